Context: an optimization exercise on an open-source flow, tuned for small area, a short achievable clock period and few clock cycles. The choices shown serve that exercise and are no tape-out recipe.
At most, simulation tests tie the RTL to the original design; equivalence was not proved.
Runs are listed by start time; runs that overlapped did not see each other's results, and the first one shown may already differ from the original design.
Not every run is shown, and edits may drop behaviour that the tests do not exercise.
No functional check of the RTL was part of runs 5 to 8 and 12.

===== constraint.sdc =====
create_clock -name core_clock -period 10.0 [get_ports {clk_i}]
set_input_delay 2.0000 -clock core_clock [delete_from_list [all_inputs] [get_ports {clk_i}]]
set_output_delay 2.0000 -clock core_clock [all_outputs]
set_load 0.01 [all_outputs]

===== design.v =====
package smdv_pkg;
  localparam int VALUE_W = 16;
  localparam int DIM_W   = 6;
  localparam int MEAN_W  = 16;
  localparam int VAR_W   = 31;
  localparam int DIMS_DEF       = 39;
  localparam int MAX_FRAMES_DEF = 1024;
  localparam longint MEAN_MAX     = 32767;
  localparam longint MEAN_NEG_MAG = 32768;
  localparam longint VAR_MAX      = 64'h7FFF_FFFF;
  localparam logic [1:0] MODE_PUSH   = 2'd0;
  localparam logic [1:0] MODE_REPORT = 2'd1;
  localparam logic [1:0] MODE_CLEAR  = 2'd2;
  typedef struct packed {
    logic [1:0]                mode;
    logic signed [VALUE_W-1:0] value;
  } in_t;
  typedef struct packed {
    logic [DIM_W-1:0]         dimension;
    logic signed [MEAN_W-1:0] mean;
    logic [VAR_W-1:0]         variance;
    logic                     empty_res;
    logic                     dropped;
    logic                     last;
  } out_t;
  typedef enum logic {
    ALU_MUL = 1'b0,
    ALU_DIV = 1'b1
  } alu_op_e;
  typedef struct packed {
    logic    start;
    alu_op_e op;
  } alu_ctl_t;
  typedef struct packed {
    logic done;
    logic rem_nz;
  } alu_sts_t;
  typedef struct packed {
    logic rd_en;
    logic wr_en;
    logic clr;
  } mem_ctl_t;
endpackage
module smdv_alu #(
  parameter int W = 54
) (
  input  logic               clk_i,
  input  logic               rst_ni,
  input  smdv_pkg::alu_ctl_t ctl_i,
  input  logic [W-1:0]       a_i,
  input  logic [W-1:0]       b_i,
  input  logic [$clog2(W+1)-1:0] steps_i,
  output logic [W-1:0]       res_o,
  output smdv_pkg::alu_sts_t sts_o
);
  localparam int CW = $clog2(W + 1);
  smdv_pkg::alu_op_e op_q;
  logic [W-1:0]  acc_q, acc_d;
  logic [W-1:0]  mcd_q, mcd_d;
  logic [W-1:0]  mpl_q, mpl_d;
  logic [CW-1:0] cnt_q;
  logic          run_q;
  logic          done_q;
  logic          is_div;
  logic [W:0]    add_x;
  logic [W:0]    add_y;
  logic [W+1:0]  add_s;
  logic          ge;
  assign is_div = (op_q == smdv_pkg::ALU_DIV);
  assign add_x  = is_div ? {acc_q, mpl_q[W-1]} : {1'b0, acc_q};
  assign add_y  = is_div ? ~{1'b0, mcd_q} : {1'b0, mcd_q};
  assign add_s  = {1'b0, add_x} + {1'b0, add_y} + {{(W+1){1'b0}}, is_div};
  assign ge     = add_s[W+1];
  always_comb begin
    acc_d = acc_q;
    mcd_d = mcd_q;
    mpl_d = mpl_q;
    if (is_div) begin
      acc_d = ge ? add_s[W-1:0] : add_x[W-1:0];
      mpl_d = {mpl_q[W-2:0], ge};
    end else begin
      acc_d = mpl_q[0] ? add_s[W-1:0] : acc_q;
      mcd_d = {mcd_q[W-2:0], 1'b0};
      mpl_d = {1'b0, mpl_q[W-1:1]};
    end
  end
  always_ff @(posedge clk_i) begin
    if (ctl_i.start) begin
      acc_q <= '0;
      mcd_q <= (ctl_i.op == smdv_pkg::ALU_DIV) ? b_i : a_i;
      mpl_q <= (ctl_i.op == smdv_pkg::ALU_DIV) ? a_i : b_i;
    end else if (run_q) begin
      acc_q <= acc_d;
      mcd_q <= mcd_d;
      mpl_q <= mpl_d;
    end
  end
  always_ff @(posedge clk_i or negedge rst_ni) begin
    if (!rst_ni) begin
      op_q   <= smdv_pkg::ALU_MUL;
      cnt_q  <= '0;
      run_q  <= 1'b0;
      done_q <= 1'b0;
    end else if (ctl_i.start) begin
      op_q   <= ctl_i.op;
      cnt_q  <= steps_i;
      run_q  <= 1'b1;
      done_q <= 1'b0;
    end else begin
      done_q <= run_q && (cnt_q == CW'(1));
      if (run_q) begin
        cnt_q <= cnt_q - CW'(1);
        if (cnt_q == CW'(1)) begin
          run_q <= 1'b0;
        end
      end
    end
  end
  assign res_o        = is_div ? mpl_q : acc_q;
  assign sts_o.done   = done_q;
  assign sts_o.rem_nz = |acc_q;
endmodule
module smdv_store #(
  parameter int DIMS  = 39,
  parameter int AW    = 6,
  parameter int SUM_W = 27,
  parameter int SQ_W  = 41
) (
  input  logic                    clk_i,
  input  logic                    rst_ni,
  input  smdv_pkg::mem_ctl_t      ctl_i,
  input  logic [AW-1:0]           rd_addr_i,
  input  logic [AW-1:0]           wr_addr_i,
  input  logic signed [SUM_W-1:0] wr_sum_i,
  input  logic [SQ_W-1:0]         wr_sq_i,
  output logic signed [SUM_W-1:0] rd_sum_o,
  output logic [SQ_W-1:0]         rd_sq_o
);
  logic signed [SUM_W-1:0] sum_mem [DIMS];
  logic [SQ_W-1:0]         sq_mem  [DIMS];
  logic [DIMS-1:0]         vld_q;
  logic signed [SUM_W-1:0] rd_sum_q;
  logic [SQ_W-1:0]         rd_sq_q;
  logic                    rd_vld_q;
  always_ff @(posedge clk_i) begin
    if (ctl_i.wr_en) begin
      sum_mem[wr_addr_i] <= wr_sum_i;
      sq_mem[wr_addr_i]  <= wr_sq_i;
    end
    if (ctl_i.rd_en) begin
      rd_sum_q <= sum_mem[rd_addr_i];
      rd_sq_q  <= sq_mem[rd_addr_i];
    end
  end
  always_ff @(posedge clk_i or negedge rst_ni) begin
    if (!rst_ni) begin
      vld_q    <= '0;
      rd_vld_q <= 1'b0;
    end else begin
      if (ctl_i.clr) begin
        vld_q <= '0;
      end else if (ctl_i.wr_en) begin
        vld_q[wr_addr_i] <= 1'b1;
      end
      if (ctl_i.rd_en) begin
        rd_vld_q <= vld_q[rd_addr_i];
      end
    end
  end
  assign rd_sum_o = rd_vld_q ? rd_sum_q : '0;
  assign rd_sq_o  = rd_vld_q ? rd_sq_q : '0;
endmodule
module segment_mean_diag_variance_top #(
  parameter int DIMS       = smdv_pkg::DIMS_DEF,
  parameter int MAX_FRAMES = smdv_pkg::MAX_FRAMES_DEF
) (
  input  logic           clk_i,
  input  logic           rst_ni,
  input  logic           start_i,
  input  smdv_pkg::in_t  in_i,
  output logic           busy_o,
  output logic           out_valid_o,
  output smdv_pkg::out_t out_o
);
  localparam int VALUE_W = smdv_pkg::VALUE_W;
  localparam int DIM_W   = smdv_pkg::DIM_W;
  localparam int MEAN_W  = smdv_pkg::MEAN_W;
  localparam int VAR_W   = smdv_pkg::VAR_W;
  localparam int AW      = (DIMS > 1) ? $clog2(DIMS) : 1;
  localparam int CNT_W   = $clog2(MAX_FRAMES + 1);
  localparam int SUM_W   = VALUE_W + CNT_W;
  localparam int SQ_W    = 2 * VALUE_W - 2 + CNT_W;
  localparam int MW      = 2 * CNT_W + 2 * VALUE_W;
  localparam int CW      = $clog2(MW + 1);
  typedef enum logic [8:0] {
    S_IDLE = 9'b000000001,
    S_PSQ  = 9'b000000010,
    S_RNN  = 9'b000000100,
    S_RRD  = 9'b000001000,
    S_RS1  = 9'b000010000,
    S_RNS  = 9'b000100000,
    S_RVD  = 9'b001000000,
    S_RMD  = 9'b010000000,
    S_RZ   = 9'b100000000
  } state_e;
  state_e state_q, state_d;
  logic [AW-1:0]             pos_q, pos_d;
  logic [CNT_W-1:0]          frame_cnt_q, frame_cnt_d;
  logic                      ovf_q, ovf_d;
  logic [AW-1:0]             d_q, d_d;
  logic signed [VALUE_W-1:0] v_q, v_d;
  logic [SUM_W-1:0]          abs_s1_q, abs_s1_d;
  logic                      s1_neg_q, s1_neg_d;
  logic [SQ_W-1:0]           s2_q, s2_d;
  logic [MW-1:0]             sq1_q, sq1_d;
  logic [2*CNT_W-1:0]        nn_q, nn_d;
  logic [VAR_W-1:0]          var_q, var_d;
  logic                      out_valid_q;
  smdv_pkg::out_t            out_q, out_d;
  logic                      emit;
  smdv_pkg::alu_ctl_t        alu_ctl;
  smdv_pkg::alu_sts_t        alu_sts;
  logic [MW-1:0]             alu_a, alu_b, alu_res;
  logic [CW-1:0]             alu_steps;
  smdv_pkg::mem_ctl_t        mem_ctl;
  logic [AW-1:0]             mem_rd_addr;
  logic signed [SUM_W-1:0]   mem_rd_sum, mem_wr_sum;
  logic [SQ_W-1:0]           mem_rd_sq, mem_wr_sq;
  logic                      full;
  logic                      pos_wrap;
  logic [AW-1:0]             pos_inc;
  logic                      d_last;
  logic [VALUE_W:0]          val_ext, abs_in;
  logic [SUM_W-1:0]          abs_rd;
  logic [MW-1:0]             n_ext;
  logic [MW-1:0]             mean_dvd;
  logic                      num_pos;
  logic [MW-1:0]             num;
  logic [SUM_W-1:0]          quo;
  logic [SUM_W:0]            mag;
  logic [SUM_W:0]            neg_full;
  logic [MEAN_W-1:0]         mean_val;
  logic [VAR_W-1:0]          var_sat;
  smdv_alu #(
    .W (MW)
  ) u_alu (
    .clk_i   (clk_i),
    .rst_ni  (rst_ni),
    .ctl_i   (alu_ctl),
    .a_i     (alu_a),
    .b_i     (alu_b),
    .steps_i (alu_steps),
    .res_o   (alu_res),
    .sts_o   (alu_sts)
  );
  smdv_store #(
    .DIMS  (DIMS),
    .AW    (AW),
    .SUM_W (SUM_W),
    .SQ_W  (SQ_W)
  ) u_store (
    .clk_i     (clk_i),
    .rst_ni    (rst_ni),
    .ctl_i     (mem_ctl),
    .rd_addr_i (mem_rd_addr),
    .wr_addr_i (pos_q),
    .wr_sum_i  (mem_wr_sum),
    .wr_sq_i   (mem_wr_sq),
    .rd_sum_o  (mem_rd_sum),
    .rd_sq_o   (mem_rd_sq)
  );
  assign full     = (frame_cnt_q >= CNT_W'(MAX_FRAMES));
  assign pos_wrap = (pos_q == AW'(DIMS - 1));
  assign pos_inc  = pos_wrap ? '0 : pos_q + AW'(1);
  assign d_last   = (d_q == AW'(DIMS - 1));
  assign val_ext  = {in_i.value[VALUE_W-1], in_i.value};
  assign abs_in   = val_ext[VALUE_W] ? (VALUE_W+1)'(0) - val_ext : val_ext;
  assign abs_rd   = mem_rd_sum[SUM_W-1] ? SUM_W'(0) - SUM_W'(mem_rd_sum)
                                        : SUM_W'(mem_rd_sum);
  assign n_ext    = MW'(frame_cnt_q);
  assign mean_dvd = {abs_s1_q, {(MW-SUM_W){1'b0}}};
  assign num_pos  = (alu_res > sq1_q);
  assign num      = alu_res - sq1_q;
  assign mem_wr_sum = mem_rd_sum + {{(SUM_W-VALUE_W){v_q[VALUE_W-1]}}, v_q};
  assign mem_wr_sq  = mem_rd_sq + alu_res[SQ_W-1:0];
  assign quo      = alu_res[SUM_W-1:0];
  assign mag      = {1'b0, quo} + {{SUM_W{1'b0}}, alu_sts.rem_nz};
  assign neg_full = (SUM_W+1)'(0) - mag;
  always_comb begin
    if (!s1_neg_q) begin
      mean_val = (quo > SUM_W'(smdv_pkg::MEAN_MAX)) ? MEAN_W'(smdv_pkg::MEAN_MAX)
                                                    : quo[MEAN_W-1:0];
    end else begin
      mean_val = (mag > (SUM_W+1)'(smdv_pkg::MEAN_NEG_MAG))
                 ? MEAN_W'(smdv_pkg::MEAN_NEG_MAG) : neg_full[MEAN_W-1:0];
    end
  end
  assign var_sat = (alu_res > MW'(smdv_pkg::VAR_MAX)) ? VAR_W'(smdv_pkg::VAR_MAX)
                                                      : alu_res[VAR_W-1:0];
  always_comb begin
    state_d     = state_q;
    pos_d       = pos_q;
    frame_cnt_d = frame_cnt_q;
    ovf_d       = ovf_q;
    d_d         = d_q;
    v_d         = v_q;
    abs_s1_d    = abs_s1_q;
    s1_neg_d    = s1_neg_q;
    s2_d        = s2_q;
    sq1_d       = sq1_q;
    nn_d        = nn_q;
    var_d       = var_q;
    out_d       = out_q;
    emit        = 1'b0;
    alu_ctl.start = 1'b0;
    alu_ctl.op    = smdv_pkg::ALU_MUL;
    alu_a       = '0;
    alu_b       = '0;
    alu_steps   = '0;
    mem_ctl     = '0;
    mem_rd_addr = d_q;
    unique case (state_q)
      S_IDLE: begin
        if (start_i) begin
          unique case (in_i.mode)
            smdv_pkg::MODE_PUSH: begin
              if (full) begin
                ovf_d = 1'b1;
                pos_d = pos_inc;
              end else begin
                v_d           = in_i.value;
                mem_ctl.rd_en = 1'b1;
                mem_rd_addr   = pos_q;
                alu_ctl.start = 1'b1;
                alu_a         = MW'(abs_in);
                alu_b         = MW'(abs_in);
                alu_steps     = CW'(VALUE_W);
                state_d       = S_PSQ;
              end
            end
            smdv_pkg::MODE_REPORT: begin
              d_d = '0;
              if (frame_cnt_q == '0) begin
                state_d = S_RZ;
              end else begin
                alu_ctl.start = 1'b1;
                alu_a         = n_ext;
                alu_b         = n_ext;
                alu_steps     = CW'(CNT_W);
                state_d       = S_RNN;
              end
            end
            smdv_pkg::MODE_CLEAR: begin
              mem_ctl.clr = 1'b1;
              pos_d       = '0;
              frame_cnt_d = '0;
              ovf_d       = 1'b0;
            end
            default: ;
          endcase
        end
      end
      S_PSQ: begin
        if (alu_sts.done) begin
          mem_ctl.wr_en = 1'b1;
          pos_d         = pos_inc;
          if (pos_wrap) begin
            frame_cnt_d = frame_cnt_q + CNT_W'(1);
          end
          state_d = S_IDLE;
        end
      end
      S_RNN: begin
        if (alu_sts.done) begin
          nn_d          = alu_res[2*CNT_W-1:0];
          mem_ctl.rd_en = 1'b1;
          state_d       = S_RRD;
        end
      end
      S_RRD: begin
        abs_s1_d      = abs_rd;
        s1_neg_d      = mem_rd_sum[SUM_W-1];
        s2_d          = mem_rd_sq;
        alu_ctl.start = 1'b1;
        alu_a         = MW'(abs_rd);
        alu_b         = MW'(abs_rd);
        alu_steps     = CW'(SUM_W);
        state_d       = S_RS1;
      end
      S_RS1: begin
        if (alu_sts.done) begin
          sq1_d         = alu_res;
          alu_ctl.start = 1'b1;
          alu_a         = MW'(s2_q);
          alu_b         = n_ext;
          alu_steps     = CW'(CNT_W);
          state_d       = S_RNS;
        end
      end
      S_RNS: begin
        if (alu_sts.done) begin
          alu_ctl.start = 1'b1;
          alu_ctl.op    = smdv_pkg::ALU_DIV;
          if (num_pos) begin
            alu_a     = num;
            alu_b     = MW'(nn_q);
            alu_steps = CW'(MW);
            state_d   = S_RVD;
          end else begin
            var_d     = '0;
            alu_a     = mean_dvd;
            alu_b     = n_ext;
            alu_steps = CW'(SUM_W);
            state_d   = S_RMD;
          end
        end
      end
      S_RVD: begin
        if (alu_sts.done) begin
          var_d         = var_sat;
          alu_ctl.start = 1'b1;
          alu_ctl.op    = smdv_pkg::ALU_DIV;
          alu_a         = mean_dvd;
          alu_b         = n_ext;
          alu_steps     = CW'(SUM_W);
          state_d       = S_RMD;
        end
      end
      S_RMD: begin
        if (alu_sts.done) begin
          emit            = 1'b1;
          out_d.dimension = DIM_W'(d_q);
          out_d.mean      = mean_val;
          out_d.variance  = var_q;
          out_d.empty_res = 1'b0;
          out_d.dropped   = ovf_q;
          out_d.last      = d_last;
          if (d_last) begin
            state_d = S_IDLE;
          end else begin
            d_d           = d_q + AW'(1);
            mem_ctl.rd_en = 1'b1;
            mem_rd_addr   = d_q + AW'(1);
            state_d       = S_RRD;
          end
        end
      end
      S_RZ: begin
        emit            = 1'b1;
        out_d.dimension = DIM_W'(d_q);
        out_d.mean      = '0;
        out_d.variance  = '0;
        out_d.empty_res = 1'b1;
        out_d.dropped   = ovf_q;
        out_d.last      = d_last;
        if (d_last) begin
          state_d = S_IDLE;
        end else begin
          d_d = d_q + AW'(1);
        end
      end
      default: begin
        state_d = S_IDLE;
      end
    endcase
  end
  always_ff @(posedge clk_i or negedge rst_ni) begin
    if (!rst_ni) begin
      state_q     <= S_IDLE;
      pos_q       <= '0;
      frame_cnt_q <= '0;
      ovf_q       <= 1'b0;
      d_q         <= '0;
      out_valid_q <= 1'b0;
    end else begin
      state_q     <= state_d;
      pos_q       <= pos_d;
      frame_cnt_q <= frame_cnt_d;
      ovf_q       <= ovf_d;
      d_q         <= d_d;
      out_valid_q <= emit;
    end
  end
  always_ff @(posedge clk_i) begin
    v_q      <= v_d;
    abs_s1_q <= abs_s1_d;
    s1_neg_q <= s1_neg_d;
    s2_q     <= s2_d;
    sq1_q    <= sq1_d;
    nn_q     <= nn_d;
    var_q    <= var_d;
    out_q    <= out_d;
  end
  assign busy_o      = (state_q != S_IDLE);
  assign out_valid_o = out_valid_q;
  assign out_o       = out_q;
endmodule
module smdv_top (
  input  logic        clk_i,
  input  logic        rst_ni,
  input  logic        start_i,
  input  logic [17:0] in_i,
  output logic        busy_o,
  output logic        out_valid_o,
  output logic [55:0] out_o
);
  smdv_pkg::in_t  in_s;
  smdv_pkg::out_t out_s;
  assign in_s  = in_i;
  assign out_o = out_s;
  segment_mean_diag_variance_top u_core (
    .clk_i       (clk_i),
    .rst_ni      (rst_ni),
    .start_i     (start_i),
    .in_i        (in_s),
    .busy_o      (busy_o),
    .out_valid_o (out_valid_o),
    .out_o       (out_s)
  );
endmodule

===== run.sh =====
#!/bin/bash
# synth_recipe.tcl (not shown) runs the flow's synth.tcl, then flattens the netlist and writes it again
# the make line also repeats each setting of config.mk as NAME=value (left out here)
make -C /OpenROAD-flow-scripts/flow DESIGN_CONFIG=/design/flow/config.mk WORK_HOME=/design/flow/orfs CLKGATE_MAP_FILE= SYNTH_SCRIPT=/design/flow/synth_recipe.tcl finish

===== config.mk =====
export PLATFORM = sky130hd
export DESIGN_NAME = smdv_top
export DESIGN_NICKNAME = smdv_top
export VERILOG_FILES = /design/flow/design.v
export SDC_FILE = /design/flow/constraint.sdc
export NUM_CORES = 4
export LEC_CHECK = 0
export CAP_MARGIN = 20
export CORE_MARGIN = 2
export CORE_UTILIZATION = 40
export SLEW_MARGIN = 20

==> results.py, run 1 <==
metrics = {
    "finish": {
        "regArea_um2": 95500,
        "multiInputGateArea_um2": 40500,
        "area_growth_pct": 12.9,
        "finalNetCount": 9228,
        "drive_above_1_share_pct": 15.2,
        "nFillCells": 29630,
    },
    "floorplan": {
        "std_cell_rows": 215,
        "die_w_um": 592,
        "die_area_um2": 350000,
        "initial_core_util_pct": 40.2,
        "io_pins": 79,
        "core_region_area_um2": 343000,
        "die_y_um": 592,
    },
    "placed_design": {
        "place.gp.congestion": 0.943,
        "portBuffers": 78,
        "hpwl_um": 239000,
    },
    "clocking": {
        "cts_sinks": 3213,
        "cts_resized": 0,
        "postCtsHoldBufs": 0,
        "cts_setup_buffers": 0,
        "h-tree-depth": 5,
        "cts_buffers": 336,
        "cts_tree": "done",
        "root_buffer": "clkbuf_16",
        "cts.clk_slew.worst_paths_ns": 0.06,
        "clockBufferDepth": 4,
        "clock_latency_ns": 0.96,
    },
    "sta": {
        "finalHoldViolations": 0,
        "post-route-period-util_pct": 68.4,
        "fin_tns_setup_ns": 0,
        "skew_ns": 0.0989,
        "final-max-slew-violation-count": 0,
        "setup_viol": 0,
        "tightest_slew_ns": 1.16,
        "period_needed_ns": 6.84,
        "rsz0062_at_grt": "false",
        "fmax_mhz": 146,
        "relSlewSlack_pct": 22.3,
    },
    "global_route": {
        "grt-ovfl-total": 0,
        "grt_usage_pct": 23.1,
        "grt_pass1_vias": 80259,
        "grt_pass1_wl_um": 587000,
        "antenna_found_initial": 28,
        "grt_max_degree": 188,
    },
    "yosys": {
        "syn_avg_cell_area_um2": 15.6,
        "seq_area_frac_synth_pct": 69.2,
        "syn-cell-area_um2": 138000,
        "synth_edf_count": 3076,
        "synth_cell_type_count": 104,
        "synthArstFlopShare_pct": 2.58,
        "synth_area_leader_cell": "edfxtp_1",
        "synth_commonest_cells": "edfxtp_1 (3076), nand2_1 (963), mux4_2 (549)",
        "syn_inst": 8866,
        "synth_ff_type": "edfxtp_1",
        "yosys.area.top_type_share_pct": 66.9,
        "ys_top_cells_by_area": "edfxtp_1 (67%), mux4_2 (9.0%), nand2_1 (2.6%)",
        "ys_ff_latch": 3213,
        "synth.most_common_cell": "edfxtp_1",
        "yosysWarningCount": 3,
    },
    "drt": {
        "viasPerCell": 5.99,
        "routed_wl_um": 412000,
        "vias": 82839,
        "drc": 0,
        "drtIter0Drc": 11139,
        "firstDrtPassIters": 6,
        "ant_nets": 0,
        "wl_per_cell_um": 29.8,
    },
    "worst_setup_path": {
        "rr_endpoint": "u_core.out_q[36]",
        "cp-start-kind": "flop",
        "endpoint_kind": "flop",
        "path_class": "flop to flop",
        "cp.required_ns": 10.55,
        "reg2reg_from": "u_core.u_alu.op_q",
        "cp_max_fo": 47,
        "reg2reg_depth": 16,
        "worstPathArrival_ns": 7.39,
        "r2r_slack_ns": 3.16,
    },
    "status": {
        "outcome": "timing/DRC/antenna clean",
    },
    "job": {
        "cap_violations": 0,
    },
    "worst_hold_path": {
        "hp-start": "u_core.ovf_q",
        "holdPathEnd": "u_core.out_q[1]",
        "hp-class": "flop to flop",
        "holdPathStages": 0,
    },
}
==> flip-flops by register name, summed over array words and instances, names as in the netlist, 6 cells and up <==
name,flops
u_core.var_q,31
u_core.v_q,16
u_core.u_alu.acc_q,54
u_core.state_q,9
u_core.d_q,6
u_core.u_alu.mpl_q,54
u_core.sq1_q,54
u_core.u_store.sq_mem,1599
u_core.s2_q,41
u_core.u_store.rd_sum_q,27
u_core.pos_q,6
u_core.u_alu.mcd_q,54
u_core.frame_cnt_q,11
u_core.nn_q,22
u_core.u_store.rd_sq_q,41
u_core.u_alu.cnt_q,6
u_core.u_store.sum_mem,1053
u_core.u_store.vld_q,39
u_core.out_q,56
u_core.abs_s1_q,27
==> worst max-delay path, stage by stage, from the launching register on <==
cell,delay (ns)
dfrtp_4,0.81
buf_4,0.47
mux2i_1,0.14
buf_4,0.23
inv_1,0.27
ha_1,0.23
ha_1,0.22
o221a_1,0.41
and3_1,0.52
inv_1,0.22
or4_1,0.53
mux2i_1,0.14
nor2_1,0.11
a41oi_1,0.08
a2111oi_4,0.80
o21ai_2,0.29
a221oi_1,0.93
==> logic make-up (layout without fill, tap and decap cells) <==
family / after synthesis / after routing / share of synthesized area [%]
other: 0 / 6 / 0
buffers and inverters: 668 / 1075 / 2.24
and+or+nand+nor: 2193 / 2193 / 7.31
AOI/OAI and AO/OA: 1590 / 1590 / 7.46
DFF: 3213 / 3213 / 69.2
xor gates and xnor gates: 272 / 272 / 1.72
muxes: 733 / 733 / 10.3
adders and majority gates: 197 / 197 / 1.81
==> cell usage in the layout (no fill, tap or decap), drive strengths merged, types with 77 or more instances in the layout <==
cell type,instances
edfxtp,3076
nand2,963
mux4,549
a21oi,508
clkbuf,422
nor2,395
o21ai,303
nand3,259
buf,222
ha,193
inv,190
mux2i,172
and2,163
xor2,142
clkinv,136
xnor2,130
a31oi,106
a21o,106
a311oi,101
nand2b,101
dfrtp,82
clkdlybuf4s50,77
==> metal layers <==
metal	up-vias	part of all wire, %	wire length [um]	track usage [%]
li1	35002	-	-	-
met1	43134	42	172000	33.1
met2	4025	47	192000	36.5
met3	666	8.5	35000	3.39
met4	12	3.2	13200	7.15
met5	-	0.019	77	0
==> area by class of cell <==
cell class                 count  area share, %
antenna                        6        0.00963
clock buffer                 422           5.75
clock inverter               179          0.951
inverter                     175          0.422
multi-input combinational   4985           26.0
sequential                  3213           61.3
tap                         4557           3.66
timing repair buffer         299           1.97
==> how the worst max path moves through the flow <==
stage | start | endpoint | slack (ns) | depth (start not counted)
after floorplan | u_core.u_alu.op_q | u_core.u_alu.mcd_q[0] | 3.25 | 13
after global placement | in_i[16] | u_core.u_store.rd_sum_q[26] | 3.07 | 12
after detailed placement | in_i[16] | u_core.u_store.rd_sq_q[35] | 3.18 | 12
after CTS | u_core.u_alu.op_q | u_core.out_q[36] | 3.26 | 16
after global routing | u_core.u_alu.op_q | u_core.u_store.sq_mem[32][33] | 2.91 | 16
final | u_core.u_alu.op_q | u_core.out_q[36] | 3.16 | 16
==> per-stage QoR <==
stage / std cells / area [um^2] / worst slack, ns / util (%) / hold WS, ns
after floorplan: 8866 / 138000 / 3.25 / - / 0.423
after CTS: 13828 / 156000 / 3.26 / 45.4 / 0.483
after global placement: 13223 / 145000 / 3.07 / 42.3 / 0.451
after global routing: 13831 / 156000 / 2.91 / 45.4 / 0.503
after detailed placement: 13227 / 145000 / 3.18 / 42.4 / 0.464
final: 13836 / 156000 / 3.16 / 45.4 / 0.491
Testbench counts, summed over its fixed seeds: cycles 374,736.
Power of run 1 is not shown: the default activity estimate is doubtful for this run.
==> inputs of run 2 (changes only) <==
==> design.v (replaced) <==
package smdv_pkg;
  localparam int DIMS_DEF       = 39;
  localparam int MAX_FRAMES_DEF = 1024;
endpackage
module smdv_top (
  input  logic        clk_i,
  input  logic        rst_ni,
  input  logic        start_i,
  input  logic [17:0] in_i,
  output logic        busy_o,
  output logic        out_valid_o,
  output logic [55:0] out_o
);
  localparam int D  = 39;
  localparam int L  = 21;    
  localparam int NV = 11;    
  function automatic logic [10:0] dstep(input logic [9:0] rem, input logic b,
                                        input logic [10:0] dv);
    logic [10:0] t;
    logic [11:0] df;
    t  = {rem, b};
    df = {1'b0, t} - {1'b0, dv};
    dstep = df[11] ? {1'b0, t[9:0]} : {1'b1, df[9:0]};
  endfunction
  logic        busy_q;
  logic        c_vld_q;
  logic [1:0]  c_mode_q;
  logic [15:0] c_val_q;
  logic [5:0]  hd_q, pos_q, sw_q, rb_q, rt_q, od_q;
  logic [10:0] n_q;
  logic        drop_q;
  logic        a_vld_q;
  logic [15:0] a_v_q;
  logic [30:0] a_sq_q;
  logic        acc, full, al, c_push, c_rpt, c_clr, c_spr;
  logic        push_add, push_drop, rpt_go, c_done, c_stall;
  logic [5:0]  hd_nx, pos_inc, hd_d, pos_d, sw_d, rb_d, rt_d, hd_d_nx;
  logic [10:0] n_d;
  logic        drop_d, c_vld_d, busy_d, al_d;
  logic [1:0]  c_mode_d;
  assign acc       = start_i & ~busy_q;
  assign hd_nx     = (hd_q == 6'd38) ? 6'd0 : hd_q + 6'd1;
  assign pos_inc   = (pos_q == 6'd38) ? 6'd0 : pos_q + 6'd1;
  assign full      = n_q[10];
  assign c_push    = c_vld_q & (c_mode_q == 2'd0);
  assign c_rpt     = c_vld_q & (c_mode_q == 2'd1);
  assign c_clr     = c_vld_q & (c_mode_q == 2'd2);
  assign c_spr     = c_vld_q & (c_mode_q == 2'd3);
  assign al        = (hd_nx == pos_q);
  assign push_add  = c_push & ~full & al;
  assign push_drop = c_push & full;
  assign rpt_go    = c_rpt & (sw_q == 6'd0) & (hd_nx == 6'd0);
  assign c_done    = push_add | push_drop | rpt_go | c_clr | c_spr;
  assign c_stall   = c_vld_q & ~c_done;
  assign hd_d   = c_clr ? 6'd38 : hd_nx;
  assign pos_d  = c_clr ? 6'd0 : (push_add | push_drop) ? pos_inc : pos_q;
  assign n_d    = c_clr ? 11'd0 : (push_add && pos_q == 6'd38) ? n_q + 11'd1 : n_q;
  assign drop_d = c_clr ? 1'b0 : (push_drop | drop_q);
  assign sw_d   = c_clr ? 6'd39 : (sw_q != 6'd0) ? sw_q - 6'd1 : 6'd0;
  assign rt_d   = rpt_go ? 6'd39 : (rt_q != 6'd0) ? rt_q - 6'd1 : 6'd0;
  assign rb_d   = rpt_go ? 6'(L + 38) : (rb_q != 6'd0) ? rb_q - 6'd1 : 6'd0;
  assign c_vld_d  = acc | c_stall;
  assign c_mode_d = acc ? in_i[17:16] : c_mode_q;
  assign hd_d_nx  = (hd_d == 6'd38) ? 6'd0 : hd_d + 6'd1;
  assign al_d     = (hd_d_nx == pos_d);
  assign busy_d   = (rb_d != 6'd0)
                  | (c_vld_d & (c_mode_d == 2'd1))
                  | (c_vld_d & (c_mode_d == 2'd0) & ~n_d[10] & ~al_d);
  always_ff @(posedge clk_i or negedge rst_ni) begin
    if (!rst_ni) begin
      busy_q   <= 1'b0;
      c_vld_q  <= 1'b0;
      c_mode_q <= 2'd0;
      hd_q     <= 6'd37;
      pos_q    <= 6'd0;
      sw_q     <= 6'd39;
      rb_q     <= 6'd0;
      rt_q     <= 6'd0;
      n_q      <= 11'd0;
      drop_q   <= 1'b0;
      a_vld_q  <= 1'b0;
    end else begin
      busy_q   <= busy_d;
      c_vld_q  <= c_vld_d;
      c_mode_q <= c_mode_d;
      hd_q     <= hd_d;
      pos_q    <= pos_d;
      sw_q     <= sw_d;
      rb_q     <= rb_d;
      rt_q     <= rt_d;
      n_q      <= n_d;
      drop_q   <= drop_d;
      a_vld_q  <= push_add;
    end
  end
  always_ff @(posedge clk_i) begin
    if (acc) c_val_q <= in_i[15:0];
    a_v_q  <= c_val_q;
    a_sq_q <= 31'(signed'(c_val_q) * signed'(c_val_q));
  end
  logic signed [25:0] s1r [D];
  logic [40:0]        s2r [D];
  logic               zero;
  assign zero = (sw_q != 6'd0);
  always_ff @(posedge clk_i) begin
    for (int i = 0; i < D - 1; i++) begin
      s1r[i] <= s1r[i+1];
      s2r[i] <= s2r[i+1];
    end
    s1r[D-1] <= (zero ? 26'sd0 : s1r[0])
              + (a_vld_q ? {{10{a_v_q[15]}}, a_v_q} : 26'd0);
    s2r[D-1] <= (zero ? 41'd0 : s2r[0])
              + (a_vld_q ? {10'd0, a_sq_q} : 41'd0);
  end
  logic [L:1] pv_q;
  always_ff @(posedge clk_i or negedge rst_ni) begin
    if (!rst_ni) pv_q <= '0;
    else         pv_q <= {pv_q[L-1:1], (rt_q != 6'd0)};
  end
  logic signed [25:0] t0;
  logic [11:0]        bh;
  logic               unf0, ovf0;
  logic [10:0]        st0a, st0b;
  assign t0   = s1r[0];
  assign bh   = {{2{t0[25]}}, t0[25:16]} + {1'b0, n_q};
  assign unf0 = bh[11];
  assign ovf0 = ~bh[11] & ({1'b0, bh[10:1]} >= n_q);
  assign st0a = dstep(bh[10:1], bh[0], n_q);
  assign st0b = dstep(st0a[9:0], t0[15], n_q);
  logic [9:0]  mr_q [1:6];
  logic [16:0] mq_q [1:6];
  logic        unf_q [1:7];
  logic        ovf_q [1:7];
  always_ff @(posedge clk_i) begin
    mr_q[1]  <= st0b[9:0];
    mq_q[1]  <= {st0a[10], st0b[10], 15'd0};
    unf_q[1] <= unf0;
    ovf_q[1] <= ovf0;
  end
  for (genvar s = 1; s <= 5; s++) begin : g_mean
    logic [25:0] tap;
    logic [10:0] a, b, c;
    assign tap = s1r[D-s];
    assign a = dstep(mr_q[s],  tap[17-3*s], n_q);
    assign b = dstep(a[9:0],   tap[16-3*s], n_q);
    assign c = dstep(b[9:0],   tap[15-3*s], n_q);
    always_ff @(posedge clk_i) begin
      mr_q[s+1]  <= c[9:0];
      mq_q[s+1]  <= mq_q[s] | (17'({a[10], b[10], c[10]}) << (15 - 3*s));
      unf_q[s+1] <= unf_q[s];
      ovf_q[s+1] <= ovf_q[s];
    end
  end
  logic signed [16:0] m6;
  logic signed [27:0] z7_q;
  logic signed [16:0] m_q [7:18];
  logic [9:0]         r_q [7:18];
  assign m6 = {~mq_q[6][16], mq_q[6][15:0]};
  always_ff @(posedge clk_i) begin
    z7_q     <= 28'(m6 * signed'({1'b0, mr_q[6]})) <<< 1;
    m_q[7]   <= m6;
    r_q[7]   <= mr_q[6];
    unf_q[7] <= unf_q[6];
    ovf_q[7] <= ovf_q[6];
  end
  logic signed [41:0] y7;
  logic [31:0] yq_q [8:19];
  logic [9:0]  vr_q [8:19];
  logic        zf_q [8:19];
  logic signed [15:0] mean_q [8:20];
  assign y7 = signed'({1'b0, s2r[D-7]}) - 42'(z7_q);
  function automatic logic [15:0] mean_sat(input logic signed [16:0] m,
                                            input logic unf, input logic ovf);
    if (unf)                    mean_sat = 16'h8000;
    else if (ovf)               mean_sat = 16'h7fff;
    else if (m > 17'sd32767)    mean_sat = 16'h7fff;
    else if (m < -17'sd32768)   mean_sat = 16'h8000;
    else                        mean_sat = m[15:0];
  endfunction
  always_ff @(posedge clk_i) begin
    yq_q[8]   <= y7[31:0];
    vr_q[8]   <= y7[41:32];
    zf_q[8]   <= unf_q[7] | ovf_q[7] | y7[41];
    m_q[8]    <= m_q[7];
    r_q[8]    <= r_q[7];
    mean_q[8] <= mean_sat(m_q[7], unf_q[7], ovf_q[7]);
  end
  for (genvar s = 8; s < 8 + NV; s++) begin : g_var
    localparam int K = (s == 8 + NV - 1) ? 2 : 3;
    logic [9:0]  rem [0:3];
    logic [31:0] q   [0:3];
    logic [10:0] st  [1:3];
    assign rem[0] = vr_q[s];
    assign q[0]   = yq_q[s];
    for (genvar k = 1; k <= 3; k++) begin : g_st
      if (k <= K) begin : g_do
        assign st[k]  = dstep(rem[k-1], q[k-1][31], n_q);
        assign rem[k] = st[k][9:0];
        assign q[k]   = {q[k-1][30:0], st[k][10]};
      end else begin : g_skip
        assign st[k]  = '0;
        assign rem[k] = rem[k-1];
        assign q[k]   = q[k-1];
      end
    end
    always_ff @(posedge clk_i) begin
      yq_q[s+1]   <= q[3];
      vr_q[s+1]   <= rem[3];
      zf_q[s+1]   <= zf_q[s];
      mean_q[s+1] <= mean_q[s];
    end
    if (s < 8 + NV - 1) begin : g_mr
      always_ff @(posedge clk_i) begin
        m_q[s+1] <= m_q[s];
        r_q[s+1] <= r_q[s];
      end
    end
  end
  logic [32:0] msq19_q;
  logic [19:0] rsq_q [19:20];
  always_ff @(posedge clk_i) begin
    msq19_q   <= 33'(m_q[18] * m_q[18]);
    rsq_q[19] <= r_q[18] * r_q[18];
  end
  logic signed [33:0] d20_q;
  logic [20:0]        nx20_q;
  logic               zf20_q;
  always_ff @(posedge clk_i) begin
    d20_q      <= signed'({2'b0, yq_q[19]}) - signed'({1'b0, msq19_q});
    nx20_q     <= n_q * vr_q[19];
    zf20_q     <= zf_q[19];
    rsq_q[20]  <= rsq_q[19];
    mean_q[20] <= mean_q[19];
  end
  logic signed [33:0] v20;
  logic [30:0]        var20;
  assign v20   = d20_q - 34'(nx20_q < {1'b0, rsq_q[20]});
  assign var20 = (zf20_q | v20[33]) ? 31'd0
               : (v20 > 34'sh7fff_ffff) ? 31'h7fff_ffff : v20[30:0];
  logic        empty;
  logic        ov_q;
  logic [55:0] out_q;
  assign empty = (n_q == 11'd0);
  always_ff @(posedge clk_i or negedge rst_ni) begin
    if (!rst_ni) begin
      ov_q <= 1'b0;
      od_q <= 6'd0;
    end else begin
      ov_q <= pv_q[L-1];
      if (rpt_go)          od_q <= 6'd0;
      else if (pv_q[L-1])  od_q <= od_q + 6'd1;
    end
  end
  always_ff @(posedge clk_i) begin
    if (pv_q[L-1]) begin
      out_q <= {od_q,
                empty ? 16'd0 : mean_q[20],
                empty ? 31'd0 : var20,
                empty, drop_q, (od_q == 6'd38)};
    end
  end
  assign busy_o      = busy_q;
  assign out_valid_o = ov_q;
  assign out_o       = out_q;
endmodule
==> run 2 against run 1 <==
Against the previous run: still clean; sequential cell count increased by 912; synthesized area increased by 7.9%; critical path depth increased by 18; count of clock-buffer cells in the layout increased by 97; via count decreased by 3.3%; register-to-register slack got worse by 2.0 ns; critical endpoint is now vr_q[16][5].
==> results.py, run 2 <==
metrics = {
    "status": {
        "outcome": "timing/DRC/antenna clean",
    },
    "clocking": {
        "root_buffer": "clkbuf_16",
        "clockBufferDepth": 4,
        "postCtsHoldBufs": 0,
        "cts_resized": 0,
        "cts_buffers": 385,
        "clock_latency_ns": 0.98,
        "cts.clk_slew.worst_paths_ns": 0.06,
        "h-tree-depth": 5,
        "cts_tree": "done",
        "cts_sinks": 4125,
        "cts_setup_buffers": 0,
    },
    "yosys": {
        "synth_ff_type": "dfxtp_1",
        "synth_edf_count": 72,
        "synth_cell_type_count": 85,
        "yosys.area.top_type_share_pct": 53.5,
        "ys_ff_latch": 4125,
        "seq_area_frac_synth_pct": 56.2,
        "synth.most_common_cell": "dfxtp_1",
        "syn-cell-area_um2": 149000,
        "ys_top_cells_by_area": "dfxtp_1 (53%), fa_1 (11%), ha_1 (8.8%)",
        "yosysWarningCount": 47,
        "syn_avg_cell_area_um2": 12.1,
        "synth_commonest_cells": "dfxtp_1 (3979), inv_1 (1435), ha_1 (1052)",
        "synth_area_leader_cell": "dfxtp_1",
        "synthArstFlopShare_pct": 1.79,
        "syn_inst": 12323,
    },
    "drt": {
        "ant_nets": 0,
        "routed_wl_um": 273000,
        "viasPerCell": 4.45,
        "drc": 0,
        "wl_per_cell_um": 15.1,
        "drtIter0Drc": 3401,
        "vias": 80145,
        "firstDrtPassIters": 7,
    },
    "floorplan": {
        "core_region_area_um2": 371000,
        "initial_core_util_pct": 40.1,
        "die_area_um2": 377000,
        "io_pins": 79,
        "die_w_um": 614,
        "std_cell_rows": 224,
        "die_y_um": 614,
    },
    "job": {
        "cap_violations": 0,
    },
    "global_route": {
        "grt_max_degree": 64,
        "grt-ovfl-total": 0,
        "grt_pass1_wl_um": 441000,
        "grt_pass1_vias": 81631,
        "antenna_found_initial": 11,
        "grt_usage_pct": 14.6,
    },
    "placed_design": {
        "place_area_um2": 156000,
        "placedCellCount": 17302,
        "portBuffers": 78,
        "hpwl_um": 200000,
        "place.gp.congestion": 0.841,
    },
    "worst_setup_path": {
        "rr_endpoint": "vr_q[16][5]",
        "cp-start-kind": "flop",
        "cpPeakStageDelay_ns": 0.67,
        "worstPathArrival_ns": 9.69,
        "r2r_slack_ns": 1.11,
        "worst_path_max_delay_cell": "dfrtp_1",
        "reg2reg_depth": 34,
        "startpoint": "n_q[2]",
        "endpoint_kind": "flop",
        "reg2reg_from": "n_q[2]",
        "cp.required_ns": 10.79,
        "cp_max_fo": 14,
        "cp_common_cell": "o21ai_0",
        "path_class": "flop to flop",
    },
    "worst_hold_path": {
        "hp-class": "flop to flop",
        "holdPathStages": 0,
        "hp-start": "rsq_q[19][6]",
        "holdPathEnd": "rsq_q[20][6]",
    },
    "finish": {
        "largest_register": "s2r",
        "largest_register_ffs": 1599,
        "final_common_cell": "dfxtp_1",
        "finalNetCount": 14609,
        "layout_common_cells": "dfxtp_1 (3979), inv_1 (1425), ha_1 (1052)",
        "post-route-util_pct": 45.8,
        "area_growth_pct": 14.2,
        "fin_cells": 18025,
        "drive_above_1_share_pct": 9.40,
        "design_area_um2": 170000,
        "reg.largest.list": "s2r: 1599 flops, s1r: 1014 flops, yq_q: 373 flops",
    },
    "sta": {
        "rsz0062_at_grt": "false",
        "relSlewSlack_pct": 23.4,
        "post-route-period-util_pct": 88.9,
        "finalHoldViolations": 0,
        "skew_ns": 0.108,
        "period_needed_ns": 8.89,
        "tightest_slew_ns": 1.14,
        "setup_viol": 0,
        "fin_tns_setup_ns": 0,
        "fmax_mhz": 112,
        "final-max-slew-violation-count": 0,
    },
}
-- run 2: changes by cell type after synthesis, sizes merged, moves of 549 or more --
cell,change
inv,+1263
fa,+814
dfxtp,+3925
ha,+859
edfxtp,-3004
mux4,-549
-- run 2: worst max path at each step --
stage | end | cells after the start
2_1_floorplan | vr_q[11][2] | 36
3_3_place_gp | vr_q[14][9] | 36
3_5_place_dp | vr_q[16][5] | 34
4_1_cts | vr_q[16][9] | 34
5_1_grt | vr_q[16][9] | 36
6_report | vr_q[16][5] | 34
-- run 2: through the flow --
| stage | hold slack [ns] | worst slack [ns] |
|---|---|---|
| 2_1_floorplan | 0.310 | 0.00651 |
| 3_3_place_gp | 0.310 | 1.39 |
| 3_5_place_dp | 0.312 | 1.25 |
| 4_1_cts | 0.227 | 1.10 |
| 5_1_grt | 0.227 | 0.271 |
| 6_report | 0.229 | 1.11 |
-- run 2: critical path, delay by kind of cell, from the launching register on --
kind / cells / cell delay (ns)
fa+ha+maj: 3 / 0.96
simple gates: 3 / 0.38
mux: 3 / 1.15
flops: 1 / 0.67
buf+inv: 3 / 0.84
compound gates: 22 / 4.72
-- run 2: cell type report --
class | instances | area [um^2]
Clock inverter | 192 | 2710
Tap cell | 4972 | 6220
Fill cell | 33618 | 201000
Multi-Input combinational cell | 6575 | 59300
Inverter | 1435 | 5390
Clock buffer | 519 | 11000
Timing Repair Buffer | 196 | 1760
Antenna cell | 11 | 27.5
Sequential cell | 4125 | 83700
-- run 2: layer usage --
layer  up-vias  part of all wire (%)  global-route usage, %
li1      40558                     -                      -
met1     38141                    49                   20.2
met2      1026                    45                   23.5
met3       420                   3.7                   2.20
met4         0                   2.7                   4.17
met5         -                     0                      0
-- run 2: cells by family (layout without fill, tap and decap cells) --
group	after synthesis	after routing	share of synthesized area, %
AOI/OAI and AO/OA	1431	1431	5.90
xor gates and xnor gates	597	597	3.51
adders and majority gates	1885	1885	19.9
buffers and inverters	1623	2342	4.10
DFF	4125	4125	56.2
muxes	419	419	3.13
other	0	11	0
and+or+nand+nor	2243	2243	7.25
Testbench counts for the RTL of run 2, summed over its fixed seeds: cycles 15,840.
Power of run 2 is not shown: default switching activity piles up to over one toggle a cycle in this logic, so the estimate is an artifact.
==> inputs of run 3 (changes only) <==
==> design.v (replaced) <==
package smdv_pkg;
  localparam int DIMS_DEF       = 39;
  localparam int MAX_FRAMES_DEF = 1024;
endpackage
module smdv_top (
  input  logic        clk_i,
  input  logic        rst_ni,
  input  logic        start_i,
  input  logic [17:0] in_i,
  output logic        busy_o,
  output logic        out_valid_o,
  output logic [55:0] out_o
);
  localparam int D  = 39;
  localparam int L  = 29;    
  function automatic logic [10:0] dstep(input logic [9:0] rem, input logic b,
                                        input logic [10:0] dv);
    logic [10:0] t;
    logic [11:0] df;
    t  = {rem, b};
    df = {1'b0, t} - {1'b0, dv};
    dstep = df[11] ? {1'b0, t[9:0]} : {1'b1, df[9:0]};
  endfunction
  logic        busy_q;
  logic        c_vld_q;
  logic [1:0]  c_mode_q;
  logic [15:0] c_val_q;
  logic [5:0]  hd_q, pos_q, sw_q, rt_q, od_q;
  logic [6:0]  rb_q, rb_d;
  logic [10:0] n_q;
  logic        drop_q;
  logic        a_vld_q;
  logic [15:0] a_v_q;
  logic        acc, full, al, c_push, c_rpt, c_clr, c_spr;
  logic        push_add, push_drop, rpt_go, c_done, c_stall;
  logic [5:0]  hd_nx, pos_inc, hd_d, pos_d, sw_d, rt_d, hd_d_nx;
  logic [10:0] n_d;
  logic        drop_d, c_vld_d, busy_d, al_d;
  logic [1:0]  c_mode_d;
  assign acc       = start_i & ~busy_q;
  assign hd_nx     = (hd_q == 6'd38) ? 6'd0 : hd_q + 6'd1;
  assign pos_inc   = (pos_q == 6'd38) ? 6'd0 : pos_q + 6'd1;
  assign full      = n_q[10];
  assign c_push    = c_vld_q & (c_mode_q == 2'd0);
  assign c_rpt     = c_vld_q & (c_mode_q == 2'd1);
  assign c_clr     = c_vld_q & (c_mode_q == 2'd2);
  assign c_spr     = c_vld_q & (c_mode_q == 2'd3);
  assign al        = (hd_nx == pos_q);
  assign push_add  = c_push & ~full & al;
  assign push_drop = c_push & full;
  assign rpt_go    = c_rpt & (sw_q == 6'd0) & (hd_nx == 6'd0);
  assign c_done    = push_add | push_drop | rpt_go | c_clr | c_spr;
  assign c_stall   = c_vld_q & ~c_done;
  assign hd_d   = c_clr ? 6'd38 : hd_nx;
  assign pos_d  = c_clr ? 6'd0 : (push_add | push_drop) ? pos_inc : pos_q;
  assign n_d    = c_clr ? 11'd0 : (push_add && pos_q == 6'd38) ? n_q + 11'd1 : n_q;
  assign drop_d = c_clr ? 1'b0 : (push_drop | drop_q);
  assign sw_d   = c_clr ? 6'd39 : (sw_q != 6'd0) ? sw_q - 6'd1 : 6'd0;
  assign rt_d   = rpt_go ? 6'd39 : (rt_q != 6'd0) ? rt_q - 6'd1 : 6'd0;
  assign rb_d   = rpt_go ? 7'(L + 38) : (rb_q != 7'd0) ? rb_q - 7'd1 : 7'd0;
  assign c_vld_d  = acc | c_stall;
  assign c_mode_d = acc ? in_i[17:16] : c_mode_q;
  assign hd_d_nx  = (hd_d == 6'd38) ? 6'd0 : hd_d + 6'd1;
  assign al_d     = (hd_d_nx == pos_d);
  assign busy_d   = (rb_d != 7'd0)
                  | (c_vld_d & (c_mode_d == 2'd1))
                  | (c_vld_d & (c_mode_d == 2'd0) & ~n_d[10] & ~al_d);
  always_ff @(posedge clk_i or negedge rst_ni) begin
    if (!rst_ni) begin
      busy_q   <= 1'b0;
      c_vld_q  <= 1'b0;
      c_mode_q <= 2'd0;
      hd_q     <= 6'd37;
      pos_q    <= 6'd0;
      sw_q     <= 6'd39;
      rb_q     <= 7'd0;
      rt_q     <= 6'd0;
      n_q      <= 11'd0;
      drop_q   <= 1'b0;
      a_vld_q  <= 1'b0;
    end else begin
      busy_q   <= busy_d;
      c_vld_q  <= c_vld_d;
      c_mode_q <= c_mode_d;
      hd_q     <= hd_d;
      pos_q    <= pos_d;
      sw_q     <= sw_d;
      rb_q     <= rb_d;
      rt_q     <= rt_d;
      n_q      <= n_d;
      drop_q   <= drop_d;
      a_vld_q  <= push_add;
    end
  end
  logic signed [7:0]  vh;
  logic        [7:0]  vl;
  logic        [14:0] a_hh_q;
  logic signed [16:0] a_hl_q;
  logic        [15:0] a_ll_q;
  assign vh = c_val_q[15:8];
  assign vl = c_val_q[7:0];
  always_ff @(posedge clk_i) begin
    if (acc) c_val_q <= in_i[15:0];
    a_v_q  <= c_val_q;
    a_hh_q <= 15'(vh * vh);
    a_hl_q <= 17'(vh * signed'({1'b0, vl}));
    a_ll_q <= vl * vl;
  end
  logic signed [25:0] s1r [D];
  logic [40:0]        s2r [D];
  logic               zero;
  assign zero = (sw_q != 6'd0);
  always_ff @(posedge clk_i) begin
    for (int i = 0; i < D - 1; i++) begin
      s1r[i] <= s1r[i+1];
      s2r[i] <= s2r[i+1];
    end
    s1r[D-1] <= (zero ? 26'sd0 : s1r[0])
              + (a_vld_q ? {{10{a_v_q[15]}}, a_v_q} : 26'd0);
    s2r[D-1] <= (zero ? 41'd0 : s2r[0])
              + (a_vld_q ? {10'd0, a_hh_q, a_ll_q} : 41'd0)
              + (a_vld_q ? {{15{a_hl_q[16]}}, a_hl_q, 9'd0} : 41'd0);
  end
  localparam int PZ = 9;           
  localparam int PY = 10;          
  localparam int PV = 11;          
  localparam int NV = 16;          
  localparam int PF = PV + NV;     
  logic [L:1] pv_q;
  always_ff @(posedge clk_i or negedge rst_ni) begin
    if (!rst_ni) pv_q <= '0;
    else         pv_q <= {pv_q[L-1:1], (rt_q != 6'd0)};
  end
  localparam int NC = 8;
  logic [10:0] nc_q [0:NC-1];
  always_ff @(posedge clk_i) begin
    nc_q[0] <= n_q;
    for (int i = 1; i < NC; i++) nc_q[i] <= nc_q[i-1];
  end
  function automatic int ncopy(input int p);
    ncopy = (p < 2) ? 0 : (p < 5) ? 1 : (p < 9) ? 2 : (p < 13) ? 3
          : (p < 17) ? 4 : (p < 21) ? 5 : (p < 25) ? 6 : 7;
  endfunction
  logic signed [25:0] t0;
  logic [11:0]        bh;
  logic               unf0, ovf0;
  logic [10:0]        st0a;
  assign t0   = s1r[0];
  assign bh   = {{2{t0[25]}}, t0[25:16]} + {1'b0, nc_q[0]};
  assign unf0 = bh[11];
  assign ovf0 = ~bh[11] & ({1'b0, bh[10:1]} >= nc_q[0]);
  assign st0a = dstep(bh[10:1], bh[0], nc_q[0]);
  logic [9:0]  mr_q [1:PZ];
  logic [16:0] mq_q [1:PZ];
  logic        unf_q [1:PF];
  logic        ovf_q [1:PF];
  always_ff @(posedge clk_i) begin
    mr_q[1]  <= st0a[9:0];
    mq_q[1]  <= {st0a[10], 16'd0};
    unf_q[1] <= unf0;
    ovf_q[1] <= ovf0;
  end
  for (genvar s = 1; s <= 8; s++) begin : g_mean
    logic [25:0] tap;
    logic [10:0] a, b;
    assign tap = s1r[D-s];
    assign a = dstep(mr_q[s], tap[17-2*s], nc_q[ncopy(s)]);
    assign b = dstep(a[9:0],  tap[16-2*s], nc_q[ncopy(s)]);
    always_ff @(posedge clk_i) begin
      mr_q[s+1]  <= b[9:0];
      mq_q[s+1]  <= mq_q[s] | (17'({a[10], b[10]}) << (16 - 2*s));
      unf_q[s+1] <= unf_q[s];
      ovf_q[s+1] <= ovf_q[s];
    end
  end
  logic signed [16:0] mz;
  logic signed [21:0] zl_q, zh_q;
  logic signed [16:0] m_q [PY:PF-1];
  logic [9:0]         r_q [PY:PF-1];
  assign mz = {~mq_q[PZ][16], mq_q[PZ][15:0]};
  always_ff @(posedge clk_i) begin
    zl_q      <= 22'(mz * signed'({1'b0, mr_q[PZ][4:0]}));
    zh_q      <= 22'(mz * signed'({1'b0, mr_q[PZ][9:5]}));
    m_q[PY]   <= mz;
    r_q[PY]   <= mr_q[PZ];
    unf_q[PY] <= unf_q[PZ];
    ovf_q[PY] <= ovf_q[PZ];
  end
  logic signed [41:0] yy;
  logic [31:0] yq_q [PV:PF];
  logic [9:0]  vr_q [PV:PF];
  logic        yn_q [PV:PF];
  assign yy = signed'({1'b0, s2r[D-PY]}) - (42'(zl_q) <<< 1) - (42'(zh_q) <<< 6);
  always_ff @(posedge clk_i) begin
    yq_q[PV]  <= yy[31:0];
    vr_q[PV]  <= yy[41:32];
    yn_q[PV]  <= yy[41];
    m_q[PV]   <= m_q[PY];
    r_q[PV]   <= r_q[PY];
    unf_q[PV] <= unf_q[PY];
    ovf_q[PV] <= ovf_q[PY];
  end
  for (genvar s = PV; s < PF; s++) begin : g_var
    logic [10:0] a, b;
    assign a = dstep(vr_q[s], yq_q[s][31], nc_q[ncopy(s)]);
    assign b = dstep(a[9:0],  yq_q[s][30], nc_q[ncopy(s)]);
    always_ff @(posedge clk_i) begin
      yq_q[s+1]  <= {yq_q[s][29:0], a[10], b[10]};
      vr_q[s+1]  <= b[9:0];
      yn_q[s+1]  <= yn_q[s];
      unf_q[s+1] <= unf_q[s];
      ovf_q[s+1] <= ovf_q[s];
    end
    if (s < PF - 1) begin : g_mr
      always_ff @(posedge clk_i) begin
        m_q[s+1] <= m_q[s];
        r_q[s+1] <= r_q[s];
      end
    end
  end
  function automatic logic [15:0] mean_sat(input logic signed [16:0] m,
                                            input logic unf, input logic ovf);
    if (unf)                    mean_sat = 16'h8000;
    else if (ovf)               mean_sat = 16'h7fff;
    else if (m > 17'sd32767)    mean_sat = 16'h7fff;
    else if (m < -17'sd32768)   mean_sat = 16'h8000;
    else                        mean_sat = m[15:0];
  endfunction
  logic signed [7:0]  mh;
  logic        [8:0]  ml;
  logic        [4:0]  rh, rl;
  logic        [14:0] p_mhh_q;
  logic signed [16:0] p_mhl_q;
  logic        [17:0] p_mll_q;
  logic        [9:0]  p_rhh_q, p_rhl_q, p_rll_q;
  logic        [15:0] mean_q [PF:PF+1];
  logic               zf_q [PF:PF+1];
  assign mh = m_q[PF-1][16:9];
  assign ml = m_q[PF-1][8:0];
  assign rh = r_q[PF-1][9:5];
  assign rl = r_q[PF-1][4:0];
  always_ff @(posedge clk_i) begin
    p_mhh_q    <= 15'(mh * mh);
    p_mhl_q    <= 17'(mh * signed'({1'b0, ml}));
    p_mll_q    <= ml * ml;
    p_rhh_q    <= rh * rh;
    p_rhl_q    <= rh * rl;
    p_rll_q    <= rl * rl;
    mean_q[PF] <= mean_sat(m_q[PF-1], unf_q[PF-1], ovf_q[PF-1]);
  end
  logic signed [33:0] dd_q, dm_q;
  logic        [19:0] rsq_q;
  logic        [15:0] nxl_q, nxh_q;
  always_ff @(posedge clk_i) begin
    dd_q         <= signed'({2'b0, yq_q[PF]}) - signed'({1'b0, p_mhh_q, p_mll_q})
                  - (34'(p_mhl_q) <<< 10);
    dm_q         <= signed'({2'b0, yq_q[PF]}) - signed'({1'b0, p_mhh_q, p_mll_q})
                  - (34'(p_mhl_q) <<< 10) - 34'sd1;
    rsq_q        <= {p_rhh_q, 10'd0} + {3'd0, p_rhl_q, 6'd0} + {10'd0, p_rll_q};
    nxl_q        <= nc_q[NC-1] * vr_q[PF][4:0];
    nxh_q        <= nc_q[NC-1] * vr_q[PF][9:5];
    zf_q[PF+1]   <= unf_q[PF] | ovf_q[PF] | yn_q[PF];
    mean_q[PF+1] <= mean_q[PF];
  end
  logic               bb;
  logic signed [33:0] vv;
  logic [30:0]        vres;
  assign bb   = ({5'd0, nxl_q} + {nxh_q, 5'd0}) < {1'b0, rsq_q};
  assign vv   = bb ? dm_q : dd_q;
  assign vres = (zf_q[PF+1] | vv[33]) ? 31'd0
              : (vv[32:31] != 2'd0) ? 31'h7fff_ffff : vv[30:0];
  logic        empty;
  logic        ov_q;
  logic [55:0] out_q;
  assign empty = (n_q == 11'd0);
  always_ff @(posedge clk_i or negedge rst_ni) begin
    if (!rst_ni) begin
      ov_q <= 1'b0;
      od_q <= 6'd0;
    end else begin
      ov_q <= pv_q[L-1];
      if (rpt_go)          od_q <= 6'd0;
      else if (pv_q[L-1])  od_q <= od_q + 6'd1;
    end
  end
  always_ff @(posedge clk_i) begin
    if (pv_q[L-1]) begin
      out_q <= {od_q,
                empty ? 16'd0 : mean_q[PF+1],
                empty ? 31'd0 : vres,
                empty, drop_q, (od_q == 6'd38)};
    end
  end
  assign busy_o      = busy_q;
  assign out_valid_o = ov_q;
  assign out_o       = out_q;
endmodule
==> run 3 against run 2 <==
Against the previous run: utilization is essentially flat; fmax grew 45%; die area increased by 3.5%; sequential share of layout area increased by 3.7 points; hold slack gained 0.046 ns; highest routed layer unchanged.
==> results.py, run 3 <==
metrics = {
    "finish": {
        "nFillCells": 34561,
        "area_growth_pct": 14.3,
        "reg.largest.list": "s2r: 1599 flops, s1r: 1014 flops, yq_q: 544 flops",
        "largest_register": "s2r",
        "drive_above_1_share_pct": 8.86,
        "design_area_um2": 176000,
        "layout_common_cells": "dfxtp_1 (4447), inv_1 (1167), ha_1 (1143)",
        "finalNetCount": 14658,
        "final_common_cell": "dfxtp_1",
        "largest_register_ffs": 1599,
    },
    "yosys": {
        "synthArstFlopShare_pct": 1.80,
        "syn_inst": 12585,
        "synth_compound_area_share_pct": 6.45,
        "synth_xor_area_share_pct": 3.96,
        "syn-cell-area_um2": 154000,
        "yosys.area_share.adder_pct": 16.2,
        "synth.most_common_cell": "dfxtp_1",
        "seq_area_frac_synth_pct": 60.5,
        "yosys.area.top_type_share_pct": 57.7,
        "syn_avg_cell_area_um2": 12.3,
        "synth_cell_type_count": 96,
        "synth_simple_gate_area_share_pct": 6.91,
        "ys_ff_latch": 4602,
        "synth_commonest_cells": "dfxtp_1 (4447), inv_1 (1167), ha_1 (1143)",
        "synth_comb_area_leader": "adder cells",
        "ys_top_cells_by_area": "dfxtp_1 (58%), ha_1 (9.3%), fa_1 (6.9%)",
        "synth.mux.area_fraction_pct": 2.63,
        "synth_area_leader_cell": "dfxtp_1",
        "yosysWarningCount": 15,
        "synth_ff_type": "dfxtp_1",
        "synth_edf_count": 72,
    },
    "drt": {
        "drtIter0Drc": 3213,
        "viasPerCell": 4.40,
        "vias": 80906,
        "ant_nets": 0,
        "drc": 0,
        "firstDrtPassIters": 5,
        "routed_wl_um": 266000,
        "wl_per_cell_um": 14.5,
    },
    "clocking": {
        "postCtsHoldBufs": 0,
        "h-tree-depth": 5,
        "clockBufferDepth": 4,
        "root_buffer": "clkbuf_16",
        "cts_sinks": 4602,
        "cts.clk_slew.worst_paths_ns": 0.06,
        "cts_resized": 0,
        "cts_tree": "done",
        "cts_buffers": 425,
        "clock_latency_ns": 0.97,
        "cts_setup_buffers": 0,
    },
    "global_route": {
        "grt-ovfl-total": 0,
        "antenna_found_initial": 12,
        "grt_max_degree": 76,
        "grt_pass1_vias": 80683,
        "grt_usage_pct": 13.6,
        "grt_pass1_wl_um": 429000,
    },
    "worst_setup_path": {
        "critical_path.top_delay_family": "compound AO/OA/AOI/OAI gates",
        "path_class": "flop to flop",
        "cp_common_cell": "o21ai_0",
        "reg2reg_depth": 25,
        "cp.required_ns": 10.73,
        "rr_endpoint": "out_q[5]",
        "r2r_slack_ns": 3.86,
        "cpPeakStageDelay_ns": 0.71,
        "critPathCapture": "out_q[5]",
        "worst_path_max_delay_cell": "or3_1",
        "worstPathArrival_ns": 6.87,
        "crit_buf_inv": 2,
        "worst-path-stages": 25,
        "endpoint_kind": "flop",
        "cp-start-kind": "flop",
        "reg2reg_from": "nxl_q[5]",
        "cp_max_fo": 34,
        "startpoint": "nxl_q[5]",
    },
    "placed_design": {
        "hpwl_um": 189000,
        "place_ws_ns": 3.84,
        "place_area_um2": 161000,
        "portBuffers": 78,
        "place.gp.congestion": 0.800,
    },
    "sta": {
        "relSlewSlack_pct": 31.8,
        "finalHoldViolations": 0,
        "post-route-period-util_pct": 61.4,
        "period_needed_ns": 6.14,
        "tightest_slew_ns": 1.02,
        "fin_hold_ws_ns": 0.275,
        "fin_ws_ns": 3.86,
        "setup_viol": 0,
        "fin_tns_setup_ns": 0,
        "fmax_mhz": 163,
        "rsz0062_at_grt": "false",
        "skew_ns": 0.0785,
        "final-max-slew-violation-count": 0,
    },
    "job": {
        "cap_violations": 0,
    },
    "floorplan": {
        "io_pins": 79,
        "initial_core_util_pct": 40.1,
        "die_y_um": 625,
        "std_cell_rows": 228,
        "die_area_um2": 391000,
        "core_region_area_um2": 385000,
        "die_w_um": 625,
    },
    "worst_hold_path": {
        "hp-start": "s2r[5][30]",
        "hp-class": "flop to flop",
    },
    "status": {
        "outcome": "timing/DRC/antenna clean",
    },
}
[run 3: kinds of logic (layout without fill, tap and decap cells)]
| family | Yosys count | in the layout |
|---|---|---|
| DFF | 4602 | 4602 |
| and+or+nand+nor | 2225 | 2225 |
| adders and majority gates | 1678 | 1678 |
| AOI/OAI and AO/OA | 1621 | 1621 |
| buffers and inverters | 1389 | 2128 |
| xor gates and xnor gates | 698 | 698 |
| muxes | 370 | 370 |
| other | 2 | 9 |
[run 3: layout make-up]
cell class / instances / area (um^2) / share of cell area [%]
Multi-Input combinational cell: 6595 / 55800 / 31.6
Sequential cell: 4602 / 93300 / 52.9
Clock inverter: 188 / 2600 / 1.47
Inverter: 1168 / 4380 / 2.49
Clock buffer: 599 / 12400 / 7.03
Timing Repair Buffer: 173 / 1520 / 0.859
Tap cell: 5060 / 6330 / 3.59
Antenna cell: 6 / 15.0 / 0.00852
[run 3: metrics by stage]
stage,cells,util [%]
after floorplan,12586,-
after global placement,17596,41.9
after detailed placement,17596,41.9
after CTS,18383,45.8
after global routing,18386,45.8
final,18391,45.8
[run 3: worst reg2reg max path, stage by stage (launching register included)]
cell and delay [ns]:
dfxtp_1 0.32, ha_1 0.17, inv_1 0.06, fa_1 0.39
nor2b_1 0.12, o21ai_0 0.11, a21boi_0 0.25, o21ai_0 0.14
a21boi_0 0.27, o21ai_0 0.15, a21boi_0 0.31, o21ai_0 0.14
a21boi_0 0.32, nor2_1 0.09, ha_1 0.29, nor2b_1 0.13
o21ai_0 0.15, nand2b_1 0.07, a21oi_1 0.15, nor2b_1 0.06
o31a_1 0.27, nor3_4 0.11, buf_4 0.50, mux2_2 0.42
or3_1 0.71, a21oi_1 0.29
[run 3: layer usage]
layer | global-route usage, % | up-vias | part of all wire, %
li1 | - | 41658 | -
met1 | 18.4 | 37721 | 48
met2 | 22.1 | 1072 | 45
met3 | 2.03 | 455 | 3.7
met4 | 5.07 | 0 | 3.5
met5 | 0 | - | 0
[run 3: worst min path at each step]
stage                  endpoint  slack, ns  depth (start not counted)
finish               s2r[4][30]       0.27                          0
global route         m_q[11][1]       0.28                          0
CTS                 s1r[19][13]       0.29                          0
detailed placement   s1r[11][2]       0.31                          0
global placement     s2r[2][15]       0.31                          0
floorplan            m_q[11][0]       0.31                          0
Testbench counts for the RTL of run 3, summed over its fixed seeds: cycles 16,032.
Power of run 3 is left out for the same reason.
==> inputs of run 4 (changes only) <==
--- a/config.mk
+++ b/config.mk
@@ -10,2 +10,3 @@
 export CORE_UTILIZATION = 40
+export SETUP_SLACK_MARGIN = 5
 export SLEW_MARGIN = 20
==> run 4 against run 3 <==
Against the previous run: still clean; clock skew up 0.0011 ns; first-iteration DRC count up 9.5%; critical path depth is 1 higher; hold slack lost 0.024 ns; sequential cell count unchanged; final cell count grew 1.6%; register-to-register slack gained 1.3 ns; largest cell class unchanged.
==> results.py, run 4 <==
metrics = {
    "sta": {
        "setup_viol": 0,
        "final-max-slew-violation-count": 0,
        "fmax_mhz": 206,
        "tightest_slew_ns": 1.04,
        "skew_ns": 0.0796,
        "fin_tns_setup_ns": 0,
        "period_needed_ns": 4.86,
        "rsz0062_at_grt": "true",
        "finalHoldViolations": 0,
        "post-route-period-util_pct": 48.6,
        "relSlewSlack_pct": 30.9,
    },
    "clocking": {
        "cts_buffers": 426,
        "clock_latency_ns": 0.98,
        "clockBufferDepth": 4,
        "cts_tree": "done",
        "cts_sinks": 4602,
        "root_buffer": "clkbuf_16",
        "cts.clk_slew.worst_paths_ns": 0.06,
        "h-tree-depth": 5,
        "postCtsHoldBufs": 0,
    },
    "yosys": {
        "synth_compound_area_share_pct": 6.45,
        "synth_simple_gate_area_share_pct": 6.91,
        "yosysWarningCount": 15,
        "synth.mux.area_fraction_pct": 2.63,
        "synth_edf_count": 72,
        "synth_cell_type_count": 96,
        "synth_comb_area_leader": "adder cells",
        "ys_ff_latch": 4602,
        "yosys.area_share.adder_pct": 16.2,
        "synth_ff_type": "dfxtp_1",
        "syn_inst": 12585,
        "synthArstFlopShare_pct": 1.80,
        "synth_area_leader_cell": "dfxtp_1",
        "yosys.area.top_type_share_pct": 57.7,
        "syn_avg_cell_area_um2": 12.3,
        "synth_commonest_cells": "dfxtp_1 (4447), inv_1 (1167), ha_1 (1143)",
        "ys_top_cells_by_area": "dfxtp_1 (58%), ha_1 (9.3%), fa_1 (6.9%)",
        "syn-cell-area_um2": 154000,
        "seq_area_frac_synth_pct": 60.5,
        "synth.most_common_cell": "dfxtp_1",
        "synth_xor_area_share_pct": 3.96,
    },
    "job": {
        "cap_violations": 0,
    },
    "finish": {
        "reg.largest.list": "s2r: 1599 flops, s1r: 1014 flops, yq_q: 544 flops",
        "largest_register_ffs": 1599,
        "finalNetCount": 14946,
        "design_area_um2": 181000,
        "final_common_cell": "dfxtp_1",
        "area_growth_pct": 17.4,
        "largest_register": "s2r",
        "drive_above_1_share_pct": 13.1,
        "layout_common_cells": "dfxtp_1 (4404), inv_1 (1147), ha_1 (1125)",
    },
    "global_route": {
        "grt_max_degree": 77,
        "antenna_found_initial": 13,
        "grt_pass1_wl_um": 439000,
        "grt_usage_pct": 14.0,
        "grt_pass1_vias": 82119,
        "grt-ovfl-total": 0,
    },
    "drt": {
        "routed_wl_um": 277000,
        "firstDrtPassIters": 5,
        "wl_per_cell_um": 14.8,
        "ant_nets": 0,
        "viasPerCell": 4.43,
        "drtIter0Drc": 3519,
        "vias": 82806,
        "drc": 0,
    },
    "worst_setup_path": {
        "endpoint_kind": "flop",
        "path_class": "flop to flop",
        "cp-start-kind": "flop",
        "cp.required_ns": 10.82,
        "cp_max_fo": 5,
        "worstPathArrival_ns": 5.67,
    },
    "floorplan": {
        "die_area_um2": 391000,
        "core_region_area_um2": 385000,
        "std_cell_rows": 228,
        "die_w_um": 625,
        "die_y_um": 625,
        "io_pins": 79,
        "initial_core_util_pct": 40.1,
    },
    "placed_design": {
        "place.gp.congestion": 0.803,
        "place_area_um2": 161000,
        "portBuffers": 78,
        "hpwl_um": 188000,
    },
    "worst_hold_path": {
        "hp-class": "flop to flop",
    },
    "status": {
        "outcome": "timing/DRC/antenna clean",
    },
}
==> run 4: changes by cell type in the layout (fill, tap and decap cells not counted), sizes merged <==
cell,before,now
or3,20,23
clkbuf,599,590
clkinvlp,26,40
bufinv,44,50
buf,96,363
o21ai,403,414
bufbuf,0,1
o31ai,41,42
clkinv,84,94
diode,6,21
inv,1202,1185
==> run 4: what timing repair did <==
item	in CTS	in global routing
pin swaps	46	253
setup buffers	142	158
endpoints found under the hold margin	0	0
cloned	16	14
resized for setup	232	436
setup endpoints to repair	348	327
==> run 4: metal layers <==
metal | part of all wire (%) | global-route usage (%) | wire length (um) | vias up
li1 | - | - | - | 42329
met1 | 48 | 18.9 | 133000 | 38992
met2 | 46 | 23.1 | 128000 | 1015
met3 | 3.1 | 1.84 | 8530 | 470
met4 | 2.7 | 4.50 | 7600 | 0
met5 | 0 | 0 | 0 | -
==> run 4: cells by family after synthesis <==
kind of cell | after synthesis
AOI/OAI and AO/OA | 1621
xor gates and xnor gates | 698
other | 2
muxes | 370
and+or+nand+nor | 2225
adders and majority gates | 1678
buffers and inverters | 1389
DFF | 4602
==> run 4: metrics by stage <==
stage	worst slack (ns)	hold WS, ns	std cells	util (%)
after floorplan	4.92	0.310	12586	-
after detailed placement	3.55	0.312	17555	41.9
final	5.14	0.250	18693	47.1
after global routing	4.83	0.247	18684	47.1
after CTS	4.93	0.244	18500	46.3
after global placement	3.59	0.310	17555	41.9
==> run 4: critical path, stage by stage (launching register included) <==
cell and delay (ns):
dfxtp_2 0.35, clkinvlp_4 0.13, buf_4 0.16, buf_6 0.11, ha_1 0.26, nor2b_2 0.15, o21ai_2 0.17, a21boi_2 0.09
o21ai_2 0.17, a21boi_2 0.09, o21ai_2 0.17, a21oi_2 0.10, o41ai_4 0.38, buf_4 0.20, mux2i_4 0.22, ha_1 0.24
nor2b_1 0.13, o21ai_1 0.19, a21boi_2 0.08, o21ai_1 0.13, nand2b_1 0.11, a21oi_2 0.12, o21bai_1 0.10, a21o_1 0.19
a21oi_4 0.24, o21ai_4 0.13, mux2_4 0.33
==> run 4: final timing paths <==
check,slack (ns),from,to,depth (start not counted)
max,5.14,nc_q[4][1],vr_q[14][7],26
min,0.25,s2r[22][26],s2r[21][26],0
max reg2reg,5.14,nc_q[4][1],vr_q[14][7],26
min reg2reg,0.25,s2r[22][26],s2r[21][26],0
max in group asynchronous,7.82,rst_ni,pv_q[27],2
min in group asynchronous,0.88,rst_ni,od_q[2],1
==> run 4: cell type report <==
class,count,area [um^2]
flip-flops and latches,4602,93400
clock inverters,201,2890
inverters,1168,4450
multi-input cells,6610,57900
well taps,5060,6330
clock buffers,586,12100
diodes,21,52.6
repair buffers,445,4040
fillers,34242,204000
Power of run 4 is left out for the same reason.
==> inputs of run 5 (changes only) <==
--- a/design.v
+++ b/design.v
@@ -27,5 +27,5 @@
   logic [15:0] c_val_q;
-  logic [5:0]  hd_q, pos_q, sw_q, rt_q, od_q;
-  logic [6:0]  rb_q, rb_d;
-  logic [10:0] n_q;
+  logic [5:0]  hd_q, pos_q, dl_q, sw_q, rt_q, od_q;
+  logic [6:0]  rb_q;
+  logic [10:0] n_q, n1_q;
   logic        drop_q;
@@ -33,11 +33,7 @@
   logic [15:0] a_v_q;
-  logic        acc, full, al, c_push, c_rpt, c_clr, c_spr;
+  logic        acc, full, al, c_push, c_rpt, c_clr, c_spr, pc, wrap;
   logic        push_add, push_drop, rpt_go, c_done, c_stall;
-  logic [5:0]  hd_nx, pos_inc, hd_d, pos_d, sw_d, rt_d, hd_d_nx;
-  logic [10:0] n_d;
-  logic        drop_d, c_vld_d, busy_d, al_d;
+  logic        c_vld_d, busy_d, al_d, n10_d;
   logic [1:0]  c_mode_d;
   assign acc       = start_i & ~busy_q;
-  assign hd_nx     = (hd_q == 6'd38) ? 6'd0 : hd_q + 6'd1;
-  assign pos_inc   = (pos_q == 6'd38) ? 6'd0 : pos_q + 6'd1;
   assign full      = n_q[10];
@@ -47,22 +43,17 @@
   assign c_spr     = c_vld_q & (c_mode_q == 2'd3);
-  assign al        = (hd_nx == pos_q);
+  assign al        = (dl_q == 6'd1);
   assign push_add  = c_push & ~full & al;
   assign push_drop = c_push & full;
-  assign rpt_go    = c_rpt & (sw_q == 6'd0) & (hd_nx == 6'd0);
-  assign c_done    = push_add | push_drop | rpt_go | c_clr | c_spr;
+  assign pc        = push_add | push_drop;
+  assign wrap      = push_add & (pos_q == 6'd38);
+  assign rpt_go    = c_rpt & (sw_q == 6'd0) & (hd_q == 6'd38);
+  assign c_done    = pc | rpt_go | c_clr | c_spr;
   assign c_stall   = c_vld_q & ~c_done;
-  assign hd_d   = c_clr ? 6'd38 : hd_nx;
-  assign pos_d  = c_clr ? 6'd0 : (push_add | push_drop) ? pos_inc : pos_q;
-  assign n_d    = c_clr ? 11'd0 : (push_add && pos_q == 6'd38) ? n_q + 11'd1 : n_q;
-  assign drop_d = c_clr ? 1'b0 : (push_drop | drop_q);
-  assign sw_d   = c_clr ? 6'd39 : (sw_q != 6'd0) ? sw_q - 6'd1 : 6'd0;
-  assign rt_d   = rpt_go ? 6'd39 : (rt_q != 6'd0) ? rt_q - 6'd1 : 6'd0;
-  assign rb_d   = rpt_go ? 7'(L + 38) : (rb_q != 7'd0) ? rb_q - 7'd1 : 7'd0;
   assign c_vld_d  = acc | c_stall;
   assign c_mode_d = acc ? in_i[17:16] : c_mode_q;
-  assign hd_d_nx  = (hd_d == 6'd38) ? 6'd0 : hd_d + 6'd1;
-  assign al_d     = (hd_d_nx == pos_d);
-  assign busy_d   = (rb_d != 7'd0)
+  assign al_d     = c_clr | (pc ? (dl_q == 6'd1) : (dl_q == 6'd2));
+  assign n10_d    = ~c_clr & (wrap ? n1_q[10] : n_q[10]);
+  assign busy_d   = rpt_go | (rb_q > 7'd1)
                   | (c_vld_d & (c_mode_d == 2'd1))
-                  | (c_vld_d & (c_mode_d == 2'd0) & ~n_d[10] & ~al_d);
+                  | (c_vld_d & (c_mode_d == 2'd0) & ~n10_d & ~al_d);
   always_ff @(posedge clk_i or negedge rst_ni) begin
@@ -74,2 +65,3 @@
       pos_q    <= 6'd0;
+      dl_q     <= 6'd2;
       sw_q     <= 6'd39;
@@ -78,2 +70,3 @@
       n_q      <= 11'd0;
+      n1_q     <= 11'd1;
       drop_q   <= 1'b0;
@@ -84,9 +77,14 @@
       c_mode_q <= c_mode_d;
-      hd_q     <= hd_d;
-      pos_q    <= pos_d;
-      sw_q     <= sw_d;
-      rb_q     <= rb_d;
-      rt_q     <= rt_d;
-      n_q      <= n_d;
-      drop_q   <= drop_d;
+      hd_q     <= c_clr ? 6'd38 : (hd_q == 6'd38) ? 6'd0 : hd_q + 6'd1;
+      if (c_clr)   pos_q <= 6'd0;
+      else if (pc) pos_q <= (pos_q == 6'd38) ? 6'd0 : pos_q + 6'd1;
+      if (c_clr)    dl_q <= 6'd1;
+      else if (!pc) dl_q <= (dl_q == 6'd0) ? 6'd38 : dl_q - 6'd1;
+      sw_q     <= c_clr ? 6'd39 : (sw_q != 6'd0) ? sw_q - 6'd1 : 6'd0;
+      rb_q     <= rpt_go ? 7'(L + 38) : (rb_q != 7'd0) ? rb_q - 7'd1 : 7'd0;
+      rt_q     <= rpt_go ? 6'd39 : (rt_q != 6'd0) ? rt_q - 6'd1 : 6'd0;
+      if (c_clr)     n_q <= 11'd0;
+      else if (wrap) n_q <= n1_q;
+      n1_q     <= n_q + 11'd1;
+      drop_q   <= ~c_clr & (push_drop | drop_q);
       a_vld_q  <= push_add;
@@ -248,3 +246,3 @@
     p_rll_q    <= rl * rl;
-    mean_q[PF] <= mean_sat(m_q[PF-1], unf_q[PF-1], ovf_q[PF-1]);
+    mean_q[PF] <= (n_q == 11'd0) ? 16'd0 : mean_sat(m_q[PF-1], unf_q[PF-1], ovf_q[PF-1]);
   end
@@ -261,3 +259,3 @@
     nxh_q        <= nc_q[NC-1] * vr_q[PF][9:5];
-    zf_q[PF+1]   <= unf_q[PF] | ovf_q[PF] | yn_q[PF];
+    zf_q[PF+1]   <= unf_q[PF] | ovf_q[PF] | yn_q[PF] | (n_q == 11'd0);
     mean_q[PF+1] <= mean_q[PF];
@@ -267,6 +265,7 @@
   logic [30:0]        vres;
+  function automatic logic [30:0] clampv(input logic signed [33:0] x, input logic z);
+    clampv = (z | x[33]) ? 31'd0 : (x[32:31] != 2'd0) ? 31'h7fff_ffff : x[30:0];
+  endfunction
   assign bb   = ({5'd0, nxl_q} + {nxh_q, 5'd0}) < {1'b0, rsq_q};
-  assign vv   = bb ? dm_q : dd_q;
-  assign vres = (zf_q[PF+1] | vv[33]) ? 31'd0
-              : (vv[32:31] != 2'd0) ? 31'h7fff_ffff : vv[30:0];
+  assign vres = bb ? clampv(dm_q, zf_q[PF+1]) : clampv(dd_q, zf_q[PF+1]);
   logic        empty;
@@ -286,8 +285,3 @@
   always_ff @(posedge clk_i) begin
-    if (pv_q[L-1]) begin
-      out_q <= {od_q,
-                empty ? 16'd0 : mean_q[PF+1],
-                empty ? 31'd0 : vres,
-                empty, drop_q, (od_q == 6'd38)};
-    end
+    out_q <= {od_q, mean_q[PF+1], vres, empty, drop_q, (od_q == 6'd38)};
   end
==> run 5 against run 4 <==
Against the previous run: fmax down 3.0%; first-iteration DRC count shrank 8.9%; non-clock buffer count shrank 1; register-to-register slack worse by 0.15 ns; cell area is 0.99% lower; via count fell by 1.6%.
==> results.py, run 5 <==
metrics = {
    "clocking": {
        "root_buffer": "clkbuf_16",
        "cts_buffers": 427,
        "h-tree-depth": 5,
        "cts.clk_slew.worst_paths_ns": 0.06,
        "postCtsHoldBufs": 0,
        "cts_tree": "done",
        "clock_latency_ns": 0.98,
        "cts_sinks": 4619,
        "clockBufferDepth": 4,
    },
    "placed_design": {
        "place.gp.congestion": 0.807,
        "hpwl_um": 183000,
        "portBuffers": 78,
    },
    "worst_setup_path": {
        "cp-start-kind": "flop",
        "cpPeakStageDelay_ns": 0.40,
        "cp.required_ns": 10.81,
        "cp_common_cell": "o21ai_1",
        "critical_path.top_delay_family": "compound AO/OA/AOI/OAI gates",
        "path_class": "flop to flop",
        "cp_max_fo": 5,
        "crit_buf_inv": 4,
        "worst_path_max_delay_cell": "o41ai_4",
        "worstPathArrival_ns": 5.82,
        "endpoint_kind": "flop",
    },
    "sta": {
        "finalHoldViolations": 0,
        "period_needed_ns": 5.01,
        "setup_viol": 0,
        "post-route-period-util_pct": 50.1,
        "skew_ns": 0.0699,
        "fmax_mhz": 200,
        "relSlewSlack_pct": 31.1,
        "rsz0062_at_grt": "true",
        "final-max-slew-violation-count": 0,
        "tightest_slew_ns": 1.03,
        "fin_tns_setup_ns": 0,
    },
    "yosys": {
        "synth.most_common_cell": "dfxtp_1",
        "ys_ff_latch": 4619,
        "yosys.area_share.adder_pct": 16.3,
        "synth_area_leader_cell": "dfxtp_1",
        "synth_compound_area_share_pct": 6.44,
        "synth_comb_area_leader": "adder cells",
        "synth_cell_type_count": 87,
        "syn_inst": 12514,
        "yosys.area.top_type_share_pct": 58.8,
        "synthArstFlopShare_pct": 2.16,
        "synth_commonest_cells": "dfxtp_1 (4503), inv_1 (1177), ha_1 (1147)",
        "synth.mux.area_fraction_pct": 2.46,
        "synth_edf_count": 16,
        "synth_ff_type": "dfxtp_1",
        "ys_top_cells_by_area": "dfxtp_1 (59%), ha_1 (9.4%), fa_1 (6.9%)",
        "seq_area_frac_synth_pct": 60.7,
        "yosysWarningCount": 15,
        "syn-cell-area_um2": 153000,
        "synth_simple_gate_area_share_pct": 6.68,
        "synth_xor_area_share_pct": 4.02,
        "syn_avg_cell_area_um2": 12.3,
    },
    "status": {
        "outcome": "timing/DRC/antenna clean",
    },
    "finish": {
        "layout_common_cells": "dfxtp_1 (4459), inv_1 (1154), ha_1 (1138)",
        "largest_register": "s2r",
        "regArea_um2": 93200,
        "multiInputGateArea_um2": 56500,
        "final_common_cell": "dfxtp_1",
        "area_growth_pct": 16.9,
        "drive_above_1_share_pct": 12.9,
        "largest_register_ffs": 1599,
        "reg.largest.list": "s2r: 1599 flops, s1r: 1014 flops, yq_q: 544 flops",
        "post-route-util_pct": 46.9,
        "finalNetCount": 14878,
        "nFillCells": 34006,
    },
    "worst_hold_path": {
        "hp-class": "flop to flop",
    },
    "global_route": {
        "grt-ovfl-total": 0,
        "grt_max_degree": 56,
        "grt_pass1_vias": 81228,
        "grt_pass1_wl_um": 433000,
        "use_met2_pct": 22.1,
        "grtUsageMet3_pct": 1.80,
        "use_met1_pct": 19.1,
        "antenna_found_initial": 13,
        "grt_usage_pct": 13.8,
        "busiest_layer": "met2",
    },
    "floorplan": {
        "std_cell_rows": 227,
        "core_region_area_um2": 382000,
        "io_pins": 79,
        "die_w_um": 623,
        "die_y_um": 623,
        "die_area_um2": 388000,
        "initial_core_util_pct": 40.1,
    },
    "drt": {
        "vias": 81486,
        "viasPerCell": 4.38,
        "firstDrtPassIters": 7,
        "drc": 0,
        "drtIter0Drc": 3205,
        "ant_nets": 0,
        "routed_wl_um": 271000,
        "wl_per_cell_um": 14.6,
    },
    "job": {
        "cap_violations": 0,
    },
}
==> run 5: changes by cell type after synthesis, moves of 11 or more <==
cell      before   now
and2_1       412   384
o21a_1        51    40
dfxtp_1     4447  4503
xor2_1       203   214
nand2_1      746   734
dfrtp_1       76    91
mux2i_1       82    43
edfxtp_1      72    16
o21bai_1     144   159
a21boi_0     100    84
o22ai_1        5    34
==> run 5: per-layer routing <==
layer	part of all wire [%]	vias to the layer above
li1	-	41948
met1	49	38076
met2	44	992
met3	3.1	468
met4	3.2	2
met5	0.0048	-
==> run 5: final cells by class <==
cell class              instances  area share (%)
diodes                         16          0.0223
clock buffers                 599            6.88
clock inverters               188            1.42
inverters                    1177            2.50
multi-input cells            6512            31.5
flip-flops and latches       4619            52.0
well taps                    5038            3.52
repair buffers                444            2.19
==> run 5: metrics by stage <==
stage	hold WS [ns]	std cells	area [um^2]	worst slack (ns)
finish	0.265	18593	179000	5.00
detailed placement	0.312	17491	160000	3.53
global placement	0.310	17490	160000	3.48
global route	0.272	18584	179000	4.75
floorplan	0.310	12515	154000	5.00
CTS	0.244	18444	177000	4.94
==> run 5: path summary, 6_finish.rpt <==
check / depth (start not counted) / start / endpoint / slack, ns
worst max-delay path: 26 / nc_q[4][1] / vr_q[14][1] / 5.00
worst min-delay path: 0 / s1r[11][20] / s1r[10][20] / 0.26
worst max register to register: 26 / nc_q[4][1] / vr_q[14][1] / 5.00
worst min register to register: 0 / s1r[11][20] / s1r[10][20] / 0.26
max in group asynchronous: 2 / rst_ni / a_vld_q / 7.74
min in group asynchronous: 1 / rst_ni / busy_q / 1.08
==> run 5: logic make-up (layout without fill, tap and decap cells) <==
logic type      Yosys count  in the layout
compound gates         1620           1623
xor+xnor                703            703
fa+ha+maj              1676           1676
buf+inv                1389           2408
flops                  4619           4619
mux                     340            340
other cells               2             19
simple gates           2165           2167
==> run 5: what timing repair did <==
item | 4_1_cts | 5_1_grt
setup endpoints to repair | 335 | 329
pin swaps | 49 | 174
gates resized for setup | 237 | 385
setup buffers | 157 | 118
gates cloned | 9 | 15
endpoints found under the hold margin | 0 | 0
Power of run 5 is left out for the same reason.
==> inputs of run 6 (changes only) <==
--- a/design.v
+++ b/design.v
@@ -102,6 +102,12 @@
     a_v_q  <= c_val_q;
-    a_hh_q <= 15'(vh * vh);
-    a_hl_q <= 17'(vh * signed'({1'b0, vl}));
-    a_ll_q <= vl * vl;
-  end
+    a_hh_q <= a_hh;
+    a_hl_q <= a_hl;
+    a_ll_q <= a_ll;
+  end
+  logic [14:0] a_hh;
+  logic [16:0] a_hl;
+  logic [15:0] a_ll;
+  smdv_mul #(.WA(8), .WB(8), .WP(15), .SA(1), .SB(1)) u_mhh (.a_i(vh), .b_i(vh), .p_o(a_hh));
+  smdv_mul #(.WA(8), .WB(8), .WP(17), .SA(1), .SB(0)) u_mhl (.a_i(vh), .b_i(vl), .p_o(a_hl));
+  smdv_mul #(.WA(8), .WB(8), .WP(16), .SA(0), .SB(0)) u_mll (.a_i(vl), .b_i(vl), .p_o(a_ll));
   logic signed [25:0] s1r [D];
@@ -110,2 +116,7 @@
   assign zero = (sw_q != 6'd0);
+  logic [25:0] s1_in;
+  logic [40:0] s2_in;
+  smdv_acc u_acc (.s1_i(s1r[0]), .s2_i(s2r[0]), .zero_i(zero), .vld_i(a_vld_q),
+                  .v_i(a_v_q), .hh_i(a_hh_q), .hl_i(a_hl_q), .ll_i(a_ll_q),
+                  .s1_o(s1_in), .s2_o(s2_in));
   always_ff @(posedge clk_i) begin
@@ -115,7 +126,4 @@
     end
-    s1r[D-1] <= (zero ? 26'sd0 : s1r[0])
-              + (a_vld_q ? {{10{a_v_q[15]}}, a_v_q} : 26'd0);
-    s2r[D-1] <= (zero ? 41'd0 : s2r[0])
-              + (a_vld_q ? {10'd0, a_hh_q, a_ll_q} : 41'd0)
-              + (a_vld_q ? {{15{a_hl_q[16]}}, a_hl_q, 9'd0} : 41'd0);
+    s1r[D-1] <= s1_in;
+    s2r[D-1] <= s2_in;
   end
@@ -162,9 +170,10 @@
     logic [25:0] tap;
-    logic [10:0] a, b;
+    logic [9:0]  rn;
+    logic [1:0]  qb;
     assign tap = s1r[D-s];
-    assign a = dstep(mr_q[s], tap[17-2*s], nc_q[ncopy(s)]);
-    assign b = dstep(a[9:0],  tap[16-2*s], nc_q[ncopy(s)]);
+    smdv_dstep2 u_ds (.rem_i(mr_q[s]), .bit_i(tap[17-2*s -: 2]), .dv_i(nc_q[ncopy(s)]),
+                      .rem_o(rn), .q_o(qb));
     always_ff @(posedge clk_i) begin
-      mr_q[s+1]  <= b[9:0];
-      mq_q[s+1]  <= mq_q[s] | (17'({a[10], b[10]}) << (16 - 2*s));
+      mr_q[s+1]  <= rn;
+      mq_q[s+1]  <= mq_q[s] | (17'(qb) << (16 - 2*s));
       unf_q[s+1] <= unf_q[s];
@@ -178,5 +187,8 @@
   assign mz = {~mq_q[PZ][16], mq_q[PZ][15:0]};
+  logic [21:0] zl, zh;
+  smdv_mul #(.WA(17), .WB(5), .WP(22), .SA(1), .SB(0)) u_zl (.a_i(mz), .b_i(mr_q[PZ][4:0]), .p_o(zl));
+  smdv_mul #(.WA(17), .WB(5), .WP(22), .SA(1), .SB(0)) u_zh (.a_i(mz), .b_i(mr_q[PZ][9:5]), .p_o(zh));
   always_ff @(posedge clk_i) begin
-    zl_q      <= 22'(mz * signed'({1'b0, mr_q[PZ][4:0]}));
-    zh_q      <= 22'(mz * signed'({1'b0, mr_q[PZ][9:5]}));
+    zl_q      <= zl;
+    zh_q      <= zh;
     m_q[PY]   <= mz;
@@ -190,3 +202,3 @@
   logic        yn_q [PV:PF];
-  assign yy = signed'({1'b0, s2r[D-PY]}) - (42'(zl_q) <<< 1) - (42'(zh_q) <<< 6);
+  smdv_ysub u_ysub (.s2_i(s2r[D-PY]), .zl_i(zl_q), .zh_i(zh_q), .y_o(yy));
   always_ff @(posedge clk_i) begin
@@ -201,8 +213,9 @@
   for (genvar s = PV; s < PF; s++) begin : g_var
-    logic [10:0] a, b;
-    assign a = dstep(vr_q[s], yq_q[s][31], nc_q[ncopy(s)]);
-    assign b = dstep(a[9:0],  yq_q[s][30], nc_q[ncopy(s)]);
+    logic [9:0]  rn;
+    logic [1:0]  qb;
+    smdv_dstep2 u_ds (.rem_i(vr_q[s]), .bit_i(yq_q[s][31:30]), .dv_i(nc_q[ncopy(s)]),
+                      .rem_o(rn), .q_o(qb));
     always_ff @(posedge clk_i) begin
-      yq_q[s+1]  <= {yq_q[s][29:0], a[10], b[10]};
-      vr_q[s+1]  <= b[9:0];
+      yq_q[s+1]  <= {yq_q[s][29:0], qb};
+      vr_q[s+1]  <= rn;
       yn_q[s+1]  <= yn_q[s];
@@ -239,11 +252,29 @@
   assign rl = r_q[PF-1][4:0];
+  logic [14:0] p_mhh;
+  logic [16:0] p_mhl;
+  logic [17:0] p_mll;
+  logic [9:0]  p_rhh, p_rhl, p_rll;
+  smdv_mul #(.WA(8), .WB(8), .WP(15), .SA(1), .SB(1)) u_pmhh (.a_i(mh), .b_i(mh), .p_o(p_mhh));
+  smdv_mul #(.WA(8), .WB(9), .WP(17), .SA(1), .SB(0)) u_pmhl (.a_i(mh), .b_i(ml), .p_o(p_mhl));
+  smdv_mul #(.WA(9), .WB(9), .WP(18), .SA(0), .SB(0)) u_pmll (.a_i(ml), .b_i(ml), .p_o(p_mll));
+  smdv_mul #(.WA(5), .WB(5), .WP(10), .SA(0), .SB(0)) u_prhh (.a_i(rh), .b_i(rh), .p_o(p_rhh));
+  smdv_mul #(.WA(5), .WB(5), .WP(10), .SA(0), .SB(0)) u_prhl (.a_i(rh), .b_i(rl), .p_o(p_rhl));
+  smdv_mul #(.WA(5), .WB(5), .WP(10), .SA(0), .SB(0)) u_prll (.a_i(rl), .b_i(rl), .p_o(p_rll));
   always_ff @(posedge clk_i) begin
-    p_mhh_q    <= 15'(mh * mh);
-    p_mhl_q    <= 17'(mh * signed'({1'b0, ml}));
-    p_mll_q    <= ml * ml;
-    p_rhh_q    <= rh * rh;
-    p_rhl_q    <= rh * rl;
-    p_rll_q    <= rl * rl;
+    p_mhh_q    <= p_mhh;
+    p_mhl_q    <= p_mhl;
+    p_mll_q    <= p_mll;
+    p_rhh_q    <= p_rhh;
+    p_rhl_q    <= p_rhl;
+    p_rll_q    <= p_rll;
     mean_q[PF] <= (n_q == 11'd0) ? 16'd0 : mean_sat(m_q[PF-1], unf_q[PF-1], ovf_q[PF-1]);
   end
+  logic signed [33:0] dd, dm;
+  logic        [19:0] rsq;
+  logic        [15:0] nxl, nxh;
+  smdv_fin1 u_fin1 (.c_i(yq_q[PF]), .mhh_i(p_mhh_q), .mhl_i(p_mhl_q), .mll_i(p_mll_q),
+                    .rhh_i(p_rhh_q), .rhl_i(p_rhl_q), .rll_i(p_rll_q),
+                    .dd_o(dd), .dm_o(dm), .rsq_o(rsq));
+  smdv_mul #(.WA(11), .WB(5), .WP(16), .SA(0), .SB(0)) u_nxl (.a_i(nc_q[NC-1]), .b_i(vr_q[PF][4:0]), .p_o(nxl));
+  smdv_mul #(.WA(11), .WB(5), .WP(16), .SA(0), .SB(0)) u_nxh (.a_i(nc_q[NC-1]), .b_i(vr_q[PF][9:5]), .p_o(nxh));
   logic signed [33:0] dd_q, dm_q;
@@ -252,9 +283,7 @@
   always_ff @(posedge clk_i) begin
-    dd_q         <= signed'({2'b0, yq_q[PF]}) - signed'({1'b0, p_mhh_q, p_mll_q})
-                  - (34'(p_mhl_q) <<< 10);
-    dm_q         <= signed'({2'b0, yq_q[PF]}) - signed'({1'b0, p_mhh_q, p_mll_q})
-                  - (34'(p_mhl_q) <<< 10) - 34'sd1;
-    rsq_q        <= {p_rhh_q, 10'd0} + {3'd0, p_rhl_q, 6'd0} + {10'd0, p_rll_q};
-    nxl_q        <= nc_q[NC-1] * vr_q[PF][4:0];
-    nxh_q        <= nc_q[NC-1] * vr_q[PF][9:5];
+    dd_q         <= dd;
+    dm_q         <= dm;
+    rsq_q        <= rsq;
+    nxl_q        <= nxl;
+    nxh_q        <= nxh;
     zf_q[PF+1]   <= unf_q[PF] | ovf_q[PF] | yn_q[PF] | (n_q == 11'd0);
@@ -262,10 +291,6 @@
   end
-  logic               bb;
   logic signed [33:0] vv;
   logic [30:0]        vres;
-  function automatic logic [30:0] clampv(input logic signed [33:0] x, input logic z);
-    clampv = (z | x[33]) ? 31'd0 : (x[32:31] != 2'd0) ? 31'h7fff_ffff : x[30:0];
-  endfunction
-  assign bb   = ({5'd0, nxl_q} + {nxh_q, 5'd0}) < {1'b0, rsq_q};
-  assign vres = bb ? clampv(dm_q, zf_q[PF+1]) : clampv(dd_q, zf_q[PF+1]);
+  smdv_fin2 u_fin2 (.nxl_i(nxl_q), .nxh_i(nxh_q), .rsq_i(rsq_q), .dd_i(dd_q), .dm_i(dm_q),
+                    .zf_i(zf_q[PF+1]), .v_o(vres));
   logic        empty;
@@ -291 +316,98 @@
 endmodule
+module smdv_dstep2 (
+  input  logic [9:0]  rem_i,
+  input  logic [1:0]  bit_i,
+  input  logic [10:0] dv_i,
+  output logic [9:0]  rem_o,
+  output logic [1:0]  q_o
+);
+  function automatic logic [10:0] dstep(input logic [9:0] rem, input logic b,
+                                        input logic [10:0] dv);
+    logic [10:0] t;
+    logic [11:0] df;
+    t  = {rem, b};
+    df = {1'b0, t} - {1'b0, dv};
+    dstep = df[11] ? {1'b0, t[9:0]} : {1'b1, df[9:0]};
+  endfunction
+  logic [10:0] a, b;
+  assign a = dstep(rem_i, bit_i[1], dv_i);
+  assign b = dstep(a[9:0], bit_i[0], dv_i);
+  assign rem_o = b[9:0];
+  assign q_o   = {a[10], b[10]};
+endmodule
+module smdv_mul #(
+  parameter int WA = 8,
+  parameter int WB = 8,
+  parameter int WP = 16,
+  parameter bit SA = 1'b0,
+  parameter bit SB = 1'b0
+) (
+  input  logic [WA-1:0] a_i,
+  input  logic [WB-1:0] b_i,
+  output logic [WP-1:0] p_o
+);
+  logic signed [WA:0] a;
+  logic signed [WB:0] b;
+  assign a   = {SA & a_i[WA-1], a_i};
+  assign b   = {SB & b_i[WB-1], b_i};
+  assign p_o = WP'(a * b);
+endmodule
+module smdv_acc (
+  input  logic [25:0] s1_i,
+  input  logic [40:0] s2_i,
+  input  logic        zero_i,
+  input  logic        vld_i,
+  input  logic [15:0] v_i,
+  input  logic [14:0] hh_i,
+  input  logic [16:0] hl_i,
+  input  logic [15:0] ll_i,
+  output logic [25:0] s1_o,
+  output logic [40:0] s2_o
+);
+  assign s1_o = (zero_i ? 26'd0 : s1_i) + (vld_i ? {{10{v_i[15]}}, v_i} : 26'd0);
+  assign s2_o = (zero_i ? 41'd0 : s2_i)
+              + (vld_i ? {10'd0, hh_i, ll_i} : 41'd0)
+              + (vld_i ? {{15{hl_i[16]}}, hl_i, 9'd0} : 41'd0);
+endmodule
+module smdv_ysub (
+  input  logic [40:0] s2_i,
+  input  logic [21:0] zl_i,
+  input  logic [21:0] zh_i,
+  output logic [41:0] y_o
+);
+  assign y_o = {1'b0, s2_i} - {{19{zl_i[21]}}, zl_i, 1'b0} - {{14{zh_i[21]}}, zh_i, 6'b0};
+endmodule
+module smdv_fin1 (
+  input  logic [31:0] c_i,
+  input  logic [14:0] mhh_i,
+  input  logic [16:0] mhl_i,
+  input  logic [17:0] mll_i,
+  input  logic [9:0]  rhh_i,
+  input  logic [9:0]  rhl_i,
+  input  logic [9:0]  rll_i,
+  output logic [33:0] dd_o,
+  output logic [33:0] dm_o,
+  output logic [19:0] rsq_o
+);
+  logic [33:0] msq;
+  assign msq   = {1'b0, mhh_i, mll_i} + {{7{mhl_i[16]}}, mhl_i, 10'd0};
+  assign dd_o  = {2'b0, c_i} - msq;
+  assign dm_o  = {2'b0, c_i} - msq - 34'd1;
+  assign rsq_o = {rhh_i, 10'd0} + {3'd0, rhl_i, 6'd0} + {10'd0, rll_i};
+endmodule
+module smdv_fin2 (
+  input  logic [15:0] nxl_i,
+  input  logic [15:0] nxh_i,
+  input  logic [19:0] rsq_i,
+  input  logic [33:0] dd_i,
+  input  logic [33:0] dm_i,
+  input  logic        zf_i,
+  output logic [30:0] v_o
+);
+  function automatic logic [30:0] clampv(input logic [33:0] x, input logic z);
+    clampv = (z | x[33]) ? 31'd0 : (x[32:31] != 2'd0) ? 31'h7fff_ffff : x[30:0];
+  endfunction
+  logic bb;
+  assign bb  = ({5'd0, nxl_i} + {nxh_i, 5'd0}) < {1'b0, rsq_i};
+  assign v_o = bb ? clampv(dm_i, zf_i) : clampv(dd_i, zf_i);
+endmodule
--- a/config.mk
+++ b/config.mk
@@ -12 +12,2 @@
 export SLEW_MARGIN = 20
+export SYNTH_HIERARCHICAL = 1
==> run 6 against run 5 <==
Against the previous run: register-to-register slack improved by 0.23 ns; count of clock-buffer cells in the layout is 2 lower; clock skew is 0.033 ns higher; critical path depth decreased by 12; hold slack got worse by 0.030 ns; critical endpoint is now p_mhl_q[13]; final cell count grew 6.7%; setup slack better by 0.23 ns; via count increased by 9.9%; routed wire length rose by 6.0%; non-clock buffer count decreased by 336.
==> results.py, run 6 <==
metrics = {
    "status": {
        "outcome": "timing/DRC/antenna clean",
    },
    "yosys": {
        "ys_top_cells_by_area": "dfxtp_1 (55%), ha_1 (9.0%), fa_1 (7.2%)",
        "synth_edf_count": 16,
        "synth.mux.area_fraction_pct": 2.93,
        "synth_simple_gate_area_share_pct": 8.11,
        "syn_avg_cell_area_um2": 12.0,
        "synth_area_leader_cell": "dfxtp_1",
        "yosys.area.top_type_share_pct": 55.1,
        "synth_compound_area_share_pct": 8.11,
        "syn_inst": 13636,
        "synth_ff_type": "dfxtp_1",
        "synth.most_common_cell": "dfxtp_1",
        "synthArstFlopShare_pct": 2.16,
        "seq_area_frac_synth_pct": 56.9,
        "synth_xor_area_share_pct": 3.86,
        "synth_cell_type_count": 134,
        "ys_ff_latch": 4628,
        "yosys.area_share.adder_pct": 16.2,
        "synth_commonest_cells": "dfxtp_1 (4512), inv_1 (1405), ha_1 (1183)",
        "synth_comb_area_leader": "adder cells",
        "yosysWarningCount": 37,
        "syn-cell-area_um2": 164000,
    },
    "sta": {
        "fmax_mhz": 209,
        "finalHoldViolations": 0,
        "final-max-slew-violation-count": 0,
        "post-route-period-util_pct": 47.7,
        "setup_viol": 0,
        "fin_tns_setup_ns": 0,
        "skew_ns": 0.103,
        "period_needed_ns": 4.77,
        "rsz0062_at_grt": "false",
        "tightest_slew_ns": 0.895,
        "relSlewSlack_pct": 40.3,
    },
    "worst_setup_path": {
        "worst_path_max_delay_cell": "dfxtp_1",
        "worstPathArrival_ns": 5.58,
        "cp_common_cell": "fa_1",
        "endpoint_kind": "flop",
        "timing.critical_path.cells": "nand2_1 -> fa_1 -> fa_1 -> inv_1 -> fa_1 -> inv_1 -> fa_1 -> inv_1 -> ha_1 -> a21o_1 -> a21oi_2 -> a21oi_2 -> o311ai_0 -> o211ai_1",
        "path_class": "flop to flop",
        "crit_buf_inv": 3,
        "cp_max_fo": 28,
        "cpPeakStageDelay_ns": 0.90,
        "cp-start-kind": "flop",
        "critical_path.top_delay_family": "adder cells",
        "cp.required_ns": 10.81,
    },
    "finish": {
        "largest_register_ffs": 1599,
        "largest_register": "s2r",
        "nFillCells": 37102,
        "area_growth_pct": 13.9,
        "layout_common_cells": "dfxtp_1 (4492), inv_1 (1404), ha_1 (1183)",
        "final_common_cell": "dfxtp_1",
        "design_area_um2": 187000,
        "reg.largest.list": "s2r: 1599 flops, s1r: 1014 flops, yq_q: 544 flops",
        "finalNetCount": 15795,
        "drive_above_1_share_pct": 9.45,
    },
    "floorplan": {
        "std_cell_rows": 235,
        "die_y_um": 644,
        "core_region_area_um2": 409000,
        "io_pins": 79,
        "die_w_um": 644,
        "initial_core_util_pct": 40.1,
        "die_area_um2": 415000,
    },
    "clocking": {
        "clock_latency_ns": 0.98,
        "cts_sinks": 4628,
        "cts_buffers": 437,
        "clockBufferDepth": 4,
        "postCtsHoldBufs": 0,
        "cts_tree": "done",
        "root_buffer": "clkbuf_16",
        "cts.clk_slew.worst_paths_ns": 0.06,
        "h-tree-depth": 5,
    },
    "drt": {
        "wl_met1_um": 137000,
        "vias": 89586,
        "viasPerCell": 4.52,
        "routed_wl_um": 287000,
        "ant_nets": 0,
        "top_layer_used": "met4",
        "firstDrtPassIters": 5,
        "drc": 0,
        "wl_met2_um": 131000,
        "routed-wl-met3_um": 9970,
        "wl_per_cell_um": 14.5,
        "drtIter0Drc": 3870,
    },
    "global_route": {
        "grt_usage_pct": 13.7,
        "antenna_found_initial": 17,
        "grt_pass1_vias": 90245,
        "grt_max_degree": 68,
        "grt-ovfl-total": 0,
        "grt_pass1_wl_um": 468000,
    },
    "placed_design": {
        "place_area_um2": 171000,
        "place.gp.congestion": 0.830,
        "portBuffers": 78,
        "hpwl_um": 205000,
    },
    "worst_hold_path": {
        "hp-class": "flop to flop",
    },
    "job": {
        "cap_violations": 0,
    },
}
==> run 6: path summary, 6_finish.rpt <==
path | to | from | slack, ns | cells past startpoint
worst max-delay path | p_mhl_q[13] | m_q[26][15] | 5.23 | 14
worst min-delay path | s2r[22][9] | s2r[23][9] | 0.23 | 0
worst max register to register | p_mhl_q[13] | m_q[26][15] | 5.23 | 14
worst min register to register | s2r[22][9] | s2r[23][9] | 0.23 | 0
max in group asynchronous | a_vld_q | rst_ni | 7.75 | 2
min in group asynchronous | rt_q[4] | rst_ni | 1.04 | 1
==> run 6: cell type report <==
| class | instances | area, um^2 | share of cell area, % |
|---|---|---|---|
| Inverter | 1406 | 5280 | 2.83 |
| Clock inverter | 212 | 2970 | 1.59 |
| Multi-Input combinational cell | 7422 | 64700 | 34.7 |
| Clock buffer | 597 | 12500 | 6.68 |
| Timing Repair Buffer | 108 | 1070 | 0.573 |
| Sequential cell | 4628 | 93300 | 50.0 |
| Antenna cell | 7 | 17.5 | 0.00938 |
| Tap cell | 5451 | 6820 | 3.65 |
==> run 6: modules after synthesis (local to each module, per instance), excerpt <==
module	flops+latches	times used	area (um^2)
smdv_acc	0	1	5120
smdv_dstep2	0	24	1120
smdv_fin1	0	1	4130
smdv_fin2	0	1	1830
smdv_top	4628	1	96400
smdv_ysub	0	1	3360
==> run 6: cells by family after synthesis <==
group | after synthesis
and+or+nand+nor | 2577
adders and majority gates | 1771
xor gates and xnor gates | 722
DFF | 4628
muxes | 404
AOI/OAI and AO/OA | 1948
buffers and inverters | 1586
==> run 6: worst register-to-register path: cells and delay by family, from the launching register on <==
kind | cells | cell delay, ns
AND/OR/NAND/NOR | 1 | 0.17
flip-flops | 1 | 0.90
buffers and inverters | 3 | 0.15
adder cells (fa/ha/maj) | 5 | 2.47
AO/OA/AOI/OAI | 5 | 0.95
==> run 6: layer usage <==
layer,up-vias,track usage (%)
met1,42155,18.3
met4,0,4.52
met3,507,1.92
met2,1166,22.8
li1,45758,-
met5,-,0
==> run 6: metrics by stage <==
| step | util, % | instances | hold slack (ns) | worst slack (ns) |
|---|---|---|---|---|
| 5_1_grt | 45.7 | 19828 | 0.228 | 4.92 |
| 6_report | 45.7 | 19831 | 0.234 | 5.23 |
| 2_1_floorplan | - | 13636 | 0.310 | 5.47 |
| 3_5_place_dp | 41.7 | 18999 | 0.312 | 4.80 |
| 4_1_cts | 45.6 | 19808 | 0.224 | 5.00 |
| 3_3_place_gp | 41.7 | 18999 | 0.310 | 4.88 |
==> run 6: timing repair <==
item	in CTS	in global routing
setup endpoints to repair	92	288
resized for setup	22	48
setup buffers	0	15
pin swaps	0	0
gates cloned	0	0
Power of run 6 is left out for the same reason.
==> inputs of run 7 (changes only) <==
--- a/config.mk
+++ b/config.mk
@@ -10,2 +10,4 @@
 export CORE_UTILIZATION = 40
+export CTS_CLUSTER_DIAMETER = 120
+export CTS_CLUSTER_SIZE = 30
 export SETUP_SLACK_MARGIN = 5
==> run 7 against run 6 <==
Against the previous run: still clean; setup slack better by 0.013 ns; register-to-register slack hardly changed; non-clock buffer count is 14 higher; sequential share of layout area increased by 2.7 points; largest cell class unchanged; highest routed layer unchanged.
==> results.py, run 7 <==
metrics = {
    "yosys": {
        "synth_cell_type_count": 134,
        "syn-cell-area_um2": 164000,
        "syn_inst": 13636,
        "synthArstFlopShare_pct": 2.16,
        "synth_commonest_cells": "dfxtp_1 (4512), inv_1 (1405), ha_1 (1183)",
        "synth_edf_count": 16,
        "yosys.area.top_type_share_pct": 55.1,
        "yosysWarningCount": 37,
        "synth.most_common_cell": "dfxtp_1",
        "ys_ff_latch": 4628,
        "seq_area_frac_synth_pct": 56.9,
        "synth_ff_type": "dfxtp_1",
        "syn_avg_cell_area_um2": 12.0,
        "ys_top_cells_by_area": "dfxtp_1 (55%), ha_1 (9.0%), fa_1 (7.2%)",
        "synth_area_leader_cell": "dfxtp_1",
    },
    "placed_design": {
        "place.gp.congestion": 0.830,
        "portBuffers": 78,
        "place_ws_ns": 4.80,
        "hpwl_um": 205000,
        "placedCellCount": 18999,
        "place_area_um2": 171000,
    },
    "clocking": {
        "cts_buffers": 189,
        "root_buffer": "clkbuf_16",
        "clockBufferDepth": 4,
        "cts_tree": "done",
        "clock_latency_ns": 0.97,
        "cts_sinks": 4628,
        "h-tree-depth": 4,
        "cts.clk_slew.worst_paths_ns": 0.11,
    },
    "floorplan": {
        "core_region_area_um2": 409000,
        "die_w_um": 644,
        "die_y_um": 644,
        "io_pins": 79,
        "std_cell_rows": 235,
        "die_area_um2": 415000,
        "initial_core_util_pct": 40.1,
    },
    "worst_setup_path": {
        "cp-start-kind": "flop",
        "startpoint": "c_val_q[11]",
        "reg2reg_from": "c_val_q[11]",
        "path_class": "flop to flop",
        "worstPathArrival_ns": 5.57,
        "r2r_slack_ns": 5.24,
        "cp_max_fo": 14,
        "cp.required_ns": 10.81,
        "endpoint_kind": "flop",
        "reg2reg_depth": 15,
        "critPathCapture": "a_hh_q[13]",
        "rr_endpoint": "a_hh_q[13]",
    },
    "drt": {
        "viasPerCell": 4.54,
        "vias": 87488,
        "ant_nets": 0,
        "drtIter0Drc": 4129,
        "routed_wl_um": 282000,
        "wl_per_cell_um": 14.6,
        "firstDrtPassIters": 5,
        "drc": 0,
    },
    "finish": {
        "area_growth_pct": 7.99,
        "design_area_um2": 177000,
        "finalNetCount": 15561,
        "reg.largest.list": "s2r: 1599 flops, s1r: 1014 flops, yq_q: 544 flops",
        "largest_register_ffs": 1599,
        "largest_register": "s2r",
        "final_common_cell": "dfxtp_1",
        "layout_common_cells": "dfxtp_1 (4491), inv_1 (1404), ha_1 (1183)",
        "fin_cells": 19282,
        "drive_above_1_share_pct": 6.36,
    },
    "worst_hold_path": {
        "hp-class": "flop to flop",
        "holdPathStages": 0,
    },
    "sta": {
        "fmax_mhz": 210,
        "fin_tns_setup_ns": 0,
        "setup_viol": 0,
        "rsz0062_at_grt": "false",
        "relSlewSlack_pct": 42.8,
        "tightest_slew_ns": 0.857,
        "skew_ns": 0.106,
        "post-route-period-util_pct": 47.6,
        "fin_ws_ns": 5.24,
        "period_needed_ns": 4.76,
        "final-max-slew-violation-count": 0,
        "finalHoldViolations": 0,
    },
    "global_route": {
        "grt-ovfl-total": 0,
        "use_met1_pct": 18.3,
        "grt_max_degree": 68,
        "grt_pass1_vias": 87066,
        "grtUsageMet3_pct": 1.62,
        "grt_pass1_wl_um": 458000,
        "antenna_found_initial": 18,
        "grt_usage_pct": 13.4,
        "use_met2_pct": 22.7,
        "busiest_layer": "met2",
    },
    "status": {
        "outcome": "timing/DRC/antenna clean",
    },
    "job": {
        "cap_violations": 0,
    },
}
-- run 7: worst max-delay path, stage by stage, from the launching register on --
cell and delay, ns:
edfxtp_1 0.67, buf_6 0.28, and2_1 0.17, fa_1 0.54, inv_1 0.05, fa_1 0.48, inv_1 0.06, fa_1 0.53
inv_1 0.06, fa_1 0.52, inv_1 0.04, ha_1 0.33, o21ai_0 0.30, o21ai_2 0.14, nand4_1 0.09, or3b_1 0.34
-- run 7: metrics by stage --
stage	hold WS [ns]	util (%)
after global routing	0.252	43.3
final	0.243	43.3
after CTS	0.254	43.2
after floorplan	0.310	-
after global placement	0.310	41.7
after detailed placement	0.312	41.7
-- run 7: how the worst min path moves through the flow --
| stage | from | end | slack (ns) |
|---|---|---|---|
| detailed placement | s1r[21][21] | s1r[20][21] | 0.31 |
| CTS | s1r[12][16] | s1r[11][16] | 0.25 |
| global placement | m_q[17][5] | m_q[18][5] | 0.31 |
| global route | s1r[12][16] | s1r[11][16] | 0.25 |
| finish | s1r[12][16] | s1r[11][16] | 0.24 |
| floorplan | m_q[10][0] | m_q[11][0] | 0.31 |
-- run 7: what timing repair did --
| action | in CTS | in global routing |
|---|---|---|
| setup buffers | 2 | 27 |
| resized for setup | 26 | 50 |
| gates cloned | 0 | 0 |
| pin swaps | 0 | 0 |
| hold buffers | 0 | 0 |
| setup endpoints to repair | 112 | 290 |
-- run 7: area by class of cell --
| type | instances | area (um^2) |
|---|---|---|
| Antenna cell | 3 | 7.51 |
| Inverter | 1406 | 5280 |
| Sequential cell | 4628 | 93300 |
| Tap cell | 5451 | 6820 |
| Multi-Input combinational cell | 7422 | 64700 |
| Clock buffer | 204 | 4850 |
| Timing Repair Buffer | 122 | 1160 |
| Fill cell | 37995 | 232000 |
| Clock inverter | 46 | 769 |
-- run 7: layer usage --
| layer | vias up | wire (um) |
|---|---|---|
| li1 | 44932 | - |
| met1 | 41401 | 137000 |
| met2 | 843 | 130000 |
| met3 | 312 | 8630 |
| met4 | 0 | 6000 |
| met5 | - | 0 |
-- run 7: kinds of logic after synthesis --
group,Yosys count,share of synthesized area (%)
buffers and inverters,1586,3.83
adder cells (fa/ha/maj),1771,16.2
flip-flops,4628,56.9
AND/OR/NAND/NOR,2577,8.11
multiplexers,404,2.93
XOR/XNOR,722,3.86
AO/OA/AOI/OAI,1948,8.11
-- run 7: per-module statistics from Yosys (local to each module, per instance), excerpt --
module / cells / flops+latches / cell area, um^2
smdv_acc: 747 / 0 / 5120
smdv_ysub: 437 / 0 / 3360
smdv_top: 5102 / 4628 / 96400
smdv_fin2: 262 / 0 / 1830
smdv_fin1: 583 / 0 / 4130
smdv_dstep2: 144 / 0 / 1120
Power of run 7 is left out for the same reason.
==> inputs of run 8 (changes only) <==
==> flow/run.sh (new file) <==
#!/bin/bash
cp standard.sh standard_sh.log 2>/dev/null
export SETUP_SLACK_MARGIN=6.4
bash standard.sh > standard.log 2>&1
==> standard.sh (new file) <==
#!/bin/bash
# synth_recipe.tcl (not shown) runs the flow's synth.tcl, then flattens the netlist and writes it again
# the make line also repeats each setting of config.mk as NAME=value (left out here)
make -C /OpenROAD-flow-scripts/flow DESIGN_CONFIG=/design/flow/config.mk WORK_HOME=/design/flow/orfs CLKGATE_MAP_FILE= SYNTH_SCRIPT=/design/flow/synth_recipe.tcl "${@:-finish}"
--- a/config.mk
+++ b/config.mk
@@ -10,5 +10,2 @@
 export CORE_UTILIZATION = 40
-export CTS_CLUSTER_DIAMETER = 120
-export CTS_CLUSTER_SIZE = 30
-export SETUP_SLACK_MARGIN = 5
 export SLEW_MARGIN = 20
removed: run.sh
==> run 8 against run 7 <==
Against the previous run: still clean; critical path type unchanged; highest routed layer is now met5; first-iteration DRC count down 0.99%; setup slack better by 0.55 ns; utilization up 7.7 points.
==> results.py, run 8 <==
metrics = {
    "worst_setup_path": {
        "cp-start-kind": "flop",
        "worstPathArrival_ns": 4.99,
        "worst_path_max_delay_cell": "fa_1",
        "cpPeakStageDelay_ns": 0.57,
        "crit_buf_inv": 3,
        "cp_max_fo": 12,
        "reg2reg_depth": 14,
        "critical_path.top_delay_family": "adder cells",
        "endpoint_kind": "flop",
        "timing.critical_path.cells": "buf_12 -> and2_1 -> fa_1 -> fa_1 -> fa_1 -> inv_1 -> fa_1 -> inv_2 -> ha_4 -> a21oi_2 -> nand2_2 -> o2111a_1 -> o211ai_1 -> nand4b_1",
        "cp.required_ns": 10.78,
        "path_class": "flop to flop",
        "worst-path-stages": 14,
        "cp_common_cell": "fa_1",
    },
    "yosys": {
        "synth_area_leader_cell": "dfxtp_1",
        "synth_ff_type": "dfxtp_1",
        "synthArstFlopShare_pct": 2.16,
        "synth.most_common_cell": "dfxtp_1",
        "synth_commonest_cells": "dfxtp_1 (4512), inv_1 (1405), ha_1 (1183)",
        "synth_cell_type_count": 134,
        "yosysWarningCount": 37,
        "syn_avg_cell_area_um2": 12.0,
        "syn-cell-area_um2": 164000,
        "ys_ff_latch": 4628,
        "seq_area_frac_synth_pct": 56.9,
        "synth_edf_count": 16,
        "syn_inst": 13636,
        "yosys.area.top_type_share_pct": 55.1,
        "ys_top_cells_by_area": "dfxtp_1 (55%), ha_1 (9.0%), fa_1 (7.2%)",
    },
    "sta": {
        "tightest_slew_ns": 1.09,
        "skew_ns": 0.131,
        "post-route-period-util_pct": 42.1,
        "finalHoldViolations": 0,
        "rsz0062_at_grt": "true",
        "fin_tns_setup_ns": 0,
        "relSlewSlack_pct": 27.2,
        "fmax_mhz": 237,
        "final-max-slew-violation-count": 0,
        "period_needed_ns": 4.21,
        "setup_viol": 0,
    },
    "finish": {
        "finalNetCount": 16786,
        "largest_register_ffs": 1599,
        "post-route-util_pct": 51.0,
        "fin_cells": 20818,
        "drive_above_1_share_pct": 26.7,
        "nFillCells": 34945,
        "final_common_cell": "dfxtp_1",
        "layout_common_cells": "dfxtp_1 (4342), inv_1 (1189), ha_1 (702)",
        "largest_register": "s2r",
        "regArea_um2": 93900,
        "multiInputGateArea_um2": 76500,
        "reg.largest.list": "s2r: 1599 flops, s1r: 1014 flops, yq_q: 544 flops",
        "area_growth_pct": 27.2,
    },
    "drt": {
        "ant_nets": 0,
        "vias": 95665,
        "firstDrtPassIters": 5,
        "routed_wl_um": 324000,
        "wl_per_cell_um": 15.6,
        "viasPerCell": 4.60,
        "drtIter0Drc": 4088,
        "drc": 0,
    },
    "status": {
        "outcome": "timing/DRC/antenna clean",
    },
    "clocking": {
        "clock_latency_ns": 1.01,
        "root_buffer": "clkbuf_16",
        "cts.clk_slew.worst_paths_ns": 0.08,
        "cts_tree": "done",
        "clockBufferDepth": 4,
        "cts_buffers": 434,
        "h-tree-depth": 5,
        "cts_sinks": 4628,
    },
    "global_route": {
        "grt_pass1_vias": 95914,
        "grt_pass1_wl_um": 505000,
        "grt_max_degree": 65,
        "grt_usage_pct": 15.0,
        "antenna_found_initial": 19,
        "grt-ovfl-total": 0,
    },
    "placed_design": {
        "hpwl_um": 207000,
        "placedCellCount": 18996,
        "portBuffers": 78,
        "place.gp.congestion": 0.820,
    },
    "floorplan": {
        "io_pins": 79,
        "die_w_um": 644,
        "die_area_um2": 415000,
        "initial_core_util_pct": 40.1,
        "die_y_um": 644,
        "core_region_area_um2": 409000,
        "std_cell_rows": 235,
    },
    "worst_hold_path": {
        "hp-class": "flop to flop",
        "holdPathStages": 0,
    },
    "job": {
        "cap_violations": 0,
    },
}
==> run 8: logic make-up after synthesis <==
family,synth area share (%)
flops,56.9
simple gates,8.11
xor+xnor,3.86
mux,2.93
buf+inv,3.83
fa+ha+maj,16.2
compound gates,8.11
==> run 8: worst reg2reg max path: cells and delay by family, from the launching register on <==
family	cells	cell delay, ns
fa+ha+maj	5	2.28
compound gates	3	0.60
simple gates	3	0.44
flops	1	0.43
buf+inv	3	0.29
==> run 8: final timing paths <==
path	slack (ns)	end	startpoint
max	5.79	a_hl_q[13]	c_val_q[3]
min	0.24	s1r[31][0]	s1r[32][0]
max reg2reg	5.79	a_hl_q[13]	c_val_q[3]
min reg2reg	0.24	s1r[31][0]	s1r[32][0]
max in group asynchronous	7.74	a_vld_q	rst_ni
min in group asynchronous	0.99	pv_q[9]	rst_ni
==> run 8: area by class of cell <==
cell class                 count  share of cell area, %
multi-input combinational   7424                   36.7
clock buffer                 597                   5.99
antenna                       10                 0.0120
inverter                    1406                   2.61
timing repair inverter         2                0.00781
sequential                  4628                   45.0
timing repair buffer        1098                   5.06
tap                         5451                   3.27
clock inverter               202                   1.28
==> run 8: what timing repair did <==
action	in CTS	in global routing
setup buffers	603	391
setup endpoints to repair	548	446
pin swaps	469	676
hold buffers	0	0
gates cloned	13	6
resized for setup	1476	1279
==> run 8: per-stage QoR <==
stage,setup slack [ns],area [um^2],hold WS (ns)
after global routing,5.64,208000,0.241
after floorplan,5.84,165000,0.309
after global placement,5.15,172000,0.310
after detailed placement,5.11,172000,0.312
final,5.79,208000,0.243
after CTS,5.82,199000,0.231
==> run 8: layer usage <==
metal / wire, um / global-route usage, %
met1: 148000 / 19.5
met2: 153000 / 25.2
met3: 12800 / 2.54
met4: 10000 / 4.70
met5: 37 / 0
==> run 8: Yosys stat by module, one instance, submodules excluded, excerpt <==
module,flip-flops and latches,cells
smdv_acc,0,747
smdv_top,4628,5102
smdv_ysub,0,437
smdv_fin1,0,583
smdv_fin2,0,262
smdv_dstep2,0,144
Power of run 8 is left out for the same reason.
==> inputs of run 9 (changes only) <==
--- a/design.v
+++ b/design.v
@@ -14,3 +14,3 @@
   localparam int D  = 39;
-  localparam int L  = 29;    
+  localparam int L  = 31;    
   function automatic logic [10:0] dstep(input logic [9:0] rem, input logic b,
@@ -31,3 +31,3 @@
   logic        drop_q;
-  logic        a_vld_q;
+  logic        a_vld_q, b_vld_q;
   logic [15:0] a_v_q;
@@ -43,3 +43,3 @@
   assign c_spr     = c_vld_q & (c_mode_q == 2'd3);
-  assign al        = (dl_q == 6'd1);
+  assign al        = (dl_q == 6'd2);
   assign push_add  = c_push & ~full & al;
@@ -48,3 +48,3 @@
   assign wrap      = push_add & (pos_q == 6'd38);
-  assign rpt_go    = c_rpt & (sw_q == 6'd0) & (hd_q == 6'd38);
+  assign rpt_go    = c_rpt & (sw_q == 6'd0) & (hd_q == 6'd38) & ~a_vld_q;
   assign c_done    = pc | rpt_go | c_clr | c_spr;
@@ -53,3 +53,3 @@
   assign c_mode_d = acc ? in_i[17:16] : c_mode_q;
-  assign al_d     = c_clr | (pc ? (dl_q == 6'd1) : (dl_q == 6'd2));
+  assign al_d     = c_clr | (pc ? (dl_q == 6'd2) : (dl_q == 6'd3));
   assign n10_d    = ~c_clr & (wrap ? n1_q[10] : n_q[10]);
@@ -63,5 +63,5 @@
       c_mode_q <= 2'd0;
-      hd_q     <= 6'd37;
+      hd_q     <= 6'd36;
       pos_q    <= 6'd0;
-      dl_q     <= 6'd2;
+      dl_q     <= 6'd3;
       sw_q     <= 6'd39;
@@ -73,2 +73,3 @@
       a_vld_q  <= 1'b0;
+      b_vld_q  <= 1'b0;
     end else begin
@@ -77,6 +78,6 @@
       c_mode_q <= c_mode_d;
-      hd_q     <= c_clr ? 6'd38 : (hd_q == 6'd38) ? 6'd0 : hd_q + 6'd1;
+      hd_q     <= c_clr ? 6'd37 : (hd_q == 6'd38) ? 6'd0 : hd_q + 6'd1;
       if (c_clr)   pos_q <= 6'd0;
       else if (pc) pos_q <= (pos_q == 6'd38) ? 6'd0 : pos_q + 6'd1;
-      if (c_clr)    dl_q <= 6'd1;
+      if (c_clr)    dl_q <= 6'd2;
       else if (!pc) dl_q <= (dl_q == 6'd0) ? 6'd38 : dl_q - 6'd1;
@@ -90,2 +91,3 @@
       a_vld_q  <= push_add;
+      b_vld_q  <= a_vld_q & ~c_clr;
     end
@@ -94,20 +96,23 @@
   logic        [7:0]  vl;
-  logic        [14:0] a_hh_q;
-  logic signed [16:0] a_hl_q;
-  logic        [15:0] a_ll_q;
+  logic        [11:0] pa_q [6];
+  logic        [15:0] b_v_q;
+  logic        [30:0] a_sq_q, a_sq;
+  logic        [11:0] pa [6];
   assign vh = c_val_q[15:8];
   assign vl = c_val_q[7:0];
+  smdv_mul #(.WA(8), .WB(4), .WP(12), .SA(1), .SB(1)) u_p0 (.a_i(vh), .b_i(vh[7:4]), .p_o(pa[0]));
+  smdv_mul #(.WA(8), .WB(4), .WP(12), .SA(1), .SB(0)) u_p1 (.a_i(vh), .b_i(vh[3:0]), .p_o(pa[1]));
+  smdv_mul #(.WA(8), .WB(4), .WP(12), .SA(1), .SB(0)) u_p2 (.a_i(vh), .b_i(vl[7:4]), .p_o(pa[2]));
+  smdv_mul #(.WA(8), .WB(4), .WP(12), .SA(1), .SB(0)) u_p3 (.a_i(vh), .b_i(vl[3:0]), .p_o(pa[3]));
+  smdv_mul #(.WA(8), .WB(4), .WP(12), .SA(0), .SB(0)) u_p4 (.a_i(vl), .b_i(vl[7:4]), .p_o(pa[4]));
+  smdv_mul #(.WA(8), .WB(4), .WP(12), .SA(0), .SB(0)) u_p5 (.a_i(vl), .b_i(vl[3:0]), .p_o(pa[5]));
   always_ff @(posedge clk_i) begin
     if (acc) c_val_q <= in_i[15:0];
-    a_v_q  <= c_val_q;
-    a_hh_q <= a_hh;
-    a_hl_q <= a_hl;
-    a_ll_q <= a_ll;
-  end
-  logic [14:0] a_hh;
-  logic [16:0] a_hl;
-  logic [15:0] a_ll;
-  smdv_mul #(.WA(8), .WB(8), .WP(15), .SA(1), .SB(1)) u_mhh (.a_i(vh), .b_i(vh), .p_o(a_hh));
-  smdv_mul #(.WA(8), .WB(8), .WP(17), .SA(1), .SB(0)) u_mhl (.a_i(vh), .b_i(vl), .p_o(a_hl));
-  smdv_mul #(.WA(8), .WB(8), .WP(16), .SA(0), .SB(0)) u_mll (.a_i(vl), .b_i(vl), .p_o(a_ll));
+    for (int k = 0; k < 6; k++) pa_q[k] <= pa[k];
+    b_v_q  <= c_val_q;
+    a_v_q  <= b_v_q;
+    a_sq_q <= a_sq;
+  end
+  smdv_sqsum u_sqsum (.p0_i(pa_q[0]), .p1_i(pa_q[1]), .p2_i(pa_q[2]), .p3_i(pa_q[3]),
+                      .p4_i(pa_q[4]), .p5_i(pa_q[5]), .sq_o(a_sq));
   logic signed [25:0] s1r [D];
@@ -118,4 +123,4 @@
   logic [40:0] s2_in;
-  smdv_acc u_acc (.s1_i(s1r[0]), .s2_i(s2r[0]), .zero_i(zero), .vld_i(a_vld_q),
-                  .v_i(a_v_q), .hh_i(a_hh_q), .hl_i(a_hl_q), .ll_i(a_ll_q),
+  smdv_acc u_acc (.s1_i(s1r[0]), .s2_i(s2r[0]), .zero_i(zero), .vld_i(b_vld_q),
+                  .v_i(a_v_q), .sq_i(a_sq_q),
                   .s1_o(s1_in), .s2_o(s2_in));
@@ -130,4 +135,4 @@
   localparam int PZ = 9;           
-  localparam int PY = 10;          
-  localparam int PV = 11;          
+  localparam int PY = 11;          
+  localparam int PV = 12;          
   localparam int NV = 16;          
@@ -182,17 +187,30 @@
   end
+  localparam int PZ2 = PZ + 1;     
   logic signed [16:0] mz;
-  logic signed [21:0] zl_q, zh_q;
-  logic signed [16:0] m_q [PY:PF-1];
-  logic [9:0]         r_q [PY:PF-1];
+  logic signed [20:0] z0_q, z1_q, z2_q;
+  logic signed [26:0] z_q;
+  logic signed [16:0] m_q [PZ2:PF-2];
+  logic [9:0]         r_q [PZ2:PF-2];
+  logic [20:0]        z0, z1, z2;
   assign mz = {~mq_q[PZ][16], mq_q[PZ][15:0]};
-  logic [21:0] zl, zh;
-  smdv_mul #(.WA(17), .WB(5), .WP(22), .SA(1), .SB(0)) u_zl (.a_i(mz), .b_i(mr_q[PZ][4:0]), .p_o(zl));
-  smdv_mul #(.WA(17), .WB(5), .WP(22), .SA(1), .SB(0)) u_zh (.a_i(mz), .b_i(mr_q[PZ][9:5]), .p_o(zh));
-  always_ff @(posedge clk_i) begin
-    zl_q      <= zl;
-    zh_q      <= zh;
-    m_q[PY]   <= mz;
-    r_q[PY]   <= mr_q[PZ];
-    unf_q[PY] <= unf_q[PZ];
-    ovf_q[PY] <= ovf_q[PZ];
+  smdv_mul #(.WA(17), .WB(4), .WP(21), .SA(1), .SB(0)) u_z0 (.a_i(mz), .b_i(mr_q[PZ][3:0]), .p_o(z0));
+  smdv_mul #(.WA(17), .WB(3), .WP(21), .SA(1), .SB(0)) u_z1 (.a_i(mz), .b_i(mr_q[PZ][6:4]), .p_o(z1));
+  smdv_mul #(.WA(17), .WB(3), .WP(21), .SA(1), .SB(0)) u_z2 (.a_i(mz), .b_i(mr_q[PZ][9:7]), .p_o(z2));
+  always_ff @(posedge clk_i) begin
+    z0_q       <= z0;
+    z1_q       <= z1;
+    z2_q       <= z2;
+    m_q[PZ2]   <= mz;
+    r_q[PZ2]   <= mr_q[PZ];
+    unf_q[PZ2] <= unf_q[PZ];
+    ovf_q[PZ2] <= ovf_q[PZ];
+  end
+  logic [26:0] zs;
+  smdv_zsum u_zsum (.z0_i(z0_q), .z1_i(z1_q), .z2_i(z2_q), .z_o(zs));
+  always_ff @(posedge clk_i) begin
+    z_q       <= zs;
+    m_q[PY]   <= m_q[PZ2];
+    r_q[PY]   <= r_q[PZ2];
+    unf_q[PY] <= unf_q[PZ2];
+    ovf_q[PY] <= ovf_q[PZ2];
   end
@@ -202,3 +220,3 @@
   logic        yn_q [PV:PF];
-  smdv_ysub u_ysub (.s2_i(s2r[D-PY]), .zl_i(zl_q), .zh_i(zh_q), .y_o(yy));
+  smdv_ysub u_ysub (.s2_i(s2r[D-PY]), .z_i(z_q), .y_o(yy));
   always_ff @(posedge clk_i) begin
@@ -224,3 +242,3 @@
     end
-    if (s < PF - 1) begin : g_mr
+    if (s < PF - 2) begin : g_mr
       always_ff @(posedge clk_i) begin
@@ -239,51 +257,63 @@
   endfunction
-  logic signed [7:0]  mh;
-  logic        [8:0]  ml;
-  logic        [4:0]  rh, rl;
-  logic        [14:0] p_mhh_q;
-  logic signed [16:0] p_mhl_q;
-  logic        [17:0] p_mll_q;
-  logic        [9:0]  p_rhh_q, p_rhl_q, p_rll_q;
-  logic        [15:0] mean_q [PF:PF+1];
-  logic               zf_q [PF:PF+1];
-  assign mh = m_q[PF-1][16:9];
-  assign ml = m_q[PF-1][8:0];
-  assign rh = r_q[PF-1][9:5];
-  assign rl = r_q[PF-1][4:0];
-  logic [14:0] p_mhh;
-  logic [16:0] p_mhl;
-  logic [17:0] p_mll;
-  logic [9:0]  p_rhh, p_rhl, p_rll;
-  smdv_mul #(.WA(8), .WB(8), .WP(15), .SA(1), .SB(1)) u_pmhh (.a_i(mh), .b_i(mh), .p_o(p_mhh));
-  smdv_mul #(.WA(8), .WB(9), .WP(17), .SA(1), .SB(0)) u_pmhl (.a_i(mh), .b_i(ml), .p_o(p_mhl));
-  smdv_mul #(.WA(9), .WB(9), .WP(18), .SA(0), .SB(0)) u_pmll (.a_i(ml), .b_i(ml), .p_o(p_mll));
-  smdv_mul #(.WA(5), .WB(5), .WP(10), .SA(0), .SB(0)) u_prhh (.a_i(rh), .b_i(rh), .p_o(p_rhh));
-  smdv_mul #(.WA(5), .WB(5), .WP(10), .SA(0), .SB(0)) u_prhl (.a_i(rh), .b_i(rl), .p_o(p_rhl));
-  smdv_mul #(.WA(5), .WB(5), .WP(10), .SA(0), .SB(0)) u_prll (.a_i(rl), .b_i(rl), .p_o(p_rll));
-  always_ff @(posedge clk_i) begin
-    p_mhh_q    <= p_mhh;
-    p_mhl_q    <= p_mhl;
-    p_mll_q    <= p_mll;
-    p_rhh_q    <= p_rhh;
-    p_rhl_q    <= p_rhl;
-    p_rll_q    <= p_rll;
-    mean_q[PF] <= (n_q == 11'd0) ? 16'd0 : mean_sat(m_q[PF-1], unf_q[PF-1], ovf_q[PF-1]);
-  end
-  logic signed [33:0] dd, dm;
-  logic        [19:0] rsq;
-  logic        [15:0] nxl, nxh;
-  smdv_fin1 u_fin1 (.c_i(yq_q[PF]), .mhh_i(p_mhh_q), .mhl_i(p_mhl_q), .mll_i(p_mll_q),
-                    .rhh_i(p_rhh_q), .rhl_i(p_rhl_q), .rll_i(p_rll_q),
-                    .dd_o(dd), .dm_o(dm), .rsq_o(rsq));
-  smdv_mul #(.WA(11), .WB(5), .WP(16), .SA(0), .SB(0)) u_nxl (.a_i(nc_q[NC-1]), .b_i(vr_q[PF][4:0]), .p_o(nxl));
-  smdv_mul #(.WA(11), .WB(5), .WP(16), .SA(0), .SB(0)) u_nxh (.a_i(nc_q[NC-1]), .b_i(vr_q[PF][9:5]), .p_o(nxh));
-  logic signed [33:0] dd_q, dm_q;
-  logic        [19:0] rsq_q;
-  logic        [15:0] nxl_q, nxh_q;
-  always_ff @(posedge clk_i) begin
-    dd_q         <= dd;
-    dm_q         <= dm;
-    rsq_q        <= rsq;
-    nxl_q        <= nxl;
-    nxh_q        <= nxh;
+  logic [4:0]  ma;
+  logic [5:0]  mb, mc;
+  logic [4:0]  rh, rl;
+  logic [9:0]  paa, prhh, prhl, prll;
+  logic [10:0] pab, pac;
+  logic [11:0] pbb, pbc, pcc;
+  logic [9:0]  paa_q, prhh_q, prhl_q, prll_q;
+  logic [10:0] pab_q, pac_q;
+  logic [11:0] pbb_q, pbc_q, pcc_q;
+  logic [15:0] mean_q [PF-1:PF+2];
+  assign ma = m_q[PF-2][16:12];
+  assign mb = m_q[PF-2][11:6];
+  assign mc = m_q[PF-2][5:0];
+  assign rh = r_q[PF-2][9:5];
+  assign rl = r_q[PF-2][4:0];
+  smdv_mul #(.WA(5), .WB(5), .WP(10), .SA(1), .SB(1)) u_paa (.a_i(ma), .b_i(ma), .p_o(paa));
+  smdv_mul #(.WA(5), .WB(6), .WP(11), .SA(1), .SB(0)) u_pab (.a_i(ma), .b_i(mb), .p_o(pab));
+  smdv_mul #(.WA(5), .WB(6), .WP(11), .SA(1), .SB(0)) u_pac (.a_i(ma), .b_i(mc), .p_o(pac));
+  smdv_mul #(.WA(6), .WB(6), .WP(12), .SA(0), .SB(0)) u_pbb (.a_i(mb), .b_i(mb), .p_o(pbb));
+  smdv_mul #(.WA(6), .WB(6), .WP(12), .SA(0), .SB(0)) u_pbc (.a_i(mb), .b_i(mc), .p_o(pbc));
+  smdv_mul #(.WA(6), .WB(6), .WP(12), .SA(0), .SB(0)) u_pcc (.a_i(mc), .b_i(mc), .p_o(pcc));
+  smdv_mul #(.WA(5), .WB(5), .WP(10), .SA(0), .SB(0)) u_prhh (.a_i(rh), .b_i(rh), .p_o(prhh));
+  smdv_mul #(.WA(5), .WB(5), .WP(10), .SA(0), .SB(0)) u_prhl (.a_i(rh), .b_i(rl), .p_o(prhl));
+  smdv_mul #(.WA(5), .WB(5), .WP(10), .SA(0), .SB(0)) u_prll (.a_i(rl), .b_i(rl), .p_o(prll));
+  always_ff @(posedge clk_i) begin
+    paa_q  <= paa;
+    pab_q  <= pab;
+    pac_q  <= pac;
+    pbb_q  <= pbb;
+    pbc_q  <= pbc;
+    pcc_q  <= pcc;
+    prhh_q <= prhh;
+    prhl_q <= prhl;
+    prll_q <= prll;
+    mean_q[PF-1] <= (n_q == 11'd0) ? 16'd0 : mean_sat(m_q[PF-2], unf_q[PF-2], ovf_q[PF-2]);
+  end
+  logic [32:0] msq, msq_q;
+  logic [19:0] rsq, rsq_q [PF:PF+1];
+  smdv_sqfin u_sqfin (.paa_i(paa_q), .pab_i(pab_q), .pac_i(pac_q), .pbb_i(pbb_q),
+                      .pbc_i(pbc_q), .pcc_i(pcc_q), .rhh_i(prhh_q), .rhl_i(prhl_q),
+                      .rll_i(prll_q), .msq_o(msq), .rsq_o(rsq));
+  always_ff @(posedge clk_i) begin
+    msq_q      <= msq;
+    rsq_q[PF]  <= rsq;
+    mean_q[PF] <= mean_q[PF-1];
+  end
+  logic [33:0] dd, dd_q [PF+1:PF+2];
+  logic [14:0] nx0, nx0_q;
+  logic [13:0] nx1, nx2, nx1_q, nx2_q;
+  logic        zf_q [PF+1:PF+2];
+  logic        bb_q;
+  assign dd = {2'b0, yq_q[PF]} - {1'b0, msq_q};
+  smdv_mul #(.WA(11), .WB(4), .WP(15), .SA(0), .SB(0)) u_nx0 (.a_i(nc_q[NC-1]), .b_i(vr_q[PF][3:0]), .p_o(nx0));
+  smdv_mul #(.WA(11), .WB(3), .WP(14), .SA(0), .SB(0)) u_nx1 (.a_i(nc_q[NC-1]), .b_i(vr_q[PF][6:4]), .p_o(nx1));
+  smdv_mul #(.WA(11), .WB(3), .WP(14), .SA(0), .SB(0)) u_nx2 (.a_i(nc_q[NC-1]), .b_i(vr_q[PF][9:7]), .p_o(nx2));
+  always_ff @(posedge clk_i) begin
+    dd_q[PF+1]   <= dd;
+    nx0_q        <= nx0;
+    nx1_q        <= nx1;
+    nx2_q        <= nx2;
+    rsq_q[PF+1]  <= rsq_q[PF];
     zf_q[PF+1]   <= unf_q[PF] | ovf_q[PF] | yn_q[PF] | (n_q == 11'd0);
@@ -291,6 +321,12 @@
   end
-  logic signed [33:0] vv;
-  logic [30:0]        vres;
-  smdv_fin2 u_fin2 (.nxl_i(nxl_q), .nxh_i(nxh_q), .rsq_i(rsq_q), .dd_i(dd_q), .dm_i(dm_q),
-                    .zf_i(zf_q[PF+1]), .v_o(vres));
+  logic bb;
+  smdv_lt u_lt (.x0_i(nx0_q), .x1_i(nx1_q), .x2_i(nx2_q), .r_i(rsq_q[PF+1]), .lt_o(bb));
+  always_ff @(posedge clk_i) begin
+    bb_q         <= bb;
+    dd_q[PF+2]   <= dd_q[PF+1];
+    zf_q[PF+2]   <= zf_q[PF+1];
+    mean_q[PF+2] <= mean_q[PF+1];
+  end
+  logic [30:0] vres;
+  smdv_clamp u_clamp (.d_i(dd_q[PF+2]), .b_i(bb_q), .z_i(zf_q[PF+2]), .v_o(vres));
   logic        empty;
@@ -310,3 +346,3 @@
   always_ff @(posedge clk_i) begin
-    out_q <= {od_q, mean_q[PF+1], vres, empty, drop_q, (od_q == 6'd38)};
+    out_q <= {od_q, mean_q[PF+2], vres, empty, drop_q, (od_q == 6'd38)};
   end
@@ -360,5 +396,3 @@
   input  logic [15:0] v_i,
-  input  logic [14:0] hh_i,
-  input  logic [16:0] hl_i,
-  input  logic [15:0] ll_i,
+  input  logic [30:0] sq_i,
   output logic [25:0] s1_o,
@@ -367,5 +401,18 @@
   assign s1_o = (zero_i ? 26'd0 : s1_i) + (vld_i ? {{10{v_i[15]}}, v_i} : 26'd0);
-  assign s2_o = (zero_i ? 41'd0 : s2_i)
-              + (vld_i ? {10'd0, hh_i, ll_i} : 41'd0)
-              + (vld_i ? {{15{hl_i[16]}}, hl_i, 9'd0} : 41'd0);
+  assign s2_o = (zero_i ? 41'd0 : s2_i) + (vld_i ? {10'd0, sq_i} : 41'd0);
+endmodule
+module smdv_sqsum (
+  input  logic [11:0] p0_i,
+  input  logic [11:0] p1_i,
+  input  logic [11:0] p2_i,
+  input  logic [11:0] p3_i,
+  input  logic [11:0] p4_i,
+  input  logic [11:0] p5_i,
+  output logic [30:0] sq_o
+);
+  logic [31:0] t;
+  assign t = {p0_i, 20'd0} + {{4{p1_i[11]}}, p1_i, 16'd0}
+           + {{7{p2_i[11]}}, p2_i, 13'd0} + {{11{p3_i[11]}}, p3_i, 9'd0}
+           + {16'd0, p4_i, 4'd0} + {20'd0, p5_i};
+  assign sq_o = t[30:0];
 endmodule
@@ -373,13 +420,22 @@
   input  logic [40:0] s2_i,
-  input  logic [21:0] zl_i,
-  input  logic [21:0] zh_i,
+  input  logic [26:0] z_i,
   output logic [41:0] y_o
 );
-  assign y_o = {1'b0, s2_i} - {{19{zl_i[21]}}, zl_i, 1'b0} - {{14{zh_i[21]}}, zh_i, 6'b0};
+  assign y_o = {1'b0, s2_i} - {{14{z_i[26]}}, z_i, 1'b0};
+endmodule
+module smdv_zsum (
+  input  logic [20:0] z0_i,
+  input  logic [20:0] z1_i,
+  input  logic [20:0] z2_i,
+  output logic [26:0] z_o
+);
+  assign z_o = {{6{z0_i[20]}}, z0_i} + {{2{z1_i[20]}}, z1_i, 4'd0} + {z2_i[19:0], 7'd0};
 endmodule
-module smdv_fin1 (
-  input  logic [31:0] c_i,
-  input  logic [14:0] mhh_i,
-  input  logic [16:0] mhl_i,
-  input  logic [17:0] mll_i,
+module smdv_sqfin (
+  input  logic [9:0]  paa_i,
+  input  logic [10:0] pab_i,
+  input  logic [10:0] pac_i,
+  input  logic [11:0] pbb_i,
+  input  logic [11:0] pbc_i,
+  input  logic [11:0] pcc_i,
   input  logic [9:0]  rhh_i,
@@ -387,27 +443,32 @@
   input  logic [9:0]  rll_i,
-  output logic [33:0] dd_o,
-  output logic [33:0] dm_o,
+  output logic [32:0] msq_o,
   output logic [19:0] rsq_o
 );
-  logic [33:0] msq;
-  assign msq   = {1'b0, mhh_i, mll_i} + {{7{mhl_i[16]}}, mhl_i, 10'd0};
-  assign dd_o  = {2'b0, c_i} - msq;
-  assign dm_o  = {2'b0, c_i} - msq - 34'd1;
-  assign rsq_o = {rhh_i, 10'd0} + {3'd0, rhl_i, 6'd0} + {10'd0, rll_i};
+  logic [34:0] t;
+  assign t = {1'b0, paa_i, 24'd0} + {{5{pab_i[10]}}, pab_i, 19'd0}
+           + {{11{pac_i[10]}}, pac_i, 13'd0} + {11'd0, pbb_i, 12'd0}
+           + {16'd0, pbc_i, 7'd0} + {23'd0, pcc_i};
+  assign msq_o = t[32:0];
+  assign rsq_o = {rhh_i, 10'd0} + {4'd0, rhl_i, 6'd0} + {10'd0, rll_i};
 endmodule
-module smdv_fin2 (
-  input  logic [15:0] nxl_i,
-  input  logic [15:0] nxh_i,
-  input  logic [19:0] rsq_i,
-  input  logic [33:0] dd_i,
-  input  logic [33:0] dm_i,
-  input  logic        zf_i,
+module smdv_lt (
+  input  logic [14:0] x0_i,
+  input  logic [13:0] x1_i,
+  input  logic [13:0] x2_i,
+  input  logic [19:0] r_i,
+  output logic        lt_o
+);
+  logic [21:0] x;
+  assign x    = {7'd0, x0_i} + {4'd0, x1_i, 4'd0} + {1'b0, x2_i, 7'd0};
+  assign lt_o = x < {2'b0, r_i};
+endmodule
+module smdv_clamp (
+  input  logic [33:0] d_i,
+  input  logic        b_i,
+  input  logic        z_i,
   output logic [30:0] v_o
 );
-  function automatic logic [30:0] clampv(input logic [33:0] x, input logic z);
-    clampv = (z | x[33]) ? 31'd0 : (x[32:31] != 2'd0) ? 31'h7fff_ffff : x[30:0];
-  endfunction
-  logic bb;
-  assign bb  = ({5'd0, nxl_i} + {nxh_i, 5'd0}) < {1'b0, rsq_i};
-  assign v_o = bb ? clampv(dm_i, zf_i) : clampv(dd_i, zf_i);
+  logic [33:0] v;
+  assign v   = d_i - {33'd0, b_i};
+  assign v_o = (z_i | v[33]) ? 31'd0 : (v[32:31] != 2'd0) ? 31'h7fff_ffff : v[30:0];
 endmodule
==> run.sh (new file) <==
#!/bin/bash
# synth_recipe.tcl (not shown) runs the flow's synth.tcl, then flattens the netlist and writes it again
# the make line also repeats each setting of config.mk as NAME=value (left out here)
make -C /OpenROAD-flow-scripts/flow DESIGN_CONFIG=/design/flow/config.mk WORK_HOME=/design/flow/orfs CLKGATE_MAP_FILE= SYNTH_SCRIPT=/design/flow/synth_recipe.tcl finish
--- a/config.mk
+++ b/config.mk
@@ -10,2 +10,5 @@
 export CORE_UTILIZATION = 40
+export CTS_CLUSTER_DIAMETER = 100
+export CTS_CLUSTER_SIZE = 24
+export SETUP_SLACK_MARGIN = 5
 export SLEW_MARGIN = 20
removed: flow/run.sh
removed: standard.sh
==> run 9 against run 8 <==
Against the previous run: first-iteration DRC count grew 12%; final cell count shrank 2.3%; via count shrank 1.8%; global-route usage shrank 1.2 points; still clean on timing, DRC and antenna; synthesized area grew 4.5%; sequential cell count grew 235; clock skew shrank 0.049 ns; die area grew 4.5%; register-to-register slack lost 0.55 ns; count of clock-buffer cells in the layout shrank 344.
==> results.py, run 9 <==
metrics = {
    "status": {
        "outcome": "timing/DRC/antenna clean",
    },
    "sta": {
        "setup_viol": 0,
        "post-route-period-util_pct": 47.6,
        "fin_ws_ns": 5.24,
        "relSlewSlack_pct": 27.6,
        "rsz0062_at_grt": "false",
        "fin_tns_setup_ns": 0,
        "skew_ns": 0.0819,
        "fin_hold_ws_ns": 0.269,
        "period_needed_ns": 4.76,
        "final-max-slew-violation-count": 0,
        "fmax_mhz": 210,
        "tightest_slew_ns": 1.08,
        "finalHoldViolations": 0,
    },
    "finish": {
        "reg.largest.list": "s2r: 1599 flops, s1r: 1014 flops, yq_q: 544 flops",
        "largest_register": "s2r",
        "layout_common_cells": "dfxtp_1 (4738), inv_1 (1395), ha_1 (1323)",
        "finalNetCount": 16366,
        "final_common_cell": "dfxtp_1",
        "fin_cells": 20335,
        "largest_register_ffs": 1599,
        "drive_above_1_share_pct": 6.72,
        "area_growth_pct": 8.23,
        "nFillCells": 39402,
    },
    "worst_hold_path": {
        "holdPathStages": 0,
        "holdPathEnd": "s2r[30][4]",
        "hp-class": "flop to flop",
        "hp-start": "s2r[31][4]",
    },
    "job": {
        "cap_violations": 0,
    },
    "floorplan": {
        "initial_core_util_pct": 40.1,
        "die_area_um2": 433000,
        "die_y_um": 658,
        "io_pins": 79,
        "core_region_area_um2": 427000,
        "std_cell_rows": 240,
        "die_w_um": 658,
    },
    "drt": {
        "ant_nets": 0,
        "viasPerCell": 4.62,
        "vias": 93933,
        "wl_met1_um": 146000,
        "routed-wl-met3_um": 9660,
        "top_layer_used": "met5",
        "drtIter0Drc": 4574,
        "wl_met2_um": 138000,
        "firstDrtPassIters": 6,
        "drc": 0,
        "wl_per_cell_um": 14.9,
        "routed_wl_um": 303000,
    },
    "clocking": {
        "cts_tree": "done",
        "cts_buffers": 235,
        "cts_sinks": 4863,
        "clock_latency_ns": 0.94,
        "root_buffer": "clkbuf_16",
        "h-tree-depth": 4,
        "cts.clk_slew.worst_paths_ns": 0.09,
        "clockBufferDepth": 4,
        "postCtsHoldBufs": 0,
    },
    "global_route": {
        "grt_usage_pct": 13.8,
        "grt_max_degree": 70,
        "antenna_found_initial": 21,
        "grt-ovfl-total": 0,
        "grt_pass1_wl_um": 488000,
        "grt_pass1_vias": 92584,
    },
    "placed_design": {
        "placedCellCount": 20036,
        "place_ws_ns": 4.77,
        "place.gp.congestion": 0.846,
        "hpwl_um": 222000,
        "portBuffers": 78,
    },
    "worst_setup_path": {
        "path_class": "flop to flop",
        "reg2reg_depth": 13,
        "cp_max_fo": 13,
        "reg2reg_from": "nc_q[4][2]",
        "rr_endpoint": "vr_q[14][8]",
        "cp.required_ns": 10.82,
        "worstPathArrival_ns": 5.58,
        "r2r_slack_ns": 5.24,
        "endpoint_kind": "flop",
        "cp-start-kind": "flop",
    },
    "yosys": {
        "syn_avg_cell_area_um2": 11.9,
        "syn-cell-area_um2": 171000,
        "syn_inst": 14418,
        "yosysWarningCount": 43,
    },
}
run 9: layer usage:
metal  track usage (%)  up-vias
li1                  -    48148
met1              18.6    44296
met2              23.2     1072
met3              1.49      415
met4              4.17        2
met5                 0        -
run 9: critical path: stages, from the launching register on:
cell and delay [ns]:
dfxtp_1 0.55, inv_1 0.14, ha_1 0.37, nand2_1 0.06, o21ai_0 0.41, a21oi_2 0.17, o21ai_2 0.60, mux2_2 0.43
ha_1 0.34, o211ai_1 0.10, a21oi_1 0.24, o2111ai_1 0.28, a32oi_4 0.53, mux2_2 0.40
run 9: cell type report:
class	instances	area, um^2	area share (%)
antenna	8	20.0	0.0108
tap	5687	7120	3.84
sequential	4863	98000	52.9
clock buffer	253	6050	3.27
clock inverter	35	515	0.278
inverter	1398	5250	2.83
timing repair buffer	116	1080	0.583
multi-input combinational	7975	67300	36.3
run 9: how the worst max path moves through the flow:
stage          startpoint     endpoint  slack, ns
6_report       nc_q[4][2]  vr_q[14][8]       5.24
3_5_place_dp   nc_q[7][1]  vr_q[26][8]       4.77
2_1_floorplan     sw_q[0]  s2r[38][38]       5.87
3_3_place_gp   nc_q[7][1]  vr_q[27][2]       4.85
5_1_grt        nc_q[2][2]   mr_q[9][8]       4.99
4_1_cts        nc_q[6][1]  vr_q[25][7]       5.01
run 9: per-stage QoR:
stage                     area [um^2]  utilization [%]
after global routing           185000             43.4
after detailed placement       178000             41.8
after floorplan                171000                -
after global placement         178000             41.8
final                          185000             43.4
after CTS                      185000             43.4
run 9: timing repair:
item,in CTS,in global routing
setup buffers,0,3
gates resized for setup,12,35
setup endpoints to repair,77,215
pin swaps,0,1
Testbench counts for the RTL of run 9, summed over its fixed seeds: cycles 16,104.
Power of run 9 is not shown: the default activity estimate is doubtful for this run.
==> inputs of run 10 (changes only) <==
==> flow/run.sh (new file) <==
#!/bin/bash
cp standard.sh standard_sh.log 2>/dev/null
export SETUP_SLACK_MARGIN=6.0
bash standard.sh > standard.log 2>&1
==> standard.sh (new file) <==
#!/bin/bash
# synth_recipe.tcl (not shown) runs the flow's synth.tcl, then flattens the netlist and writes it again
# the make line also repeats each setting of config.mk as NAME=value (left out here)
make -C /OpenROAD-flow-scripts/flow DESIGN_CONFIG=/design/flow/config.mk WORK_HOME=/design/flow/orfs CLKGATE_MAP_FILE= SYNTH_SCRIPT=/design/flow/synth_recipe.tcl "${@:-finish}"
--- a/config.mk
+++ b/config.mk
@@ -12,3 +12,2 @@
 export CTS_CLUSTER_SIZE = 24
-export SETUP_SLACK_MARGIN = 5
 export SLEW_MARGIN = 20
removed: run.sh
==> run 10 against run 9 <==
Against the previous run: still clean on timing, DRC and antenna; synthesized area did not move; count of clock-buffer cells in the layout fell by 4; routed wire length rose by 1.3%; hold slack got worse by 0.0075 ns; utilization rose by 0.70 points; final cell count rose by 0.76%; global-route usage rose by 0.085 points; die area did not move; register-to-register slack improved by 0.85 ns; critical path depth rose by 4; non-clock buffer count rose by 156; highest routed layer is now met4.
==> results.py, run 10 <==
metrics = {
    "worst_setup_path": {
        "cp.required_ns": 10.87,
        "cpPeakStageDelay_ns": 0.57,
        "path_class": "flop to flop",
        "critical_path.top_delay_family": "compound AO/OA/AOI/OAI gates",
        "rr_endpoint": "s2r[38][38]",
        "critPathCapture": "s2r[38][38]",
        "worst-path-stages": 17,
        "r2r_slack_ns": 6.09,
        "endpoint_kind": "flop",
        "reg2reg_depth": 17,
        "reg2reg_from": "sw_q[0]",
        "cp_max_fo": 5,
        "worst_path_max_delay_cell": "dfstp_2",
        "cp_common_cell": "ha_4",
        "timing.critical_path.cells": "inv_4 -> ha_4 -> and3b_2 -> inv_8 -> buf_16 -> nor2b_4 -> ha_4 -> fa_2 -> a21o_2 -> a22oi_2 -> o221ai_2 -> o21a_4 -> a41o_4 -> a221oi_4 -> buf_12 -> nor4_4 -> o21ba_1",
        "startpoint": "sw_q[0]",
        "cp-start-kind": "flop",
        "worstPathArrival_ns": 4.77,
        "crit_buf_inv": 4,
    },
    "sta": {
        "fmax_mhz": 256,
        "relSlewSlack_pct": 28.5,
        "period_needed_ns": 3.91,
        "fin_tns_setup_ns": 0,
        "final-max-slew-violation-count": 0,
        "tightest_slew_ns": 1.07,
        "skew_ns": 0.0846,
        "finalHoldViolations": 0,
        "rsz0062_at_grt": "true",
        "post-route-period-util_pct": 39.1,
        "setup_viol": 0,
    },
    "drt": {
        "firstDrtPassIters": 5,
        "routed_wl_um": 307000,
        "drc": 0,
        "ant_nets": 0,
        "vias": 94629,
        "viasPerCell": 4.62,
        "wl_per_cell_um": 15.0,
        "drtIter0Drc": 4414,
    },
    "yosys": {
        "syn_inst": 14418,
        "syn-cell-area_um2": 171000,
        "yosysWarningCount": 43,
        "syn_avg_cell_area_um2": 11.9,
    },
    "finish": {
        "final_common_cell": "dfxtp_1",
        "design_area_um2": 188000,
        "reg.largest.list": "s2r: 1599 flops, s1r: 1014 flops, yq_q: 544 flops",
        "drive_above_1_share_pct": 9.37,
        "fin_cells": 20490,
        "finalNetCount": 16523,
        "layout_common_cells": "dfxtp_1 (4641), inv_1 (1393), ha_1 (1297)",
        "largest_register_ffs": 1599,
        "area_growth_pct": 9.98,
        "largest_register": "s2r",
    },
    "global_route": {
        "grt_pass1_vias": 92840,
        "grt-ovfl-total": 0,
        "grt_usage_pct": 13.9,
        "grt_max_degree": 74,
        "busiest_layer": "met2",
        "grtUsageMet3_pct": 1.48,
        "antenna_found_initial": 16,
        "use_met2_pct": 23.7,
        "grt_pass1_wl_um": 492000,
        "use_met1_pct": 18.8,
    },
    "floorplan": {
        "io_pins": 79,
        "die_y_um": 658,
        "die_area_um2": 433000,
        "core_region_area_um2": 427000,
        "initial_core_util_pct": 40.1,
        "std_cell_rows": 240,
        "die_w_um": 658,
    },
    "clocking": {
        "root_buffer": "clkbuf_16",
        "cts_buffers": 236,
        "cts.clk_slew.worst_paths_ns": 0.10,
        "clockBufferDepth": 4,
        "postCtsHoldBufs": 0,
        "cts_tree": "done",
        "cts_sinks": 4863,
        "clock_latency_ns": 0.97,
        "h-tree-depth": 4,
    },
    "worst_hold_path": {
        "hp-start": "s1r[24][1]",
        "hp-class": "flop to flop",
    },
    "job": {
        "cap_violations": 0,
    },
    "placed_design": {
        "placedCellCount": 20039,
        "hpwl_um": 222000,
        "portBuffers": 78,
        "place_area_um2": 178000,
        "place.gp.congestion": 0.838,
    },
    "status": {
        "outcome": "timing/DRC/antenna clean",
    },
}
run 10: repair_timing:
item	4_1_cts	5_1_grt
gates cloned	2	1
setup buffers	112	41
resized for setup	193	238
pin swaps	55	49
setup endpoints to repair	342	302
run 10: how the worst min path moves through the flow:
stage | cells after the start | endpoint
floorplan | 0 | a_v_q[0]
global placement | 0 | yq_q[18][11]
detailed placement | 0 | mean_q[29][2]
CTS | 0 | s1r[23][1]
global route | 0 | s2r[32][3]
finish | 0 | s1r[23][1]
run 10: area by class of cell:
type                            count  area, um^2
Fill cell                       39453      238000
Sequential cell                  4863       98300
Multi-Input combinational cell   7975       68300
Tap cell                         5687        7120
Clock buffer                      249        5990
Inverter                         1398        5260
Timing Repair Buffer              272        2710
Clock inverter                     42         654
Antenna cell                        4        10.0
run 10: stage by stage:
stage / worst slack (ns) / hold WS (ns) / utilization (%)
floorplan: 6.06 / 0.310 / -
global placement: 4.80 / 0.309 / 41.8
detailed placement: 4.74 / 0.312 / 41.8
CTS: 6.00 / 0.250 / 43.8
global route: 5.90 / 0.257 / 44.1
finish: 6.09 / 0.261 / 44.1
run 10: layer usage:
layer	part of all wire (%)	up-vias
met3	2.8	381
met5	0	-
met2	46	1050
li1	-	48495
met4	2.5	0
met1	48	44703
Power of run 10 is not shown: the default activity estimate is doubtful for this run.
==> inputs of run 11 (changes only) <==
==> flow/run.sh (replaced) <==
#!/bin/bash
cp standard.sh standard_sh.log 2>/dev/null
export SETUP_SLACK_MARGIN=6.35
bash standard.sh > standard.log 2>&1
==> run 11 against run 10 <==
Against the previous run: register-to-register slack gained 0.21 ns; synthesized area is the same; die area stayed put; first-iteration DRC count is 3.7% higher; via count is 3.1% higher; fmax rose by 5.7%; hold slack worse by 0.016 ns; clock skew is 0.0052 ns higher; sequential cell count did not move; cell area up 5.6%; largest cell class unchanged; global-route usage up 0.40 points.
==> results.py, run 11 <==
metrics = {
    "drt": {
        "drtIter0Drc": 4577,
        "wl_per_cell_um": 15.4,
        "routed_wl_um": 323000,
        "ant_nets": 0,
        "firstDrtPassIters": 5,
        "drc": 0,
        "viasPerCell": 4.66,
        "vias": 97578,
    },
    "status": {
        "outcome": "timing/DRC/antenna clean",
    },
    "worst_setup_path": {
        "cp.required_ns": 10.80,
        "worstPathArrival_ns": 4.50,
        "cp_max_fo": 5,
        "cp-start-kind": "flop",
        "endpoint_kind": "flop",
        "r2r_slack_ns": 6.30,
        "path_class": "flop to flop",
    },
    "sta": {
        "relSlewSlack_pct": 38.4,
        "fin_tns_setup_ns": 0,
        "finalHoldViolations": 0,
        "rsz0062_at_grt": "true",
        "tightest_slew_ns": 0.918,
        "setup_viol": 0,
        "period_needed_ns": 3.70,
        "fmax_mhz": 270,
        "post-route-period-util_pct": 37.0,
        "skew_ns": 0.0898,
        "fin_ws_ns": 6.30,
        "final-max-slew-violation-count": 0,
        "fin_hold_ws_ns": 0.245,
    },
    "yosys": {
        "yosysWarningCount": 43,
        "syn_inst": 14418,
        "syn_avg_cell_area_um2": 11.9,
        "syn-cell-area_um2": 171000,
    },
    "floorplan": {
        "initial_core_util_pct": 40.1,
        "die_y_um": 658,
        "die_w_um": 658,
        "io_pins": 79,
        "std_cell_rows": 240,
        "die_area_um2": 433000,
        "core_region_area_um2": 427000,
    },
    "finish": {
        "finalNetCount": 16957,
        "layout_common_cells": "dfxtp_1 (4599), inv_1 (1309), ha_1 (965)",
        "largest_register": "s2r",
        "largest_register_ffs": 1599,
        "area_growth_pct": 16.2,
        "final_common_cell": "dfxtp_1",
        "reg.largest.list": "s2r: 1599 flops, s1r: 1014 flops, yq_q: 544 flops",
        "drive_above_1_share_pct": 17.2,
    },
    "placed_design": {
        "portBuffers": 78,
        "place_ws_ns": 5.15,
        "place.gp.congestion": 0.830,
        "hpwl_um": 222000,
    },
    "global_route": {
        "use_met2_pct": 24.5,
        "grt_max_degree": 64,
        "busiest_layer": "met2",
        "grt_pass1_wl_um": 506000,
        "grt-ovfl-total": 0,
        "use_met1_pct": 19.2,
        "grt_pass1_vias": 95580,
        "antenna_found_initial": 16,
        "grtUsageMet3_pct": 1.44,
        "grt_usage_pct": 14.3,
    },
    "clocking": {
        "cts_buffers": 237,
        "root_buffer": "clkbuf_16",
        "h-tree-depth": 4,
        "postCtsHoldBufs": 0,
        "cts.clk_slew.worst_paths_ns": 0.09,
        "cts_tree": "done",
        "clockBufferDepth": 4,
        "clock_latency_ns": 0.96,
        "cts_sinks": 4863,
    },
    "worst_hold_path": {
        "hp-class": "flop to flop",
    },
    "job": {
        "cap_violations": 0,
    },
}
## run 11: path summary, 6_finish.rpt
kind / from / to / depth (start not counted)
worst max-delay path: s1r[0][16] / mr_q[1][9] / 16
min in group asynchronous: rst_ni / pv_q[15] / 1
worst min-delay path: s2r[4][8] / s2r[3][8] / 0
worst min register to register: s2r[4][8] / s2r[3][8] / 0
worst max register to register: s1r[0][16] / mr_q[1][9] / 16
max in group asynchronous: rst_ni / n_q[7] / 2
## run 11: layout make-up
class	instances	area [um^2]
diodes	15	37.5
clock buffers	251	5990
clock inverters	47	731
fillers	38047	228000
inverters	1398	5310
multi-input cells	7976	74300
flip-flops and latches	4863	98500
well taps	5687	7120
repair buffers	704	6910
## run 11: what timing repair did
action | in CTS | in global routing
gates cloned | 5 | 6
pin swaps | 168 | 437
endpoints found under the setup margin | 464 | 350
gates resized for setup | 765 | 1051
setup buffers | 268 | 320
## run 11: worst max-delay path, stage by stage, from the launching register on
cell and delay [ns]:
dfxtp_4 0.37, ha_4 0.16, fa_2 0.36, a21o_1 0.20
a211oi_2 0.25, nor2_2 0.07, o41ai_2 0.28, buf_4 0.18
xnor2_2 0.07, ha_1 0.30, nand2_1 0.07, a211oi_2 0.27
o31ai_4 0.14, a311oi_4 0.26, buf_12 0.14, buf_8 0.12
mux2_4 0.30
## run 11: per-stage QoR
step | instances | instance area, um^2 | util [%]
final | 20941 | 199000 | 46.6
after global placement | 20028 | 178000 | 41.8
after global routing | 20927 | 199000 | 46.6
after detailed placement | 20028 | 178000 | 41.8
after floorplan | 14418 | 171000 | -
after CTS | 20599 | 191000 | 44.7
## run 11: metal layers
layer	share of wire [%]	up-vias
met5	0	-
met4	2.4	0
met3	3.2	407
met2	47	1111
met1	47	46692
li1	-	49368
Power of run 11 is not shown: the default activity estimate is doubtful for this run.
==> inputs of run 12 (changes only) <==
--- a/design.v
+++ b/design.v
@@ -102,8 +102,8 @@
   assign vl = c_val_q[7:0];
-  smdv_mul #(.WA(8), .WB(4), .WP(12), .SA(1), .SB(1)) u_p0 (.a_i(vh), .b_i(vh[7:4]), .p_o(pa[0]));
-  smdv_mul #(.WA(8), .WB(4), .WP(12), .SA(1), .SB(0)) u_p1 (.a_i(vh), .b_i(vh[3:0]), .p_o(pa[1]));
-  smdv_mul #(.WA(8), .WB(4), .WP(12), .SA(1), .SB(0)) u_p2 (.a_i(vh), .b_i(vl[7:4]), .p_o(pa[2]));
-  smdv_mul #(.WA(8), .WB(4), .WP(12), .SA(1), .SB(0)) u_p3 (.a_i(vh), .b_i(vl[3:0]), .p_o(pa[3]));
-  smdv_mul #(.WA(8), .WB(4), .WP(12), .SA(0), .SB(0)) u_p4 (.a_i(vl), .b_i(vl[7:4]), .p_o(pa[4]));
-  smdv_mul #(.WA(8), .WB(4), .WP(12), .SA(0), .SB(0)) u_p5 (.a_i(vl), .b_i(vl[3:0]), .p_o(pa[5]));
+  assign pa[0] = 12'(signed'({vh[7], vh}) * signed'({vh[7], vh[7:4]}));
+  assign pa[1] = 12'(signed'({vh[7], vh}) * signed'({1'b0, vh[3:0]}));
+  assign pa[2] = 12'(signed'({vh[7], vh}) * signed'({1'b0, vl[7:4]}));
+  assign pa[3] = 12'(signed'({vh[7], vh}) * signed'({1'b0, vl[3:0]}));
+  assign pa[4] = 12'(signed'({1'b0, vl}) * signed'({1'b0, vl[7:4]}));
+  assign pa[5] = 12'(signed'({1'b0, vl}) * signed'({1'b0, vl[3:0]}));
   always_ff @(posedge clk_i) begin
@@ -115,4 +115,7 @@
   end
-  smdv_sqsum u_sqsum (.p0_i(pa_q[0]), .p1_i(pa_q[1]), .p2_i(pa_q[2]), .p3_i(pa_q[3]),
-                      .p4_i(pa_q[4]), .p5_i(pa_q[5]), .sq_o(a_sq));
+  logic [31:0] sqt;
+  assign sqt = {pa_q[0], 20'd0} + {{4{pa_q[1][11]}}, pa_q[1], 16'd0}
+             + {{7{pa_q[2][11]}}, pa_q[2], 13'd0} + {{11{pa_q[3][11]}}, pa_q[3], 9'd0}
+             + {16'd0, pa_q[4], 4'd0} + {20'd0, pa_q[5]};
+  assign a_sq = sqt[30:0];
   logic signed [25:0] s1r [D];
@@ -123,5 +126,4 @@
   logic [40:0] s2_in;
-  smdv_acc u_acc (.s1_i(s1r[0]), .s2_i(s2r[0]), .zero_i(zero), .vld_i(b_vld_q),
-                  .v_i(a_v_q), .sq_i(a_sq_q),
-                  .s1_o(s1_in), .s2_o(s2_in));
+  assign s1_in = (zero ? 26'd0 : s1r[0]) + (b_vld_q ? {{10{a_v_q[15]}}, a_v_q} : 26'd0);
+  assign s2_in = (zero ? 41'd0 : s2r[0]) + (b_vld_q ? {10'd0, a_sq_q} : 41'd0);
   always_ff @(posedge clk_i) begin
@@ -195,5 +197,5 @@
   assign mz = {~mq_q[PZ][16], mq_q[PZ][15:0]};
-  smdv_mul #(.WA(17), .WB(4), .WP(21), .SA(1), .SB(0)) u_z0 (.a_i(mz), .b_i(mr_q[PZ][3:0]), .p_o(z0));
-  smdv_mul #(.WA(17), .WB(3), .WP(21), .SA(1), .SB(0)) u_z1 (.a_i(mz), .b_i(mr_q[PZ][6:4]), .p_o(z1));
-  smdv_mul #(.WA(17), .WB(3), .WP(21), .SA(1), .SB(0)) u_z2 (.a_i(mz), .b_i(mr_q[PZ][9:7]), .p_o(z2));
+  assign z0 = 21'(signed'({mz[16], mz}) * signed'({1'b0, mr_q[PZ][3:0]}));
+  assign z1 = 21'(signed'({mz[16], mz}) * signed'({1'b0, mr_q[PZ][6:4]}));
+  assign z2 = 21'(signed'({mz[16], mz}) * signed'({1'b0, mr_q[PZ][9:7]}));
   always_ff @(posedge clk_i) begin
@@ -208,3 +210,3 @@
   logic [26:0] zs;
-  smdv_zsum u_zsum (.z0_i(z0_q), .z1_i(z1_q), .z2_i(z2_q), .z_o(zs));
+  assign zs = {{6{z0_q[20]}}, z0_q} + {{2{z1_q[20]}}, z1_q, 4'd0} + {z2_q[19:0], 7'd0};
   always_ff @(posedge clk_i) begin
@@ -220,3 +222,3 @@
   logic        yn_q [PV:PF];
-  smdv_ysub u_ysub (.s2_i(s2r[D-PY]), .z_i(z_q), .y_o(yy));
+  assign yy = {1'b0, s2r[D-PY]} - {{14{z_q[26]}}, z_q, 1'b0};
   always_ff @(posedge clk_i) begin
@@ -272,11 +274,11 @@
   assign rl = r_q[PF-2][4:0];
-  smdv_mul #(.WA(5), .WB(5), .WP(10), .SA(1), .SB(1)) u_paa (.a_i(ma), .b_i(ma), .p_o(paa));
-  smdv_mul #(.WA(5), .WB(6), .WP(11), .SA(1), .SB(0)) u_pab (.a_i(ma), .b_i(mb), .p_o(pab));
-  smdv_mul #(.WA(5), .WB(6), .WP(11), .SA(1), .SB(0)) u_pac (.a_i(ma), .b_i(mc), .p_o(pac));
-  smdv_mul #(.WA(6), .WB(6), .WP(12), .SA(0), .SB(0)) u_pbb (.a_i(mb), .b_i(mb), .p_o(pbb));
-  smdv_mul #(.WA(6), .WB(6), .WP(12), .SA(0), .SB(0)) u_pbc (.a_i(mb), .b_i(mc), .p_o(pbc));
-  smdv_mul #(.WA(6), .WB(6), .WP(12), .SA(0), .SB(0)) u_pcc (.a_i(mc), .b_i(mc), .p_o(pcc));
-  smdv_mul #(.WA(5), .WB(5), .WP(10), .SA(0), .SB(0)) u_prhh (.a_i(rh), .b_i(rh), .p_o(prhh));
-  smdv_mul #(.WA(5), .WB(5), .WP(10), .SA(0), .SB(0)) u_prhl (.a_i(rh), .b_i(rl), .p_o(prhl));
-  smdv_mul #(.WA(5), .WB(5), .WP(10), .SA(0), .SB(0)) u_prll (.a_i(rl), .b_i(rl), .p_o(prll));
+  assign paa = 10'(signed'({ma[4], ma}) * signed'({ma[4], ma}));
+  assign pab = 11'(signed'({ma[4], ma}) * signed'({1'b0, mb}));
+  assign pac = 11'(signed'({ma[4], ma}) * signed'({1'b0, mc}));
+  assign pbb = 12'(signed'({1'b0, mb}) * signed'({1'b0, mb}));
+  assign pbc = 12'(signed'({1'b0, mb}) * signed'({1'b0, mc}));
+  assign pcc = 12'(signed'({1'b0, mc}) * signed'({1'b0, mc}));
+  assign prhh = 10'(signed'({1'b0, rh}) * signed'({1'b0, rh}));
+  assign prhl = 10'(signed'({1'b0, rh}) * signed'({1'b0, rl}));
+  assign prll = 10'(signed'({1'b0, rl}) * signed'({1'b0, rl}));
   always_ff @(posedge clk_i) begin
@@ -295,5 +297,8 @@
   logic [19:0] rsq, rsq_q [PF:PF+1];
-  smdv_sqfin u_sqfin (.paa_i(paa_q), .pab_i(pab_q), .pac_i(pac_q), .pbb_i(pbb_q),
-                      .pbc_i(pbc_q), .pcc_i(pcc_q), .rhh_i(prhh_q), .rhl_i(prhl_q),
-                      .rll_i(prll_q), .msq_o(msq), .rsq_o(rsq));
+  logic [34:0] msqt;
+  assign msqt = {1'b0, paa_q, 24'd0} + {{5{pab_q[10]}}, pab_q, 19'd0}
+              + {{11{pac_q[10]}}, pac_q, 13'd0} + {11'd0, pbb_q, 12'd0}
+              + {16'd0, pbc_q, 7'd0} + {23'd0, pcc_q};
+  assign msq  = msqt[32:0];
+  assign rsq  = {prhh_q, 10'd0} + {4'd0, prhl_q, 6'd0} + {10'd0, prll_q};
   always_ff @(posedge clk_i) begin
@@ -309,5 +314,5 @@
   assign dd = {2'b0, yq_q[PF]} - {1'b0, msq_q};
-  smdv_mul #(.WA(11), .WB(4), .WP(15), .SA(0), .SB(0)) u_nx0 (.a_i(nc_q[NC-1]), .b_i(vr_q[PF][3:0]), .p_o(nx0));
-  smdv_mul #(.WA(11), .WB(3), .WP(14), .SA(0), .SB(0)) u_nx1 (.a_i(nc_q[NC-1]), .b_i(vr_q[PF][6:4]), .p_o(nx1));
-  smdv_mul #(.WA(11), .WB(3), .WP(14), .SA(0), .SB(0)) u_nx2 (.a_i(nc_q[NC-1]), .b_i(vr_q[PF][9:7]), .p_o(nx2));
+  assign nx0 = 15'(signed'({1'b0, nc_q[NC-1]}) * signed'({1'b0, vr_q[PF][3:0]}));
+  assign nx1 = 14'(signed'({1'b0, nc_q[NC-1]}) * signed'({1'b0, vr_q[PF][6:4]}));
+  assign nx2 = 14'(signed'({1'b0, nc_q[NC-1]}) * signed'({1'b0, vr_q[PF][9:7]}));
   always_ff @(posedge clk_i) begin
@@ -322,3 +327,5 @@
   logic bb;
-  smdv_lt u_lt (.x0_i(nx0_q), .x1_i(nx1_q), .x2_i(nx2_q), .r_i(rsq_q[PF+1]), .lt_o(bb));
+  logic [21:0] nxs;
+  assign nxs = {7'd0, nx0_q} + {4'd0, nx1_q, 4'd0} + {1'b0, nx2_q, 7'd0};
+  assign bb  = nxs < {2'b0, rsq_q[PF+1]};
   always_ff @(posedge clk_i) begin
@@ -330,3 +337,6 @@
   logic [30:0] vres;
-  smdv_clamp u_clamp (.d_i(dd_q[PF+2]), .b_i(bb_q), .z_i(zf_q[PF+2]), .v_o(vres));
+  logic [33:0] vdec;
+  assign vdec = dd_q[PF+2] - {33'd0, bb_q};
+  assign vres = (zf_q[PF+2] | vdec[33]) ? 31'd0
+              : (vdec[32:31] != 2'd0) ? 31'h7fff_ffff : vdec[30:0];
   logic        empty;
@@ -373,102 +383 @@
 endmodule
-module smdv_mul #(
-  parameter int WA = 8,
-  parameter int WB = 8,
-  parameter int WP = 16,
-  parameter bit SA = 1'b0,
-  parameter bit SB = 1'b0
-) (
-  input  logic [WA-1:0] a_i,
-  input  logic [WB-1:0] b_i,
-  output logic [WP-1:0] p_o
-);
-  logic signed [WA:0] a;
-  logic signed [WB:0] b;
-  assign a   = {SA & a_i[WA-1], a_i};
-  assign b   = {SB & b_i[WB-1], b_i};
-  assign p_o = WP'(a * b);
-endmodule
-module smdv_acc (
-  input  logic [25:0] s1_i,
-  input  logic [40:0] s2_i,
-  input  logic        zero_i,
-  input  logic        vld_i,
-  input  logic [15:0] v_i,
-  input  logic [30:0] sq_i,
-  output logic [25:0] s1_o,
-  output logic [40:0] s2_o
-);
-  assign s1_o = (zero_i ? 26'd0 : s1_i) + (vld_i ? {{10{v_i[15]}}, v_i} : 26'd0);
-  assign s2_o = (zero_i ? 41'd0 : s2_i) + (vld_i ? {10'd0, sq_i} : 41'd0);
-endmodule
-module smdv_sqsum (
-  input  logic [11:0] p0_i,
-  input  logic [11:0] p1_i,
-  input  logic [11:0] p2_i,
-  input  logic [11:0] p3_i,
-  input  logic [11:0] p4_i,
-  input  logic [11:0] p5_i,
-  output logic [30:0] sq_o
-);
-  logic [31:0] t;
-  assign t = {p0_i, 20'd0} + {{4{p1_i[11]}}, p1_i, 16'd0}
-           + {{7{p2_i[11]}}, p2_i, 13'd0} + {{11{p3_i[11]}}, p3_i, 9'd0}
-           + {16'd0, p4_i, 4'd0} + {20'd0, p5_i};
-  assign sq_o = t[30:0];
-endmodule
-module smdv_ysub (
-  input  logic [40:0] s2_i,
-  input  logic [26:0] z_i,
-  output logic [41:0] y_o
-);
-  assign y_o = {1'b0, s2_i} - {{14{z_i[26]}}, z_i, 1'b0};
-endmodule
-module smdv_zsum (
-  input  logic [20:0] z0_i,
-  input  logic [20:0] z1_i,
-  input  logic [20:0] z2_i,
-  output logic [26:0] z_o
-);
-  assign z_o = {{6{z0_i[20]}}, z0_i} + {{2{z1_i[20]}}, z1_i, 4'd0} + {z2_i[19:0], 7'd0};
-endmodule
-module smdv_sqfin (
-  input  logic [9:0]  paa_i,
-  input  logic [10:0] pab_i,
-  input  logic [10:0] pac_i,
-  input  logic [11:0] pbb_i,
-  input  logic [11:0] pbc_i,
-  input  logic [11:0] pcc_i,
-  input  logic [9:0]  rhh_i,
-  input  logic [9:0]  rhl_i,
-  input  logic [9:0]  rll_i,
-  output logic [32:0] msq_o,
-  output logic [19:0] rsq_o
-);
-  logic [34:0] t;
-  assign t = {1'b0, paa_i, 24'd0} + {{5{pab_i[10]}}, pab_i, 19'd0}
-           + {{11{pac_i[10]}}, pac_i, 13'd0} + {11'd0, pbb_i, 12'd0}
-           + {16'd0, pbc_i, 7'd0} + {23'd0, pcc_i};
-  assign msq_o = t[32:0];
-  assign rsq_o = {rhh_i, 10'd0} + {4'd0, rhl_i, 6'd0} + {10'd0, rll_i};
-endmodule
-module smdv_lt (
-  input  logic [14:0] x0_i,
-  input  logic [13:0] x1_i,
-  input  logic [13:0] x2_i,
-  input  logic [19:0] r_i,
-  output logic        lt_o
-);
-  logic [21:0] x;
-  assign x    = {7'd0, x0_i} + {4'd0, x1_i, 4'd0} + {1'b0, x2_i, 7'd0};
-  assign lt_o = x < {2'b0, r_i};
-endmodule
-module smdv_clamp (
-  input  logic [33:0] d_i,
-  input  logic        b_i,
-  input  logic        z_i,
-  output logic [30:0] v_o
-);
-  logic [33:0] v;
-  assign v   = d_i - {33'd0, b_i};
-  assign v_o = (z_i | v[33]) ? 31'd0 : (v[32:31] != 2'd0) ? 31'h7fff_ffff : v[30:0];
-endmodule
==> flow/run.sh (replaced) <==
#!/bin/bash
cp standard.sh standard_sh.log 2>/dev/null
export SETUP_SLACK_MARGIN=6.0
bash standard.sh > standard.log 2>&1
==> run 12 against run 11 <==
Against the previous run: count of clock-buffer cells in the layout is 5 higher; still clean; utilization is 1.8 points lower; synthesized area is 4.6% lower; global-route usage is 0.70 points lower; critical path depth is 5 higher; synthesized cell count is 6.7% lower; sequential cell count is 30 lower; sequential share of layout area is 4.2 points higher.
==> results.py, run 12 <==
metrics = {
    "placed_design": {
        "hpwl_um": 201000,
        "portBuffers": 78,
        "place.gp.congestion": 0.829,
        "place_ws_ns": 4.71,
    },
    "floorplan": {
        "die_w_um": 643,
        "initial_core_util_pct": 40.2,
        "core_region_area_um2": 406000,
        "io_pins": 79,
        "std_cell_rows": 234,
        "die_area_um2": 413000,
        "die_y_um": 643,
    },
    "sta": {
        "tightest_slew_ns": 0.950,
        "relSlewSlack_pct": 36.7,
        "finalHoldViolations": 0,
        "setup_viol": 0,
        "fin_tns_setup_ns": 0,
        "post-route-period-util_pct": 40.8,
        "period_needed_ns": 4.08,
        "rsz0062_at_grt": "true",
        "final-max-slew-violation-count": 0,
        "fmax_mhz": 245,
        "fin_ws_ns": 5.92,
        "skew_ns": 0.0654,
    },
    "yosys": {
        "yosys.area.top_type_share_pct": 57.8,
        "synth_ff_type": "dfxtp_1",
        "syn_avg_cell_area_um2": 12.1,
        "synth_edf_count": 16,
        "synth_cell_type_count": 87,
        "synth_area_leader_cell": "dfxtp_1",
        "syn-cell-area_um2": 163000,
        "ys_top_cells_by_area": "dfxtp_1 (58%), ha_1 (9.8%), fa_1 (4.6%)",
        "syn_inst": 13454,
        "yosysWarningCount": 44,
        "synthArstFlopShare_pct": 2.13,
        "synth_commonest_cells": "dfxtp_1 (4714), ha_1 (1274), inv_1 (1204)",
        "seq_area_frac_synth_pct": 59.7,
        "synth.most_common_cell": "dfxtp_1",
        "ys_ff_latch": 4833,
    },
    "drt": {
        "ant_nets": 0,
        "drc": 0,
        "vias": 87702,
        "drtIter0Drc": 4287,
        "firstDrtPassIters": 5,
        "viasPerCell": 4.53,
        "routed_wl_um": 286000,
        "wl_per_cell_um": 14.8,
    },
    "finish": {
        "largest_register": "s2r",
        "drive_above_1_share_pct": 10.6,
        "area_growth_pct": 11.5,
        "layout_common_cells": "dfxtp_1 (4600), ha_1 (1228), inv_1 (1194)",
        "largest_register_ffs": 1599,
        "final_common_cell": "dfxtp_1",
        "finalNetCount": 15545,
        "reg.largest.list": "s2r: 1599 flops, s1r: 1014 flops, yq_q: 528 flops",
    },
    "worst_setup_path": {
        "reg2reg_depth": 21,
        "reg2reg_from": "nx2_q[0]",
        "r2r_slack_ns": 5.92,
        "cp_max_fo": 3,
        "worstPathArrival_ns": 4.85,
        "endpoint_kind": "flop",
        "rr_endpoint": "bb_q",
        "cp-start-kind": "flop",
        "cp.required_ns": 10.78,
        "path_class": "flop to flop",
    },
    "worst_hold_path": {
        "holdPathStages": 0,
        "holdPathEnd": "yq_q[25][29]",
        "hp-class": "flop to flop",
        "hp-start": "yq_q[24][27]",
    },
    "clocking": {
        "clockBufferDepth": 4,
        "cts.clk_slew.worst_paths_ns": 0.09,
        "h-tree-depth": 4,
        "root_buffer": "clkbuf_16",
        "cts_buffers": 234,
        "cts_tree": "done",
        "cts_sinks": 4833,
        "clock_latency_ns": 0.95,
    },
    "global_route": {
        "grt_max_degree": 73,
        "antenna_found_initial": 20,
        "grt_pass1_vias": 86223,
        "grt-ovfl-total": 0,
        "grt_usage_pct": 13.6,
        "grt_pass1_wl_um": 458000,
    },
    "job": {
        "cap_violations": 0,
    },
    "status": {
        "outcome": "timing/DRC/antenna clean",
    },
}
[run 12: worst max-delay path: stages, from the launching register on]
cell	delay, ns
dfxtp_2	0.33
inv_2	0.03
fa_1	0.54
inv_2	0.05
ha_4	0.27
a21o_1	0.13
a21oi_2	0.06
nor2b_1	0.14
o21ai_2	0.10
a211oi_2	0.30
nor3_2	0.10
o31ai_1	0.24
a21oi_1	0.11
xnor2_1	0.20
ha_1	0.29
nand2_2	0.11
nor2_4	0.04
a221oi_2	0.23
o221ai_1	0.14
a21oi_1	0.13
o21ai_1	0.09
a311oi_1	0.32
[run 12: how the worst max path moves through the flow]
| stage | from | to | slack [ns] |
|---|---|---|---|
| after global placement | nc_q[7][1] | vr_q[26][2] | 4.81 |
| after global routing | nx2_q[0] | bb_q | 5.67 |
| after detailed placement | nc_q[7][1] | vr_q[26][8] | 4.71 |
| after floorplan | sw_q[3] | s2r[38][34] | 6.01 |
| final | nx2_q[0] | bb_q | 5.92 |
| after CTS | z1_q[0] | z_q[26] | 5.87 |
[run 12: cell type report]
cell class	instances	area (um^2)
clock buffers	256	6000
well taps	5428	6790
repair buffers	388	3590
multi-input cells	7214	62700
inverters	1206	4530
flip-flops and latches	4833	97700
diodes	14	35.0
clock inverters	40	651
fillers	37320	224000
[run 12: routing by layer]
layer | share of wire (%) | global-route usage [%] | up-vias
li1 | - | - | 45228
met1 | 49 | 18.9 | 41179
met2 | 45 | 22.3 | 894
met3 | 2.9 | 1.44 | 401
met4 | 3.0 | 3.97 | 0
met5 | 0 | 0 | -
[run 12: repair_timing]
action | 4_1_cts | 5_1_grt
pin swaps | 115 | 123
gates cloned | 2 | 4
hold buffers | 0 | 0
setup buffers | 200 | 77
gates resized for setup | 305 | 340
setup endpoints to repair | 370 | 303
[run 12: logic make-up (layout without fill, tap and decap cells)]
kind of cell	Yosys count	in the layout	share of synthesized area (%)
DFF	4833	4833	59.7
and+or+nand+nor	2308	2309	6.97
AOI/OAI and AO/OA	2011	2012	8.19
adders and majority gates	1647	1647	14.3
buffers and inverters	1409	1890	3.39
xor gates and xnor gates	865	865	4.64
muxes	381	381	2.81
other	0	14	0
[run 12: metrics by stage]
step / area [um^2] / std cells / hold WS [ns] / util [%]
after floorplan: 163000 / 13454 / 0.310 / -
after global placement: 170000 / 18785 / 0.310 / 41.9
after detailed placement: 170000 / 18785 / 0.312 / 41.9
after CTS: 180000 / 19283 / 0.306 / 44.2
after global routing: 182000 / 19368 / 0.304 / 44.8
final: 182000 / 19379 / 0.309 / 44.8
[run 12: per-module statistics from Yosys, one instance, submodules excluded]
module	cells inside	flip-flops and latches	times used	cell area, um^2
smdv_top	9998	4833	1	136000
smdv_dstep2	144	0	24	1120
Power of run 12 is not shown: the default activity estimate is doubtful for this run.
==> inputs of run 13 (changes only) <==
--- a/design.v
+++ b/design.v
@@ -27,3 +27,4 @@
   logic [15:0] c_val_q;
-  logic [5:0]  hd_q, pos_q, dl_q, sw_q, rt_q, od_q;
+  logic [5:0]  hd_q, pos_q, dl_q, sw_q, od_q;
+  logic        zq_q;
   logic [6:0]  rb_q;
@@ -67,4 +68,4 @@
       sw_q     <= 6'd39;
+      zq_q     <= 1'b1;
       rb_q     <= 7'd0;
-      rt_q     <= 6'd0;
       n_q      <= 11'd0;
@@ -84,4 +85,4 @@
       sw_q     <= c_clr ? 6'd39 : (sw_q != 6'd0) ? sw_q - 6'd1 : 6'd0;
+      zq_q     <= c_clr | (sw_q > 6'd1);
       rb_q     <= rpt_go ? 7'(L + 38) : (rb_q != 7'd0) ? rb_q - 7'd1 : 7'd0;
-      rt_q     <= rpt_go ? 6'd39 : (rt_q != 6'd0) ? rt_q - 6'd1 : 6'd0;
       if (c_clr)     n_q <= 11'd0;
@@ -122,8 +123,6 @@
   logic [40:0]        s2r [D];
-  logic               zero;
-  assign zero = (sw_q != 6'd0);
   logic [25:0] s1_in;
   logic [40:0] s2_in;
-  assign s1_in = (zero ? 26'd0 : s1r[0]) + (b_vld_q ? {{10{a_v_q[15]}}, a_v_q} : 26'd0);
-  assign s2_in = (zero ? 41'd0 : s2r[0]) + (b_vld_q ? {10'd0, a_sq_q} : 41'd0);
+  assign s1_in = (zq_q ? 26'd0 : s1r[0]) + (b_vld_q ? {{10{a_v_q[15]}}, a_v_q} : 26'd0);
+  assign s2_in = (zq_q ? 41'd0 : s2r[0]) + (b_vld_q ? {10'd0, a_sq_q} : 41'd0);
   always_ff @(posedge clk_i) begin
@@ -141,7 +140,2 @@
   localparam int PF = PV + NV;     
-  logic [L:1] pv_q;
-  always_ff @(posedge clk_i or negedge rst_ni) begin
-    if (!rst_ni) pv_q <= '0;
-    else         pv_q <= {pv_q[L-1:1], (rt_q != 6'd0)};
-  end
   localparam int NC = 8;
@@ -197,5 +191,5 @@
   assign mz = {~mq_q[PZ][16], mq_q[PZ][15:0]};
-  assign z0 = 21'(signed'({mz[16], mz}) * signed'({1'b0, mr_q[PZ][3:0]}));
-  assign z1 = 21'(signed'({mz[16], mz}) * signed'({1'b0, mr_q[PZ][6:4]}));
-  assign z2 = 21'(signed'({mz[16], mz}) * signed'({1'b0, mr_q[PZ][9:7]}));
+  smdv_mulz #(.WB(4)) u_z0 (.a_i(mz), .b_i(mr_q[PZ][3:0]), .p_o(z0));
+  smdv_mulz #(.WB(3)) u_z1 (.a_i(mz), .b_i(mr_q[PZ][6:4]), .p_o(z1));
+  smdv_mulz #(.WB(3)) u_z2 (.a_i(mz), .b_i(mr_q[PZ][9:7]), .p_o(z2));
   always_ff @(posedge clk_i) begin
@@ -210,3 +204,3 @@
   logic [26:0] zs;
-  assign zs = {{6{z0_q[20]}}, z0_q} + {{2{z1_q[20]}}, z1_q, 4'd0} + {z2_q[19:0], 7'd0};
+  smdv_zsum u_zsum (.z0_i(z0_q), .z1_i(z1_q), .z2_i(z2_q), .z_o(zs));
   always_ff @(posedge clk_i) begin
@@ -327,5 +321,3 @@
   logic bb;
-  logic [21:0] nxs;
-  assign nxs = {7'd0, nx0_q} + {4'd0, nx1_q, 4'd0} + {1'b0, nx2_q, 7'd0};
-  assign bb  = nxs < {2'b0, rsq_q[PF+1]};
+  smdv_lt u_lt (.x0_i(nx0_q), .x1_i(nx1_q), .x2_i(nx2_q), .r_i(rsq_q[PF+1]), .lt_o(bb));
   always_ff @(posedge clk_i) begin
@@ -350,5 +342,5 @@
     end else begin
-      ov_q <= pv_q[L-1];
-      if (rpt_go)          od_q <= 6'd0;
-      else if (pv_q[L-1])  od_q <= od_q + 6'd1;
+      ov_q <= (rb_q != 7'd0) & (rb_q <= 7'd39);
+      if (rpt_go)                            od_q <= 6'd0;
+      else if (rb_q != 7'd0 && rb_q <= 7'd39) od_q <= od_q + 6'd1;
     end
@@ -383 +375,29 @@
 endmodule
+module smdv_mulz #(
+  parameter int WB = 4
+) (
+  input  logic [16:0]   a_i,
+  input  logic [WB-1:0] b_i,
+  output logic [20:0]   p_o
+);
+  assign p_o = 21'(signed'({a_i[16], a_i}) * signed'({1'b0, b_i}));
+endmodule
+module smdv_zsum (
+  input  logic [20:0] z0_i,
+  input  logic [20:0] z1_i,
+  input  logic [20:0] z2_i,
+  output logic [26:0] z_o
+);
+  assign z_o = {{6{z0_i[20]}}, z0_i} + {{2{z1_i[20]}}, z1_i, 4'd0} + {z2_i[19:0], 7'd0};
+endmodule
+module smdv_lt (
+  input  logic [14:0] x0_i,
+  input  logic [13:0] x1_i,
+  input  logic [13:0] x2_i,
+  input  logic [19:0] r_i,
+  output logic        lt_o
+);
+  logic [21:0] x;
+  assign x    = {7'd0, x0_i} + {4'd0, x1_i, 4'd0} + {1'b0, x2_i, 7'd0};
+  assign lt_o = x < {2'b0, r_i};
+endmodule
==> flow/run.sh (replaced) <==
#!/bin/bash
cp standard.sh standard_sh.log 2>/dev/null
export SETUP_SLACK_MARGIN=6.1
bash standard.sh > standard.log 2>&1
--- a/config.mk
+++ b/config.mk
@@ -9,3 +9,3 @@
 export CORE_MARGIN = 2
-export CORE_UTILIZATION = 40
+export CORE_UTILIZATION = 55
 export CTS_CLUSTER_DIAMETER = 100
==> run 13 against run 12 <==
Against the previous run: synthesized cell count is 1.6% higher; clock skew is 0.015 ns higher; sequential cell count is 35 lower; routed wire length is 5.8% higher; fmax is 2.4% higher; cell area is 0.16% lower; critical path depth is 7 lower; hold slack worse by 0.043 ns; setup slack better by 0.094 ns; global-route usage is 6.3 points higher; first-iteration DRC count is 5.4% higher; critical endpoint unchanged.
==> results.py, run 13 <==
metrics = {
    "drt": {
        "viasPerCell": 5.01,
        "drc": 0,
        "drtIter0Drc": 4518,
        "ant_nets": 0,
        "vias": 90745,
        "wl_per_cell_um": 16.7,
        "routed_wl_um": 303000,
        "firstDrtPassIters": 7,
    },
    "sta": {
        "rsz0062_at_grt": "true",
        "post-route-period-util_pct": 39.8,
        "fin_tns_setup_ns": 0,
        "period_needed_ns": 3.98,
        "fin_hold_ws_ns": 0.267,
        "fin_ws_ns": 6.02,
        "tightest_slew_ns": 0.932,
        "relSlewSlack_pct": 37.4,
        "final-max-slew-violation-count": 0,
        "finalHoldViolations": 0,
        "setup_viol": 0,
        "fmax_mhz": 251,
        "skew_ns": 0.0805,
    },
    "finish": {
        "finalNetCount": 15785,
        "area_growth_pct": 10.8,
        "layout_common_cells": "dfxtp_1 (4579), inv_1 (1305), ha_1 (1170)",
        "largest_register_ffs": 1599,
        "largest_register": "s2r",
        "reg.largest.list": "s2r: 1599 flops, s1r: 1014 flops, yq_q: 528 flops",
        "final_common_cell": "dfxtp_1",
        "drive_above_1_share_pct": 11.5,
    },
    "clocking": {
        "cts_tree": "done",
        "clock_latency_ns": 0.96,
        "cts_sinks": 4798,
        "cts.clk_slew.worst_paths_ns": 0.09,
        "postCtsHoldBufs": 0,
        "clockBufferDepth": 4,
        "root_buffer": "clkbuf_16",
        "cts_buffers": 230,
        "h-tree-depth": 4,
    },
    "worst_setup_path": {
        "path_class": "flop to flop",
        "reg2reg_from": "nx0_q[9]",
        "endpoint_kind": "flop",
        "cp-start-kind": "flop",
        "worstPathArrival_ns": 4.80,
        "startpoint": "nx0_q[9]",
        "cp_max_fo": 4,
        "cp.required_ns": 10.82,
        "reg2reg_depth": 14,
    },
    "global_route": {
        "antenna_found_initial": 19,
        "grt_usage_pct": 19.8,
        "grt-ovfl-total": 0,
        "grt_pass1_vias": 92783,
        "grt_pass1_wl_um": 487000,
        "grt_max_degree": 69,
    },
    "status": {
        "outcome": "timing/DRC/antenna clean",
    },
    "yosys": {
        "syn_inst": 13668,
        "syn_avg_cell_area_um2": 12.0,
        "syn-cell-area_um2": 164000,
        "yosysWarningCount": 44,
    },
    "floorplan": {
        "die_area_um2": 303000,
        "std_cell_rows": 200,
        "io_pins": 79,
        "die_w_um": 550,
        "die_y_um": 550,
        "initial_core_util_pct": 55.3,
        "core_region_area_um2": 297000,
    },
    "worst_hold_path": {
        "holdPathStages": 0,
        "hp-class": "flop to flop",
        "hp-start": "yq_q[13][1]",
    },
    "placed_design": {
        "place_ws_ns": 4.66,
        "place.gp.congestion": 0.848,
        "portBuffers": 78,
        "hpwl_um": 215000,
    },
    "job": {
        "cap_violations": 0,
    },
}
## run 13: cell count changes in the layout (fill, tap and decap cells not counted), moves of 21 or more
cell	delta
inv_1	+111
dfxtp_4	+21
ha_4	+28
xnor2_1	-28
dfxtp_1	-21
a21oi_2	+21
dfrtp_1	-37
ha_1	-58
ha_2	+34
nor3_1	+22
nor2b_1	+74
## run 13: path summary, 6_finish.rpt
kind | slack [ns] | to
setup reg to reg | 6.02 | bb_q
setup / recovery | 6.02 | bb_q
hold reg to reg | 0.27 | yq_q[14][3]
min in group asynchronous | 1.29 | drop_q
hold / removal | 0.27 | yq_q[14][3]
max in group asynchronous | 8.03 | b_vld_q
## run 13: area by class of cell
type | instances | area, um^2
fill | 23786 | 115000
inverter | 1320 | 4980
timing repair buffer | 415 | 3910
tap | 3939 | 4930
clock buffer | 251 | 5860
clock inverter | 34 | 601
antenna | 5 | 12.5
multi-input combinational | 7347 | 64500
sequential | 4798 | 97000
## run 13: metal layers
layer	track usage, %	wire length [um]	vias up
met2	34.0	143000	1059
met4	5.19	7980	0
li1	-	-	45945
met1	26.8	144000	43287
met5	0	0	-
met3	2.03	8050	454
## run 13: timing repair
action,4_1_cts,5_1_grt
gates resized for setup,373,447
pin swaps,79,149
endpoints found under the hold margin,0,0
endpoints found under the setup margin,369,329
setup buffers,200,115
gates cloned,3,2
## run 13: worst max-delay path, stage by stage, from the launching register on
cell	delay, ns
dfxtp_2	0.34
fa_2	0.60
ha_4	0.22
a21o_1	0.19
a221oi_4	0.39
nor2_2	0.10
a221oi_4	0.29
nor4b_2	0.08
or3b_4	0.39
ha_4	0.28
nand4_1	0.15
nor4_4	0.45
o311ai_4	0.19
o21ai_1	0.14
nor3_2	0.07
## run 13: stage by stage
| stage | instances | utilization, % | instance area (um^2) |
|---|---|---|---|
| 5_1_grt | 18105 | 61.2 | 182000 |
| 6_report | 18109 | 61.2 | 182000 |
| 3_5_place_dp | 17499 | 56.9 | 169000 |
| 2_1_floorplan | 13669 | - | 164000 |
| 3_3_place_gp | 17499 | 56.9 | 169000 |
| 4_1_cts | 17987 | 60.2 | 179000 |
Testbench counts for the RTL of run 13, summed over its fixed seeds: cycles 16,104.
Power of run 13 is not shown: the default activity estimate is doubtful for this run.
==> inputs of run 14 (changes only) <==
--- a/config.mk
+++ b/config.mk
@@ -9,3 +9,3 @@
 export CORE_MARGIN = 2
-export CORE_UTILIZATION = 55
+export CORE_UTILIZATION = 40
 export CTS_CLUSTER_DIAMETER = 100
==> run 14 against run 13 <==
Against the previous run: still clean; critical endpoint unchanged; largest cell class unchanged; global-route usage is 6.3 points lower; first-iteration DRC count is 15% lower; setup slack better by 0.078 ns; sequential share of layout area is 0.48 points lower; highest routed layer unchanged; register-to-register slack better by 0.08 ns; synthesized area stayed put; critical path type unchanged; critical path depth is 1 higher.
==> results.py, run 14 <==
metrics = {
    "clocking": {
        "cts_sinks": 4798,
        "clockBufferDepth": 4,
        "postCtsHoldBufs": 0,
        "cts_tree": "done",
        "clock_latency_ns": 0.97,
        "cts_buffers": 237,
        "cts.clk_slew.worst_paths_ns": 0.09,
        "h-tree-depth": 4,
        "root_buffer": "clkbuf_16",
    },
    "placed_design": {
        "portBuffers": 78,
        "hpwl_um": 201000,
        "placedCellCount": 19026,
        "place.gp.congestion": 0.834,
    },
    "worst_setup_path": {
        "worstPathArrival_ns": 4.75,
        "critical_path.top_delay_family": "compound AO/OA/AOI/OAI gates",
        "cp_max_fo": 4,
        "path_class": "flop to flop",
        "endpoint_kind": "flop",
        "crit_buf_inv": 1,
        "cp-start-kind": "flop",
        "cp.required_ns": 10.84,
        "worst-path-stages": 15,
        "timing.critical_path.cells": "fa_1 -> ha_4 -> a21o_1 -> a221oi_4 -> nor2_2 -> a221oi_4 -> nor4b_2 -> or3b_4 -> ha_4 -> nand4_1 -> nor2_2 -> a221oi_2 -> o2111ai_1 -> nor3_2 -> buf_4",
        "cpPeakStageDelay_ns": 0.59,
        "worst_path_max_delay_cell": "fa_1",
        "reg2reg_depth": 15,
    },
    "worst_hold_path": {
        "holdPathStages": 0,
        "hp-class": "flop to flop",
    },
    "drt": {
        "ant_nets": 0,
        "wl_per_cell_um": 14.6,
        "drc": 0,
        "routed_wl_um": 287000,
        "firstDrtPassIters": 7,
        "drtIter0Drc": 3860,
        "viasPerCell": 4.51,
        "vias": 88520,
    },
    "yosys": {
        "syn-cell-area_um2": 164000,
        "yosysWarningCount": 44,
        "syn_inst": 13668,
        "syn_avg_cell_area_um2": 12.0,
    },
    "global_route": {
        "grt-ovfl-total": 0,
        "grt_max_degree": 69,
        "grt_usage_pct": 13.5,
        "antenna_found_initial": 9,
        "grt_pass1_vias": 87064,
        "grt_pass1_wl_um": 461000,
    },
    "finish": {
        "final_common_cell": "dfxtp_1",
        "post-route-util_pct": 44.8,
        "layout_common_cells": "dfxtp_1 (4594), inv_1 (1308), ha_1 (1193)",
        "reg.largest.list": "s2r: 1599 flops, s1r: 1014 flops, yq_q: 528 flops",
        "largest_register": "s2r",
        "area_growth_pct": 11.7,
        "fin_cells": 19608,
        "largest_register_ffs": 1599,
        "finalNetCount": 15762,
        "drive_above_1_share_pct": 11.1,
        "nFillCells": 37556,
    },
    "status": {
        "outcome": "timing/DRC/antenna clean",
    },
    "sta": {
        "fin_tns_setup_ns": 0,
        "tightest_slew_ns": 0.917,
        "rsz0062_at_grt": "true",
        "period_needed_ns": 3.90,
        "setup_viol": 0,
        "fin_hold_ws_ns": 0.299,
        "post-route-period-util_pct": 39.0,
        "skew_ns": 0.0790,
        "final-max-slew-violation-count": 0,
        "fmax_mhz": 256,
        "finalHoldViolations": 0,
        "relSlewSlack_pct": 38.9,
    },
    "floorplan": {
        "die_y_um": 644,
        "io_pins": 79,
        "core_region_area_um2": 409000,
        "die_area_um2": 415000,
        "std_cell_rows": 235,
        "die_w_um": 644,
        "initial_core_util_pct": 40.1,
    },
    "job": {
        "cap_violations": 0,
    },
}
[run 14: cell count changes in the layout (fill, tap and decap cells not counted), moves of 6 or more]
cell	previous run	this run
a21oi_1	590	601
a21oi_2	121	111
buf_4	274	255
clkbuf_1	18	11
clkbuf_16	231	238
clkdlybuf4s50_1	74	65
dfxtp_1	4579	4594
dfxtp_4	85	67
dlygate4sd2_1	3	12
ha_1	1170	1193
ha_4	60	40
inv_8	1	7
o21ai_0	299	307
o21ai_1	27	21
[run 14: through the flow]
step	setup WS, ns	area [um^2]
finish	6.10	183000
CTS	6.05	180000
floorplan	6.11	164000
detailed placement	4.79	171000
global route	5.91	183000
global placement	4.93	171000
[run 14: worst paths after layout]
| path | startpoint | to | slack (ns) |
|---|---|---|---|
| worst max-delay path | nx0_q[9] | bb_q | 6.10 |
| worst min-delay path | mq_q[8][14] | mq_q[9][14] | 0.30 |
| worst max register to register | nx0_q[9] | bb_q | 6.10 |
| worst min register to register | mq_q[8][14] | mq_q[9][14] | 0.30 |
| max in group asynchronous | rst_ni | od_q[2] | 8.13 |
| min in group asynchronous | rst_ni | busy_q | 1.23 |
[run 14: repair_timing]
| item | 4_1_cts | 5_1_grt |
|---|---|---|
| resized for setup | 345 | 401 |
| gates cloned | 1 | 1 |
| setup buffers | 166 | 107 |
| pin swaps | 77 | 132 |
| setup endpoints to repair | 377 | 313 |
[run 14: routing by layer]
metal	global-route usage [%]	wire (um)	up-vias
li1	-	-	45955
met1	18.8	143000	41363
met2	22.5	129000	824
met3	1.47	7280	378
met4	3.39	6850	0
met5	0	0	-
[run 14: layout make-up]
class | instances | area, um^2 | area share, %
diodes | 5 | 12.5 | 0.00683
clock buffers | 249 | 5990 | 3.27
clock inverters | 53 | 852 | 0.465
inverters | 1320 | 4980 | 2.72
multi-input cells | 7347 | 64200 | 35.0
flip-flops and latches | 4798 | 96900 | 52.9
well taps | 5451 | 6820 | 3.72
repair buffers | 385 | 3530 | 1.92
Power of run 14 is not shown: the default activity estimate is doubtful for this run.
==> inputs of run 15 (changes only) <==
==> flow/run.sh (replaced) <==
#!/bin/bash
cp standard.sh standard_sh.log 2>/dev/null
export SETUP_SLACK_MARGIN=6.3
bash standard.sh > standard.log 2>&1
--- a/config.mk
+++ b/config.mk
@@ -11,3 +11,3 @@
 export CTS_CLUSTER_DIAMETER = 100
-export CTS_CLUSTER_SIZE = 24
+export CTS_CLUSTER_SIZE = 28
 export SLEW_MARGIN = 20
==> run 15 against run 14 <==
Against the previous run: still clean; die area is the same; setup slack worse by 0.012 ns; sequential cell count did not move; hold slack got worse by 0.020 ns; routed wire length rose by 3.6%; register-to-register slack is essentially flat; synthesized area unchanged; critical path depth rose by 1; utilization up 1.7 points; final cell count is 1.7% higher.
==> results.py, run 15 <==
metrics = {
    "worst_setup_path": {
        "cpPeakStageDelay_ns": 0.59,
        "endpoint_kind": "flop",
        "crit_buf_inv": 3,
        "cp-start-kind": "flop",
        "worstPathArrival_ns": 4.74,
        "timing.critical_path.cells": "fa_1 -> ha_4 -> a21o_1 -> a221oi_4 -> buf_4 -> buf_4 -> o21ai_0 -> a21oi_1 -> xnor2_2 -> ha_1 -> nand2_2 -> nor2_1 -> a221oi_2 -> o2111ai_1 -> nor3_2 -> buf_4",
        "critical_path.top_delay_family": "compound AO/OA/AOI/OAI gates",
        "cp.required_ns": 10.83,
        "worst_path_max_delay_cell": "fa_1",
        "cp_max_fo": 4,
        "path_class": "flop to flop",
        "cp_common_cell": "buf_4",
    },
    "worst_hold_path": {
        "hp-class": "flop to flop",
    },
    "drt": {
        "wl_per_cell_um": 14.9,
        "drc": 0,
        "routed_wl_um": 297000,
        "drtIter0Drc": 4159,
        "viasPerCell": 4.56,
        "vias": 90955,
        "firstDrtPassIters": 6,
        "ant_nets": 0,
    },
    "sta": {
        "period_needed_ns": 3.92,
        "skew_ns": 0.0653,
        "setup_viol": 0,
        "relSlewSlack_pct": 35.9,
        "fmax_mhz": 255,
        "fin_tns_setup_ns": 0,
        "rsz0062_at_grt": "true",
        "tightest_slew_ns": 0.961,
        "final-max-slew-violation-count": 0,
        "post-route-period-util_pct": 39.2,
        "finalHoldViolations": 0,
    },
    "yosys": {
        "syn_inst": 13668,
        "syn-cell-area_um2": 164000,
        "yosysWarningCount": 44,
        "syn_avg_cell_area_um2": 12.0,
    },
    "global_route": {
        "busiest_layer": "met2",
        "grtUsageMet3_pct": 1.39,
        "grt-ovfl-total": 0,
        "grt_pass1_wl_um": 466000,
        "use_met1_pct": 19.4,
        "use_met2_pct": 22.2,
        "grt_usage_pct": 13.7,
        "grt_pass1_vias": 88332,
        "antenna_found_initial": 16,
        "grt_max_degree": 69,
    },
    "floorplan": {
        "die_y_um": 644,
        "initial_core_util_pct": 40.1,
        "die_w_um": 644,
        "die_area_um2": 415000,
        "io_pins": 79,
        "core_region_area_um2": 409000,
        "std_cell_rows": 235,
    },
    "clocking": {
        "cts_sinks": 4798,
        "cts.clk_slew.worst_paths_ns": 0.11,
        "h-tree-depth": 4,
        "clockBufferDepth": 4,
        "cts_buffers": 208,
        "root_buffer": "clkbuf_16",
        "clock_latency_ns": 0.96,
        "postCtsHoldBufs": 0,
        "cts_tree": "done",
    },
    "placed_design": {
        "portBuffers": 78,
        "hpwl_um": 202000,
        "place.gp.congestion": 0.841,
    },
    "finish": {
        "reg.largest.list": "s2r: 1599 flops, s1r: 1014 flops, yq_q: 528 flops",
        "final_common_cell": "dfxtp_1",
        "drive_above_1_share_pct": 17.0,
        "largest_register": "s2r",
        "finalNetCount": 16083,
        "largest_register_ffs": 1599,
        "area_growth_pct": 15.9,
        "layout_common_cells": "dfxtp_1 (4564), inv_1 (1226), ha_1 (979)",
    },
    "status": {
        "outcome": "timing/DRC/antenna clean",
    },
    "job": {
        "cap_violations": 0,
    },
}
-- run 15: worst reg2reg max path, stage by stage, from the launching register on --
cell	delay, ns
dfxtp_2	0.34
fa_1	0.59
ha_4	0.23
a21o_1	0.20
a221oi_4	0.32
buf_4	0.15
buf_4	0.11
o21ai_0	0.12
a21oi_1	0.25
xnor2_2	0.13
ha_1	0.36
nand2_2	0.12
nor2_1	0.07
a221oi_2	0.30
o2111ai_1	0.17
nor3_2	0.26
buf_4	0.14
-- run 15: worst paths after layout --
| kind | start | to | slack, ns | cells after the start |
|---|---|---|---|---|
| min | s1r[29][0] | s1r[28][0] | 0.28 | 0 |
| min in group asynchronous | rst_ni | drop_q | 1.28 | 2 |
| max reg2reg | nx2_q[2] | bb_q | 6.08 | 16 |
| min reg2reg | s1r[29][0] | s1r[28][0] | 0.28 | 0 |
| max in group asynchronous | rst_ni | od_q[4] | 8.08 | 2 |
| max | nx2_q[2] | bb_q | 6.08 | 16 |
-- run 15: timing repair --
item,in CTS,in global routing
cloned,4,9
gates resized for setup,672,1004
endpoints found under the setup margin,493,360
pin swaps,154,452
setup buffers,286,339
endpoints found under the hold margin,0,0
-- run 15: stage by stage --
| stage | hold WS, ns | std cells | instance area, um^2 | util (%) | worst slack (ns) |
|---|---|---|---|---|---|
| final | 0.279 | 19936 | 190000 | 46.5 | 6.08 |
| after global routing | 0.290 | 19925 | 190000 | 46.5 | 5.89 |
| after CTS | 0.281 | 19576 | 182000 | 44.6 | 6.03 |
| after detailed placement | 0.312 | 19013 | 171000 | 41.8 | 5.00 |
| after global placement | 0.310 | 19013 | 171000 | 41.8 | 5.04 |
| after floorplan | 0.310 | 13669 | 164000 | - | 6.22 |
-- run 15: layout make-up --
cell class	instances	area (um^2)
Multi-Input combinational cell	7348	68400
Sequential cell	4798	97000
Clock inverter	51	862
Clock buffer	222	5270
Fill cell	36621	219000
Timing Repair Buffer	734	6660
Antenna cell	12	30.0
Tap cell	5451	6820
Inverter	1320	5020
-- run 15: metal layers --
metal	wire, um	part of all wire (%)
met2	132000	44
met1	148000	50
met4	8430	2.8
met3	8060	2.7
met5	0	0
Power of run 15 is not shown: the default activity estimate is doubtful for this run.
==> inputs of run 16 (changes only) <==
--- a/design.v
+++ b/design.v
@@ -122,7 +122,8 @@
   logic signed [25:0] s1r [D];
-  logic [40:0]        s2r [D];
+  logic [39:0]        s2r [D];    
   logic [25:0] s1_in;
-  logic [40:0] s2_in;
+  logic [39:0] s2_in;
   assign s1_in = (zq_q ? 26'd0 : s1r[0]) + (b_vld_q ? {{10{a_v_q[15]}}, a_v_q} : 26'd0);
-  assign s2_in = (zq_q ? 41'd0 : s2r[0]) + (b_vld_q ? {10'd0, a_sq_q} : 41'd0);
+  assign s2_in = (zq_q ? 40'd0 : s2r[0]) + (b_vld_q ? {10'd0, a_sq_q[30:1]} : 40'd0)
+               + {39'd0, b_vld_q & ~zq_q & s1r[0][0] & a_v_q[0]};
   always_ff @(posedge clk_i) begin
@@ -216,3 +217,3 @@
   logic        yn_q [PV:PF];
-  assign yy = {1'b0, s2r[D-PY]} - {{14{z_q[26]}}, z_q, 1'b0};
+  assign yy = {1'b0, s2r[D-PY], s1r[D-PY][0]} - {{14{z_q[26]}}, z_q, 1'b0};
   always_ff @(posedge clk_i) begin
==> flow/run.sh (replaced) <==
#!/bin/bash
cp standard.sh standard_sh.log 2>/dev/null
export SETUP_SLACK_MARGIN=6.1
bash standard.sh > standard.log 2>&1
--- a/config.mk
+++ b/config.mk
@@ -11,3 +11,3 @@
 export CTS_CLUSTER_DIAMETER = 100
-export CTS_CLUSTER_SIZE = 28
+export CTS_CLUSTER_SIZE = 24
 export SLEW_MARGIN = 20
==> run 16 against run 15 <==
Against the previous run: via count decreased by 2.6%; largest cell class unchanged; die area decreased by 0.69%; still clean on timing, DRC and antenna; sequential cell count decreased by 39.
==> results.py, run 16 <==
metrics = {
    "sta": {
        "period_needed_ns": 3.84,
        "fmax_mhz": 261,
        "setup_viol": 0,
        "tightest_slew_ns": 1.03,
        "skew_ns": 0.0868,
        "post-route-period-util_pct": 38.4,
        "fin_ws_ns": 6.16,
        "rsz0062_at_grt": "true",
        "final-max-slew-violation-count": 0,
        "fin_tns_setup_ns": 0,
        "finalHoldViolations": 0,
        "relSlewSlack_pct": 31.2,
    },
    "worst_hold_path": {
        "hp-class": "flop to flop",
    },
    "drt": {
        "vias": 88628,
        "drtIter0Drc": 4012,
        "routed_wl_um": 283000,
        "drc": 0,
        "ant_nets": 0,
        "viasPerCell": 4.54,
        "firstDrtPassIters": 6,
        "wl_per_cell_um": 14.5,
    },
    "clocking": {
        "clockBufferDepth": 4,
        "cts.clk_slew.worst_paths_ns": 0.10,
        "cts_tree": "done",
        "cts_sinks": 4759,
        "root_buffer": "clkbuf_16",
        "cts_buffers": 231,
        "postCtsHoldBufs": 0,
        "clock_latency_ns": 0.96,
        "h-tree-depth": 4,
    },
    "placed_design": {
        "place_ws_ns": 4.70,
        "portBuffers": 78,
        "hpwl_um": 200000,
        "place.gp.congestion": 0.834,
    },
    "finish": {
        "drive_above_1_share_pct": 10.2,
        "final_common_cell": "dfxtp_1",
        "reg.largest.list": "s2r: 1560 flops, s1r: 1014 flops, yq_q: 528 flops",
        "finalNetCount": 15699,
        "area_growth_pct": 11.3,
        "largest_register_ffs": 1560,
        "post-route-util_pct": 44.7,
        "largest_register": "s2r",
        "layout_common_cells": "dfxtp_1 (4554), inv_1 (1321), ha_1 (1222)",
    },
    "floorplan": {
        "std_cell_rows": 234,
        "die_y_um": 642,
        "die_w_um": 642,
        "die_area_um2": 412000,
        "core_region_area_um2": 406000,
        "initial_core_util_pct": 40.1,
        "io_pins": 79,
    },
    "status": {
        "outcome": "timing/DRC/antenna clean",
    },
    "worst_setup_path": {
        "timing.critical_path.cells": "ha_1 -> a211oi_2 -> nor2_1 -> o31a_1 -> o21a_1 -> nor2_2 -> o21ai_0 -> xor2_1 -> ha_1 -> a21o_1 -> o41ai_4 -> o211ai_2 -> a31oi_4 -> a21oi_1 -> xor3_1",
        "worstPathArrival_ns": 4.66,
        "worst_path_max_delay_cell": "o41ai_4",
        "cp_common_cell": "ha_1",
        "cpPeakStageDelay_ns": 0.48,
        "endpoint_kind": "flop",
        "cp.required_ns": 10.82,
        "cp_max_fo": 3,
        "path_class": "flop to flop",
        "cp-start-kind": "flop",
    },
    "yosys": {
        "yosysWarningCount": 44,
        "syn_inst": 13636,
        "syn_avg_cell_area_um2": 11.9,
        "syn-cell-area_um2": 163000,
    },
    "global_route": {
        "grt_usage_pct": 13.4,
        "grt_pass1_vias": 86763,
        "grt_max_degree": 69,
        "grt_pass1_wl_um": 454000,
        "grt-ovfl-total": 0,
        "antenna_found_initial": 13,
    },
    "job": {
        "cap_violations": 0,
    },
}
## run 16: stage by stage
stage | cell area, um^2 | instances | hold WS [ns]
floorplan | 163000 | 13636 | 0.310
global placement | 170000 | 18962 | 0.310
detailed placement | 170000 | 18962 | 0.312
CTS | 179000 | 19396 | 0.255
global route | 181000 | 19521 | 0.263
finish | 181000 | 19524 | 0.270
## run 16: what timing repair did
item,in CTS,in global routing
pin swaps,59,99
gates resized for setup,321,356
setup endpoints to repair,375,321
setup buffers,144,112
cloned,1,3
endpoints found under the hold margin,0,0
## run 16: path summary, 6_finish.rpt
check                              endpoint   startpoint  cells past startpoint  slack (ns)
worst min-delay path            s2r[37][25]  s2r[38][25]                      0        0.27
max in group asynchronous           rb_q[2]       rst_ni                      1        8.21
worst max register to register      z_q[26]      z0_q[5]                     15        6.16
min in group asynchronous          n1_q[10]       rst_ni                      1        1.21
worst min register to register  s2r[37][25]  s2r[38][25]                      0        0.27
worst max-delay path                z_q[26]      z0_q[5]                     15        6.16
## run 16: per-layer routing
metal | global-route usage, % | vias up | part of all wire [%]
met5 | 0 | - | 0
met4 | 3.33 | 0 | 2.3
met3 | 1.45 | 327 | 2.8
met2 | 22.5 | 870 | 46
met1 | 18.4 | 41684 | 49
li1 | - | 45747 | -
## run 16: area by class of cell
class,count,area (um^2)
Multi-Input combinational cell,7340,63300
Clock inverter,40,577
Tap cell,5428,6790
Fill cell,37445,225000
Antenna cell,13,32.5
Inverter,1330,5020
Timing Repair Buffer,365,3420
Clock buffer,249,5920
Sequential cell,4759,96100
## run 16: critical path, delay by kind of cell, from the launching register on
kind | cells | cell delay, ns
xor gates and xnor gates | 2 | 0.52
adders and majority gates | 2 | 0.63
DFF | 1 | 0.34
and+or+nand+nor | 2 | 0.20
AOI/OAI and AO/OA | 9 | 2.06
Testbench counts for the RTL of run 16, summed over its fixed seeds: cycles 16,104.
Power of run 16 is not shown: the default activity estimate is doubtful for this run.
==> inputs of run 17 (changes only) <==
==> flow/run.sh (replaced) <==
#!/bin/bash
cp standard.sh standard_sh.log 2>/dev/null
export SETUP_SLACK_MARGIN=6.25
bash standard.sh > standard.log 2>&1
==> run 17 against run 16 <==
Against the previous run: first-iteration DRC count rose by 2.8%; synthesized cell count did not move; via count rose by 1.2%; setup slack improved by 0.10 ns; final cell count rose by 0.86%; sequential cell count did not move; register-to-register slack improved by 0.10 ns; sequential share of layout area fell by 1.4 points; critical path type unchanged; hold slack improved by 0.035 ns; fmax rose by 2.7%; utilization rose by 1.2 points; critical path depth fell by 1.
==> results.py, run 17 <==
metrics = {
    "status": {
        "outcome": "timing/DRC/antenna clean",
    },
    "clocking": {
        "cts_tree": "done",
        "clockBufferDepth": 4,
        "root_buffer": "clkbuf_16",
        "cts_sinks": 4759,
        "cts_buffers": 227,
        "cts.clk_slew.worst_paths_ns": 0.10,
        "h-tree-depth": 4,
        "clock_latency_ns": 0.95,
        "postCtsHoldBufs": 0,
    },
    "global_route": {
        "use_met1_pct": 19.2,
        "grt_pass1_wl_um": 462000,
        "grt_usage_pct": 13.7,
        "grt_pass1_vias": 87361,
        "grtUsageMet3_pct": 1.43,
        "use_met2_pct": 22.4,
        "busiest_layer": "met2",
        "grt-ovfl-total": 0,
        "grt_max_degree": 69,
        "antenna_found_initial": 21,
    },
    "drt": {
        "drtIter0Drc": 4126,
        "firstDrtPassIters": 6,
        "ant_nets": 0,
        "viasPerCell": 4.56,
        "wl_per_cell_um": 14.9,
        "routed_wl_um": 293000,
        "vias": 89718,
        "drc": 0,
    },
    "worst_setup_path": {
        "cp.required_ns": 10.87,
        "r2r_slack_ns": 6.26,
        "endpoint_kind": "flop",
        "path_class": "flop to flop",
        "cp-start-kind": "flop",
        "cp_max_fo": 5,
        "worstPathArrival_ns": 4.61,
        "reg2reg_depth": 14,
    },
    "worst_hold_path": {
        "holdPathStages": 0,
        "hp-class": "flop to flop",
    },
    "sta": {
        "finalHoldViolations": 0,
        "period_needed_ns": 3.74,
        "final-max-slew-violation-count": 0,
        "relSlewSlack_pct": 31.4,
        "tightest_slew_ns": 1.03,
        "rsz0062_at_grt": "true",
        "post-route-period-util_pct": 37.4,
        "fin_tns_setup_ns": 0,
        "fmax_mhz": 268,
        "setup_viol": 0,
        "skew_ns": 0.0675,
    },
    "finish": {
        "drive_above_1_share_pct": 14.2,
        "layout_common_cells": "dfxtp_1 (4525), inv_1 (1285), ha_1 (1028)",
        "final_common_cell": "dfxtp_1",
        "largest_register_ffs": 1560,
        "finalNetCount": 15876,
        "largest_register": "s2r",
        "area_growth_pct": 14.3,
        "fin_cells": 19692,
        "reg.largest.list": "s2r: 1560 flops, s1r: 1014 flops, yq_q: 528 flops",
    },
    "floorplan": {
        "die_area_um2": 412000,
        "core_region_area_um2": 406000,
        "io_pins": 79,
        "die_w_um": 642,
        "std_cell_rows": 234,
        "initial_core_util_pct": 40.1,
        "die_y_um": 642,
    },
    "placed_design": {
        "hpwl_um": 201000,
        "placedCellCount": 18961,
        "place.gp.congestion": 0.831,
        "portBuffers": 78,
    },
    "yosys": {
        "syn_inst": 13636,
        "syn_avg_cell_area_um2": 11.9,
        "syn-cell-area_um2": 163000,
        "yosysWarningCount": 44,
    },
    "job": {
        "cap_violations": 0,
    },
}
[run 17: area by class of cell]
class / count / area, um^2
Clock buffer: 254 / 5900
Antenna cell: 10 / 25.0
Clock inverter: 25 / 368
Inverter: 1330 / 5030
Multi-Input combinational cell: 7341 / 66800
Sequential cell: 4759 / 96200
Tap cell: 5428 / 6790
Fill cell: 36944 / 220000
Timing Repair Buffer: 545 / 5000
[run 17: worst max-delay path, stage by stage (launching register included)]
cell	delay (ns)
edfxtp_1	0.46
buf_12	0.18
buf_4	0.16
nand2_2	0.07
fa_1	0.44
fa_1	0.49
fa_1	0.52
inv_1	0.04
ha_1	0.22
fa_2	0.36
a21o_1	0.18
a21oi_2	0.15
o21bai_1	0.09
a21oi_1	0.16
xnor2_1	0.13
[run 17: path summary, 6_finish.rpt]
| kind | start | end |
|---|---|---|
| setup / recovery | c_val_q[10] | pa_q[0][9] |
| hold / removal | r_q[25][7] | r_q[26][7] |
| setup reg to reg | c_val_q[10] | pa_q[0][9] |
| hold reg to reg | r_q[25][7] | r_q[26][7] |
| max in group asynchronous | rst_ni | hd_q[4] |
| min in group asynchronous | rst_ni | pos_q[3] |
[run 17: per-stage QoR]
stage          hold WS [ns]  area [um^2]  worst slack [ns]  utilization, %
2_1_floorplan         0.310       163000              6.20               -
3_3_place_gp          0.310       170000              5.08            41.8
3_5_place_dp          0.312       170000              5.01            41.8
4_1_cts               0.294       180000              6.13            44.3
5_1_grt               0.291       186000              6.07            45.9
6_report              0.305       186000              6.26            45.9
[run 17: layer usage]
| layer | up-vias | wire length [um] |
|---|---|---|
| li1 | 46062 | - |
| met1 | 42306 | 144000 |
| met2 | 969 | 134000 |
| met3 | 375 | 8530 |
| met4 | 6 | 6630 |
| met5 | - | 41 |
[run 17: repair_timing]
| item | CTS | global route |
|---|---|---|
| setup endpoints to repair | 453 | 341 |
| gates resized for setup | 559 | 790 |
| gates cloned | 3 | 7 |
| pin swaps | 106 | 344 |
| setup buffers | 219 | 213 |
Power of run 17 is not shown: the default activity estimate is doubtful for this run.

## afterwards: timing with drivers on the ports
The flow's constraints put no driver on any port. The routed layouts listed below were extracted and timed again, unchanged, in two steps. Step 1, drivers: a clkbuf_16 drives clk_i and a buf_2 each remaining input, both assumed. Step 2 moves the port delays by t, midway between the first and last clock arrival at a register: inputs arrive t later, outputs are due t later. That takes back most of the time a late clock gives input paths. Slacks: ideal / step 1 / step 2; pairs: ideal / step 1.
| run | t (ns) | slack for setup (ns) | latest minus earliest clock arrival (ns) | worst register clock-pin slew, ns | cell pins on the clock port's net |
|---|---|---|---|---|---|
| run 1 | 1.010 | 3.155 / 3.155 / 3.068 | 0.101 / 0.102 | 0.07 / 0.07 | 1 |
| run 2 | 1.017 | 1.106 / 1.106 / 1.106 | 0.112 / 0.112 | 0.08 / 0.08 | 1 |
| run 3 | 1.026 | 3.858 / 3.858 / 3.858 | 0.101 / 0.101 | 0.07 / 0.07 | 1 |
| run 4 | 1.031 | 5.143 / 5.143 / 5.143 | 0.107 / 0.107 | 0.07 / 0.07 | 1 |
| run 5 | 1.024 | 4.995 / 4.995 / 4.995 | 0.125 / 0.125 | 0.07 / 0.07 | 1 |
| run 6 | 1.035 | 5.225 / 5.225 / 5.225 | 0.108 / 0.108 | 0.07 / 0.07 | 1 |
| run 7 | 1.020 | 5.238 / 5.238 / 5.238 | 0.129 / 0.129 | 0.12 / 0.12 | 1 |
| run 8 | 1.043 | 5.787 / 5.787 / 5.787 | 0.132 / 0.132 | 0.08 / 0.08 | 1 |
| run 9 | 1.020 | 5.241 / 5.241 / 5.241 | 0.132 / 0.133 | 0.10 / 0.10 | 1 |
| run 10 | 1.026 | 6.091 / 6.016 / 5.772 | 0.090 / 0.091 | 0.10 / 0.10 | 1 |
| run 11 | 1.034 | 6.302 / 6.302 / 6.302 | 0.110 / 0.110 | 0.10 / 0.10 | 1 |
| run 12 | 1.009 | 5.924 / 5.924 / 5.752 | 0.084 / 0.084 | 0.11 / 0.11 | 1 |
| run 13 | 1.020 | 6.019 / 6.019 / 6.019 | 0.098 / 0.098 | 0.11 / 0.11 | 1 |
| run 14 | 1.028 | 6.097 / 6.097 / 6.097 | 0.095 / 0.095 | 0.10 / 0.10 | 1 |
| run 15 | 1.023 | 6.084 / 6.084 / 6.010 | 0.088 / 0.087 | 0.11 / 0.11 | 1 |
| run 16 | 1.008 | 6.162 / 6.129 / 5.921 | 0.094 / 0.094 | 0.11 / 0.11 | 1 |
| run 17 | 1.006 | 6.262 / 6.262 / 6.092 | 0.077 / 0.077 | 0.10 / 0.10 | 1 |
After both steps setup and hold are still met in every run listed. The setup slack of run 10, which loses most, moves by -0.075 ns with the drivers and by -0.319 ns with both steps.
